Source: an optimization exercise on an open RTL-to-GDS flow (aim: small area). Production flows keep margins and buffers that such runs may drop.
RTL that was checked went through simulation tests only; none was proved equivalent to the original.
The runs stand in the order in which they began. Some may have run side by side, so a run need not build on the results above it, and the first need not be the original design.
Some runs may be left out. An edit can pass the tests and still lose a function that they never use.
Function not checked in run 2: the RTL went through the layout flow alone.
Power is estimated from default activity; no workload was simulated.

==> flow/design.v <==
`default_nettype none
package commandTimersPkg;
    typedef enum logic [1:0] {
        opCheck = 2'b00,
        opWait  = 2'b01,
        opClear = 2'b10,
        opSet   = 2'b11
    } timerOp_e;
    typedef struct packed {
        logic                            isStore;
        logic                            cmdBit;
        logic [$clog2(8)-1:0] select;
        logic                            prescale;
        logic [27-1:0]     waitTime;
        logic [3:0]                      regDest;
    } timerCmd_t;
    typedef struct packed {
        logic [3:0]  regDest;
        logic [31:0] data;
    } timerResult_t;
endpackage
`default_nettype wire
`default_nettype none
module ioCommandInterface
#(
    parameter int dataWidth = 16
) (
    input  wire logic                 clk,
    input  wire logic                 arstN,
    input  wire logic                 ioInAck,
    output logic                      ioInReq,
    input  wire logic [3:0]           minorOpcodeIn,
    input  wire logic [3:0]           registerDestIn,
    input  wire logic [dataWidth-1:0] dataAddrIn,
    input  wire logic [dataWidth-1:0] dataIn,
    output logic                      cmdValid,
    input  wire logic                 cmdReady,
    output commandTimersPkg::timerCmd_t cmd
);
    localparam int wordWidth = 32;
    localparam int bufCount = (dataWidth >= wordWidth) ? 1 : wordWidth / dataWidth;
    localparam int idxBits = (bufCount > 1) ? $clog2(bufCount) : 1;
    localparam int selBits = $clog2(8);
    localparam int prescalePos = 27;
    localparam int selectLsb = 27 + 1;
    localparam int cmdBitPos = wordWidth - 1;
    logic [dataWidth-1:0] beatBuf [bufCount];
    logic [idxBits-1:0]   beatIdx;
    logic [wordWidth-1:0] cmdWord;
    logic                 beatFire;
    logic                 lastBeat;
    logic                 cmdTaken;
    assign ioInReq = !cmdValid;
    assign beatFire = ioInAck && ioInReq;
    assign cmdTaken = cmdValid && cmdReady;
    assign beatIdx = (bufCount > 1) ? dataAddrIn[idxBits-1:0] : '0;
    assign lastBeat = (beatIdx == idxBits'(bufCount - 1));
    always_comb begin
        cmdWord = '0;
        for (int i = 0; i < bufCount; i++) begin
            if (i == bufCount - 1) begin
                cmdWord[i*dataWidth +: dataWidth] = dataIn;
            end else begin
                cmdWord[i*dataWidth +: dataWidth] = beatBuf[i];
            end
        end
    end
    always_ff @(posedge clk) begin
        if (beatFire) begin
            beatBuf[beatIdx] <= dataIn;
        end
    end
    always_ff @(posedge clk) begin
        if (beatFire && lastBeat) begin
            cmd.isStore  <= minorOpcodeIn[2];
            cmd.cmdBit   <= cmdWord[cmdBitPos];
            cmd.select   <= cmdWord[selectLsb +: selBits];
            cmd.prescale <= cmdWord[prescalePos];
            cmd.waitTime <= cmdWord[27-1:0];
            cmd.regDest  <= registerDestIn;
        end
    end
    always_ff @(posedge clk or negedge arstN) begin
        if (!arstN) begin
            cmdValid <= 1'b0;
        end else if (beatFire && lastBeat) begin
            cmdValid <= 1'b1;
        end else if (cmdTaken) begin
            cmdValid <= 1'b0;
        end
    end
endmodule
`default_nettype wire
`default_nettype none
module timerCell
(
    input  wire logic        clk,
    input  wire logic        arstN,
    input  wire logic [31:0] counter,
    input  wire logic [31:0] deadlineIn,
    input  wire logic        cmdAccept,
    input  wire commandTimersPkg::timerOp_e op,
    input  wire logic [3:0]  regDestIn,
    output logic             timerInReq,
    output logic             timerOutAck,
    input  wire logic        timerOutReq,
    output commandTimersPkg::timerResult_t resultOut
);
    logic [31:0] deadline;
    logic [31:0] remaining;
    logic        armed;
    logic        busy;
    logic        waitPending;
    logic [3:0]  waitDest;
    logic        isStoreOp;
    logic        setAccept;
    logic        clearAccept;
    logic        checkAccept;
    logic        waitAccept;
    logic        waitDone;
    logic        resultTaken;
    assign remaining = deadline - counter;
    assign busy = armed && (remaining != '0) && !remaining[31];
    assign isStoreOp = (op == commandTimersPkg::opSet) || (op == commandTimersPkg::opClear);
    assign timerInReq = isStoreOp || (!timerOutAck && !waitPending);
    assign setAccept = cmdAccept && (op == commandTimersPkg::opSet);
    assign clearAccept = cmdAccept && (op == commandTimersPkg::opClear);
    assign checkAccept = cmdAccept && (op == commandTimersPkg::opCheck);
    assign waitAccept = cmdAccept && (op == commandTimersPkg::opWait);
    assign waitDone = waitPending && !busy;
    assign resultTaken = timerOutAck && timerOutReq;
    always_ff @(posedge clk) begin
        if (setAccept) begin
            deadline <= deadlineIn;
        end
    end
    always_ff @(posedge clk or negedge arstN) begin
        if (!arstN) begin
            armed <= 1'b0;
        end else if (setAccept) begin
            armed <= 1'b1;
        end else if (clearAccept || !busy) begin
            armed <= 1'b0;
        end
    end
    always_ff @(posedge clk or negedge arstN) begin
        if (!arstN) begin
            waitPending <= 1'b0;
        end else if (waitAccept) begin
            waitPending <= 1'b1;
        end else if (waitDone) begin
            waitPending <= 1'b0;
        end
    end
    always_ff @(posedge clk) begin
        if (waitAccept) begin
            waitDest <= regDestIn;
        end
    end
    always_ff @(posedge clk or negedge arstN) begin
        if (!arstN) begin
            timerOutAck <= 1'b0;
        end else if (checkAccept || waitDone) begin
            timerOutAck <= 1'b1;
        end else if (resultTaken) begin
            timerOutAck <= 1'b0;
        end
    end
    always_ff @(posedge clk) begin
        if (checkAccept) begin
            resultOut <= {regDestIn, 31'd0, busy};
        end else if (waitDone) begin
            resultOut <= {waitDest, 32'd0};
        end
    end
endmodule
`default_nettype wire
`default_nettype none
module commandTimers
(
    input  wire logic                         clk,
    input  wire logic                         arstN,
    input  wire logic                         ioInAck,
    output logic                              ioInReq,
    input  wire logic [3:0]                   minorOpcodeIn,
    input  wire logic [3:0]                   registerDestIn,
    input  wire logic [16-1:0] dataAddrIn,
    input  wire logic [16-1:0] dataIn,
    output logic      [8-1:0]      timerOutAck,
    input  wire logic [8-1:0]      timerOutReq,
    output logic [8*5-1:0]        resultOut
);
    localparam int selBits = $clog2(8);
    localparam int padBits = 32 - 27;
    logic [31:0]             counter;
    logic [31:0]             scaledWait;
    logic [31:0]             deadline;
    logic                    cmdValid;
    logic                    cmdReady;
    commandTimersPkg::timerCmd_t               cmd;
    commandTimersPkg::timerOp_e                op;
    logic [8-1:0] cellReq;
    logic [8-1:0] cmdAccept;
    logic [35:0]             cellResult [8];
    ioCommandInterface #(
        .dataWidth(16)
    ) i_ioCommandInterface (
        .clk           (clk),
        .arstN         (arstN),
        .ioInAck       (ioInAck),
        .ioInReq       (ioInReq),
        .minorOpcodeIn (minorOpcodeIn),
        .registerDestIn(registerDestIn),
        .dataAddrIn    (dataAddrIn),
        .dataIn        (dataIn),
        .cmdValid      (cmdValid),
        .cmdReady      (cmdReady),
        .cmd           (cmd)
    );
    always_ff @(posedge clk or negedge arstN) begin
        if (!arstN) begin
            counter <= '0;
        end else begin
            counter <= counter + 32'd1;
        end
    end
    always_comb begin
        scaledWait = {{padBits{1'b0}}, cmd.waitTime};
        if (cmd.prescale) begin
            scaledWait = scaledWait << 5;
        end
    end
    assign deadline = counter + scaledWait;
    assign op = commandTimersPkg::timerOp_e'({cmd.isStore, cmd.cmdBit});
    assign cmdReady = cellReq[cmd.select];
    for (genvar i = 0; i < 8; i++) begin : genTimer
        assign cmdAccept[i] = cmdValid && cmdReady && (cmd.select == selBits'(i));
        assign resultOut[i*5 +: 5] = {cellResult[i][35:32], cellResult[i][0]};
        timerCell i_timerCell (
            .clk        (clk),
            .arstN      (arstN),
            .counter    (counter),
            .deadlineIn (deadline),
            .cmdAccept  (cmdAccept[i]),
            .op         (op),
            .regDestIn  (cmd.regDest),
            .timerInReq (cellReq[i]),
            .timerOutAck(timerOutAck[i]),
            .timerOutReq(timerOutReq[i]),
            .resultOut  (cellResult[i])
        );
    end
endmodule
`default_nettype wire
==> flow/run.sh <==
#!/bin/bash
# synth_recipe.tcl (not shown) runs the flow's synth.tcl, then flattens the netlist and writes it again
# the make line also repeats each setting of config.mk as NAME=value (left out here)
make -C /OpenROAD-flow-scripts/flow DESIGN_CONFIG=/design/flow/config.mk WORK_HOME=/design/flow/orfs CLKGATE_MAP_FILE= SYNTH_SCRIPT=/design/flow/synth_recipe.tcl finish
==> flow/config.mk <==
export PLATFORM = sky130hd
export DESIGN_NAME = commandTimers
export DESIGN_NICKNAME = commandTimers
export VERILOG_FILES = /design/flow/design.v
export SDC_FILE = /design/flow/constraint.sdc
export NUM_CORES = 4
export LEC_CHECK = 0
export CAP_MARGIN = 20
export CORE_MARGIN = 2
export CORE_UTILIZATION = 40
export SLEW_MARGIN = 20
==> flow/constraint.sdc <==
create_clock -name core_clock -period 7.0 [get_ports {clk}]
set_input_delay 1.4000 -clock core_clock [delete_from_list [all_inputs] [get_ports {clk}]]
set_output_delay 1.4000 -clock core_clock [all_outputs]
set_load 0.01 [all_outputs]
==> flow_summary.toml, run 1 <==
[status]
outcome = "finished clean"

[logic_synthesis]
synth_top_area_share_pct = 36.8
synth_sequential_area_ratio_pct = 41.4
synth.most_common_cell = "sky130_fd_sc_hd__edfxtp_1"
synth-edff-count = 381
postSynthAreaPerCell_sq_um = 9.89
ys_ff_latch = 438
share_of_flip_flops_with_an_asynchronous_set_or_reset_after_synthesis_pct = 13.0
ys_warn_count = 4
synthDominantAreaCellType = "sky130_fd_sc_hd__edfxtp_1"
post_synth_most_frequent_cells = "381 x sky130_fd_sc_hd__edfxtp_1, 280 x sky130_fd_sc_hd__ha_1, 253 x sky130_fd_sc_hd__a21oi_1"
post_synth_inst_count = 3142
post_synth_instance_area_sq_mm = 0.0311
post_synth_main_area_contributors = "sky130_fd_sc_hd__edfxtp_1 37%, sky130_fd_sc_hd__ha_1 11%, sky130_fd_sc_hd__dfrtp_1 4.6%"
ys.flop_type = "sky130_fd_sc_hd__edfxtp_1"
syn-num-nets = 3482
netlist-cell-type-count = 88

[setup_path]
r2r_slack_ps = 1240
worst-path-buf-inv = 1
worst_path_max_delay_cell = "sky130_fd_sc_hd__o41ai_1"
crit_path_max_fanout = 10
worstSetupPathType = "reg2reg"
path_cells = "inv_1, ha_1, o21ai_0, a21oi_1, nor4_1, o41ai_1, a31oi_1, xnor2_1, or4_1, a2111oi_0, nand4_1, o211ai_1, a21o_1"
req_time_crit_path_ps = 7350
timing.critical_path.from_type = "register"
critPathArrivalTime_ps = 6110
critPathTopFamily = "compound AO/OA/AOI/OAI gates"
delay_of_the_slowest_cell_on_the_worst_path_ps = 900
critical_path.endpoint_type = "register"

[pwr]
net-switching-power_mw = 1.39
power_frac_comb_pct = 4.4
vdd_drop_max_v = 0.000200
totalPowerFinal_mw = 5.97
share_seq_of_total_power_pct = 48.3
power.switching_fraction_pct = 23.2
pwr-share-clk_pct = 47.3
power_leakage_nw = 13.0
power_per_cell_area_mw_per_mm2 = 170
internal_power_mw = 4.59

[timing]
setup_total_negative_slack_ps = 0
timing.fmax_ghz = 0.174
setup-violations-final = 0
skew_ps = 69.2
grt_setup_unrepaired = "false"
finalMaxSlewViolations = 0
holdWs_ps = 418
min_period_ps = 5760
worstMarginPinSlew_ps = 1200
final_min_period_over_clock_period_pct = 82.3
relSlewSlack_pct = 19.6
hold_viol_final = 0

[place]
detailed_place_hpwl_um = 75500
gp_congestion = 0.961
port_buffers = 81
placed_area_sq_mm = 0.0334

[cts]
cts_hold_buffers = 0
number_of_buffers_created_by_cts = 51
cts.reportedPaths.clkPinSlew_ps = 60
tritoncts_num_sinks = 438
clockBufferDepth = 3
worst_skew_pair.late_latency_ps = 670
cts-resized-gates = 0
cts_tree = "done"
cts-root-buf = "sky130_fd_sc_hd__clkbuf_16"
post_cts_buffers = 0
htree_levels = 2

[drt]
via_per_inst = 6.05
detail-route-antenna-nets = 0
dr_wl_met2_um = 45900
totalWireLength_um = 104000
wl_per_cell_um = 24.1
detail_route.wirelength.met1_um = 45700
drt-initial-drc-count = 3099
remaining_drc_errors = 0
num_vias = 26200
dr.max_layer_used = "met4"
met3_wirelength_um = 8330
drt_first_pass_iters = 7

[floorplan]
die_area_sq_mm = 0.0799
placeableCoreArea_sq_mm = 0.0772
placement_rows = 102
initial_core_util_pct = 40.2
die_width_um = 283
die_h_um = 283
floorplan.io_pins = 100

[finish]
drive_gt1_share_pct = 7.92
antenna_cells = 0
final_core_util_pct = 45.6
design.final.nets = 3582
fillerInstances = 7338
area.growth.synth_to_final_pct = 13.3
design_area_sq_mm = 0.0352

[flow_run]
drv_cap = 0

[global_routing]
grt_pass1_wl_um = 152000
globalRoute.totalOverflow = 0
all_layer_global_routing_usage_pct = 25.6
first_global_vias = 23900
grt_antenna_before_repair = 17
grt_max_degree = 58

[worst_hold_path]
hold_class = "reg2reg"
cell usage in the layout, fill, tap and decap left out, types with 46 or more instances in the layout:
cell type / instances
sky130_fd_sc_hd__a21o_1: 91
sky130_fd_sc_hd__a21oi_1: 252
sky130_fd_sc_hd__buf_4: 57
sky130_fd_sc_hd__clkbuf_16: 51
sky130_fd_sc_hd__clkdlybuf4s50_1: 80
sky130_fd_sc_hd__dfrtp_1: 57
sky130_fd_sc_hd__edfxtp_1: 381
sky130_fd_sc_hd__ha_1: 280
sky130_fd_sc_hd__inv_1: 149
sky130_fd_sc_hd__mux2_2: 55
sky130_fd_sc_hd__nand2_1: 230
sky130_fd_sc_hd__nand2b_1: 64
sky130_fd_sc_hd__nand3_1: 79
sky130_fd_sc_hd__nand4_1: 60
sky130_fd_sc_hd__nor2_1: 216
sky130_fd_sc_hd__nor2b_1: 52
sky130_fd_sc_hd__nor3_1: 66
sky130_fd_sc_hd__o21a_1: 46
sky130_fd_sc_hd__o21ai_0: 174
sky130_fd_sc_hd__xnor2_1: 115
cells by family after synthesis:
group	count (synthesis)	share of synthesized area, %
mux	77	2.70
simple gates	975	15.8
xor+xnor	174	4.90
fa+ha+maj	289	11.9
flops	438	41.4
compound gates	948	20.3
buf+inv	241	3.02
routing by layer:
layer	track usage, %	vias to the layer above
met5	0	-
met4	9.52	0
met3	3.42	175
met2	39.8	1056
met1	36.2	12700
li1	-	12200
state kept, by name (all words and copies together), names as in the netlist:
name	flops
genTimer.i_timerCell.waitPending	8
i_ioCommandInterface.cmdValid	1
genTimer.i_timerCell.waitDest	32
i_ioCommandInterface.beatBuf	16
genTimer.i_timerCell.timerOutAck	8
genTimer.i_timerCell.armed	8
counter	32
genTimer.i_timerCell.deadline	256
i_ioCommandInterface.cmd	37
genTimer.i_timerCell.resultOut	40
metrics by stage:
step           worst slack [ps]  std cells
2_1_floorplan              2210       3142
3_3_place_gp               1350       4228
3_5_place_dp               1380       4228
4_1_cts                    1380       4323
5_1_grt                    1090       4324
6_report                   1240       4324
final timing paths:
check,start,cells after the start,endpoint
min in group asynchronous,arstN,2,genTimer[2].i_timerCell.timerOutAck$_DFFE_PN0P_
hold reg to reg,i_ioCommandInterface.beatBuf[0][12]$_DFFE_PP_,0,i_ioCommandInterface.cmd[16]$_DFFE_PP_
setup / recovery,counter[3]$_DFF_PN0_,13,genTimer[2].i_timerCell.resultOut[32]$_DFFE_PP_
hold / removal,i_ioCommandInterface.beatBuf[0][12]$_DFFE_PP_,0,i_ioCommandInterface.cmd[16]$_DFFE_PP_
max in group asynchronous,arstN,2,genTimer[1].i_timerCell.armed$_DFFE_PN0P_
setup reg to reg,counter[3]$_DFF_PN0_,13,genTimer[2].i_timerCell.resultOut[32]$_DFFE_PP_
power groups by stage:
stage / Clock, mW / Sequential (mW) / Combinational (mW)
after floorplan: 0 / 2.93 / 0.109
final: 2.83 / 2.88 / 0.262
after global placement: 0 / 2.94 / 0.257
after CTS: 2.88 / 2.88 / 0.260
after global routing: 2.96 / 2.89 / 0.273
after detailed placement: 0 / 2.94 / 0.258
layout make-up:
| type | instances | area [sq um] | share of cell area [%] |
|---|---|---|---|
| clock buffers | 59 | 1330 | 3.77 |
| clock inverters | 36 | 462 | 1.31 |
| repair buffers | 139 | 1250 | 3.56 |
| inverters | 149 | 559 | 1.59 |
| multi-input cells | 2463 | 17400 | 49.5 |
| flip-flops and latches | 438 | 12900 | 36.5 |
| well taps | 1040 | 1300 | 3.69 |
==> inputs of run 2 (changes only) <==
==> flow/design.v (replaced) <==
`default_nettype none
package commandTimersPkg;
    typedef enum logic [1:0] {
        opCheck = 2'b00,
        opWait  = 2'b01,
        opClear = 2'b10,
        opSet   = 2'b11
    } timerOp_e;
    typedef struct packed {
        logic                            isStore;
        logic                            cmdBit;
        logic [$clog2(8)-1:0] select;
        logic                            prescale;
        logic [27-1:0]     waitTime;
        logic [3:0]                      regDest;
    } timerCmd_t;
    typedef struct packed {
        logic [3:0]  regDest;
        logic [31:0] data;
    } timerResult_t;
endpackage
`default_nettype wire
`default_nettype none
module commandTimers
(
    input  wire logic                         clk,
    input  wire logic                         arstN,
    input  wire logic                         ioInAck,
    output logic                              ioInReq,
    input  wire logic [3:0]                   minorOpcodeIn,
    input  wire logic [3:0]                   registerDestIn,
    input  wire logic [16-1:0] dataAddrIn,
    input  wire logic [16-1:0] dataIn,
    output logic      [8-1:0]      timerOutAck,
    input  wire logic [8-1:0]      timerOutReq,
    output logic [8*5-1:0]        resultOut
);
    localparam int NT = 8;
    logic [30:0] counter;
    logic [15:0] lowHalf;
    logic        cmdValid;
    logic        pStore;
    logic        pBusy;      
    logic [2:0]  pSel;
    logic [3:0]  pTag;
    logic        beatFire;
    logic        highFire;
    logic [26:0] waitTime;
    logic        prescale;
    logic [31:0] scaledWait;
    logic        waitOk;
    logic [30:0] deadlineIn;
    logic [30:0]   deadline [NT];
    logic [NT-1:0] busy;
    logic [NT-1:0] waitPending;
    logic [NT-1:0] slotTag0, slotTag1, slotTag2, slotTag3;
    logic [NT-1:0] slotData;
    logic [NT-1:0] ready;
    logic [NT-1:0] accept;
    assign ioInReq  = !cmdValid;
    assign beatFire = ioInAck && !cmdValid;
    assign highFire = beatFire && dataAddrIn[0];
    assign waitTime = {dataIn[10:0], lowHalf};
    assign prescale = dataIn[11];
    assign scaledWait = prescale ? {waitTime, 5'd0} : {5'd0, waitTime};
    assign waitOk = prescale ? ((waitTime != '0) && (!waitTime[26] || (waitTime[25:0] == '0)))
                             : (waitTime[26:1] != '0);
    assign deadlineIn = counter + scaledWait[30:0];
    always_ff @(posedge clk or negedge arstN) begin
        if (!arstN) begin
            counter <= '0;
        end else begin
            counter <= counter + 31'd1;
        end
    end
    always_ff @(posedge clk) begin
        if (beatFire && !dataAddrIn[0]) begin
            lowHalf <= dataIn;
        end
    end
    always_ff @(posedge clk) begin
        if (!cmdValid) begin
            pStore <= minorOpcodeIn[2];
            pBusy  <= dataIn[15] && (!minorOpcodeIn[2] || waitOk);
            pSel   <= dataIn[14:12];
            pTag   <= registerDestIn;
        end
    end
    always_ff @(posedge clk or negedge arstN) begin
        if (!arstN) begin
            cmdValid <= 1'b0;
        end else if (highFire) begin
            cmdValid <= 1'b1;
        end else if (accept != '0) begin
            cmdValid <= 1'b0;
        end
    end
    for (genvar i = 0; i < NT; i++) begin : genTimer
        assign ready[i]  = pStore || (!timerOutAck[i] && !waitPending[i]);
        assign accept[i] = cmdValid && (pSel == 3'(i)) && ready[i];
        always_ff @(posedge clk) begin
            if (highFire && minorOpcodeIn[2] && (dataIn[14:12] == 3'(i))) begin
                deadline[i] <= deadlineIn;
            end
        end
        always_ff @(posedge clk or negedge arstN) begin
            if (!arstN) begin
                busy[i] <= 1'b0;
            end else if (accept[i] && pStore) begin
                busy[i] <= pBusy;
            end else if (counter == deadline[i]) begin
                busy[i] <= 1'b0;
            end
        end
        always_ff @(posedge clk or negedge arstN) begin
            if (!arstN) begin
                waitPending[i] <= 1'b0;
            end else if (accept[i] && !pStore && pBusy) begin
                waitPending[i] <= 1'b1;
            end else if (!busy[i]) begin
                waitPending[i] <= 1'b0;
            end
        end
        always_ff @(posedge clk or negedge arstN) begin
            if (!arstN) begin
                timerOutAck[i] <= 1'b0;
            end else if (timerOutAck[i]) begin
                timerOutAck[i] <= !timerOutReq[i];
            end else begin
                timerOutAck[i] <= (accept[i] && !pStore && !pBusy) || (waitPending[i] && !busy[i]);
            end
        end
        always_ff @(posedge clk) begin
            if (accept[i] && !pStore) begin
                {slotTag3[i], slotTag2[i], slotTag1[i], slotTag0[i]} <= pTag;
                slotData[i] <= !pBusy && busy[i];
            end
        end
        assign resultOut[i*5 +: 5] = {slotTag3[i], slotTag2[i], slotTag1[i], slotTag0[i], slotData[i]};
    end
endmodule
`default_nettype wire
==> run 2 against run 1 <==
Against the previous run:
- wire length is 53% lower
- via count down 61%
- final cell count shrank 56%
- critical path type is now in2reg
- critical path depth unchanged
- largest power group unchanged
- setup slack better by 1000 ps
- clock power fell by 25%
- synthesized cell count is 62% lower
- first-iteration DRC count is 72% lower
- still clean
==> flow_summary.toml, run 2 <==
[pwr]
power_frac_comb_pct = 7.6
power_leakage_nw = 7.20
pwr-share-clk_pct = 41.9
share_seq_of_total_power_pct = 50.5
internal_power_mw = 3.89
vdd_drop_max_v = 0.000152
power_per_cell_area_mw_per_mm2 = 256
power.switching_fraction_pct = 23.2
net-switching-power_mw = 1.17

[logic_synthesis]
post_synth_instance_area_sq_mm = 0.0167
post_synth_inst_count = 1200
synth_top_area_share_pct = 56.1
syn-num-nets = 1283
ys_ff_latch = 369
post_synth_main_area_contributors = "sky130_fd_sc_hd__edfxtp_1 56%, sky130_fd_sc_hd__xor2_1 9.3%, sky130_fd_sc_hd__dfrtp_1 8.4%"
ys_warn_count = 2
synth-edff-count = 313
synth_sequential_area_ratio_pct = 64.5
post_synth_most_frequent_cells = "313 x sky130_fd_sc_hd__edfxtp_1, 177 x sky130_fd_sc_hd__xor2_1, 129 x sky130_fd_sc_hd__xnor2_1"
synthDominantAreaCellType = "sky130_fd_sc_hd__edfxtp_1"
ys.flop_type = "sky130_fd_sc_hd__edfxtp_1"
netlist-cell-type-count = 60
synth.most_common_cell = "sky130_fd_sc_hd__edfxtp_1"
share_of_flip_flops_with_an_asynchronous_set_or_reset_after_synthesis_pct = 15.2
postSynthAreaPerCell_sq_um = 14.0

[setup_path]
worst_path_max_delay_cell = "sky130_fd_sc_hd__xnor2_1"
critPathArrivalTime_ps = 4980
delay_of_the_slowest_cell_on_the_worst_path_ps = 760
req_time_crit_path_ps = 7220
worstSetupPathType = "in2reg"
r2r_cell_count = 11
crit_top_cell = "sky130_fd_sc_hd__nor2b_1"
crit_path_max_fanout = 34
timing.critical_path.from_type = "input port"
r2r_slack_ps = 3240
critical_path.endpoint_type = "register"
r2r-end = "deadline[0][30]$_DFFE_PP_"
worst_r2r_startpoint = "counter[0]$_DFF_PN0_"
path_cells = "clkdlybuf4s50_1, buf_4, nor2b_1, ha_1, inv_1, fa_1, nor2b_1, o2111ai_2, a21boi_2, a211oi_4, o21bai_2, a31oi_1, xnor2_1"

[finish]
final_core_util_pct = 48.2
layout_common_cells = "313 x sky130_fd_sc_hd__edfxtp_1, 175 x sky130_fd_sc_hd__xor2_1, 127 x sky130_fd_sc_hd__xnor2_1"
antenna_cells = 0
largest_register = "deadline"
mostFrequentLayoutCell = "sky130_fd_sc_hd__edfxtp_1"
design.final.nets = 1404
drive_gt1_share_pct = 11.8
number_of_flip_flops_in_the_largest_register = 248
design_area_sq_mm = 0.0198
reg_top3 = "deadline: 248 flops, counter: 31 flops, lowHalf: 16 flops"
fillerInstances = 3626
area.growth.synth_to_final_pct = 18.2

[cts]
tritoncts_num_sinks = 369
worst_skew_pair.late_latency_ps = 560
cts_tree = "done"
cts.reportedPaths.clkPinSlew_ps = 60
post_cts_buffers = 0
cts-root-buf = "sky130_fd_sc_hd__clkbuf_16"
clockBufferDepth = 3
number_of_buffers_created_by_cts = 40
htree_levels = 2
cts-resized-gates = 0
cts_hold_buffers = 0

[timing]
relSlewSlack_pct = 18.6
grt_setup_unrepaired = "false"
worstMarginPinSlew_ps = 1220
setup_total_negative_slack_ps = 0
timing.fmax_ghz = 0.210
setup-violations-final = 0
final_min_period_over_clock_period_pct = 67.9
min_period_ps = 4750
finalMaxSlewViolations = 0
hold_viol_final = 0
holdWs_ps = 548
skew_ps = 21.9

[drt]
drt-initial-drc-count = 882
via_per_inst = 5.48
remaining_drc_errors = 0
wl_per_cell_um = 25.8
detail-route-antenna-nets = 0
drt_first_pass_iters = 5
totalWireLength_um = 48700
num_vias = 10300

[place]
placed_area_sq_mm = 0.0185
gp_congestion = 0.862
detailed_place_hpwl_um = 32000
port_buffers = 81

[global_routing]
grt_pass1_wl_um = 70500
globalRoute.totalOverflow = 0
all_layer_global_routing_usage_pct = 22.7
grt_antenna_before_repair = 2
first_global_vias = 10000
grt_max_degree = 57

[floorplan]
die_width_um = 209
placeableCoreArea_sq_mm = 0.0411
initial_core_util_pct = 40.7
die_h_um = 209
floorplan.io_pins = 100
placement_rows = 74
die_area_sq_mm = 0.0435

[worst_hold_path]
worstHoldPathCells = 1
min_delay_worst_endpoint = "timerOutAck[6]$_DFF_PN0_"
timing.hold.worst.start = "timerOutAck[6]$_DFF_PN0_"
hold_class = "reg2reg"

[flow_run]
drv_cap = 0

[status]
outcome = "finished clean"
-- run 2: cell count changes after synthesis, moves of 51 or more --
cell,change
sky130_fd_sc_hd__edfxtp_1,-68
sky130_fd_sc_hd__xor2_1,+128
sky130_fd_sc_hd__ha_1,-249
sky130_fd_sc_hd__clkbuf_1,-56
sky130_fd_sc_hd__nor3_1,-51
sky130_fd_sc_hd__inv_1,-131
sky130_fd_sc_hd__a21o_1,-86
sky130_fd_sc_hd__o21ai_0,-151
sky130_fd_sc_hd__a21oi_1,-221
sky130_fd_sc_hd__nand3_1,-59
sky130_fd_sc_hd__nand2b_1,-56
sky130_fd_sc_hd__nand2_1,-177
sky130_fd_sc_hd__nor2_1,-179
-- run 2: power by group through the flow --
stage,registers [mW],logic (mW),clock network [mW]
global placement,2.59,0.377,0
detailed placement,2.59,0.382,0
CTS,2.55,0.383,2.16
floorplan,2.58,0.167,0
global route,2.56,0.418,2.24
finish,2.55,0.386,2.12
-- run 2: cell type report --
| type | count | area, sq um | share of cell area [%] |
|---|---|---|---|
| clock buffers | 54 | 1110 | 5.63 |
| clock inverters | 20 | 205 | 1.04 |
| inverters | 19 | 71.3 | 0.360 |
| multi-input cells | 765 | 5800 | 29.3 |
| flip-flops and latches | 369 | 10800 | 54.5 |
| well taps | 532 | 666 | 3.36 |
| repair buffers | 126 | 1140 | 5.78 |
-- run 2: cells by family after synthesis --
logic type	after synthesis	share of synthesized area, %
DFF	369	64.5
xor gates and xnor gates	306	16.0
and+or+nand+nor	282	9.00
AOI/OAI and AO/OA	123	5.01
buffers and inverters	66	1.58
adders and majority gates	32	2.44
muxes	22	1.48
-- run 2: layer usage --
metal / share of wire [%] / vias up / track usage, % / wire length [um]
li1: - / 4665 / - / -
met1: 44 / 5221 / 31.6 / 21400
met2: 46 / 372 / 36.0 / 22400
met3: 7.6 / 63 / 4.36 / 3690
met4: 2.4 / 0 / 6.85 / 1190
met5: 0 / - / 0 / 0
-- run 2: how the worst max path moves through the flow --
stage,start,cells past startpoint,endpoint
after global placement,dataIn[11],11,deadline[6][30]$_DFFE_PP_
after floorplan,ioInAck,3,deadline[0][0]$_DFFE_PP_
after CTS,dataIn[11],13,deadline[0][30]$_DFFE_PP_
final,dataIn[11],13,deadline[0][30]$_DFFE_PP_
after global routing,dataIn[11],13,deadline[1][30]$_DFFE_PP_
after detailed placement,dataIn[11],13,deadline[6][30]$_DFFE_PP_
-- run 2: critical path, delay by kind of cell --
| family | cells | cell delay (ps) |
|---|---|---|
| compound gates | 5 | 1060 |
| simple gates | 2 | 400 |
| fa+ha+maj | 2 | 610 |
| xor+xnor | 1 | 760 |
| buf+inv | 3 | 710 |
-- run 2: metrics by stage --
step	std cells	power [mW]	setup slack [ps]
after floorplan	1200	2.74	2600
after global placement	1811	2.97	1820
after detailed placement	1811	2.98	1790
after CTS	1885	5.10	2350
after global routing	1885	5.22	2000
final	1885	5.06	2250
==> inputs of run 3 (changes only) <==
--- a/flow/design.v
+++ b/flow/design.v
@@ -36,7 +36,7 @@
     output logic [8*5-1:0]        resultOut
 );
     localparam int NT = 8;
-    logic [30:0] counter;
+    logic [2:0]  phase;
     logic [15:0] lowHalf;
     logic        cmdValid;
     logic        pStore;
@@ -45,12 +45,20 @@
     logic [3:0]  pTag;
     logic        beatFire;
     logic        highFire;
+    logic        setWrite;
+    logic [2:0]  sel;
     logic [26:0] waitTime;
     logic        prescale;
     logic [31:0] scaledWait;
     logic        waitOk;
-    logic [30:0] deadlineIn;
-    logic [30:0]   deadline [NT];
+    logic [2:0]  ringPos;
+    logic [2:0]  untilPass;
+    logic [31:0] passSpan;
+    logic        nearIn;
+    logic [2:0]  lastLoIn;
+    logic [27:0]   ring [NT];
+    logic [2:0]    lastLo [NT];
+    logic [NT-1:0] near;       
     logic [NT-1:0] busy;
     logic [NT-1:0] waitPending;
     logic [NT-1:0] slotTag0, slotTag1, slotTag2, slotTag3;
@@ -60,17 +68,23 @@
     assign ioInReq  = !cmdValid;
     assign beatFire = ioInAck && !cmdValid;
     assign highFire = beatFire && dataAddrIn[0];
+    assign setWrite = highFire && minorOpcodeIn[2];
+    assign sel      = dataIn[14:12];
     assign waitTime = {dataIn[10:0], lowHalf};
     assign prescale = dataIn[11];
     assign scaledWait = prescale ? {waitTime, 5'd0} : {5'd0, waitTime};
     assign waitOk = prescale ? ((waitTime != '0) && (!waitTime[26] || (waitTime[25:0] == '0)))
                              : (waitTime[26:1] != '0);
-    assign deadlineIn = counter + scaledWait[30:0];
+    assign ringPos = phase + 3'd1 - sel;
+    assign untilPass = 3'd0 - ringPos;
+    assign nearIn = (scaledWait[31:4] == '0) && ({1'b0, scaledWait[3:0]} <= {2'b0, untilPass} + 5'd1);
+    assign passSpan = scaledWait - 32'(untilPass) - 32'd2;
+    assign lastLoIn = phase + scaledWait[2:0];
     always_ff @(posedge clk or negedge arstN) begin
         if (!arstN) begin
-            counter <= '0;
+            phase <= '0;
         end else begin
-            counter <= counter + 31'd1;
+            phase <= phase + 3'd1;
         end
     end
     always_ff @(posedge clk) begin
@@ -82,7 +96,7 @@
         if (!cmdValid) begin
             pStore <= minorOpcodeIn[2];
             pBusy  <= dataIn[15] && (!minorOpcodeIn[2] || waitOk);
-            pSel   <= dataIn[14:12];
+            pSel   <= sel;
             pTag   <= registerDestIn;
         end
     end
@@ -95,12 +109,30 @@
             cmdValid <= 1'b0;
         end
     end
+    for (genvar s = 0; s < NT; s++) begin : genRing
+        always_ff @(posedge clk) begin
+            if (setWrite && (ringPos == 3'(s))) begin
+                ring[s] <= passSpan[30:3];
+            end else if (s == 1) begin
+                ring[s] <= ring[0] - 28'd1;
+            end else begin
+                ring[s] <= ring[(s + NT - 1) % NT];
+            end
+        end
+    end
     for (genvar i = 0; i < NT; i++) begin : genTimer
         assign ready[i]  = pStore || (!timerOutAck[i] && !waitPending[i]);
         assign accept[i] = cmdValid && (pSel == 3'(i)) && ready[i];
         always_ff @(posedge clk) begin
-            if (highFire && minorOpcodeIn[2] && (dataIn[14:12] == 3'(i))) begin
-                deadline[i] <= deadlineIn;
+            if (setWrite && (sel == 3'(i))) begin
+                lastLo[i] <= lastLoIn;
+            end
+        end
+        always_ff @(posedge clk) begin
+            if (setWrite && (sel == 3'(i))) begin
+                near[i] <= nearIn;
+            end else if (phase == 3'(i)) begin
+                near[i] <= (ring[0] == '0);
             end
         end
         always_ff @(posedge clk or negedge arstN) begin
@@ -108,7 +140,7 @@
                 busy[i] <= 1'b0;
             end else if (accept[i] && pStore) begin
                 busy[i] <= pBusy;
-            end else if (counter == deadline[i]) begin
+            end else if (near[i] && (phase == lastLo[i])) begin
                 busy[i] <= 1'b0;
             end
         end
==> run 3 against run 2 <==
Against the previous run:
- clock-buffer cell count is 5 lower
- critical endpoint is now ring[7][18]$_DFF_P_
- core utilization is 0.64 points lower
- register-to-register slack worse by 1300 ps
- fmax is 13% lower
- sequential share of layout area is 6.4 points lower
- non-clock buffer count is 15 lower
- clock power is 6% lower
- via count is 1.4% higher
- still clean
- sequential power is 13% higher
==> flow_summary.toml, run 3 <==
[logic_synthesis]
post_synth_main_area_contributors = "sky130_fd_sc_hd__dfxtp_1 31%, sky130_fd_sc_hd__edfxtp_1 20%, sky130_fd_sc_hd__dfrtp_1 4.9%"
synth_top_area_share_pct = 31.4
post_synth_most_frequent_cells = "224 x sky130_fd_sc_hd__dfxtp_1, 126 x sky130_fd_sc_hd__nand2_1, 125 x sky130_fd_sc_hd__nor2_1"
synthDominantAreaCellType = "sky130_fd_sc_hd__dfxtp_1"
post_synth_instance_area_sq_mm = 0.0143
postSynthAreaPerCell_sq_um = 10.4
netlist-cell-type-count = 75
post_synth_inst_count = 1377
ys_warn_count = 3
syn-num-nets = 1450
synth.most_common_cell = "sky130_fd_sc_hd__dfxtp_1"
ys_ff_latch = 349
ys.flop_type = "sky130_fd_sc_hd__dfxtp_1"
synth_sequential_area_ratio_pct = 56.7
synth-edff-count = 97
share_of_flip_flops_with_an_asynchronous_set_or_reset_after_synthesis_pct = 8.02

[finish]
reg_top3 = "ring: 224 flops, lastLo: 24 flops, lowHalf: 16 flops"
mostFrequentLayoutCell = "sky130_fd_sc_hd__dfxtp_1"
fillerInstances = 3334
layout_common_cells = "224 x sky130_fd_sc_hd__dfxtp_1, 126 x sky130_fd_sc_hd__nand2_1, 125 x sky130_fd_sc_hd__nor2_1"
antenna_cells = 0
design.final.nets = 1512
drive_gt1_share_pct = 10.2
final_core_util_pct = 47.5
design_area_sq_mm = 0.0168
largest_register = "ring"
area.growth.synth_to_final_pct = 17.7
number_of_flip_flops_in_the_largest_register = 224
ff_latch_area_sq_mm = 0.00810
multiInputGateArea_sq_mm = 0.00574

[pwr]
internal_power_mw = 4.27
power_per_cell_area_mw_per_mm2 = 341
power_leakage_nw = 6.50
share_seq_of_total_power_pct = 50.1
totalPowerFinal_mw = 5.74
net-switching-power_mw = 1.47
power_frac_comb_pct = 15.2
power.switching_fraction_pct = 25.6
vdd_drop_max_v = 0.000238
pwr-share-clk_pct = 34.8

[timing]
final_min_period_over_clock_period_pct = 78.0
grt_setup_unrepaired = "false"
hold_viol_final = 0
finalMaxSlewViolations = 0
timing.fmax_ghz = 0.183
worstMarginPinSlew_ps = 1050
setup_total_negative_slack_ps = 0
min_period_ps = 5460
skew_ps = 13.4
setup-violations-final = 0
relSlewSlack_pct = 30.0

[place]
detailed_place_hpwl_um = 23900
placed_area_sq_mm = 0.0156
port_buffers = 81
gp_congestion = 0.867

[drt]
wl_per_cell_um = 18.5
dr.max_layer_used = "met4"
via_per_inst = 5.43
drt_first_pass_iters = 5
totalWireLength_um = 35700
drt-initial-drc-count = 665
detail-route-antenna-nets = 0
remaining_drc_errors = 0
met3_wirelength_um = 1890
dr_wl_met2_um = 16500
num_vias = 10500
detail_route.wirelength.met1_um = 16500

[setup_path]
worst_r2r_startpoint = "phase[0]$_DFF_PN0_"
timing.critical_path.from_type = "input port"
crit_path_max_fanout = 12
critical_path.endpoint_type = "register"
timing.critical_path.to = "ring[7][18]$_DFF_P_"
r2r_slack_ps = 1920
critPathArrivalTime_ps = 5870
worstSetupPathType = "in2reg"
r2r_cell_count = 15
req_time_crit_path_ps = 7410
r2r-end = "ring[7][18]$_DFF_P_"
setup.worst_path.start = "dataIn[12]"

[worst_hold_path]
hold_class = "reg2reg"
timing.hold.worst.start = "ring[4][22]$_DFF_P_"

[global_routing]
first_global_vias = 9834
grt_max_degree = 42
grt_antenna_before_repair = 0
all_layer_global_routing_usage_pct = 19.4
grt_pass1_wl_um = 56300
globalRoute.totalOverflow = 0

[cts]
clockBufferDepth = 3
post_cts_buffers = 0
cts_hold_buffers = 0
cts-root-buf = "sky130_fd_sc_hd__clkbuf_16"
cts-resized-gates = 0
tritoncts_num_sinks = 349
cts_tree = "done"
number_of_buffers_created_by_cts = 37
htree_levels = 2
worst_skew_pair.late_latency_ps = 530
cts.reportedPaths.clkPinSlew_ps = 60

[status]
outcome = "finished clean"

[flow_run]
drv_cap = 0

[floorplan]
placement_rows = 69
die_h_um = 193
initial_core_util_pct = 40.4
floorplan.io_pins = 100
die_area_sq_mm = 0.0373
die_width_um = 193
placeableCoreArea_sq_mm = 0.0354
==> run 3: cell type report <==
| type | instances | share of cell area (%) |
|---|---|---|
| flip-flops and latches | 349 | 48.1 |
| multi-input cells | 905 | 34.1 |
| clock buffers | 49 | 6.40 |
| repair buffers | 111 | 6.13 |
| well taps | 461 | 3.43 |
| clock inverters | 18 | 1.03 |
| inverters | 35 | 0.781 |
==> run 3: how the worst min path moves through the flow <==
stage	end	slack [ps]	cells after the start
6_report	ring[5][22]$_DFF_P_	420	2
5_1_grt	ring[6][9]$_DFF_P_	440	2
4_1_cts	ring[6][6]$_DFF_P_	430	2
3_5_place_dp	ring[5][22]$_DFF_P_	410	2
3_3_place_gp	ring[4][5]$_DFF_P_	410	2
2_1_floorplan	ring[0][22]$_DFF_P_	400	2
==> run 3: critical path: stages <==
cell and delay [ps]:
sky130_fd_sc_hd__clkdlybuf4s50_1 600, sky130_fd_sc_hd__ha_1 310, sky130_fd_sc_hd__fa_1 370, sky130_fd_sc_hd__xor3_1 410, sky130_fd_sc_hd__ha_1 330, sky130_fd_sc_hd__ha_1 280
sky130_fd_sc_hd__inv_1 40, sky130_fd_sc_hd__ha_1 290, sky130_fd_sc_hd__nand4bb_1 110, sky130_fd_sc_hd__buf_4 170, sky130_fd_sc_hd__o211ai_1 130, sky130_fd_sc_hd__nor3_2 510
sky130_fd_sc_hd__nand2_1 460, sky130_fd_sc_hd__a221o_1 440
==> run 3: kinds of logic (layout without fill, tap and decap cells) <==
logic type | Yosys count | count (layout) | share of synthesized area (%)
xor+xnor | 57 | 57 | 3.60
compound gates | 329 | 329 | 14.8
simple gates | 435 | 435 | 14.8
fa+ha+maj | 22 | 22 | 2.03
buf+inv | 123 | 213 | 3.41
mux | 62 | 62 | 4.64
flops | 349 | 349 | 56.7
==> run 3: power by group through the flow <==
stage / clock network [mW] / logic, mW / registers (mW)
after floorplan: 0 / 0.656 / 2.84
after global placement: 0 / 0.854 / 2.90
after detailed placement: 0 / 0.875 / 2.91
after CTS: 2.04 / 0.879 / 2.87
after global routing: 2.12 / 1.00 / 2.93
final: 1.99 / 0.870 / 2.88
==> run 3: per-layer routing <==
metal | vias up | track usage [%]
met5 | - | 0
met4 | 0 | 5.36
met3 | 56 | 2.73
met2 | 281 | 32.1
met1 | 5017 | 26.5
li1 | 5111 | -
==> run 3: per-stage QoR <==
| stage | setup WS (ps) | hold WS (ps) | instances |
|---|---|---|---|
| CTS | 1540 | 428 | 1928 |
| global placement | 1100 | 405 | 1861 |
| detailed placement | 1040 | 414 | 1861 |
| finish | 1540 | 422 | 1928 |
| floorplan | 1810 | 401 | 1377 |
| global route | 1210 | 440 | 1928 |
==> inputs of run 4 (changes only) <==
--- a/flow/design.v
+++ b/flow/design.v
@@ -51,7 +51,15 @@
     logic        prescale;
     logic [31:0] scaledWait;
     logic        waitOk;
+    logic [11:0] highBits;   
+    logic        late;       
+    logic [2:0]  ringSel;
+    logic [26:0] ringWait;
+    logic        ringPrescale;
+    logic [31:0] ringScaled;
+    logic        ringWrite;
     logic [2:0]  ringPos;
+    logic [2:0]  ringUntil;
     logic [2:0]  untilPass;
     logic [31:0] passSpan;
     logic        nearIn;
@@ -75,11 +83,21 @@
     assign scaledWait = prescale ? {waitTime, 5'd0} : {5'd0, waitTime};
     assign waitOk = prescale ? ((waitTime != '0) && (!waitTime[26] || (waitTime[25:0] == '0)))
                              : (waitTime[26:1] != '0);
-    assign ringPos = phase + 3'd1 - sel;
-    assign untilPass = 3'd0 - ringPos;
+    assign untilPass = sel - phase - 3'd1;
     assign nearIn = (scaledWait[31:4] == '0) && ({1'b0, scaledWait[3:0]} <= {2'b0, untilPass} + 5'd1);
-    assign passSpan = scaledWait - 32'(untilPass) - 32'd2;
     assign lastLoIn = phase + scaledWait[2:0];
+    assign ringSel = late ? pSel : sel;
+    assign ringWait = {late ? highBits[10:0] : dataIn[10:0], lowHalf};
+    assign ringPrescale = late ? highBits[11] : dataIn[11];
+    assign ringScaled = ringPrescale ? {ringWait, 5'd0} : {5'd0, ringWait};
+    assign ringPos = phase + 3'd1 - ringSel;
+    assign ringWrite = late || (setWrite && !ringPos[0]);
+    assign ringUntil = 3'd0 - ringPos;
+    assign passSpan = ringScaled - 32'(ringUntil) - 32'd2 - 32'(late);
+    always_ff @(posedge clk) begin
+        highBits <= dataIn[11:0];
+        late     <= setWrite && ringPos[0];
+    end
     always_ff @(posedge clk or negedge arstN) begin
         if (!arstN) begin
             phase <= '0;
@@ -111,7 +129,7 @@
     end
     for (genvar s = 0; s < NT; s++) begin : genRing
         always_ff @(posedge clk) begin
-            if (setWrite && (ringPos == 3'(s))) begin
+            if ((s % 2 == 0) && ringWrite && (ringPos == 3'(s))) begin
                 ring[s] <= passSpan[30:3];
             end else if (s == 1) begin
                 ring[s] <= ring[0] - 28'd1;
==> run 4 against run 3 <==
Against the previous run:
- hold slack got worse by 100 ps
- clock-buffer cell count did not move
- core utilization increased by 1.2 points
- sequential cell count rose by 13
- global-route usage fell by 2.7 points
- final cell count is 13% lower
- clock power barely moved
- wire length decreased by 21%
- via count down 19%
- critical path type unchanged
- critical endpoint is now ring[4][25]$_DFF_P_
==> flow_summary.toml, run 4 <==
[pwr]
power_leakage_nw = 6.26
vdd_drop_max_v = 0.000215
power_per_cell_area_mw_per_mm2 = 343

[floorplan]
placeableCoreArea_sq_mm = 0.0326
initial_core_util_pct = 40.7
die_area_sq_mm = 0.0347
placement_rows = 66
die_width_um = 186
floorplan.io_pins = 100
die_h_um = 186

[finish]
number_of_flip_flops_in_the_largest_register = 224
mostFrequentLayoutCell = "sky130_fd_sc_hd__dfxtp_1"
drive_gt1_share_pct = 12.8
layout_common_cells = "237 x sky130_fd_sc_hd__dfxtp_1, 105 x sky130_fd_sc_hd__nand2_1, 97 x sky130_fd_sc_hd__edfxtp_1"
post_route_non_filler_standard_cell_count = 1680
design_area_sq_mm = 0.0159
fillerInstances = 2973
antenna_cells = 0
area.growth.synth_to_final_pct = 19.8
reg_top3 = "ring: 224 flops, lastLo: 24 flops, lowHalf: 16 flops"
largest_register = "ring"
design.final.nets = 1287

[logic_synthesis]
area_share_of_xor_xnor_cells_in_the_synthesized_design_pct = 5.01
synth_top_area_share_pct = 35.7
synth-adder-area-share_pct = 2.71
synth.most_common_cell = "sky130_fd_sc_hd__dfxtp_1"
post_synth_main_area_contributors = "sky130_fd_sc_hd__dfxtp_1 36%, sky130_fd_sc_hd__edfxtp_1 22%, sky130_fd_sc_hd__dfrtp_1 5.3%"
ys_warn_count = 3
synth-edff-count = 97
ys.flop_type = "sky130_fd_sc_hd__dfxtp_1"
post_synth_most_frequent_cells = "237 x sky130_fd_sc_hd__dfxtp_1, 107 x sky130_fd_sc_hd__nand2_1, 97 x sky130_fd_sc_hd__edfxtp_1"
largest_family_of_logic_cells_by_synthesized_area = "simple AND/OR/NAND/NOR gates"
synth.mux.area_fraction_pct = 7.76
syn-num-nets = 1187
synthDominantAreaCellType = "sky130_fd_sc_hd__dfxtp_1"
post_synth_and_or_nand_nor_area_fraction_pct = 10.6
post_synth_instance_area_sq_mm = 0.0133
ys_ff_latch = 362
postSynthAreaPerCell_sq_um = 12.0
share_of_flip_flops_with_an_asynchronous_set_or_reset_after_synthesis_pct = 7.73
post_synth_inst_count = 1109
complex_gate_fraction_of_the_synthesized_area_pct = 8.53
netlist-cell-type-count = 62
synth_sequential_area_ratio_pct = 62.9

[setup_path]
critical_path.endpoint_type = "register"
crit_path_max_fanout = 7
r2r_cell_count = 17
r2r-end = "ring[4][25]$_DFF_P_"
req_time_crit_path_ps = 7360
worstSetupPathType = "in2reg"
r2r_slack_ps = 1520
timing.critical_path.from_type = "input port"
critPathArrivalTime_ps = 6210
worst_r2r_startpoint = "phase[0]$_DFF_PN0_"

[cts]
tritoncts_num_sinks = 362
number_of_buffers_created_by_cts = 38
cts.reportedPaths.clkPinSlew_ps = 60
cts_hold_buffers = 0
worst_skew_pair.late_latency_ps = 520
clockBufferDepth = 3
cts-root-buf = "sky130_fd_sc_hd__clkbuf_16"
post_cts_buffers = 0
cts-resized-gates = 0
htree_levels = 2
cts_tree = "done"

[global_routing]
first_global_vias = 8219
grt.met1_usage_pct = 22.7
grt_use_met3_pct = 2.88
met2_usage_pct = 27.4
grt_pass1_wl_um = 44800
globalRoute.totalOverflow = 0
grt_max_degree = 46
globalRoute.busiestLayer = "met2"
grt_antenna_before_repair = 1
all_layer_global_routing_usage_pct = 16.7

[timing]
finalMaxSlewViolations = 0
finalWorstSetupSlack_ps = 1150
min_period_ps = 5850
timing.fmax_ghz = 0.171
hold_viol_final = 0
worstMarginPinSlew_ps = 992
setup-violations-final = 0
final_min_period_over_clock_period_pct = 83.6
setup_total_negative_slack_ps = 0
skew_ps = 18.7
grt_setup_unrepaired = "false"
relSlewSlack_pct = 33.6

[status]
outcome = "finished clean"

[drt]
drt-initial-drc-count = 496
remaining_drc_errors = 0
num_vias = 8480
totalWireLength_um = 28300
drt_first_pass_iters = 5
via_per_inst = 5.05
wl_per_cell_um = 16.8
detail-route-antenna-nets = 0

[place]
port_buffers = 81
place.detailed.instances = 1611
gp_congestion = 0.867
dpl_worst_slack_ps = 599
detailed_place_hpwl_um = 19100
placed_area_sq_mm = 0.0146

[worst_hold_path]
worstHoldPathCells = 0
min_delay_worst_endpoint = "ring[7][5]$_DFF_P_"
timing.hold.worst.start = "ring[6][5]$_DFF_P_"
hold_class = "reg2reg"

[flow_run]
drv_cap = 0
-- run 4: cell types whose count changed after synthesis, moves of 12 or more --
cell                       before  now
sky130_fd_sc_hd__a21oi_1       51   24
sky130_fd_sc_hd__a31oi_1       66    1
sky130_fd_sc_hd__clkbuf_1      71   31
sky130_fd_sc_hd__dfxtp_1      224  237
sky130_fd_sc_hd__mux2_2        34   56
sky130_fd_sc_hd__mux2i_1       28   40
sky130_fd_sc_hd__nand2_1      126  107
sky130_fd_sc_hd__nor2_1       125   57
sky130_fd_sc_hd__nor4_1        32   13
sky130_fd_sc_hd__o21ai_0      106   76
sky130_fd_sc_hd__xor2_1         7   27
-- run 4: power by group --
| part | internal (mW) | total (mW) | leakage [nW] | switching, mW |
|---|---|---|---|---|
| clock | 1.17 | 1.97 | 0.632 | 0.803 |
| sequential | 2.66 | 2.86 | 3.26 | 0.192 |
| combinational | 0.302 | 0.617 | 2.37 | 0.315 |
-- run 4: critical path: stages --
cell	delay (ps)
sky130_fd_sc_hd__clkdlybuf4s50_1	470
sky130_fd_sc_hd__mux2_2	290
sky130_fd_sc_hd__ha_1	190
sky130_fd_sc_hd__fa_1	370
sky130_fd_sc_hd__xor2_1	160
sky130_fd_sc_hd__xnor2_1	310
sky130_fd_sc_hd__ha_1	300
sky130_fd_sc_hd__ha_1	290
sky130_fd_sc_hd__inv_1	40
sky130_fd_sc_hd__ha_1	290
sky130_fd_sc_hd__nor2b_1	130
sky130_fd_sc_hd__a221o_2	480
sky130_fd_sc_hd__a221oi_4	450
sky130_fd_sc_hd__nand3_4	190
sky130_fd_sc_hd__nor4_4	350
sky130_fd_sc_hd__xor2_1	340
sky130_fd_sc_hd__o21ai_0	150
-- run 4: area by class of cell --
type | instances | area [sq um] | share of cell area [%]
clock buffer | 49 | 1070 | 6.76
multi-input combinational | 666 | 4620 | 29.1
tap | 442 | 553 | 3.48
clock inverter | 20 | 183 | 1.15
sequential | 362 | 8360 | 52.6
inverter | 40 | 150 | 0.944
timing repair buffer | 101 | 961 | 6.04
-- run 4: worst max path at each step --
| stage | endpoint | startpoint |
|---|---|---|
| 3_5_place_dp | ring[4][25]$_DFF_P_ | dataIn[12] |
| 5_1_grt | ring[4][25]$_DFF_P_ | dataIn[12] |
| 3_3_place_gp | ring[2][25]$_DFF_P_ | dataIn[12] |
| 4_1_cts | ring[4][25]$_DFF_P_ | dataIn[12] |
| 2_1_floorplan | ring[2][25]$_DFF_P_ | dataIn[12] |
| 6_report | ring[4][25]$_DFF_P_ | dataIn[12] |
-- run 4: cells by family (layout without fill, tap and decap cells) --
family / after synthesis / in the layout
xor+xnor: 76 / 76
buf+inv: 81 / 210
compound gates: 174 / 174
fa+ha+maj: 27 / 27
flops: 362 / 362
simple gates: 293 / 293
mux: 96 / 96
-- run 4: metal layers --
| layer | wire length, um | vias up |
|---|---|---|
| met3 | 1510 | 47 |
| met4 | 545 | 2 |
| li1 | - | 4128 |
| met1 | 13300 | 4094 |
| met5 | 13 | - |
| met2 | 12900 | 209 |
-- run 4: stage by stage --
| stage | power [mW] | hold WS [ps] | utilization [%] |
|---|---|---|---|
| floorplan | 3.27 | 310 | - |
| global placement | 3.50 | 310 | 44.9 |
| detailed placement | 3.52 | 312 | 44.9 |
| CTS | 5.52 | 321 | 48.7 |
| global route | 5.74 | 326 | 48.7 |
| finish | 5.45 | 320 | 48.7 |
==> inputs of run 5 (changes only) <==
--- a/flow/config.mk
+++ b/flow/config.mk
@@ -7,5 +7,6 @@
 export LEC_CHECK = 0
 export CAP_MARGIN = 20
 export CORE_MARGIN = 2
-export CORE_UTILIZATION = 40
+export CORE_UTILIZATION = 60
+export CTS_BUF_LIST = sky130_fd_sc_hd__clkbuf_4
 export SLEW_MARGIN = 20
==> run 5 against run 4 <==
Against the previous run:
- still clean
- critical path depth unchanged
- global-route usage increased by 7.5 points
- first-iteration DRC count decreased by 6.5%
- core utilization increased by 23 points
- sequential power about the same
- die area decreased by 33%
- clock power decreased by 17%
- hold slack got worse by 19 ps
- critical path type unchanged
- critical endpoint is now ring[2][25]$_DFF_P_
==> flow_summary.toml, run 5 <==
[cts]
cts-root-buf = "sky130_fd_sc_hd__clkbuf_4"
cts-resized-gates = 0
cts_tree = "done"
cts.reportedPaths.clkPinSlew_ps = 60
cts_hold_buffers = 0
worst_skew_pair.late_latency_ps = 690
clockBufferDepth = 3
number_of_buffers_created_by_cts = 86
htree_levels = 3
post_cts_buffers = 0
tritoncts_num_sinks = 362

[logic_synthesis]
ys_warn_count = 3
post_synth_inst_count = 1109
ys_ff_latch = 362
syn-num-nets = 1187
synth_top_area_share_pct = 35.7
synth_sequential_area_ratio_pct = 62.9
post_synth_main_area_contributors = "sky130_fd_sc_hd__dfxtp_1 36%, sky130_fd_sc_hd__edfxtp_1 22%, sky130_fd_sc_hd__dfrtp_1 5.3%"
ys.flop_type = "sky130_fd_sc_hd__dfxtp_1"
netlist-cell-type-count = 62
post_synth_instance_area_sq_mm = 0.0133
synthDominantAreaCellType = "sky130_fd_sc_hd__dfxtp_1"
postSynthAreaPerCell_sq_um = 12.0
share_of_flip_flops_with_an_asynchronous_set_or_reset_after_synthesis_pct = 7.73
synth-edff-count = 97
synth.most_common_cell = "sky130_fd_sc_hd__dfxtp_1"
post_synth_most_frequent_cells = "237 x sky130_fd_sc_hd__dfxtp_1, 107 x sky130_fd_sc_hd__nand2_1, 97 x sky130_fd_sc_hd__edfxtp_1"

[place]
port_buffers = 81
placed_area_sq_mm = 0.0144
detailed_place_hpwl_um = 18400
dpl_worst_slack_ps = 595
gp_congestion = 0.840

[timing]
grt_setup_unrepaired = "false"
final_min_period_over_clock_period_pct = 81.9
worstMarginPinSlew_ps = 966
min_period_ps = 5740
setup-violations-final = 0
relSlewSlack_pct = 35.4
finalMaxSlewViolations = 0
setup_total_negative_slack_ps = 0
skew_ps = 44.5
hold_viol_final = 0
timing.fmax_ghz = 0.174
holdWs_ps = 301
finalWorstSetupSlack_ps = 1260

[drt]
drt-initial-drc-count = 464
detail-route-antenna-nets = 0
via_per_inst = 5.47
drt_first_pass_iters = 5
num_vias = 8782
wl_per_cell_um = 17.3
remaining_drc_errors = 0
totalWireLength_um = 27800

[finish]
mostFrequentLayoutCell = "sky130_fd_sc_hd__dfxtp_1"
multiInputGateArea_sq_mm = 0.00462
number_of_flip_flops_in_the_largest_register = 224
fillerInstances = 1618
layout_common_cells = "237 x sky130_fd_sc_hd__dfxtp_1, 125 x sky130_fd_sc_hd__clkbuf_4, 106 x sky130_fd_sc_hd__nand2_1"
ff_latch_area_sq_mm = 0.00836
largest_register = "ring"
design_area_sq_mm = 0.0155
final_core_util_pct = 71.3
drive_gt1_share_pct = 16.9
area.growth.synth_to_final_pct = 16.9
design.final.nets = 1334
reg_top3 = "ring: 224 flops, lastLo: 24 flops, lowHalf: 16 flops"

[global_routing]
grt_pass1_wl_um = 44600
all_layer_global_routing_usage_pct = 24.1
grt_max_degree = 39
grt_antenna_before_repair = 1
first_global_vias = 8689
globalRoute.totalOverflow = 0

[floorplan]
die_width_um = 153
placeableCoreArea_sq_mm = 0.0218
placement_rows = 54
die_h_um = 153
initial_core_util_pct = 61.0
die_area_sq_mm = 0.0233
floorplan.io_pins = 100

[worst_hold_path]
hold_class = "reg2reg"

[setup_path]
r2r-end = "ring[2][25]$_DFF_P_"
r2r_cell_count = 17
req_time_crit_path_ps = 7510
worstSetupPathType = "in2reg"
timing.critical_path.from_type = "input port"
timing.critical_path.to = "ring[2][25]$_DFF_P_"
setup.worst_path.start = "dataIn[12]"
critPathArrivalTime_ps = 6250
worst_r2r_startpoint = "phase[0]$_DFF_PN0_"
critical_path.endpoint_type = "register"
r2r_slack_ps = 1450
crit_path_max_fanout = 7

[pwr]
vdd_drop_max_v = 0.000231
power_leakage_nw = 6.26
power_per_cell_area_mw_per_mm2 = 329

[flow_run]
drv_cap = 0

[status]
outcome = "finished clean"
[run 5: how the worst min path moves through the flow]
stage                   startpoint             endpoint  slack, ps  cells past startpoint
6_report        ring[6][9]$_DFF_P_   ring[7][9]$_DFF_P_        300                      0
5_1_grt         ring[6][9]$_DFF_P_   ring[7][9]$_DFF_P_        320                      0
4_1_cts         ring[6][9]$_DFF_P_   ring[7][9]$_DFF_P_        290                      0
3_5_place_dp   ring[4][14]$_DFF_P_  ring[5][14]$_DFF_P_        310                      0
3_3_place_gp    ring[2][2]$_DFF_P_   ring[3][2]$_DFF_P_        310                      0
2_1_floorplan   ring[2][0]$_DFF_P_   ring[3][0]$_DFF_P_        310                      0
[run 5: per-stage QoR]
step | cells | power (mW)
2_1_floorplan | 1109 | 3.27
3_3_place_gp | 1448 | 3.49
3_5_place_dp | 1448 | 3.52
4_1_cts | 1604 | 5.17
5_1_grt | 1606 | 5.40
6_report | 1606 | 5.11
[run 5: layer usage]
metal	vias up	global-route usage (%)	routed length, um
li1	4276	-	-
met5	-	0	0
met2	244	40.3	13600
met1	4217	30.5	12100
met4	0	10.5	722
met3	45	5.15	1400
[run 5: cell type report]
class                           instances  share of cell area (%)
Sequential cell                       362                    53.9
Tap cell                              280                    2.26
Inverter                               40                   0.968
Clock buffer                          125                    6.05
Antenna cell                            2                  0.0323
Timing Repair Buffer                  100                    6.14
Clock inverter                         31                   0.927
Multi-Input combinational cell        666                    29.8
[run 5: cells by family (layout without fill, tap and decap cells)]
logic type,count (synthesis),in the layout,share of synthesized area (%)
AOI/OAI and AO/OA,174,174,8.53
xor gates and xnor gates,76,76,5.01
adders and majority gates,27,27,2.71
buffers and inverters,81,296,2.38
DFF,362,362,62.9
muxes,96,96,7.76
other,0,2,0
and+or+nand+nor,293,293,10.6
[run 5: worst max-delay path: stages]
cell	delay, ps
sky130_fd_sc_hd__clkdlybuf4s50_1	450
sky130_fd_sc_hd__mux2_2	280
sky130_fd_sc_hd__ha_1	200
sky130_fd_sc_hd__fa_1	390
sky130_fd_sc_hd__xor2_1	170
sky130_fd_sc_hd__xnor2_1	320
sky130_fd_sc_hd__ha_1	300
sky130_fd_sc_hd__ha_1	280
sky130_fd_sc_hd__inv_1	40
sky130_fd_sc_hd__ha_1	290
sky130_fd_sc_hd__nor2b_1	130
sky130_fd_sc_hd__a221o_2	480
sky130_fd_sc_hd__a221oi_4	420
sky130_fd_sc_hd__nand3_4	160
sky130_fd_sc_hd__nor4_4	360
sky130_fd_sc_hd__xor2_1	390
sky130_fd_sc_hd__o21ai_0	170
[run 5: where the power goes]
part / internal [mW] / total, mW / switching, mW
logic: 0.301 / 0.618 / 0.317
clock network: 0.831 / 1.63 / 0.801
registers: 2.66 / 2.86 / 0.198
==> inputs of run 6 (changes only) <==
--- a/flow/config.mk
+++ b/flow/config.mk
@@ -8,5 +8,7 @@
 export CAP_MARGIN = 20
 export CORE_MARGIN = 2
 export CORE_UTILIZATION = 60
-export CTS_BUF_LIST = sky130_fd_sc_hd__clkbuf_4
+export CTS_BUF_LIST = sky130_fd_sc_hd__clkbuf_16
+export CTS_CLUSTER_DIAMETER = 80
+export CTS_CLUSTER_SIZE = 30
 export SLEW_MARGIN = 20
==> run 6 against run 5 <==
Against the previous run:
- final area decreased by 3.9%
- synthesized area stayed put
- wire length is 3.2% lower
- global-route usage is 0.99 points lower
- largest power group unchanged
- first-iteration DRC count down 3.0%
- final cell count is 8.2% lower
- largest cell class unchanged
- power is 11% lower
- sequential power is essentially flat
- clock power shrank 34%
- clock-buffer cell count shrank 108
- fmax shrank 2.7%
==> flow_summary.toml, run 6 <==
[drt]
remaining_drc_errors = 0
wl_per_cell_um = 18.3
via_per_inst = 5.63
drt_first_pass_iters = 4
num_vias = 8293
drt-initial-drc-count = 450
detail-route-antenna-nets = 0
totalWireLength_um = 26900

[place]
gp_congestion = 0.840
dpl_worst_slack_ps = 595
detailed_place_hpwl_um = 18400
port_buffers = 81

[cts]
cts_tree = "done"
clockBufferDepth = 3
worst_skew_pair.late_latency_ps = 510
number_of_buffers_created_by_cts = 16
cts-root-buf = "sky130_fd_sc_hd__clkbuf_16"
htree_levels = 1
tritoncts_num_sinks = 362
post_cts_buffers = 0
cts.reportedPaths.clkPinSlew_ps = 110
cts_hold_buffers = 0
cts-resized-gates = 0

[floorplan]
initial_core_util_pct = 61.0
placeableCoreArea_sq_mm = 0.0218
placement_rows = 54
die_area_sq_mm = 0.0233
floorplan.io_pins = 100
die_h_um = 153
die_width_um = 153

[logic_synthesis]
synth-edff-count = 97
share_of_flip_flops_with_an_asynchronous_set_or_reset_after_synthesis_pct = 7.73
synth.mux.area_fraction_pct = 7.76
ys_warn_count = 3
post_synth_most_frequent_cells = "237 x sky130_fd_sc_hd__dfxtp_1, 107 x sky130_fd_sc_hd__nand2_1, 97 x sky130_fd_sc_hd__edfxtp_1"
synth_top_area_share_pct = 35.7
post_synth_and_or_nand_nor_area_fraction_pct = 10.6
syn-num-nets = 1187
ys.flop_type = "sky130_fd_sc_hd__dfxtp_1"
post_synth_inst_count = 1109
synth.most_common_cell = "sky130_fd_sc_hd__dfxtp_1"
synth_sequential_area_ratio_pct = 62.9
ys_ff_latch = 362
largest_family_of_logic_cells_by_synthesized_area = "simple AND/OR/NAND/NOR gates"
netlist-cell-type-count = 62
complex_gate_fraction_of_the_synthesized_area_pct = 8.53
postSynthAreaPerCell_sq_um = 12.0
area_share_of_xor_xnor_cells_in_the_synthesized_design_pct = 5.01
synth-adder-area-share_pct = 2.71
post_synth_instance_area_sq_mm = 0.0133
synthDominantAreaCellType = "sky130_fd_sc_hd__dfxtp_1"
post_synth_main_area_contributors = "sky130_fd_sc_hd__dfxtp_1 36%, sky130_fd_sc_hd__edfxtp_1 22%, sky130_fd_sc_hd__dfrtp_1 5.3%"

[setup_path]
critical_path.endpoint_type = "register"
timing.critical_path.from_type = "input port"
r2r_slack_ps = 1430
r2r-end = "ring[2][13]$_DFF_P_"
crit_path_max_fanout = 7
worstSetupPathType = "in2reg"
critPathArrivalTime_ps = 6290
req_time_crit_path_ps = 7390
worst_r2r_startpoint = "phase[0]$_DFF_PN0_"
r2r_cell_count = 17

[worst_hold_path]
min_delay_worst_endpoint = "ring[7][3]$_DFF_P_"
worstHoldPathCells = 0
hold_class = "reg2reg"
timing.hold.worst.start = "ring[6][3]$_DFF_P_"

[global_routing]
globalRoute.totalOverflow = 0
grt_antenna_before_repair = 0
first_global_vias = 8054
grt_max_degree = 39
grt_pass1_wl_um = 43200
all_layer_global_routing_usage_pct = 23.1

[pwr]
power_per_cell_area_mw_per_mm2 = 305
vdd_drop_max_v = 0.000271
power_leakage_nw = 5.87

[finish]
number_of_flip_flops_in_the_largest_register = 224
area.growth.synth_to_final_pct = 12.3
antenna_cells = 0
fillerInstances = 1640
drive_gt1_share_pct = 9.30
layout_common_cells = "237 x sky130_fd_sc_hd__dfxtp_1, 106 x sky130_fd_sc_hd__nand2_1, 97 x sky130_fd_sc_hd__edfxtp_1"
largest_register = "ring"
design.final.nets = 1264
mostFrequentLayoutCell = "sky130_fd_sc_hd__dfxtp_1"
reg_top3 = "ring: 224 flops, lastLo: 24 flops, lowHalf: 16 flops"

[timing]
setup-violations-final = 0
relSlewSlack_pct = 35.3
min_period_ps = 5900
skew_ps = 20.8
final_min_period_over_clock_period_pct = 84.2
grt_setup_unrepaired = "false"
setup_total_negative_slack_ps = 0
timing.fmax_ghz = 0.170
finalWorstSetupSlack_ps = 1100
worstMarginPinSlew_ps = 967
hold_viol_final = 0
finalMaxSlewViolations = 0

[status]
outcome = "finished clean"

[flow_run]
drv_cap = 0
[run 6: cell counts after synthesis]
Identical to the previous run, type by type.
[run 6: layer usage]
layer / GRT usage (%) / part of all wire (%)
met1: 31.2 / 45
met5: 0 / 0
met3: 3.21 / 4.3
met4: 7.85 / 3.4
met2: 38.8 / 48
[run 6: area by class of cell]
cell class / count / area, sq um / area share (%)
clock buffer: 17 / 425 / 2.85
clock inverter: 9 / 50.0 / 0.336
inverter: 40 / 150 / 1.01
multi-input combinational: 666 / 4620 / 31.0
sequential: 362 / 8360 / 56.1
tap: 280 / 350 / 2.35
timing repair buffer: 100 / 953 / 6.40
[run 6: worst max-delay path: stages]
cell and delay [ps]:
sky130_fd_sc_hd__clkdlybuf4s50_1 450, sky130_fd_sc_hd__mux2_2 280, sky130_fd_sc_hd__ha_1 200, sky130_fd_sc_hd__fa_1 390, sky130_fd_sc_hd__xor2_1 170, sky130_fd_sc_hd__xnor2_1 330, sky130_fd_sc_hd__ha_1 300, sky130_fd_sc_hd__ha_1 280
sky130_fd_sc_hd__inv_1 40, sky130_fd_sc_hd__ha_1 290, sky130_fd_sc_hd__nor2b_1 130, sky130_fd_sc_hd__a221o_2 480, sky130_fd_sc_hd__a211oi_1 600, sky130_fd_sc_hd__nand2_1 180, sky130_fd_sc_hd__a21oi_1 150, sky130_fd_sc_hd__o21ai_0 250
sky130_fd_sc_hd__mux2_2 360
[run 6: how the worst max path moves through the flow]
stage | cells past startpoint | slack (ps) | endpoint | startpoint
after floorplan | 16 | 1720 | ring[2][25]$_DFF_P_ | dataIn[12]
final | 17 | 1100 | ring[2][13]$_DFF_P_ | dataIn[12]
after detailed placement | 17 | 600 | ring[2][25]$_DFF_P_ | dataIn[12]
after global placement | 17 | 720 | ring[4][25]$_DFF_P_ | dataIn[12]
after CTS | 17 | 1100 | ring[2][25]$_DFF_P_ | dataIn[12]
after global routing | 17 | 840 | ring[2][13]$_DFF_P_ | dataIn[12]
[run 6: cells by family after synthesis]
group | count (synthesis)
xor+xnor | 76
compound gates | 174
buf+inv | 81
mux | 96
fa+ha+maj | 27
simple gates | 293
flops | 362
[run 6: power breakdown]
part	total [mW]	switching (mW)	internal, mW
clock	1.07	0.619	0.452
sequential	2.86	0.197	2.66
combinational	0.616	0.315	0.301
[run 6: metrics by stage]
stage               utilization, %  hold slack [ps]  power [mW]  area (sq um)  cells
floorplan                        -              310        3.27         13300   1109
global placement              66.3              310        3.49         14400   1448
detailed placement            66.3              312        3.52         14400   1448
CTS                           68.5              330        4.58         14900   1474
global route                  68.5              334        4.78         14900   1474
finish                        68.5              325        4.54         14900   1474
==> inputs of run 7 (changes only) <==
--- a/flow/config.mk
+++ b/flow/config.mk
@@ -8,7 +8,7 @@
 export CAP_MARGIN = 20
 export CORE_MARGIN = 2
 export CORE_UTILIZATION = 60
-export CTS_BUF_LIST = sky130_fd_sc_hd__clkbuf_16
-export CTS_CLUSTER_DIAMETER = 80
-export CTS_CLUSTER_SIZE = 30
+export CTS_BUF_LIST = sky130_fd_sc_hd__clkbuf_8
+export CTS_CLUSTER_DIAMETER = 60
+export CTS_CLUSTER_SIZE = 18
 export SLEW_MARGIN = 20
==> run 7 against run 6 <==
Against the previous run:
- global-route usage hardly changed
- clock skew up 7.4 ps
- fmax is 1.6% higher
- critical path type unchanged
- register-to-register slack improved by 30 ps
==> flow_summary.toml, run 7 <==
[status]
outcome = "finished clean"

[cts]
worst_skew_pair.late_latency_ps = 570
cts-root-buf = "sky130_fd_sc_hd__clkbuf_8"
cts_tree = "done"
clockBufferDepth = 3
cts-resized-gates = 0
post_cts_buffers = 0
cts_hold_buffers = 0
cts.reportedPaths.clkPinSlew_ps = 110
htree_levels = 1
number_of_buffers_created_by_cts = 24
tritoncts_num_sinks = 362

[worst_hold_path]
worstHoldPathCells = 0
timing.hold.worst.start = "ring[6][18]$_DFF_P_"
min_delay_worst_endpoint = "ring[7][18]$_DFF_P_"
hold_class = "reg2reg"

[global_routing]
all_layer_global_routing_usage_pct = 23.1
grt_pass1_wl_um = 43100
grt_antenna_before_repair = 0
grt_max_degree = 39
first_global_vias = 7992
globalRoute.totalOverflow = 0

[timing]
finalMaxSlewViolations = 0
finalWorstSetupSlack_ps = 1200
grt_setup_unrepaired = "false"
skew_ps = 28.2
hold_viol_final = 0
setup_total_negative_slack_ps = 0
min_period_ps = 5800
setup-violations-final = 0
worstMarginPinSlew_ps = 932
final_min_period_over_clock_period_pct = 82.9
relSlewSlack_pct = 37.6
holdWs_ps = 319
timing.fmax_ghz = 0.172

[logic_synthesis]
synth_sequential_area_ratio_pct = 62.9
synth-adder-area-share_pct = 2.71
ys_ff_latch = 362
share_of_flip_flops_with_an_asynchronous_set_or_reset_after_synthesis_pct = 7.73
synth.mux.area_fraction_pct = 7.76
area_share_of_xor_xnor_cells_in_the_synthesized_design_pct = 5.01
post_synth_inst_count = 1109
synth-edff-count = 97
post_synth_instance_area_sq_mm = 0.0133
postSynthAreaPerCell_sq_um = 12.0
post_synth_most_frequent_cells = "237 x sky130_fd_sc_hd__dfxtp_1, 107 x sky130_fd_sc_hd__nand2_1, 97 x sky130_fd_sc_hd__edfxtp_1"
post_synth_and_or_nand_nor_area_fraction_pct = 10.6
synth_top_area_share_pct = 35.7
ys.flop_type = "sky130_fd_sc_hd__dfxtp_1"
synthDominantAreaCellType = "sky130_fd_sc_hd__dfxtp_1"
netlist-cell-type-count = 62
ys_warn_count = 3
synth.most_common_cell = "sky130_fd_sc_hd__dfxtp_1"
syn-num-nets = 1187
post_synth_main_area_contributors = "sky130_fd_sc_hd__dfxtp_1 36%, sky130_fd_sc_hd__edfxtp_1 22%, sky130_fd_sc_hd__dfrtp_1 5.3%"
complex_gate_fraction_of_the_synthesized_area_pct = 8.53
largest_family_of_logic_cells_by_synthesized_area = "simple AND/OR/NAND/NOR gates"

[finish]
multiInputGateArea_sq_mm = 0.00462
fillerInstances = 1659
drive_gt1_share_pct = 9.97
ff_latch_area_sq_mm = 0.00836
number_of_flip_flops_in_the_largest_register = 224
mostFrequentLayoutCell = "sky130_fd_sc_hd__dfxtp_1"
post_route_non_filler_standard_cell_count = 1484
layout_common_cells = "237 x sky130_fd_sc_hd__dfxtp_1, 106 x sky130_fd_sc_hd__nand2_1, 97 x sky130_fd_sc_hd__edfxtp_1"
reg_top3 = "ring: 224 flops, lastLo: 24 flops, lowHalf: 16 flops"
largest_register = "ring"
antenna_cells = 0
design.final.nets = 1272
area.growth.synth_to_final_pct = 11.8

[setup_path]
req_time_crit_path_ps = 7440
r2r_cell_count = 17
crit_path_max_fanout = 7
timing.critical_path.from_type = "input port"
worstSetupPathType = "in2reg"
r2r_slack_ps = 1460
critical_path.endpoint_type = "register"
r2r-end = "ring[2][25]$_DFF_P_"
critPathArrivalTime_ps = 6240
worst_r2r_startpoint = "phase[0]$_DFF_PN0_"

[flow_run]
drv_cap = 0

[place]
port_buffers = 81
gp_congestion = 0.840
detailed_place_hpwl_um = 18400
place.detailed.instances = 1448
dpl_worst_slack_ps = 595

[pwr]
power_per_cell_area_mw_per_mm2 = 299
power_leakage_nw = 5.86
totalPowerFinal_mw = 4.43
vdd_drop_max_v = 0.000285

[drt]
drt-initial-drc-count = 444
num_vias = 8284
detail-route-antenna-nets = 0
remaining_drc_errors = 0
drt_first_pass_iters = 5
wl_per_cell_um = 18.0
totalWireLength_um = 26800
via_per_inst = 5.58

[floorplan]
placement_rows = 54
placeableCoreArea_sq_mm = 0.0218
die_width_um = 153
floorplan.io_pins = 100
initial_core_util_pct = 61.0
die_area_sq_mm = 0.0233
die_h_um = 153
[run 7: report_power, final]
group	total, mW	switching, mW	internal [mW]
Sequential	2.86	0.198	2.66
Combinational	0.613	0.313	0.301
Clock	0.961	0.616	0.345
Total	4.43	1.13	3.31
[run 7: kinds of logic (layout without fill, tap and decap cells)]
| family | Yosys count | count (layout) |
|---|---|---|
| flip-flops | 362 | 362 |
| AND/OR/NAND/NOR | 293 | 293 |
| AO/OA/AOI/OAI | 174 | 174 |
| multiplexers | 96 | 96 |
| buffers and inverters | 81 | 176 |
| XOR/XNOR | 76 | 76 |
| adder cells (fa/ha/maj) | 27 | 27 |
[run 7: routing by layer]
| metal | vias up | wire length [um] | part of all wire [%] | GRT usage [%] |
|---|---|---|---|---|
| met5 | - | 0 | 0 | 0 |
| met4 | 0 | 701 | 2.6 | 7.01 |
| met3 | 44 | 1330 | 4.9 | 3.24 |
| met2 | 206 | 12700 | 47 | 38.9 |
| met1 | 3977 | 12000 | 45 | 31.4 |
| li1 | 4057 | - | - | - |
[run 7: worst max path at each step]
stage | start | slack, ps | cells after the start | endpoint
after floorplan | dataIn[12] | 1720 | 16 | ring[2][25]$_DFF_P_
after global placement | dataIn[12] | 720 | 17 | ring[4][25]$_DFF_P_
after detailed placement | dataIn[12] | 600 | 17 | ring[2][25]$_DFF_P_
after CTS | dataIn[12] | 1180 | 17 | ring[2][25]$_DFF_P_
after global routing | dataIn[12] | 930 | 17 | ring[2][13]$_DFF_P_
final | dataIn[12] | 1200 | 17 | ring[2][25]$_DFF_P_
[run 7: final cells by class]
type / instances / area share [%]
Sequential cell: 362 / 56.3
Clock buffer: 26 / 2.41
Inverter: 40 / 1.01
Timing Repair Buffer: 100 / 6.42
Multi-Input combinational cell: 666 / 31.1
Clock inverter: 10 / 0.337
Tap cell: 280 / 2.36
[run 7: worst max-delay path, cell delays in order]
cell,delay [ps]
sky130_fd_sc_hd__clkdlybuf4s50_1,450
sky130_fd_sc_hd__mux2_2,280
sky130_fd_sc_hd__ha_1,200
sky130_fd_sc_hd__fa_1,390
sky130_fd_sc_hd__xor2_1,170
sky130_fd_sc_hd__xnor2_1,330
sky130_fd_sc_hd__ha_1,300
sky130_fd_sc_hd__ha_1,280
sky130_fd_sc_hd__inv_1,40
sky130_fd_sc_hd__ha_1,290
sky130_fd_sc_hd__nor2b_1,130
sky130_fd_sc_hd__a221o_2,480
sky130_fd_sc_hd__a221oi_4,420
sky130_fd_sc_hd__nand3_4,160
sky130_fd_sc_hd__nor4_4,360
sky130_fd_sc_hd__xor2_1,390
sky130_fd_sc_hd__o21ai_0,170
[run 7: stage by stage]
step	area (sq um)	utilization, %
floorplan	13300	-
global placement	14400	66.3
detailed placement	14400	66.3
CTS	14800	68.2
global route	14800	68.2
finish	14800	68.2
==> inputs of run 8 (changes only) <==
--- a/flow/design.v
+++ b/flow/design.v
@@ -61,7 +61,9 @@
     logic [2:0]  ringPos;
     logic [2:0]  ringUntil;
     logic [2:0]  untilPass;
-    logic [31:0] passSpan;
+    logic [3:0]  spanOffset;
+    logic [4:0]  spanLow;
+    logic [27:0] passSpan;
     logic        nearIn;
     logic [2:0]  lastLoIn;
     logic [27:0]   ring [NT];
@@ -93,7 +95,20 @@
     assign ringPos = phase + 3'd1 - ringSel;
     assign ringWrite = late || (setWrite && !ringPos[0]);
     assign ringUntil = 3'd0 - ringPos;
-    assign passSpan = ringScaled - 32'(ringUntil) - 32'd2 - 32'(late);
+    assign spanOffset = {1'b0, ringUntil} + 4'd2 + 4'(late);
+    assign spanLow = {1'b0, ringScaled[3:0]} - {1'b0, spanOffset};
+    logic [26:0] spanZeros;
+    logic [26:0] spanHigh;
+    always_comb begin
+        spanZeros[0] = spanLow[4];
+        for (int k = 1; k < 27; k++) begin
+            spanZeros[k] = spanZeros[k-1] && !ringScaled[k+3];
+        end
+        for (int k = 0; k < 27; k++) begin
+            spanHigh[k] = ringScaled[k+4] ^ spanZeros[k];
+        end
+    end
+    assign passSpan = {spanHigh, spanLow[3]};
     always_ff @(posedge clk) begin
         highBits <= dataIn[11:0];
         late     <= setWrite && ringPos[0];
@@ -130,7 +145,7 @@
     for (genvar s = 0; s < NT; s++) begin : genRing
         always_ff @(posedge clk) begin
             if ((s % 2 == 0) && ringWrite && (ringPos == 3'(s))) begin
-                ring[s] <= passSpan[30:3];
+                ring[s] <= passSpan;
             end else if (s == 1) begin
                 ring[s] <= ring[0] - 28'd1;
             end else begin
==> flow/flow/run.sh (new file) <==
#!/bin/bash
# The standard layout, with single-drive port buffers and a clock tree
# built from mid-size buffers without dummy loads.
set -euo pipefail
export BUFFER_PORTS_ARGS="-buffer_cell sky130_fd_sc_hd__buf_1"
export CTS_ARGS="-sink_clustering_enable -repair_clock_nets -buf_list sky130_fd_sc_hd__clkbuf_8 -sink_clustering_size 18 -sink_clustering_max_diameter 60 -dont_use_dummy_load"
bash standard.sh > standard.log 2>&1
==> flow/standard.sh (new file) <==
#!/bin/bash
# synth_recipe.tcl (not shown) runs the flow's synth.tcl, then flattens the netlist and writes it again
# the make line also repeats each setting of config.mk as NAME=value (left out here)
make -C /OpenROAD-flow-scripts/flow DESIGN_CONFIG=/design/flow/config.mk WORK_HOME=/design/flow/orfs CLKGATE_MAP_FILE= SYNTH_SCRIPT=/design/flow/synth_recipe.tcl "${@:-finish}"
removed: flow/run.sh
==> run 8 against run 7 <==
Against the previous run:
- the layout now fails its checks (negative setup slack)
- global-route usage grew 0.25 points
- setup slack lost 2000 ps
- critical path depth grew 24
- highest routed layer unchanged
- clock-buffer cell count shrank 1
- clock power shrank 5.4%
- hold slack lost 3.3 ps
- combinational power shrank 9.1%
==> flow_summary.toml, run 8 <==
[setup_path]
crit_top_cell = "sky130_fd_sc_hd__ha_4"
delay_of_the_slowest_cell_on_the_worst_path_ps = 390
timing.critical_path.from_type = "input port"
worstSetupPathType = "in2reg"
crit_path_max_fanout = 4
critical_path.endpoint_type = "register"
req_time_crit_path_ps = 7450
worst_path_max_delay_cell = "sky130_fd_sc_hd__fa_2"
critPathArrivalTime_ps = 8200

[timing]
min_period_ps = 7760
hold_viol_final = 0
timing.fmax_ghz = 0.129
grt_setup_unrepaired = "true"
finalWorstSetupSlack_ps = -755
relSlewSlack_pct = 46.8
finalMaxSlewViolations = 0
setup-violations-final = 24
skew_ps = 46.4
holdWs_ps = 316
final_min_period_over_clock_period_pct = 111
worstMarginPinSlew_ps = 793

[cts]
tritoncts_num_sinks = 362
htree_levels = 1
worst_skew_pair.late_latency_ps = 570
number_of_buffers_created_by_cts = 25
cts_hold_buffers = 0
cts_tree = "done"
clockBufferDepth = 3
cts-root-buf = "sky130_fd_sc_hd__clkbuf_8"
cts.reportedPaths.clkPinSlew_ps = 100

[floorplan]
floorplan.io_pins = 100
die_h_um = 149
initial_core_util_pct = 60.6
placeableCoreArea_sq_mm = 0.0209
die_area_sq_mm = 0.0223
die_width_um = 149
placement_rows = 53

[global_routing]
grt_antenna_before_repair = 0
globalRoute.totalOverflow = 0
grt_pass1_wl_um = 40500
grt_max_degree = 56
first_global_vias = 7558
all_layer_global_routing_usage_pct = 23.4

[finish]
antenna_cells = 0
reg_top3 = "ring: 224 flops, lastLo: 24 flops, lowHalf: 16 flops"
post_route_non_filler_standard_cell_count = 1426
final_core_util_pct = 68.4
mostFrequentLayoutCell = "sky130_fd_sc_hd__dfxtp_1"
area.growth.synth_to_final_pct = 12.9
layout_common_cells = "237 x sky130_fd_sc_hd__dfxtp_1, 131 x sky130_fd_sc_hd__nand2_1, 97 x sky130_fd_sc_hd__edfxtp_1"
number_of_flip_flops_in_the_largest_register = 224
drive_gt1_share_pct = 12.6
largest_register = "ring"
design.final.nets = 1257

[logic_synthesis]
postSynthAreaPerCell_sq_um = 12.1
synthDominantAreaCellType = "sky130_fd_sc_hd__dfxtp_1"
synth_top_area_share_pct = 37.5
ys_ff_latch = 362
synth-edff-count = 97
post_synth_instance_area_sq_mm = 0.0126
synth_sequential_area_ratio_pct = 66.1
synth.most_common_cell = "sky130_fd_sc_hd__dfxtp_1"
ys_warn_count = 3
post_synth_main_area_contributors = "sky130_fd_sc_hd__dfxtp_1 38%, sky130_fd_sc_hd__edfxtp_1 23%, sky130_fd_sc_hd__dfrtp_1 5.5%"
post_synth_most_frequent_cells = "237 x sky130_fd_sc_hd__dfxtp_1, 133 x sky130_fd_sc_hd__nand2_1, 125 x sky130_fd_sc_hd__o21ai_0"
netlist-cell-type-count = 47
post_synth_inst_count = 1048
syn-num-nets = 1152
ys.flop_type = "sky130_fd_sc_hd__dfxtp_1"
share_of_flip_flops_with_an_asynchronous_set_or_reset_after_synthesis_pct = 7.73

[place]
place.detailed.instances = 1400
detailed_place_hpwl_um = 17600
gp_congestion = 0.781
port_buffers = 81
dpl_worst_slack_ps = -1500

[worst_hold_path]
hold_class = "reg2reg"

[pwr]
vdd_drop_max_v = 0.000244
power_per_cell_area_mw_per_mm2 = 303
power_leakage_nw = 5.70

[drt]
drt-initial-drc-count = 342
remaining_drc_errors = 0
totalWireLength_um = 25400
drt_first_pass_iters = 5
num_vias = 7728
wl_per_cell_um = 17.8
via_per_inst = 5.42
detail-route-antenna-nets = 0

[status]
failed_layout_checks = "negative setup slack"
outcome = "failed layout checks"

[flow_run]
drv_cap = 0
==> run 8: cell types whose count changed after synthesis, sizes merged, moves of 8 or more <==
| cell | change |
|---|---|
| nand2 | +26 |
| o31ai | -8 |
| mux2 | -45 |
| xor2 | -9 |
| clkbuf | +9 |
| xnor2 | -10 |
| nor3 | -19 |
| nor2 | -25 |
| ha | +26 |
| o21ai | +50 |
| buf | -8 |
==> run 8: power by group <==
part	internal (mW)	switching [mW]	leakage [nW]	total, mW
combinational	0.255	0.302	2.24	0.557
clock	0.321	0.588	0.180	0.909
sequential	2.67	0.197	3.28	2.87
==> run 8: routing by layer <==
metal | vias to the layer above | share of wire (%) | global-route usage [%]
li1 | 3823 | - | -
met3 | 48 | 4.3 | 3.09
met1 | 3701 | 45 | 31.9
met4 | 0 | 2.6 | 6.57
met2 | 156 | 48 | 39.5
met5 | - | 0 | 0
==> run 8: stage by stage <==
step / area [sq um] / TNS (ps) / total power, mW
after floorplan: 13000 / -19690 / 3.23
after global placement: 13800 / -29410 / 3.42
after detailed placement: 13800 / -33970 / 3.45
after CTS: 14200 / -12000 / 4.35
after global routing: 14300 / -13230 / 4.59
final: 14300 / -10130 / 4.34
==> run 8: path summary, 6_finish.rpt <==
check	start	endpoint	slack (ps)	depth (start not counted)
worst max register to register	pSel[0]$_DFFE_PN_	ring[0][27]$_DFF_P_	-220	40
worst max-delay path	dataIn[12]	ring[0][27]$_DFF_P_	-760	41
min in group asynchronous	arstN	timerOutAck[6]$_DFF_PN0_	880	1
worst min register to register	ring[6][26]$_DFF_P_	ring[7][26]$_DFF_P_	320	0
max in group asynchronous	arstN	busy[0]$_DFFE_PN0P_	5600	1
worst min-delay path	ring[6][26]$_DFF_P_	ring[7][26]$_DFF_P_	320	0
==> run 8: repair_timing <==
action                     4_1_cts  5_1_grt
gates resized for setup          3       22
hold endpoints to repair         0        0
setup endpoints to repair       27       32
pin swaps                       13       15
setup buffers                    1        0
==> run 8: worst max-delay path: cells and delay by family <==
kind	cells	cell delay, ps
adders and majority gates	31	5600
xor gates and xnor gates	3	480
muxes	1	270
AOI/OAI and AO/OA	3	270
buffers and inverters	2	140
and+or+nand+nor	1	50
==> run 8: cells by family after synthesis <==
family / share of synthesized area (%)
DFF: 66.1
AOI/OAI and AO/OA: 8.59
adders and majority gates: 5.42
buffers and inverters: 2.46
xor gates and xnor gates: 3.95
and+or+nand+nor: 9.76
muxes: 3.75
==> run 8: cell type report <==
type                            instances  area (sq um)
Sequential cell                       362          8360
Fill cell                            1606          6600
Multi-Input combinational cell        603          4480
Timing Repair Buffer                  120           603
Clock buffer                           25           344
Tap cell                              275           344
Inverter                               41           154
==> inputs of run 9 (changes only) <==
==> flow/flow/run.sh (replaced) <==
#!/bin/bash
# The standard layout, with single-drive port buffers and a clock tree
# built from mid-size buffers without dummy loads.
set -euo pipefail
export BUFFER_PORTS_ARGS="-buffer_cell sky130_fd_sc_hd__buf_1"
export CTS_ARGS="-sink_clustering_enable -repair_clock_nets -buf_list sky130_fd_sc_hd__clkbuf_4 -sink_clustering_size 10 -sink_clustering_max_diameter 40 -dont_use_dummy_load"
bash standard.sh > standard.log 2>&1
==> run 9 against run 8 <==
Against the previous run:
- still fails the layout checks on negative setup slack
- final area hardly changed
- clock power is 0.6% lower
- synthesized cell count stayed put
- largest power group unchanged
- global-route usage is 0.39 points higher
- sequential share of layout area hardly changed
- final cell count is 1.5% higher
- combinational power hardly changed
- synthesized area stayed put
- hold slack worse by 0.54 ps
- critical path type unchanged
- core utilization hardly changed
==> flow_summary.toml, run 9 <==
[drt]
via_per_inst = 5.44
num_vias = 7871
drt-initial-drc-count = 287
wl_per_cell_um = 17.7
totalWireLength_um = 25600
remaining_drc_errors = 0
drt_first_pass_iters = 5
detail-route-antenna-nets = 0

[place]
port_buffers = 81
dpl_worst_slack_ps = -1500
gp_congestion = 0.781
place.detailed.instances = 1400
detailed_place_hpwl_um = 17600

[global_routing]
first_global_vias = 7785
grt_max_degree = 56
globalRoute.totalOverflow = 0
all_layer_global_routing_usage_pct = 23.8
grt_pass1_wl_um = 40900
grt_antenna_before_repair = 1

[pwr]
power_per_cell_area_mw_per_mm2 = 303
power_leakage_nw = 5.72
totalPowerFinal_mw = 4.33
vdd_drop_max_v = 0.000203

[logic_synthesis]
netlist-cell-type-count = 47
synth_top_area_share_pct = 37.5
post_synth_instance_area_sq_mm = 0.0126
ys.flop_type = "sky130_fd_sc_hd__dfxtp_1"
synth_sequential_area_ratio_pct = 66.1
syn-num-nets = 1152
ys_ff_latch = 362
share_of_flip_flops_with_an_asynchronous_set_or_reset_after_synthesis_pct = 7.73
synth-edff-count = 97
post_synth_most_frequent_cells = "237 x sky130_fd_sc_hd__dfxtp_1, 133 x sky130_fd_sc_hd__nand2_1, 125 x sky130_fd_sc_hd__o21ai_0"
post_synth_main_area_contributors = "sky130_fd_sc_hd__dfxtp_1 38%, sky130_fd_sc_hd__edfxtp_1 23%, sky130_fd_sc_hd__dfrtp_1 5.5%"
synth.most_common_cell = "sky130_fd_sc_hd__dfxtp_1"
post_synth_inst_count = 1048
postSynthAreaPerCell_sq_um = 12.1
synthDominantAreaCellType = "sky130_fd_sc_hd__dfxtp_1"
ys_warn_count = 3

[setup_path]
crit_top_cell = "sky130_fd_sc_hd__ha_4"
critPathTopFamily = "adder cells"
worst-path-buf-inv = 2
worstSetupPathType = "in2reg"
worst_path_max_delay_cell = "sky130_fd_sc_hd__fa_2"
req_time_crit_path_ps = 7540
critical_path.endpoint_type = "register"
crit_path_max_fanout = 4
timing.critical_path.from_type = "input port"
critPathArrivalTime_ps = 8180
delay_of_the_slowest_cell_on_the_worst_path_ps = 390

[worst_hold_path]
hold_class = "reg2reg"

[floorplan]
die_area_sq_mm = 0.0223
placeableCoreArea_sq_mm = 0.0209
initial_core_util_pct = 60.6
placement_rows = 53
die_width_um = 149
floorplan.io_pins = 100
die_h_um = 149

[finish]
number_of_flip_flops_in_the_largest_register = 224
area.growth.synth_to_final_pct = 12.9
largest_register = "ring"
drive_gt1_share_pct = 14.0
layout_common_cells = "237 x sky130_fd_sc_hd__dfxtp_1, 131 x sky130_fd_sc_hd__nand2_1, 97 x sky130_fd_sc_hd__edfxtp_1"
final_core_util_pct = 68.4
design.final.nets = 1277
reg_top3 = "ring: 224 flops, lastLo: 24 flops, lowHalf: 16 flops"
mostFrequentLayoutCell = "sky130_fd_sc_hd__dfxtp_1"
fillerInstances = 1634
post_route_non_filler_standard_cell_count = 1447

[cts]
tritoncts_num_sinks = 362
cts.reportedPaths.clkPinSlew_ps = 100
cts-root-buf = "sky130_fd_sc_hd__clkbuf_4"
htree_levels = 2
cts_tree = "done"
worst_skew_pair.late_latency_ps = 670
clockBufferDepth = 3
number_of_buffers_created_by_cts = 45

[timing]
hold_viol_final = 0
final_min_period_over_clock_period_pct = 109
skew_ps = 65.4
timing.fmax_ghz = 0.131
grt_setup_unrepaired = "true"
min_period_ps = 7650
relSlewSlack_pct = 49.2
worstMarginPinSlew_ps = 757
finalWorstSetupSlack_ps = -645
finalMaxSlewViolations = 0
setup-violations-final = 20

[status]
failed_layout_checks = "negative setup slack"
outcome = "failed layout checks"

[flow_run]
drv_cap = 0
[run 9: kinds of logic (layout without fill, tap and decap cells)]
| family | after synthesis | count (layout) | synth area share (%) |
|---|---|---|---|
| multiplexers | 46 | 46 | 3.75 |
| buffers and inverters | 83 | 206 | 2.46 |
| AO/OA/AOI/OAI | 189 | 189 | 8.59 |
| adder cells (fa/ha/maj) | 53 | 53 | 5.42 |
| AND/OR/NAND/NOR | 258 | 258 | 9.76 |
| XOR/XNOR | 57 | 57 | 3.95 |
| flip-flops | 362 | 362 | 66.1 |
| other | 0 | 1 | 0 |
[run 9: worst register-to-register path: cells and delay by family (launching register included)]
| kind | cells | cell delay (ps) |
|---|---|---|
| AOI/OAI and AO/OA | 3 | 270 |
| xor gates and xnor gates | 3 | 470 |
| adders and majority gates | 31 | 5620 |
| buffers and inverters | 1 | 40 |
| DFF | 1 | 420 |
| muxes | 1 | 290 |
| and+or+nand+nor | 1 | 50 |
[run 9: metrics by stage]
stage	setup TNS (ps)	hold slack [ps]	cell area [sq um]
global placement	-29410	309	13800
detailed placement	-33970	312	13800
floorplan	-19690	310	13000
finish	-7980	315	14300
global route	-10650	317	14300
CTS	-9190	313	14200
[run 9: routing by layer]
metal / share of wire (%) / GRT usage [%] / routed length [um]
met1: 44 / 31.4 / 11400
met2: 48 / 39.6 / 12200
met3: 4.5 / 3.88 / 1150
met4: 3.6 / 9.10 / 920
met5: 0 / 0 / 0
[run 9: final timing paths]
| kind | from | endpoint | slack, ps | depth (start not counted) |
|---|---|---|---|---|
| worst max-delay path | dataIn[12] | ring[0][27]$_DFF_P_ | -650 | 41 |
| worst min-delay path | ring[2][12]$_DFF_P_ | ring[3][12]$_DFF_P_ | 320 | 0 |
| worst max register to register | pSel[0]$_DFFE_PN_ | ring[0][27]$_DFF_P_ | -200 | 40 |
| worst min register to register | ring[2][12]$_DFF_P_ | ring[3][12]$_DFF_P_ | 320 | 0 |
| max in group asynchronous | arstN | waitPending[6]$_DFFE_PN0P_ | 5660 | 1 |
| min in group asynchronous | arstN | timerOutAck[7]$_DFF_PN0_ | 800 | 1 |
[run 9: what timing repair did]
item                                    in CTS  in global routing
resized for setup                            3                 21
hold buffers                                 0                  0
setup buffers                                1                  0
endpoints found under the setup margin      24                 28
endpoints found under the hold margin        0                  0
pin swaps                                   13                 15
[run 9: final cells by class]
class / instances / area (sq um) / share of cell area (%)
antenna: 1 / 2.50 / 0.0175
clock buffer: 45 / 338 / 2.37
inverter: 41 / 154 / 1.08
multi-input combinational: 603 / 4480 / 31.4
sequential: 362 / 8360 / 58.5
tap: 275 / 344 / 2.41
timing repair buffer: 120 / 603 / 4.22
[run 9: where the power goes]
group / internal (mW) / total [mW] / switching, mW
registers: 2.67 / 2.87 / 0.198
logic: 0.255 / 0.556 / 0.301
clock network: 0.297 / 0.904 / 0.608
==> inputs of run 10 (changes only) <==
==> flow/flow/run.sh (replaced) <==
#!/bin/bash
# The standard layout, with single-drive port buffers and a clock tree
# built from mid-size buffers without dummy loads.
set -euo pipefail
export BUFFER_PORTS_ARGS="-buffer_cell sky130_fd_sc_hd__buf_1"
export CTS_ARGS="-sink_clustering_enable -repair_clock_nets -buf_list sky130_fd_sc_hd__clkbuf_8 -sink_clustering_size 18 -sink_clustering_max_diameter 60 -dont_use_dummy_load"
bash standard.sh > standard.log 2>&1
--- a/flow/config.mk
+++ b/flow/config.mk
@@ -7,7 +7,7 @@
 export LEC_CHECK = 0
 export CAP_MARGIN = 20
 export CORE_MARGIN = 2
-export CORE_UTILIZATION = 60
+export CORE_UTILIZATION = 75
 export CTS_BUF_LIST = sky130_fd_sc_hd__clkbuf_8
 export CTS_CLUSTER_DIAMETER = 60
 export CTS_CLUSTER_SIZE = 18
==> run 10 against run 9 <==
Against the previous run:
- the layout still fails its checks (negative setup slack)
- die area is 19% lower
- clock skew increased by 1.1 ps
- sequential power about the same
- fmax down 2.0%
- largest power group unchanged
- first-iteration DRC count increased by 100%
- via count increased by 4.1%
- power grew 0.20%
- final cell count is 5.3% lower
- synthesized area did not move
- synthesized cell count stayed put
- critical path type unchanged
- sequential cell count stayed put
==> flow_summary.toml, run 10 <==
[status]
outcome = "failed layout checks"
failed_layout_checks = "negative setup slack"

[timing]
min_period_ps = 7800
hold_viol_final = 0
worstMarginPinSlew_ps = 1020
finalWorstSetupSlack_ps = -798
timing.fmax_ghz = 0.128
setup-violations-final = 24
grt_setup_unrepaired = "true"
relSlewSlack_pct = 31.7
finalMaxSlewViolations = 0
skew_ps = 66.5
final_min_period_over_clock_period_pct = 111
setup_total_negative_slack_ps = -11590

[drt]
drt-initial-drc-count = 587
totalWireLength_um = 26800
drt_first_pass_iters = 5
num_vias = 8190
via_per_inst = 5.98
detail-route-antenna-nets = 0
wl_per_cell_um = 19.5
remaining_drc_errors = 0

[pwr]
power_per_cell_area_mw_per_mm2 = 306
vdd_drop_max_v = 0.000289
power_leakage_nw = 5.66

[cts]
cts_hold_buffers = 0
clockBufferDepth = 3
htree_levels = 1
cts.reportedPaths.clkPinSlew_ps = 110
cts-root-buf = "sky130_fd_sc_hd__clkbuf_8"
worst_skew_pair.late_latency_ps = 560
tritoncts_num_sinks = 362
cts_tree = "done"
number_of_buffers_created_by_cts = 24

[logic_synthesis]
postSynthAreaPerCell_sq_um = 12.1
synth_sequential_area_ratio_pct = 66.1
share_of_flip_flops_with_an_asynchronous_set_or_reset_after_synthesis_pct = 7.73
synth_top_area_share_pct = 37.5
synth-edff-count = 97
post_synth_main_area_contributors = "sky130_fd_sc_hd__dfxtp_1 38%, sky130_fd_sc_hd__edfxtp_1 23%, sky130_fd_sc_hd__dfrtp_1 5.5%"
syn-num-nets = 1152
post_synth_inst_count = 1048
synthDominantAreaCellType = "sky130_fd_sc_hd__dfxtp_1"
ys.flop_type = "sky130_fd_sc_hd__dfxtp_1"
post_synth_instance_area_sq_mm = 0.0126
post_synth_most_frequent_cells = "237 x sky130_fd_sc_hd__dfxtp_1, 133 x sky130_fd_sc_hd__nand2_1, 125 x sky130_fd_sc_hd__o21ai_0"
ys_ff_latch = 362
netlist-cell-type-count = 47
synth.most_common_cell = "sky130_fd_sc_hd__dfxtp_1"
ys_warn_count = 3

[finish]
mostFrequentLayoutCell = "sky130_fd_sc_hd__dfxtp_1"
number_of_flip_flops_in_the_largest_register = 224
drive_gt1_share_pct = 12.3
largest_register = "ring"
layout_common_cells = "237 x sky130_fd_sc_hd__dfxtp_1, 131 x sky130_fd_sc_hd__nand2_1, 97 x sky130_fd_sc_hd__edfxtp_1"
reg_top3 = "ring: 224 flops, lastLo: 24 flops, lowHalf: 16 flops"
area.growth.synth_to_final_pct = 12.1
fillerInstances = 838
post_route_non_filler_standard_cell_count = 1370
design.final.nets = 1255

[setup_path]
timing.critical_path.from_type = "input port"
critical_path.endpoint_type = "register"
worst_path_max_delay_cell = "sky130_fd_sc_hd__fa_2"
worst-path-buf-inv = 2
r2r_slack_ps = -310
req_time_crit_path_ps = 7430
worstSetupPathType = "in2reg"
r2r-end = "ring[2][27]$_DFF_P_"
critPathArrivalTime_ps = 8220
worst_r2r_startpoint = "phase[1]$_DFF_PN0_"
r2r_cell_count = 41
crit_top_cell = "sky130_fd_sc_hd__ha_4"
critPathTopFamily = "adder cells"
crit_path_max_fanout = 4
delay_of_the_slowest_cell_on_the_worst_path_ps = 350

[floorplan]
placeableCoreArea_sq_mm = 0.0165
initial_core_util_pct = 76.6
die_width_um = 134
die_area_sq_mm = 0.0179
floorplan.io_pins = 100
die_h_um = 134
placement_rows = 47

[worst_hold_path]
timing.hold.worst.start = "ring[6][3]$_DFF_P_"
hold_class = "reg2reg"
min_delay_worst_endpoint = "ring[7][3]$_DFF_P_"
worstHoldPathCells = 0

[place]
dpl_worst_slack_ps = -1580
port_buffers = 81
detailed_place_hpwl_um = 18400
gp_congestion = 0.906
place.detailed.instances = 1342

[global_routing]
grt_pass1_wl_um = 42100
grt_max_degree = 56
grt_antenna_before_repair = 2
first_global_vias = 8170
all_layer_global_routing_usage_pct = 29.7
globalRoute.totalOverflow = 0

[flow_run]
drv_cap = 0
[run 10: cell counts after synthesis]
No cell type changed its count.
[run 10: timing repair]
| action | in CTS | in global routing |
|---|---|---|
| pin swaps | 14 | 8 |
| endpoints found under the setup margin | 28 | 32 |
| setup buffers | 1 | 1 |
| resized for setup | 10 | 15 |
[run 10: layer usage]
| metal | track usage [%] | routed length, um | vias to the layer above |
|---|---|---|---|
| met4 | 10.2 | 818 | 2 |
| li1 | - | - | 3834 |
| met1 | 38.6 | 11000 | 3961 |
| met2 | 51.3 | 13200 | 320 |
| met3 | 4.88 | 1770 | 73 |
| met5 | 0 | 11 | - |
[run 10: power by group]
| part | switching (mW) | leakage (nW) | internal [mW] |
|---|---|---|---|
| Clock | 0.578 | 0.173 | 0.308 |
| Sequential | 0.216 | 3.28 | 2.67 |
| Combinational | 0.317 | 2.21 | 0.248 |
[run 10: worst max path at each step]
stage          startpoint             endpoint  depth (start not counted)
2_1_floorplan  dataIn[12]  ring[2][27]$_DFF_P_                         40
3_5_place_dp   dataIn[12]  ring[0][27]$_DFF_P_                         41
5_1_grt        dataIn[12]  ring[4][27]$_DFF_P_                         41
4_1_cts        dataIn[12]  ring[0][27]$_DFF_P_                         41
6_report       dataIn[12]  ring[2][27]$_DFF_P_                         41
3_3_place_gp   dataIn[12]  ring[0][27]$_DFF_P_                         41
[run 10: final cells by class]
cell class / count / area, sq um / area share (%)
Multi-Input combinational cell: 603 / 4440 / 31.3
Tap cell: 220 / 275 / 1.94
Sequential cell: 362 / 8360 / 58.9
Timing Repair Buffer: 119 / 621 / 4.38
Inverter: 41 / 154 / 1.08
Antenna cell: 1 / 2.50 / 0.0176
Clock buffer: 24 / 330 / 2.33
[run 10: cell families (layout without fill, tap and decap cells)]
family / Yosys count / in the layout / synth area share (%)
XOR/XNOR: 57 / 57 / 3.95
buffers and inverters: 83 / 184 / 2.46
flip-flops: 362 / 362 / 66.1
AO/OA/AOI/OAI: 189 / 189 / 8.59
AND/OR/NAND/NOR: 258 / 258 / 9.76
other: 0 / 1 / 0
multiplexers: 46 / 46 / 3.75
adder cells (fa/ha/maj): 53 / 53 / 5.42
[run 10: per-stage QoR]
step | utilization, % | hold WS [ps] | total power, mW | instance area, sq um
floorplan | - | 310 | 3.23 | 13000
global placement | 83.0 | 310 | 3.40 | 13700
detailed placement | 83.0 | 312 | 3.47 | 13700
CTS | 85.3 | 325 | 4.34 | 14100
global route | 85.8 | 327 | 4.54 | 14200
finish | 85.8 | 327 | 4.34 | 14200
[run 10: worst register-to-register path, delay by kind of cell, from the launching register on]
kind,cells,cell delay (ps)
xor+xnor,3,480
fa+ha+maj,31,5750
simple gates,1,50
buf+inv,3,190
flops,1,410
compound gates,3,370
==> inputs of run 11 (changes only) <==
--- a/flow/design.v
+++ b/flow/design.v
@@ -61,9 +61,7 @@
     logic [2:0]  ringPos;
     logic [2:0]  ringUntil;
     logic [2:0]  untilPass;
-    logic [3:0]  spanOffset;
-    logic [4:0]  spanLow;
-    logic [27:0] passSpan;
+    logic [31:0] passSpan;
     logic        nearIn;
     logic [2:0]  lastLoIn;
     logic [27:0]   ring [NT];
@@ -95,20 +93,7 @@
     assign ringPos = phase + 3'd1 - ringSel;
     assign ringWrite = late || (setWrite && !ringPos[0]);
     assign ringUntil = 3'd0 - ringPos;
-    assign spanOffset = {1'b0, ringUntil} + 4'd2 + 4'(late);
-    assign spanLow = {1'b0, ringScaled[3:0]} - {1'b0, spanOffset};
-    logic [26:0] spanZeros;
-    logic [26:0] spanHigh;
-    always_comb begin
-        spanZeros[0] = spanLow[4];
-        for (int k = 1; k < 27; k++) begin
-            spanZeros[k] = spanZeros[k-1] && !ringScaled[k+3];
-        end
-        for (int k = 0; k < 27; k++) begin
-            spanHigh[k] = ringScaled[k+4] ^ spanZeros[k];
-        end
-    end
-    assign passSpan = {spanHigh, spanLow[3]};
+    assign passSpan = ringScaled - 32'(ringUntil) - 32'd2 - 32'(late);
     always_ff @(posedge clk) begin
         highBits <= dataIn[11:0];
         late     <= setWrite && ringPos[0];
@@ -145,7 +130,7 @@
     for (genvar s = 0; s < NT; s++) begin : genRing
         always_ff @(posedge clk) begin
             if ((s % 2 == 0) && ringWrite && (ringPos == 3'(s))) begin
-                ring[s] <= passSpan;
+                ring[s] <= passSpan[30:3];
             end else if (s == 1) begin
                 ring[s] <= ring[0] - 28'd1;
             end else begin
--- a/flow/config.mk
+++ b/flow/config.mk
@@ -7,7 +7,7 @@
 export LEC_CHECK = 0
 export CAP_MARGIN = 20
 export CORE_MARGIN = 2
-export CORE_UTILIZATION = 75
+export CORE_UTILIZATION = 60
 export CTS_BUF_LIST = sky130_fd_sc_hd__clkbuf_8
 export CTS_CLUSTER_DIAMETER = 60
 export CTS_CLUSTER_SIZE = 18
==> run 11 against run 10 <==
Against the previous run:
- now clean on timing, DRC and antenna
- register-to-register slack better by 1800 ps
- clock-buffer cell count is 1 higher
- global-route usage decreased by 6.8 points
- fmax up 41%
==> flow_summary.toml, run 11 <==
[setup_path]
timing.critical_path.from_type = "register"
worst_r2r_startpoint = "phase[0]$_DFF_PN0_"
crit_top_cell = "sky130_fd_sc_hd__ha_1"
critical_path.endpoint_type = "register"
worstSetupPathDepth = 17
worst-path-buf-inv = 3
r2r-end = "ring[2][13]$_DFF_P_"
req_time_crit_path_ps = 7470
delay_of_the_slowest_cell_on_the_worst_path_ps = 820
critPathTopFamily = "adder cells"
worstSetupPathType = "reg2reg"
r2r_cell_count = 17
r2r_slack_ps = 1480
crit_path_max_fanout = 13
critPathArrivalTime_ps = 5980
path_cells = "inv_1, ha_1, inv_1, fa_1, xor2_1, xnor2_1, ha_1, ha_1, inv_1, ha_1, nor2b_1, a221o_2, a211oi_1, nand2_1, a21oi_1, o21ai_0, mux2_2"
worst_path_max_delay_cell = "sky130_fd_sc_hd__dfrtp_1"

[cts]
worst_skew_pair.late_latency_ps = 570
htree_levels = 1
cts_tree = "done"
cts.reportedPaths.clkPinSlew_ps = 100
cts-root-buf = "sky130_fd_sc_hd__clkbuf_8"
tritoncts_num_sinks = 362
number_of_buffers_created_by_cts = 25
cts-resized-gates = 0
post_cts_buffers = 0
clockBufferDepth = 3
cts_hold_buffers = 0

[logic_synthesis]
post_synth_instance_area_sq_mm = 0.0133
synth_top_area_share_pct = 35.7
post_synth_inst_count = 1109
postSynthAreaPerCell_sq_um = 12.0
synth.most_common_cell = "sky130_fd_sc_hd__dfxtp_1"
post_synth_most_frequent_cells = "237 x sky130_fd_sc_hd__dfxtp_1, 107 x sky130_fd_sc_hd__nand2_1, 97 x sky130_fd_sc_hd__edfxtp_1"
ys_warn_count = 3
synthDominantAreaCellType = "sky130_fd_sc_hd__dfxtp_1"
synth_sequential_area_ratio_pct = 62.9
ys_ff_latch = 362
ys.flop_type = "sky130_fd_sc_hd__dfxtp_1"
syn-num-nets = 1187
netlist-cell-type-count = 62
synth-edff-count = 97
share_of_flip_flops_with_an_asynchronous_set_or_reset_after_synthesis_pct = 7.73
post_synth_main_area_contributors = "sky130_fd_sc_hd__dfxtp_1 36%, sky130_fd_sc_hd__edfxtp_1 22%, sky130_fd_sc_hd__dfrtp_1 5.3%"

[drt]
dr.max_layer_used = "met4"
drt-initial-drc-count = 413
remaining_drc_errors = 0
detail_route.wirelength.met1_um = 11800
met3_wirelength_um = 1380
drt_first_pass_iters = 5
num_vias = 8160
dr_wl_met2_um = 13200
via_per_inst = 5.55
totalWireLength_um = 26800
detail-route-antenna-nets = 0
wl_per_cell_um = 18.3

[floorplan]
die_width_um = 153
floorplan.io_pins = 100
placement_rows = 54
initial_core_util_pct = 61.0
die_h_um = 153
placeableCoreArea_sq_mm = 0.0218
die_area_sq_mm = 0.0233

[timing]
setup-violations-final = 0
grt_setup_unrepaired = "false"
final_min_period_over_clock_period_pct = 78.8
setup_total_negative_slack_ps = 0
min_period_ps = 5520
worstMarginPinSlew_ps = 965
timing.fmax_ghz = 0.181
relSlewSlack_pct = 35.4
skew_ps = 38.6
finalMaxSlewViolations = 0
hold_viol_final = 0

[finish]
largest_register = "ring"
layout_common_cells = "237 x sky130_fd_sc_hd__dfxtp_1, 105 x sky130_fd_sc_hd__nand2_1, 97 x sky130_fd_sc_hd__edfxtp_1"
antenna_cells = 0
number_of_flip_flops_in_the_largest_register = 224
final_core_util_pct = 65.5
drive_gt1_share_pct = 9.50
reg_top3 = "ring: 224 flops, lastLo: 24 flops, lowHalf: 16 flops"
area.growth.synth_to_final_pct = 7.31
design_area_sq_mm = 0.0142
design.final.nets = 1270
mostFrequentLayoutCell = "sky130_fd_sc_hd__dfxtp_1"
post_route_non_filler_standard_cell_count = 1470

[place]
gp_congestion = 0.842
place.detailed.instances = 1445
detailed_place_hpwl_um = 18200
port_buffers = 81
placed_area_sq_mm = 0.0139

[worst_hold_path]
timing.hold.worst.start = "ring[4][18]$_DFF_P_"
hold_class = "reg2reg"
worstHoldPathCells = 0
min_delay_worst_endpoint = "ring[5][18]$_DFF_P_"

[pwr]
power_leakage_nw = 5.57
vdd_drop_max_v = 0.000244
power_per_cell_area_mw_per_mm2 = 304
totalPowerFinal_mw = 4.33

[global_routing]
grt_antenna_before_repair = 0
grt_pass1_wl_um = 42900
first_global_vias = 7893
grt_max_degree = 46
all_layer_global_routing_usage_pct = 22.9
globalRoute.totalOverflow = 0

[flow_run]
drv_cap = 0

[status]
outcome = "finished clean"
[run 11: where the power goes]
group,total [mW],internal (mW),switching (mW)
clock,0.913,0.321,0.592
combinational,0.564,0.256,0.308
sequential,2.86,2.66,0.198
total,4.33,3.24,1.10
[run 11: layer usage]
layer | vias to the layer above | global-route usage, %
met3 | 43 | 2.84
met1 | 3864 | 31.6
met5 | - | 0
met2 | 214 | 39.5
met4 | 0 | 4.67
li1 | 4039 | -
[run 11: how the worst max path moves through the flow]
| stage | to | slack, ps | startpoint |
|---|---|---|---|
| 2_1_floorplan | ring[2][25]$_DFF_P_ | 1720 | dataIn[12] |
| 3_3_place_gp | ring[2][10]$_DFF_P_ | 1040 | dataIn[13] |
| 3_5_place_dp | ring[2][13]$_DFF_P_ | 1000 | dataIn[13] |
| 4_1_cts | ring[2][13]$_DFF_P_ | 1510 | phase[0]$_DFF_PN0_ |
| 5_1_grt | ring[0][13]$_DFF_P_ | 1050 | phase[0]$_DFF_PN0_ |
| 6_report | ring[2][13]$_DFF_P_ | 1480 | phase[0]$_DFF_PN0_ |
[run 11: stage by stage]
stage	setup WS, ps	hold WS, ps
floorplan	1720	310
global placement	1040	310
detailed placement	1000	312
CTS	1510	308
global route	1050	299
finish	1480	302
[run 11: kinds of logic (layout without fill, tap and decap cells)]
group | count (synthesis) | after routing | share of synthesized area [%]
flops | 362 | 362 | 62.9
mux | 96 | 96 | 7.76
buf+inv | 81 | 162 | 2.38
xor+xnor | 76 | 76 | 5.01
fa+ha+maj | 27 | 27 | 2.71
compound gates | 174 | 174 | 8.53
simple gates | 293 | 293 | 10.6
[run 11: cell type report]
| cell class | instances | area, sq um |
|---|---|---|
| flip-flops and latches | 362 | 8360 |
| fillers | 1750 | 7510 |
| multi-input cells | 666 | 4620 |
| repair buffers | 97 | 424 |
| well taps | 280 | 350 |
| clock buffers | 25 | 344 |
| inverters | 40 | 150 |
[run 11: worst register-to-register path: stages (launching register included)]
cell and delay [ps]:
sky130_fd_sc_hd__dfrtp_1 820, sky130_fd_sc_hd__inv_1 220, sky130_fd_sc_hd__ha_1 370, sky130_fd_sc_hd__inv_1 70, sky130_fd_sc_hd__fa_1 430, sky130_fd_sc_hd__xor2_1 170, sky130_fd_sc_hd__xnor2_1 320, sky130_fd_sc_hd__ha_1 290
sky130_fd_sc_hd__ha_1 270, sky130_fd_sc_hd__inv_1 40, sky130_fd_sc_hd__ha_1 280, sky130_fd_sc_hd__nor2b_1 130, sky130_fd_sc_hd__a221o_2 470, sky130_fd_sc_hd__a211oi_1 610, sky130_fd_sc_hd__nand2_1 200, sky130_fd_sc_hd__a21oi_1 150
sky130_fd_sc_hd__o21ai_0 250, sky130_fd_sc_hd__mux2_2 360
==> inputs of run 12 (changes only) <==
--- a/flow/config.mk
+++ b/flow/config.mk
@@ -5,10 +5,10 @@
 export SDC_FILE = /design/flow/constraint.sdc
 export NUM_CORES = 4
 export LEC_CHECK = 0
-export CAP_MARGIN = 20
+export CAP_MARGIN = 0
 export CORE_MARGIN = 2
 export CORE_UTILIZATION = 60
 export CTS_BUF_LIST = sky130_fd_sc_hd__clkbuf_8
 export CTS_CLUSTER_DIAMETER = 60
 export CTS_CLUSTER_SIZE = 18
-export SLEW_MARGIN = 20
+export SLEW_MARGIN = 0
==> run 12 against run 11 <==
Against the previous run:
- final area did not move
- setup slack did not move
- sequential cell count did not move
- synthesized area did not move
- critical path type unchanged
- clock power barely moved
- global-route usage did not move
- first-iteration DRC count did not move
==> flow_summary.toml, run 12 <==
[finish]
mostFrequentLayoutCell = "sky130_fd_sc_hd__dfxtp_1"
fillerInstances = 1750
ff_latch_area_sq_mm = 0.00836
post_route_non_filler_standard_cell_count = 1470
drive_gt1_share_pct = 9.50
antenna_cells = 0
multiInputGateArea_sq_mm = 0.00462
layout_common_cells = "237 x sky130_fd_sc_hd__dfxtp_1, 105 x sky130_fd_sc_hd__nand2_1, 97 x sky130_fd_sc_hd__edfxtp_1"
reg_top3 = "ring: 224 flops, lastLo: 24 flops, lowHalf: 16 flops"
number_of_flip_flops_in_the_largest_register = 224
largest_register = "ring"
design.final.nets = 1270
area.growth.synth_to_final_pct = 7.31

[setup_path]
timing.critical_path.from_type = "register"
critPathArrivalTime_ps = 5980
crit_path_max_fanout = 13
worstSetupPathType = "reg2reg"
req_time_crit_path_ps = 7470
path_cells = "inv_1, ha_1, inv_1, fa_1, xor2_1, xnor2_1, ha_1, ha_1, inv_1, ha_1, nor2b_1, a221o_2, a211oi_1, nand2_1, a21oi_1, o21ai_0, mux2_2"
critical_path.endpoint_type = "register"
crit_top_cell = "sky130_fd_sc_hd__ha_1"
worst_path_max_delay_cell = "sky130_fd_sc_hd__dfrtp_1"
delay_of_the_slowest_cell_on_the_worst_path_ps = 820

[global_routing]
grt_max_degree = 46
first_global_vias = 7893
all_layer_global_routing_usage_pct = 22.9
grt_pass1_wl_um = 42900
globalRoute.totalOverflow = 0
grt_antenna_before_repair = 0

[logic_synthesis]
post_synth_instance_area_sq_mm = 0.0133
synth-edff-count = 97
ys.flop_type = "sky130_fd_sc_hd__dfxtp_1"
ys_ff_latch = 362
ys_warn_count = 3
post_synth_main_area_contributors = "sky130_fd_sc_hd__dfxtp_1 36%, sky130_fd_sc_hd__edfxtp_1 22%, sky130_fd_sc_hd__dfrtp_1 5.3%"
syn-num-nets = 1187
share_of_flip_flops_with_an_asynchronous_set_or_reset_after_synthesis_pct = 7.73
complex_gate_fraction_of_the_synthesized_area_pct = 8.53
largest_family_of_logic_cells_by_synthesized_area = "simple AND/OR/NAND/NOR gates"
synth.mux.area_fraction_pct = 7.76
netlist-cell-type-count = 62
synth-adder-area-share_pct = 2.71
area_share_of_xor_xnor_cells_in_the_synthesized_design_pct = 5.01
post_synth_inst_count = 1109
synth.most_common_cell = "sky130_fd_sc_hd__dfxtp_1"
post_synth_most_frequent_cells = "237 x sky130_fd_sc_hd__dfxtp_1, 107 x sky130_fd_sc_hd__nand2_1, 97 x sky130_fd_sc_hd__edfxtp_1"
synth_top_area_share_pct = 35.7
synth_sequential_area_ratio_pct = 62.9
postSynthAreaPerCell_sq_um = 12.0
post_synth_and_or_nand_nor_area_fraction_pct = 10.6
synthDominantAreaCellType = "sky130_fd_sc_hd__dfxtp_1"

[cts]
cts_hold_buffers = 0
cts-resized-gates = 0
post_cts_buffers = 0
cts.reportedPaths.clkPinSlew_ps = 100
htree_levels = 1
cts-root-buf = "sky130_fd_sc_hd__clkbuf_8"
number_of_buffers_created_by_cts = 25
tritoncts_num_sinks = 362
cts_tree = "done"
worst_skew_pair.late_latency_ps = 570
clockBufferDepth = 3

[place]
detailed_place_hpwl_um = 18200
port_buffers = 81
place.detailed.instances = 1445
gp_congestion = 0.842
dpl_worst_slack_ps = 1000

[flow_run]
drv_cap = 0

[floorplan]
die_area_sq_mm = 0.0233
floorplan.io_pins = 100
die_width_um = 153
placement_rows = 54
placeableCoreArea_sq_mm = 0.0218
die_h_um = 153
initial_core_util_pct = 61.0

[drt]
totalWireLength_um = 26800
via_per_inst = 5.55
remaining_drc_errors = 0
drt-initial-drc-count = 413
num_vias = 8160
detail-route-antenna-nets = 0
drt_first_pass_iters = 5
wl_per_cell_um = 18.3

[worst_hold_path]
hold_class = "reg2reg"

[timing]
setup-violations-final = 0
worstMarginPinSlew_ps = 965
final_min_period_over_clock_period_pct = 78.8
finalMaxSlewViolations = 0
relSlewSlack_pct = 35.4
finalWorstSetupSlack_ps = 1480
hold_viol_final = 0
holdWs_ps = 302
min_period_ps = 5520
skew_ps = 38.6
grt_setup_unrepaired = "false"
setup_total_negative_slack_ps = 0
timing.fmax_ghz = 0.181

[pwr]
vdd_drop_max_v = 0.000244
totalPowerFinal_mw = 4.33
power_per_cell_area_mw_per_mm2 = 304
power_leakage_nw = 5.57

[status]
outcome = "finished clean"
-- run 12: cell counts in the layout (fill, tap and decap cells not counted) --
No cell type changed its count.
-- run 12: metal layers --
layer | vias to the layer above | global-route usage (%) | wire [um]
li1 | 4039 | - | -
met1 | 3864 | 31.6 | 11800
met2 | 214 | 39.5 | 13200
met3 | 43 | 2.84 | 1380
met4 | 0 | 4.67 | 499
met5 | - | 0 | 0
-- run 12: critical path: cells and delay by family (launching register included) --
family	cells	cell delay [ps]
AO/OA/AOI/OAI	4	1480
XOR/XNOR	2	490
adder cells (fa/ha/maj)	5	1640
buffers and inverters	3	320
flip-flops	1	820
multiplexers	1	350
AND/OR/NAND/NOR	2	330
-- run 12: power by group --
| group | internal (mW) | switching [mW] | total (mW) |
|---|---|---|---|
| logic | 0.256 | 0.308 | 0.564 |
| registers | 2.66 | 0.198 | 2.86 |
| clock network | 0.321 | 0.592 | 0.913 |
-- run 12: area by class of cell --
class	instances	area share (%)
multi-input cells	666	32.4
clock buffers	25	2.41
repair buffers	97	2.98
inverters	40	1.05
flip-flops and latches	362	58.7
well taps	280	2.46
-- run 12: per-stage QoR --
stage,instance area [sq um],utilization [%]
after floorplan,13300,-
after global placement,13900,63.9
after detailed placement,13900,63.9
after CTS,14200,65.5
after global routing,14200,65.5
final,14200,65.5
-- run 12: final timing paths --
kind	depth (start not counted)	end	slack [ps]	start
setup / recovery	17	ring[2][13]$_DFF_P_	1480	phase[0]$_DFF_PN0_
hold / removal	0	ring[5][18]$_DFF_P_	300	ring[4][18]$_DFF_P_
setup reg to reg	17	ring[2][13]$_DFF_P_	1480	phase[0]$_DFF_PN0_
hold reg to reg	0	ring[5][18]$_DFF_P_	300	ring[4][18]$_DFF_P_
max in group asynchronous	2	phase[1]$_DFF_PN0_	5870	arstN
min in group asynchronous	2	timerOutAck[1]$_DFF_PN0_	820	arstN
-- run 12: logic make-up (layout without fill, tap and decap cells) --
kind of cell,after synthesis,count (layout)
buffers and inverters,81,162
adders and majority gates,27,27
xor gates and xnor gates,76,76
AOI/OAI and AO/OA,174,174
and+or+nand+nor,293,293
muxes,96,96
DFF,362,362
==> inputs of run 13 (changes only) <==
==> flow/config.mk (replaced) <==
export PLATFORM = sky130hd
export DESIGN_NAME = commandTimers
export DESIGN_NICKNAME = commandTimers
export VERILOG_FILES = /design/flow/design.v
export SDC_FILE = /design/flow/constraint.sdc
export NUM_CORES = 4
export LEC_CHECK = 0
export CAP_MARGIN = 20
export CORE_MARGIN = 2
export CORE_UTILIZATION = 75
export CTS_BUF_LIST = sky130_fd_sc_hd__clkbuf_8
export CTS_CLUSTER_DIAMETER = 60
export CTS_CLUSTER_SIZE = 18
export SLEW_MARGIN = 20
==> run 13 against run 12 <==
Against the previous run:
- via count is 5.6% higher
- critical endpoint is now ring[4][25]$_DFF_P_
- core utilization is 16 points higher
- final cell count is 3.9% lower
- still clean on timing, DRC and antenna
- highest routed layer unchanged
- sequential cell count stayed put
- synthesized cell count stayed put
- clock power is 2% lower
- critical path type is now in2reg
==> flow_summary.toml, run 13 <==
[logic_synthesis]
synth-edff-count = 97
ys_warn_count = 3
post_synth_main_area_contributors = "sky130_fd_sc_hd__dfxtp_1 36%, sky130_fd_sc_hd__edfxtp_1 22%, sky130_fd_sc_hd__dfrtp_1 5.3%"
netlist-cell-type-count = 62
post_synth_instance_area_sq_mm = 0.0133
synth_top_area_share_pct = 35.7
synth_sequential_area_ratio_pct = 62.9
share_of_flip_flops_with_an_asynchronous_set_or_reset_after_synthesis_pct = 7.73
ys_ff_latch = 362
ys.flop_type = "sky130_fd_sc_hd__dfxtp_1"
post_synth_inst_count = 1109
post_synth_most_frequent_cells = "237 x sky130_fd_sc_hd__dfxtp_1, 107 x sky130_fd_sc_hd__nand2_1, 97 x sky130_fd_sc_hd__edfxtp_1"
synthDominantAreaCellType = "sky130_fd_sc_hd__dfxtp_1"
syn-num-nets = 1187
synth.most_common_cell = "sky130_fd_sc_hd__dfxtp_1"
postSynthAreaPerCell_sq_um = 12.0

[finish]
final_core_util_pct = 81.8
post_route_non_filler_standard_cell_count = 1412
design.final.nets = 1267
reg_top3 = "ring: 224 flops, lastLo: 24 flops, lowHalf: 16 flops"
antenna_cells = 0
number_of_flip_flops_in_the_largest_register = 224
largest_register = "ring"
mostFrequentLayoutCell = "sky130_fd_sc_hd__dfxtp_1"
drive_gt1_share_pct = 9.27
area.growth.synth_to_final_pct = 6.59
layout_common_cells = "237 x sky130_fd_sc_hd__dfxtp_1, 106 x sky130_fd_sc_hd__nand2_1, 97 x sky130_fd_sc_hd__edfxtp_1"
design_area_sq_mm = 0.0142

[pwr]
power_leakage_nw = 5.55
internal_power_mw = 3.23
totalPowerFinal_mw = 4.37
vdd_drop_max_v = 0.000331
pwr-share-clk_pct = 20.6
power_frac_comb_pct = 13.5
power.switching_fraction_pct = 26.2
net-switching-power_mw = 1.15
power_per_cell_area_mw_per_mm2 = 309
share_seq_of_total_power_pct = 65.9

[flow_run]
drv_cap = 0

[floorplan]
die_area_sq_mm = 0.0188
floorplan.io_pins = 100
die_h_um = 137
die_width_um = 137
placeableCoreArea_sq_mm = 0.0173
placement_rows = 48
initial_core_util_pct = 76.8

[setup_path]
worst_path_max_delay_cell = "sky130_fd_sc_hd__a221o_2"
crit_top_cell = "sky130_fd_sc_hd__ha_1"
crit_path_max_fanout = 11
r2r_slack_ps = 1510
critical_path.endpoint_type = "register"
delay_of_the_slowest_cell_on_the_worst_path_ps = 430
setup.worst_path.start = "dataIn[12]"
worst_r2r_startpoint = "phase[0]$_DFF_PN0_"
critPathArrivalTime_ps = 5920
timing.critical_path.from_type = "input port"
worstSetupPathType = "in2reg"
r2r-end = "ring[4][25]$_DFF_P_"
r2r_cell_count = 17
path_cells = "buf_1, buf_4, mux2_2, ha_1, fa_1, xor2_1, xnor2_1, ha_1, ha_1, inv_1, ha_1, and4b_1, a221o_2, a221oi_4, nand3_4, nor4_4, xor2_1, o21ai_0"
req_time_crit_path_ps = 7400

[drt]
drt_first_pass_iters = 5
wl_per_cell_um = 19.9
via_per_inst = 6.11
detail-route-antenna-nets = 0
totalWireLength_um = 28100
remaining_drc_errors = 0
drt-initial-drc-count = 827
num_vias = 8621

[cts]
clockBufferDepth = 3
htree_levels = 1
cts-root-buf = "sky130_fd_sc_hd__clkbuf_8"
cts_tree = "done"
cts.reportedPaths.clkPinSlew_ps = 110
tritoncts_num_sinks = 362
number_of_buffers_created_by_cts = 24
worst_skew_pair.late_latency_ps = 560
cts-resized-gates = 0
post_cts_buffers = 0
cts_hold_buffers = 0

[timing]
finalWorstSetupSlack_ps = 1480
hold_viol_final = 0
skew_ps = 31.2
finalMaxSlewViolations = 0
timing.fmax_ghz = 0.181
grt_setup_unrepaired = "false"
relSlewSlack_pct = 32.6
setup-violations-final = 0
holdWs_ps = 329
final_min_period_over_clock_period_pct = 78.9
min_period_ps = 5520
worstMarginPinSlew_ps = 1010
setup_total_negative_slack_ps = 0

[place]
detailed_place_hpwl_um = 19200
dpl_worst_slack_ps = 887
placed_area_sq_mm = 0.0138
port_buffers = 81
gp_congestion = 0.943
place.detailed.instances = 1388

[global_routing]
grt_pass1_wl_um = 43500
grt_antenna_before_repair = 0
globalRoute.totalOverflow = 0
first_global_vias = 8142
all_layer_global_routing_usage_pct = 30.3
grt_max_degree = 46

[worst_hold_path]
hold_class = "reg2reg"
min_delay_worst_endpoint = "ring[7][10]$_DFF_P_"
worstHoldPathCells = 0
timing.hold.worst.start = "ring[6][10]$_DFF_P_"

[status]
outcome = "finished clean"
## run 13: critical path: cells and delay by family
family	cells	cell delay [ps]
mux	1	270
simple gates	3	720
xor+xnor	3	800
compound gates	3	1020
fa+ha+maj	5	1420
buf+inv	3	280
## run 13: how the worst max path moves through the flow
stage	to	slack (ps)	depth (start not counted)
2_1_floorplan	ring[2][25]$_DFF_P_	1720	16
3_3_place_gp	ring[4][25]$_DFF_P_	1050	18
3_5_place_dp	ring[4][25]$_DFF_P_	890	18
4_1_cts	ring[4][25]$_DFF_P_	1490	18
5_1_grt	ring[2][13]$_DFF_P_	1180	17
6_report	ring[4][25]$_DFF_P_	1480	18
## run 13: final cells by class
class                   count  area (sq um)
fillers                  1011          3140
flip-flops and latches    362          8360
clock buffers              24           330
repair buffers             95           407
multi-input cells         666          4630
inverters                  40           150
well taps                 225           282
## run 13: logic make-up after synthesis
family	after synthesis	share of synthesized area, %
flip-flops	362	62.9
AND/OR/NAND/NOR	293	10.6
adder cells (fa/ha/maj)	27	2.71
buffers and inverters	81	2.38
multiplexers	96	7.76
XOR/XNOR	76	5.01
AO/OA/AOI/OAI	174	8.53
## run 13: per-layer routing
| layer | track usage (%) | up-vias | wire length, um |
|---|---|---|---|
| met5 | 0 | - | 0 |
| met4 | 7.39 | 0 | 529 |
| met3 | 4.81 | 46 | 1950 |
| met2 | 48.3 | 351 | 13100 |
| met1 | 43.9 | 4184 | 12500 |
| li1 | - | 4040 | - |
## run 13: power groups by stage
stage          registers [mW]  logic, mW  clock network [mW]
6_report                 2.88      0.591               0.899
3_3_place_gp             2.89      0.549                   0
2_1_floorplan            2.85      0.421                   0
4_1_cts                  2.88      0.591               0.905
3_5_place_dp             2.92      0.586                   0
5_1_grt                  2.92      0.663               0.974
==> inputs of run 14 (changes only) <==
==> flow/flow/run.sh (replaced) <==
#!/bin/bash
# The standard layout with three changes:
#  - synthesis maps the logic with ABC's area-oriented mapper (amap) instead
#    of the delay-oriented script; registers, passes and naming are unchanged
#  - single-drive port buffers
#  - a clock tree of mid-size buffers without dummy loads
set -euo pipefail
work=$PWD

# A copy of ORFS's scripts that differs only in the ABC area script
rm -rf "$work/scripts"
cp -r "$FLOW_HOME/scripts" "$work/scripts"
printf 'strash\ndc2\ndch -f\namap\ntopo\nstime -c\ndnsize -c\n' > "$work/scripts/abc_area.script"

export BUFFER_PORTS_ARGS="-buffer_cell sky130_fd_sc_hd__buf_1"
export CTS_ARGS="-sink_clustering_enable -repair_clock_nets -buf_list sky130_fd_sc_hd__clkbuf_8 -sink_clustering_size 18 -sink_clustering_max_diameter 60 -dont_use_dummy_load"

bash standard.sh SCRIPTS_DIR="$work/scripts" ABC_AREA=1 synth > "$work/synth.log" 2>&1
bash standard.sh finish > "$work/layout.log" 2>&1
--- a/flow/config.mk
+++ b/flow/config.mk
@@ -7,7 +7,7 @@
 export LEC_CHECK = 0
 export CAP_MARGIN = 20
 export CORE_MARGIN = 2
-export CORE_UTILIZATION = 75
+export CORE_UTILIZATION = 70
 export CTS_BUF_LIST = sky130_fd_sc_hd__clkbuf_8
 export CTS_CLUSTER_DIAMETER = 60
 export CTS_CLUSTER_SIZE = 18
==> run 14 against run 13 <==
Against the previous run:
- now fails the layout checks on negative setup slack
- synthesized cell count is 0.36% higher
- final area is 1.5% higher
- clock power is 0.7% lower
- register-to-register slack worse by 2100 ps
- non-clock buffer count is 71 higher
- core utilization is 1.8 points higher
- critical path depth is 43 higher
- sequential power is 3% higher
- global-route usage is 1.7 points lower
- synthesized area is 8.1% lower
- critical path type unchanged
- critical endpoint is now ring[4][27]$_DFF_P_
- largest cell class unchanged
==> flow_summary.toml, run 14 <==
[status]
outcome = "failed layout checks"
failed_layout_checks = "negative setup slack"

[finish]
antenna_cells = 0
mostFrequentLayoutCell = "sky130_fd_sc_hd__dfxtp_1"
fillerInstances = 963
area.growth.synth_to_final_pct = 17.7
number_of_flip_flops_in_the_largest_register = 224
drive_gt1_share_pct = 16.1
design_area_sq_mm = 0.0144
design.final.nets = 1383
layout_common_cells = "237 x sky130_fd_sc_hd__dfxtp_1, 158 x sky130_fd_sc_hd__nor2_1, 130 x sky130_fd_sc_hd__a21oi_1"
reg_top3 = "ring: 224 flops, lastLo: 24 flops, lowHalf: 16 flops"
largest_register = "ring"

[drt]
totalWireLength_um = 26500
via_per_inst = 5.82
drt-initial-drc-count = 718
remaining_drc_errors = 0
num_vias = 8895
drt_first_pass_iters = 5
detail-route-antenna-nets = 0
wl_per_cell_um = 17.4

[place]
detailed_place_hpwl_um = 17400
gp_congestion = 0.860
dpl_worst_slack_ps = -1670
port_buffers = 81
placed_area_sq_mm = 0.0135

[global_routing]
grt_antenna_before_repair = 0
globalRoute.totalOverflow = 0
all_layer_global_routing_usage_pct = 28.5
grt_pass1_wl_um = 41500
first_global_vias = 8375
grt_max_degree = 57

[pwr]
power_leakage_nw = 5.42
power_per_cell_area_mw_per_mm2 = 326
vdd_drop_max_v = 0.000300

[logic_synthesis]
ys_warn_count = 3
share_of_flip_flops_with_an_asynchronous_set_or_reset_after_synthesis_pct = 7.73
netlist-cell-type-count = 36
synth_top_area_share_pct = 38.9
post_synth_instance_area_sq_mm = 0.0122
post_synth_most_frequent_cells = "237 x sky130_fd_sc_hd__dfxtp_1, 185 x sky130_fd_sc_hd__nor2_1, 158 x sky130_fd_sc_hd__a21oi_1"
ys_ff_latch = 362
synth_sequential_area_ratio_pct = 68.5
synthDominantAreaCellType = "sky130_fd_sc_hd__dfxtp_1"
ys.flop_type = "sky130_fd_sc_hd__dfxtp_1"
synth-edff-count = 97
post_synth_inst_count = 1113
synth.most_common_cell = "sky130_fd_sc_hd__dfxtp_1"
post_synth_main_area_contributors = "sky130_fd_sc_hd__dfxtp_1 39%, sky130_fd_sc_hd__edfxtp_1 24%, sky130_fd_sc_hd__a21oi_1 6.5%"
syn-num-nets = 1191
postSynthAreaPerCell_sq_um = 11.0

[timing]
hold_viol_final = 0
final_min_period_over_clock_period_pct = 113
setup_total_negative_slack_ps = -19590
skew_ps = 55.3
min_period_ps = 7930
finalWorstSetupSlack_ps = -926
worstMarginPinSlew_ps = 845
grt_setup_unrepaired = "true"
finalMaxSlewViolations = 0
relSlewSlack_pct = 43.6
timing.fmax_ghz = 0.126
setup-violations-final = 32

[floorplan]
floorplan.io_pins = 100
placement_rows = 48
placeableCoreArea_sq_mm = 0.0172
die_width_um = 136
initial_core_util_pct = 71.0
die_area_sq_mm = 0.0185
die_h_um = 136

[setup_path]
critPathArrivalTime_ps = 8380
crit_top_cell = "sky130_fd_sc_hd__nor2_4"
req_time_crit_path_ps = 7450
crit_path_max_fanout = 4
worst_path_max_delay_cell = "sky130_fd_sc_hd__fa_2"
delay_of_the_slowest_cell_on_the_worst_path_ps = 400
timing.critical_path.from_type = "input port"
worstSetupPathType = "in2reg"
critical_path.endpoint_type = "register"

[cts]
number_of_buffers_created_by_cts = 24
tritoncts_num_sinks = 362
cts_tree = "done"
clockBufferDepth = 3
worst_skew_pair.late_latency_ps = 570
cts-root-buf = "sky130_fd_sc_hd__clkbuf_8"
cts.reportedPaths.clkPinSlew_ps = 100
htree_levels = 1

[flow_run]
drv_cap = 0

[worst_hold_path]
hold_class = "reg2reg"
-- run 14: cell count changes in the layout (fill, tap and decap cells not counted), sizes merged, moves of 50 or more --
| cell | before | now |
|---|---|---|
| mux2 | 56 | 0 |
| clkinv | 0 | 77 |
| buf | 95 | 165 |
| a21oi | 24 | 158 |
| nor2 | 57 | 185 |
| nand2 | 107 | 57 |
-- run 14: where the power goes --
group	switching [mW]	internal [mW]	total, mW
Sequential	0.234	2.75	2.98
Combinational	0.480	0.337	0.817
Clock	0.584	0.309	0.893
Total	1.30	3.39	4.69
-- run 14: final timing paths --
path | startpoint | end | slack (ps) | cells after the start
min reg2reg | ring[4][27]$_DFF_P_ | ring[5][27]$_DFF_P_ | 290 | 0
max in group asynchronous | arstN | phase[2]$_DFF_PN0_ | 5590 | 1
max reg2reg | phase[0]$_DFF_PN0_ | ring[4][27]$_DFF_P_ | -570 | 60
min in group asynchronous | arstN | waitPending[0]$_DFFE_PN0P_ | 890 | 1
max | dataIn[12] | ring[4][27]$_DFF_P_ | -930 | 61
min | ring[4][27]$_DFF_P_ | ring[5][27]$_DFF_P_ | 290 | 0
-- run 14: area by class of cell --
cell class                 count  area (sq um)  share of cell area (%)
multi-input combinational    653          3960                    27.5
tap                          225           282                    1.96
clock buffer                  24           330                    2.30
timing repair buffer         166           980                    6.82
sequential                   362          8360                    58.2
inverter                      98           460                    3.20
-- run 14: timing repair --
action,4_1_cts,5_1_grt
gates resized for setup,33,48
pin swaps,15,40
setup buffers,28,10
setup endpoints to repair,36,40
hold buffers,0,0
-- run 14: cell families after synthesis --
logic type	count (synthesis)	synth area share [%]
flip-flops	362	68.5
AND/OR/NAND/NOR	329	11.6
AO/OA/AOI/OAI	297	13.9
buffers and inverters	98	3.01
adder cells (fa/ha/maj)	27	2.95
-- run 14: metal layers --
layer | GRT usage (%) | routed length (um) | up-vias
met5 | 0 | 0 | -
met4 | 7.70 | 520 | 0
met3 | 4.55 | 1800 | 48
met2 | 48.6 | 13100 | 329
met1 | 38.4 | 11100 | 4249
li1 | - | - | 4269
-- run 14: critical path, delay by kind of cell --
family	cells	cell delay (ps)
adder cells (fa/ha/maj)	5	1270
buffers and inverters	25	1530
AO/OA/AOI/OAI	7	950
AND/OR/NAND/NOR	24	3230
-- run 14: per-stage QoR --
| step | std cells | power [mW] | hold slack, ps | utilization [%] |
|---|---|---|---|---|
| after floorplan | 1113 | 3.46 | 310 | - |
| after global placement | 1469 | 3.69 | 310 | 78.5 |
| after detailed placement | 1469 | 3.76 | 312 | 78.5 |
| after CTS | 1518 | 4.67 | 288 | 82.4 |
| after global routing | 1528 | 4.93 | 297 | 83.6 |
| final | 1528 | 4.69 | 291 | 83.6 |
==> inputs of run 15 (changes only) <==
--- a/flow/design.v
+++ b/flow/design.v
@@ -61,10 +61,14 @@
     logic [2:0]  ringPos;
     logic [2:0]  ringUntil;
     logic [2:0]  untilPass;
-    logic [31:0] passSpan;
+    logic [3:0]  spanOffset;
+    logic [4:0]  spanLow;
+    logic [27:0] passSpan;
     logic        nearIn;
     logic [2:0]  lastLoIn;
     logic [27:0]   ring [NT];
+    logic [NT-1:0] ringBorrow;
+    logic          passZero;
     logic [2:0]    lastLo [NT];
     logic [NT-1:0] near;       
     logic [NT-1:0] busy;
@@ -93,7 +97,9 @@
     assign ringPos = phase + 3'd1 - ringSel;
     assign ringWrite = late || (setWrite && !ringPos[0]);
     assign ringUntil = 3'd0 - ringPos;
-    assign passSpan = ringScaled - 32'(ringUntil) - 32'd2 - 32'(late);
+    assign spanOffset = {1'b0, ringUntil} + 4'd2 + 4'(late);
+    assign spanLow = {1'b0, ringScaled[3:0]} - {1'b0, spanOffset};
+    assign passSpan = {ringScaled[30:4], spanLow[3]};
     always_ff @(posedge clk) begin
         highBits <= dataIn[11:0];
         late     <= setWrite && ringPos[0];
@@ -127,14 +133,18 @@
             cmdValid <= 1'b0;
         end
     end
+    assign passZero = (ring[0][27:2] == '0) && (ring[0][1] == ringBorrow[0]) && !ring[0][0];
     for (genvar s = 0; s < NT; s++) begin : genRing
         always_ff @(posedge clk) begin
             if ((s % 2 == 0) && ringWrite && (ringPos == 3'(s))) begin
-                ring[s] <= passSpan[30:3];
+                ring[s]       <= passSpan;
+                ringBorrow[s] <= spanLow[4];
             end else if (s == 1) begin
-                ring[s] <= ring[0] - 28'd1;
+                ring[s]       <= ring[0] - {26'd0, ringBorrow[0], 1'b1};
+                ringBorrow[s] <= 1'b0;
             end else begin
-                ring[s] <= ring[(s + NT - 1) % NT];
+                ring[s]       <= ring[(s + NT - 1) % NT];
+                ringBorrow[s] <= ringBorrow[(s + NT - 1) % NT];
             end
         end
     end
@@ -150,7 +160,7 @@
             if (setWrite && (sel == 3'(i))) begin
                 near[i] <= nearIn;
             end else if (phase == 3'(i)) begin
-                near[i] <= (ring[0] == '0);
+                near[i] <= passZero;
             end
         end
         always_ff @(posedge clk or negedge arstN) begin
==> run 15 against run 14 <==
Against the previous run:
- now clean on timing, DRC and antenna
- critical path type is now reg2reg
- sequential share of layout area rose by 6.6 points
- power shrank 2.8%
- clock skew shrank 2.4 ps
- die area decreased by 0.61%
- final area shrank 8.7%
- setup slack better by 2900 ps
- combinational power fell by 19%
- first-iteration DRC count fell by 15%
- hold slack better by 23 ps
- highest routed layer unchanged
==> flow_summary.toml, run 15 <==
[finish]
area.growth.synth_to_final_pct = 8.23
number_of_flip_flops_in_the_largest_register = 224
layout_common_cells = "244 x sky130_fd_sc_hd__dfxtp_1, 181 x sky130_fd_sc_hd__nor2_1, 139 x sky130_fd_sc_hd__a21oi_1"
fillerInstances = 1160
antenna_cells = 0
final_core_util_pct = 76.7
mostFrequentLayoutCell = "sky130_fd_sc_hd__dfxtp_1"
reg_top3 = "ring: 224 flops, lastLo: 24 flops, lowHalf: 16 flops"
drive_gt1_share_pct = 3.05
largest_register = "ring"
design_area_sq_mm = 0.0131
design.final.nets = 1260

[logic_synthesis]
synth.mux.area_fraction_pct = 0
ys_ff_latch = 369
synth.most_common_cell = "sky130_fd_sc_hd__dfxtp_1"
largest_family_of_logic_cells_by_synthesized_area = "compound AO/OA/AOI/OAI gates"
post_synth_and_or_nand_nor_area_fraction_pct = 11.1
synth-adder-area-share_pct = 3.14
synth_sequential_area_ratio_pct = 70.1
share_of_flip_flops_with_an_asynchronous_set_or_reset_after_synthesis_pct = 7.59
post_synth_instance_area_sq_mm = 0.0121
synthDominantAreaCellType = "sky130_fd_sc_hd__dfxtp_1"
netlist-cell-type-count = 35
synth-edff-count = 97
post_synth_main_area_contributors = "sky130_fd_sc_hd__dfxtp_1 40%, sky130_fd_sc_hd__edfxtp_1 24%, sky130_fd_sc_hd__dfrtp_1 5.8%"
ys_warn_count = 3
complex_gate_fraction_of_the_synthesized_area_pct = 13.1
synth_top_area_share_pct = 40.3
syn-num-nets = 1147
ys.flop_type = "sky130_fd_sc_hd__dfxtp_1"
post_synth_inst_count = 1068
postSynthAreaPerCell_sq_um = 11.4
post_synth_most_frequent_cells = "244 x sky130_fd_sc_hd__dfxtp_1, 183 x sky130_fd_sc_hd__nor2_1, 139 x sky130_fd_sc_hd__a21oi_1"
area_share_of_xor_xnor_cells_in_the_synthesized_design_pct = 0.0722

[timing]
relSlewSlack_pct = 31.5
hold_viol_final = 0
grt_setup_unrepaired = "false"
min_period_ps = 4980
worstMarginPinSlew_ps = 1000
final_min_period_over_clock_period_pct = 71.2
finalWorstSetupSlack_ps = 2020
timing.fmax_ghz = 0.201
setup-violations-final = 0
finalMaxSlewViolations = 0
skew_ps = 52.9
setup_total_negative_slack_ps = 0

[global_routing]
grt_pass1_wl_um = 37800
globalRoute.totalOverflow = 0
all_layer_global_routing_usage_pct = 26.3
first_global_vias = 7511
grt_antenna_before_repair = 0
grt_max_degree = 41

[setup_path]
crit_path_max_fanout = 20
critical_path.endpoint_type = "register"
worstSetupPathType = "reg2reg"
req_time_crit_path_ps = 7430
timing.critical_path.from_type = "register"
critPathArrivalTime_ps = 5410

[cts]
cts_tree = "done"
post_cts_buffers = 0
tritoncts_num_sinks = 369
clockBufferDepth = 3
cts-root-buf = "sky130_fd_sc_hd__clkbuf_8"
cts-resized-gates = 0
number_of_buffers_created_by_cts = 24
cts.reportedPaths.clkPinSlew_ps = 100
worst_skew_pair.late_latency_ps = 570
cts_hold_buffers = 0
htree_levels = 1

[drt]
drt-initial-drc-count = 608
via_per_inst = 5.77
num_vias = 8102
remaining_drc_errors = 0
wl_per_cell_um = 17.0
totalWireLength_um = 23800
drt_first_pass_iters = 5
detail-route-antenna-nets = 0

[floorplan]
initial_core_util_pct = 70.8
floorplan.io_pins = 100
placeableCoreArea_sq_mm = 0.0171
die_area_sq_mm = 0.0184
die_h_um = 136
placement_rows = 48
die_width_um = 136

[flow_run]
drv_cap = 0

[pwr]
power_leakage_nw = 4.84
totalPowerFinal_mw = 4.56
power_per_cell_area_mw_per_mm2 = 347
vdd_drop_max_v = 0.000312

[place]
placed_area_sq_mm = 0.0128
gp_congestion = 0.816
port_buffers = 81
dpl_worst_slack_ps = 1570
detailed_place_hpwl_um = 16600

[status]
outcome = "finished clean"

[worst_hold_path]
hold_class = "reg2reg"
-- run 15: cell types whose count changed after synthesis, sizes merged, moves of 5 or more --
| cell | before | now |
|---|---|---|
| dfxtp | 237 | 244 |
| o22ai | 45 | 40 |
| o22a | 0 | 6 |
| or3 | 24 | 14 |
| nand4 | 1 | 6 |
| a21oi | 158 | 139 |
| clkinv | 98 | 82 |
| nand2 | 57 | 49 |
-- run 15: worst paths after layout --
check                                     from                  end  slack (ps)  cells past startpoint
setup / recovery            phase[0]$_DFF_PN0_   ring[6][0]$_DFF_P_        2020                     16
setup reg to reg            phase[0]$_DFF_PN0_   ring[6][0]$_DFF_P_        2020                     16
hold reg to reg            ring[6][16]$_DFF_P_  ring[7][16]$_DFF_P_         310                      0
hold / removal             ring[6][16]$_DFF_P_  ring[7][16]$_DFF_P_         310                      0
max in group asynchronous                arstN   phase[0]$_DFF_PN0_        5630                      1
min in group asynchronous                arstN  busy[7]$_DFFE_PN0P_         880                      1
-- run 15: logic make-up (layout without fill, tap and decap cells) --
logic type | Yosys count | count (layout)
xor gates and xnor gates | 1 | 1
adders and majority gates | 28 | 28
and+or+nand+nor | 314 | 314
buffers and inverters | 82 | 193
DFF | 369 | 369
AOI/OAI and AO/OA | 274 | 274
-- run 15: cell type report --
class	instances	area, sq um	share of cell area (%)
inverter	82	308	2.35
sequential	369	8500	64.8
tap	225	282	2.15
multi-input combinational	617	3360	25.6
timing repair buffer	87	350	2.67
clock buffer	24	330	2.52
-- run 15: worst max-delay path, cell delays in order (launching register included) --
cell and delay, ps:
sky130_fd_sc_hd__dfrtp_1 450, sky130_fd_sc_hd__clkinv_1 490, sky130_fd_sc_hd__ha_1 530, sky130_fd_sc_hd__clkinv_1 120, sky130_fd_sc_hd__fa_1 450, sky130_fd_sc_hd__nor2_1 110
sky130_fd_sc_hd__a21oi_1 60, sky130_fd_sc_hd__o21ai_0 490, sky130_fd_sc_hd__clkinv_1 290, sky130_fd_sc_hd__ha_1 350, sky130_fd_sc_hd__clkinv_1 50, sky130_fd_sc_hd__ha_1 280
sky130_fd_sc_hd__clkinv_1 60, sky130_fd_sc_hd__ha_1 290, sky130_fd_sc_hd__a31o_1 190, sky130_fd_sc_hd__o21ai_0 520, sky130_fd_sc_hd__a21oi_1 140
-- run 15: through the flow --
step / hold slack [ps] / instances
after floorplan: 310 / 1068
after global placement: 310 / 1380
after detailed placement: 312 / 1380
after CTS: 311 / 1404
after global routing: 309 / 1404
final: 314 / 1404
-- run 15: power by group --
group          switching, mW  total, mW  internal (mW)
registers              0.228       3.01           2.78
logic                  0.404      0.658          0.254
clock network          0.587      0.896          0.309
total                   1.22       4.56           3.34
-- run 15: metal layers --
layer  wire, um  global-route usage, %  share of wire (%)
met1      11100                   39.0                 47
met2      11000                   41.4                 46
met3       1250                   3.63                5.2
met4        488                   7.12                2.0
met5          0                      0                  0
==> inputs of run 16 (changes only) <==
--- a/flow/config.mk
+++ b/flow/config.mk
@@ -7,7 +7,7 @@
 export LEC_CHECK = 0
 export CAP_MARGIN = 20
 export CORE_MARGIN = 2
-export CORE_UTILIZATION = 70
+export CORE_UTILIZATION = 80
 export CTS_BUF_LIST = sky130_fd_sc_hd__clkbuf_8
 export CTS_CLUSTER_DIAMETER = 60
 export CTS_CLUSTER_SIZE = 18
==> run 16 against run 15 <==
Against the previous run:
- first-iteration DRC count rose by 33%
- synthesized area did not move
- clock skew is 7.8 ps lower
- critical path depth unchanged
- global-route usage up 7.7 points
- power up 1.4%
- critical endpoint is now ring[4][0]$_DFF_P_
- largest power group unchanged
- highest routed layer unchanged
==> flow_summary.toml, run 16 <==
[worst_hold_path]
worstHoldPathCells = 0
hold_class = "reg2reg"

[cts]
worst_skew_pair.late_latency_ps = 560
cts_hold_buffers = 0
cts-resized-gates = 0
htree_levels = 1
number_of_buffers_created_by_cts = 24
cts_tree = "done"
cts-root-buf = "sky130_fd_sc_hd__clkbuf_8"
tritoncts_num_sinks = 369
post_cts_buffers = 0
cts.reportedPaths.clkPinSlew_ps = 120
clockBufferDepth = 3

[floorplan]
floorplan.io_pins = 100
placement_rows = 44
die_area_sq_mm = 0.0162
initial_core_util_pct = 82.8
placeableCoreArea_sq_mm = 0.0146
die_h_um = 127
die_width_um = 127

[logic_synthesis]
post_synth_main_area_contributors = "sky130_fd_sc_hd__dfxtp_1 40%, sky130_fd_sc_hd__edfxtp_1 24%, sky130_fd_sc_hd__dfrtp_1 5.8%"
synth_top_area_share_pct = 40.3
ys.flop_type = "sky130_fd_sc_hd__dfxtp_1"
synthDominantAreaCellType = "sky130_fd_sc_hd__dfxtp_1"
post_synth_most_frequent_cells = "244 x sky130_fd_sc_hd__dfxtp_1, 183 x sky130_fd_sc_hd__nor2_1, 139 x sky130_fd_sc_hd__a21oi_1"
syn-num-nets = 1147
ys_warn_count = 3
post_synth_instance_area_sq_mm = 0.0121
synth-edff-count = 97
share_of_flip_flops_with_an_asynchronous_set_or_reset_after_synthesis_pct = 7.59
synth_sequential_area_ratio_pct = 70.1
post_synth_inst_count = 1068
netlist-cell-type-count = 35
postSynthAreaPerCell_sq_um = 11.4
ys_ff_latch = 369
synth.most_common_cell = "sky130_fd_sc_hd__dfxtp_1"

[setup_path]
crit_path_max_fanout = 20
worstSetupPathDepth = 16
r2r_cell_count = 16
worst-path-buf-inv = 5
req_time_crit_path_ps = 7410
timing.critical_path.from_type = "register"
delay_of_the_slowest_cell_on_the_worst_path_ps = 530
r2r_slack_ps = 1930
r2r-end = "ring[4][0]$_DFF_P_"
path_cells = "clkinv_1, ha_1, clkinv_1, fa_1, nor2_1, a21oi_1, o21ai_0, clkinv_1, ha_1, clkinv_1, ha_1, clkinv_1, ha_1, a31o_1, o21ai_0, a21oi_1"
critPathArrivalTime_ps = 5480
worst_r2r_startpoint = "phase[0]$_DFF_PN0_"
timing.critical_path.to = "ring[4][0]$_DFF_P_"
setup.worst_path.start = "phase[0]$_DFF_PN0_"
crit_top_cell = "sky130_fd_sc_hd__clkinv_1"
critPathTopFamily = "adder cells"
worstSetupPathType = "reg2reg"
critical_path.endpoint_type = "register"
worst_path_max_delay_cell = "sky130_fd_sc_hd__ha_1"

[global_routing]
first_global_vias = 8452
grt_pass1_wl_um = 43000
grt_max_degree = 45
all_layer_global_routing_usage_pct = 34.0
globalRoute.totalOverflow = 0
grt_antenna_before_repair = 0

[finish]
design_area_sq_mm = 0.0131
ff_latch_area_sq_mm = 0.00850
area.growth.synth_to_final_pct = 7.86
multiInputGateArea_sq_mm = 0.00336
drive_gt1_share_pct = 3.05
number_of_flip_flops_in_the_largest_register = 224
largest_register = "ring"
antenna_cells = 0
layout_common_cells = "244 x sky130_fd_sc_hd__dfxtp_1, 181 x sky130_fd_sc_hd__nor2_1, 139 x sky130_fd_sc_hd__a21oi_1"
reg_top3 = "ring: 224 flops, lastLo: 24 flops, lowHalf: 16 flops"
mostFrequentLayoutCell = "sky130_fd_sc_hd__dfxtp_1"
fillerInstances = 666
design.final.nets = 1261

[place]
detailed_place_hpwl_um = 18400
dpl_worst_slack_ps = 1540
port_buffers = 81
placed_area_sq_mm = 0.0127
gp_congestion = 0.900

[status]
outcome = "finished clean"

[timing]
setup-violations-final = 0
setup_total_negative_slack_ps = 0
min_period_ps = 5070
worstMarginPinSlew_ps = 847
final_min_period_over_clock_period_pct = 72.4
finalMaxSlewViolations = 0
finalWorstSetupSlack_ps = 1930
relSlewSlack_pct = 42.1
skew_ps = 45.2
hold_viol_final = 0
grt_setup_unrepaired = "false"
timing.fmax_ghz = 0.197

[flow_run]
drv_cap = 0

[pwr]
internal_power_mw = 3.34
pwr-share-clk_pct = 19.5
net-switching-power_mw = 1.28
vdd_drop_max_v = 0.000330
share_seq_of_total_power_pct = 65.6
power_per_cell_area_mw_per_mm2 = 353
power_frac_comb_pct = 14.9
power_leakage_nw = 4.84
power.switching_fraction_pct = 27.7
totalPowerFinal_mw = 4.62

[drt]
detail-route-antenna-nets = 0
remaining_drc_errors = 0
met3_wirelength_um = 2360
detail_route.wirelength.met1_um = 10500
num_vias = 8589
drt_first_pass_iters = 5
dr.max_layer_used = "met4"
dr_wl_met2_um = 13500
wl_per_cell_um = 19.9
via_per_inst = 6.30
totalWireLength_um = 27100
drt-initial-drc-count = 810
-- run 16: changes by cell type in the layout (fill, tap and decap cells not counted), sizes merged --
cell | previous run | this run
buf | 86 | 88
clkbuf | 25 | 24
-- run 16: power by group through the flow --
stage	Clock (mW)	Combinational, mW	Sequential (mW)
CTS	0.902	0.687	3.02
global route	0.980	0.780	3.07
global placement	0	0.618	3.02
finish	0.901	0.691	3.03
floorplan	0	0.460	2.99
detailed placement	0	0.671	3.07
-- run 16: cell families after synthesis --
group | synth area share (%)
AO/OA/AOI/OAI | 13.1
AND/OR/NAND/NOR | 11.1
adder cells (fa/ha/maj) | 3.14
flip-flops | 70.1
XOR/XNOR | 0.0722
buffers and inverters | 2.54
-- run 16: final cells by class --
cell class | count | area share, %
flip-flops and latches | 369 | 65.0
multi-input cells | 617 | 25.7
repair buffers | 88 | 2.73
clock buffers | 24 | 2.53
inverters | 82 | 2.35
well taps | 184 | 1.76
-- run 16: per-layer routing --
| metal | global-route usage, % | up-vias |
|---|---|---|
| met5 | 0 | - |
| met1 | 45.1 | 4120 |
| met3 | 5.70 | 61 |
| met2 | 58.6 | 457 |
| met4 | 10.3 | 0 |
| li1 | - | 3951 |
-- run 16: worst min path at each step --
| stage | slack (ps) | to | from |
|---|---|---|---|
| detailed placement | 310 | ring[3][23]$_DFF_P_ | ring[2][23]$_DFF_P_ |
| CTS | 330 | ring[7][18]$_DFF_P_ | ring[6][18]$_DFF_P_ |
| global route | 340 | ring[5][7]$_DFF_P_ | ring[4][7]$_DFF_P_ |
| global placement | 310 | ring[3][11]$_DFF_P_ | ring[2][11]$_DFF_P_ |
| floorplan | 310 | ringBorrow[3]$_DFF_P_ | ringBorrow[2]$_SDFF_PP0_ |
| finish | 320 | ring[7][18]$_DFF_P_ | ring[6][18]$_DFF_P_ |
-- run 16: worst reg2reg max path: stages, from the launching register on --
cell                       delay [ps]
sky130_fd_sc_hd__dfrtp_1          470
sky130_fd_sc_hd__clkinv_1         520
sky130_fd_sc_hd__ha_1             530
sky130_fd_sc_hd__clkinv_1         110
sky130_fd_sc_hd__fa_1             470
sky130_fd_sc_hd__nor2_1           140
sky130_fd_sc_hd__a21oi_1           70
sky130_fd_sc_hd__o21ai_0          520
sky130_fd_sc_hd__clkinv_1         310
sky130_fd_sc_hd__ha_1             360
sky130_fd_sc_hd__clkinv_1          60
sky130_fd_sc_hd__ha_1             280
sky130_fd_sc_hd__clkinv_1          60
sky130_fd_sc_hd__ha_1             280
sky130_fd_sc_hd__a31o_1           200
sky130_fd_sc_hd__o21ai_0          410
sky130_fd_sc_hd__a21oi_1          130
-- run 16: metrics by stage --
step	hold WS, ps	utilization [%]	instances
finish	323	89.3	1364
global route	341	89.3	1364
CTS	328	89.3	1364
detailed placement	312	87.1	1340
global placement	310	87.1	1340
floorplan	310	-	1068
==> inputs of run 17 (changes only) <==
--- a/flow/flow/run.sh
+++ b/flow/flow/run.sh
@@ -13,7 +13,7 @@
 printf 'strash\ndc2\ndch -f\namap\ntopo\nstime -c\ndnsize -c\n' > "$work/scripts/abc_area.script"
 
 export BUFFER_PORTS_ARGS="-buffer_cell sky130_fd_sc_hd__buf_1"
-export CTS_ARGS="-sink_clustering_enable -repair_clock_nets -buf_list sky130_fd_sc_hd__clkbuf_8 -sink_clustering_size 18 -sink_clustering_max_diameter 60 -dont_use_dummy_load"
+export CTS_ARGS="-sink_clustering_enable -repair_clock_nets -buf_list sky130_fd_sc_hd__clkbuf_8 -sink_clustering_size 22 -sink_clustering_max_diameter 45 -dont_use_dummy_load"
 
 bash standard.sh SCRIPTS_DIR="$work/scripts" ABC_AREA=1 synth > "$work/synth.log" 2>&1
 bash standard.sh finish > "$work/layout.log" 2>&1
--- a/flow/config.mk
+++ b/flow/config.mk
@@ -7,7 +7,7 @@
 export LEC_CHECK = 0
 export CAP_MARGIN = 20
 export CORE_MARGIN = 2
-export CORE_UTILIZATION = 80
+export CORE_UTILIZATION = 70
 export CTS_BUF_LIST = sky130_fd_sc_hd__clkbuf_8
 export CTS_CLUSTER_DIAMETER = 60
 export CTS_CLUSTER_SIZE = 18
==> run 17 against run 16 <==
Against the previous run:
- fmax increased by 1.3%
- combinational power decreased by 4.9%
- core utilization decreased by 12 points
- sequential cell count unchanged
- non-clock buffer count decreased by 1
- clock skew increased by 7.1 ps
- synthesized area unchanged
- power increased by 2.2%
==> flow_summary.toml, run 17 <==
[drt]
num_vias = 8159
drt-initial-drc-count = 529
remaining_drc_errors = 0
totalWireLength_um = 24000
detail-route-antenna-nets = 0
wl_per_cell_um = 17.0
via_per_inst = 5.77
drt_first_pass_iters = 5

[finish]
antenna_cells = 0
layout_common_cells = "244 x sky130_fd_sc_hd__dfxtp_1, 181 x sky130_fd_sc_hd__nor2_1, 139 x sky130_fd_sc_hd__a21oi_1"
design.final.nets = 1270
reg_top3 = "ring: 224 flops, lastLo: 24 flops, lowHalf: 16 flops"
drive_gt1_share_pct = 3.87
area.growth.synth_to_final_pct = 9.37
largest_register = "ring"
number_of_flip_flops_in_the_largest_register = 224
mostFrequentLayoutCell = "sky130_fd_sc_hd__dfxtp_1"

[pwr]
power_per_cell_area_mw_per_mm2 = 356
pwr-share-clk_pct = 22.3
power.switching_fraction_pct = 26.5
power_frac_comb_pct = 13.9
share_seq_of_total_power_pct = 63.7
vdd_drop_max_v = 0.000254
power_leakage_nw = 4.91
internal_power_mw = 3.47
net-switching-power_mw = 1.25

[setup_path]
worstSetupPathType = "reg2reg"
timing.critical_path.from_type = "register"
critical_path.endpoint_type = "register"
worst_r2r_startpoint = "phase[0]$_DFF_PN0_"
crit_path_max_fanout = 20
req_time_crit_path_ps = 7380
r2r_slack_ps = 2000
r2r_cell_count = 16
critPathArrivalTime_ps = 5380
r2r-end = "ring[2][0]$_DFF_P_"

[flow_run]
drv_cap = 0

[logic_synthesis]
synth.mux.area_fraction_pct = 0
ys.flop_type = "sky130_fd_sc_hd__dfxtp_1"
area_share_of_xor_xnor_cells_in_the_synthesized_design_pct = 0.0722
postSynthAreaPerCell_sq_um = 11.4
syn-num-nets = 1147
complex_gate_fraction_of_the_synthesized_area_pct = 13.1
post_synth_instance_area_sq_mm = 0.0121
synth.most_common_cell = "sky130_fd_sc_hd__dfxtp_1"
synthDominantAreaCellType = "sky130_fd_sc_hd__dfxtp_1"
post_synth_most_frequent_cells = "244 x sky130_fd_sc_hd__dfxtp_1, 183 x sky130_fd_sc_hd__nor2_1, 139 x sky130_fd_sc_hd__a21oi_1"
post_synth_and_or_nand_nor_area_fraction_pct = 11.1
synth-adder-area-share_pct = 3.14
share_of_flip_flops_with_an_asynchronous_set_or_reset_after_synthesis_pct = 7.59
post_synth_inst_count = 1068
largest_family_of_logic_cells_by_synthesized_area = "compound AO/OA/AOI/OAI gates"
synth_top_area_share_pct = 40.3
ys_ff_latch = 369
synth_sequential_area_ratio_pct = 70.1
ys_warn_count = 3
post_synth_main_area_contributors = "sky130_fd_sc_hd__dfxtp_1 40%, sky130_fd_sc_hd__edfxtp_1 24%, sky130_fd_sc_hd__dfrtp_1 5.8%"
synth-edff-count = 97
netlist-cell-type-count = 35

[place]
gp_congestion = 0.816
port_buffers = 81
dpl_worst_slack_ps = 1570
detailed_place_hpwl_um = 16600

[cts]
post_cts_buffers = 0
cts-resized-gates = 0
htree_levels = 2
cts-root-buf = "sky130_fd_sc_hd__clkbuf_8"
clockBufferDepth = 3
cts.reportedPaths.clkPinSlew_ps = 90
cts_hold_buffers = 0
worst_skew_pair.late_latency_ps = 550
cts_tree = "done"
number_of_buffers_created_by_cts = 34
tritoncts_num_sinks = 369

[worst_hold_path]
min_delay_worst_endpoint = "ringBorrow[5]$_DFF_P_"
worstHoldPathCells = 0
timing.hold.worst.start = "ringBorrow[4]$_DFF_P_"
hold_class = "reg2reg"

[timing]
timing.fmax_ghz = 0.200
setup-violations-final = 0
finalWorstSetupSlack_ps = 2000
worstMarginPinSlew_ps = 979
grt_setup_unrepaired = "false"
finalMaxSlewViolations = 0
setup_total_negative_slack_ps = 0
min_period_ps = 5000
hold_viol_final = 0
relSlewSlack_pct = 33.0
final_min_period_over_clock_period_pct = 71.5
skew_ps = 52.3

[floorplan]
die_h_um = 136
die_area_sq_mm = 0.0184
floorplan.io_pins = 100
die_width_um = 136
placeableCoreArea_sq_mm = 0.0171
initial_core_util_pct = 70.8
placement_rows = 48

[status]
outcome = "finished clean"

[global_routing]
all_layer_global_routing_usage_pct = 26.7
globalRoute.totalOverflow = 0
grt_pass1_wl_um = 38000
first_global_vias = 7508
grt_max_degree = 41
grt_antenna_before_repair = 0
run 17: worst max-delay path by stage:
| stage | slack [ps] | end | start |
|---|---|---|---|
| finish | 2000 | ring[2][0]$_DFF_P_ | phase[0]$_DFF_PN0_ |
| global route | 1570 | ring[4][0]$_DFF_P_ | phase[0]$_DFF_PN0_ |
| CTS | 2050 | ring[2][0]$_DFF_P_ | phase[0]$_DFF_PN0_ |
| detailed placement | 1570 | ring[6][0]$_DFF_P_ | dataIn[12] |
| global placement | 1730 | ring[0][0]$_DFF_P_ | dataIn[12] |
| floorplan | 2010 | ringBorrow[0]$_DFF_P_ | dataIn[12] |
run 17: per-layer routing:
metal  GRT usage (%)  wire length, um
met5               0                0
met4            7.81              535
met3            5.35             1510
met2            40.9            10900
met1            39.3            11100
run 17: power by group through the flow:
stage          Combinational [mW]  Sequential [mW]  Clock, mW
2_1_floorplan               0.460             2.99          0
3_3_place_gp                0.624             3.03          0
3_5_place_dp                0.653             3.05          0
4_1_cts                     0.659             3.01       1.07
5_1_grt                     0.748             3.06       1.15
6_report                    0.657             3.01       1.06
run 17: per-stage QoR:
stage               utilization, %  std cells  power, mW  instance area (sq um)  hold WS [ps]
global route                  77.5       1414       4.97                  13300           294
global placement              74.7       1380       3.65                  12800           310
floorplan                        -       1068       3.45                  12100           310
CTS                           77.5       1414       4.74                  13300           300
finish                        77.5       1414       4.72                  13300           291
detailed placement            74.7       1380       3.71                  12800           312
run 17: area by class of cell:
| class | count | area [sq um] |
|---|---|---|
| flip-flops and latches | 369 | 8500 |
| fillers | 1146 | 3850 |
| multi-input cells | 617 | 3360 |
| clock buffers | 34 | 468 |
| repair buffers | 87 | 350 |
| inverters | 82 | 308 |
| well taps | 225 | 282 |
run 17: cell families after synthesis:
| logic type | after synthesis |
|---|---|
| AO/OA/AOI/OAI | 274 |
| flip-flops | 369 |
| adder cells (fa/ha/maj) | 28 |
| buffers and inverters | 82 |
| XOR/XNOR | 1 |
| AND/OR/NAND/NOR | 314 |
run 17: critical path, stage by stage, from the launching register on:
cell and delay [ps]:
sky130_fd_sc_hd__dfrtp_1 440, sky130_fd_sc_hd__clkinv_1 490, sky130_fd_sc_hd__ha_1 530, sky130_fd_sc_hd__clkinv_1 120
sky130_fd_sc_hd__fa_1 450, sky130_fd_sc_hd__nor2_1 110, sky130_fd_sc_hd__a21oi_1 60, sky130_fd_sc_hd__o21ai_0 480
sky130_fd_sc_hd__clkinv_1 290, sky130_fd_sc_hd__ha_1 350, sky130_fd_sc_hd__clkinv_1 50, sky130_fd_sc_hd__ha_1 270
sky130_fd_sc_hd__clkinv_1 50, sky130_fd_sc_hd__ha_1 290, sky130_fd_sc_hd__a31o_1 190, sky130_fd_sc_hd__o21ai_0 550
sky130_fd_sc_hd__a21oi_1 130
==> inputs of run 18 (changes only) <==
--- a/flow/flow/run.sh
+++ b/flow/flow/run.sh
@@ -13,7 +13,7 @@
 printf 'strash\ndc2\ndch -f\namap\ntopo\nstime -c\ndnsize -c\n' > "$work/scripts/abc_area.script"
 
 export BUFFER_PORTS_ARGS="-buffer_cell sky130_fd_sc_hd__buf_1"
-export CTS_ARGS="-sink_clustering_enable -repair_clock_nets -buf_list sky130_fd_sc_hd__clkbuf_8 -sink_clustering_size 22 -sink_clustering_max_diameter 45 -dont_use_dummy_load"
+export CTS_ARGS="-sink_clustering_enable -repair_clock_nets -buf_list sky130_fd_sc_hd__clkbuf_8 -sink_clustering_size 20 -sink_clustering_max_diameter 90 -dont_use_dummy_load"
 
 bash standard.sh SCRIPTS_DIR="$work/scripts" ABC_AREA=1 synth > "$work/synth.log" 2>&1
 bash standard.sh finish > "$work/layout.log" 2>&1
==> run 18 against run 17 <==
Against the previous run:
- still clean
- critical path depth is 1 lower
- combinational power hardly changed
- core utilization down 0.96 points
- sequential share of layout area grew 0.81 points
- critical endpoint is now ring[6][0]$_DFF_P_
- largest cell class unchanged
- largest power group unchanged
==> flow_summary.toml, run 18 <==
[cts]
cts.reportedPaths.clkPinSlew_ps = 120
cts-root-buf = "sky130_fd_sc_hd__clkbuf_8"
clockBufferDepth = 3
worst_skew_pair.late_latency_ps = 560
cts_tree = "done"
htree_levels = 1
post_cts_buffers = 0
number_of_buffers_created_by_cts = 22
cts-resized-gates = 0
tritoncts_num_sinks = 369
cts_hold_buffers = 0

[status]
outcome = "finished clean"

[finish]
largest_register = "ring"
layout_common_cells = "244 x sky130_fd_sc_hd__dfxtp_1, 181 x sky130_fd_sc_hd__nor2_1, 139 x sky130_fd_sc_hd__a21oi_1"
area.growth.synth_to_final_pct = 8.01
drive_gt1_share_pct = 2.89
design.final.nets = 1258
reg_top3 = "ring: 224 flops, lastLo: 24 flops, lowHalf: 16 flops"
mostFrequentLayoutCell = "sky130_fd_sc_hd__dfxtp_1"
antenna_cells = 0
final_core_util_pct = 76.5
fillerInstances = 1168
number_of_flip_flops_in_the_largest_register = 224

[drt]
num_vias = 8110
remaining_drc_errors = 0
wl_per_cell_um = 16.9
drt-initial-drc-count = 603
via_per_inst = 5.78
totalWireLength_um = 23600
drt_first_pass_iters = 5
detail-route-antenna-nets = 0

[logic_synthesis]
post_synth_inst_count = 1068
synth-edff-count = 97
post_synth_main_area_contributors = "sky130_fd_sc_hd__dfxtp_1 40%, sky130_fd_sc_hd__edfxtp_1 24%, sky130_fd_sc_hd__dfrtp_1 5.8%"
ys_ff_latch = 369
syn-num-nets = 1147
synth.most_common_cell = "sky130_fd_sc_hd__dfxtp_1"
netlist-cell-type-count = 35
ys_warn_count = 3
ys.flop_type = "sky130_fd_sc_hd__dfxtp_1"
post_synth_instance_area_sq_mm = 0.0121
post_synth_most_frequent_cells = "244 x sky130_fd_sc_hd__dfxtp_1, 183 x sky130_fd_sc_hd__nor2_1, 139 x sky130_fd_sc_hd__a21oi_1"
synth_top_area_share_pct = 40.3
postSynthAreaPerCell_sq_um = 11.4
share_of_flip_flops_with_an_asynchronous_set_or_reset_after_synthesis_pct = 7.59
synth_sequential_area_ratio_pct = 70.1
synthDominantAreaCellType = "sky130_fd_sc_hd__dfxtp_1"

[floorplan]
die_h_um = 136
placeableCoreArea_sq_mm = 0.0171
placement_rows = 48
die_width_um = 136
initial_core_util_pct = 70.8
die_area_sq_mm = 0.0184
floorplan.io_pins = 100

[timing]
holdWs_ps = 326
hold_viol_final = 0
finalMaxSlewViolations = 0
setup_total_negative_slack_ps = 0
skew_ps = 71.4
min_period_ps = 4920
final_min_period_over_clock_period_pct = 70.3
worstMarginPinSlew_ps = 1000
setup-violations-final = 0
grt_setup_unrepaired = "false"
relSlewSlack_pct = 31.4
timing.fmax_ghz = 0.203

[place]
detailed_place_hpwl_um = 16600
gp_congestion = 0.816
port_buffers = 81

[pwr]
power_leakage_nw = 4.82
vdd_drop_max_v = 0.000322
power_per_cell_area_mw_per_mm2 = 345

[flow_run]
drv_cap = 0

[setup_path]
critical_path.endpoint_type = "register"
timing.critical_path.from_type = "register"
path_cells = "clkinv_1, o22ai_1, ha_1, fa_1, a21oi_1, o21ai_0, clkinv_1, ha_1, clkinv_1, ha_1, clkinv_1, ha_1, a31o_1, o21ai_0, a21oi_1"
critPathArrivalTime_ps = 5350
worst_path_max_delay_cell = "sky130_fd_sc_hd__dfxtp_1"
crit_path_max_fanout = 17
worstSetupPathType = "reg2reg"
critPathTopFamily = "compound AO/OA/AOI/OAI gates"
delay_of_the_slowest_cell_on_the_worst_path_ps = 740
worst-path-buf-inv = 4
req_time_crit_path_ps = 7420

[global_routing]
globalRoute.totalOverflow = 0
grt_pass1_wl_um = 37700
grt_antenna_before_repair = 0
first_global_vias = 7441
grt_max_degree = 41
all_layer_global_routing_usage_pct = 26.2

[worst_hold_path]
hold_class = "reg2reg"
==> run 18: cell counts after synthesis <==
Identical to the previous run, type by type.
==> run 18: layout make-up <==
class	instances	area (sq um)	share of cell area [%]
multi-input cells	617	3360	25.6
inverters	82	308	2.35
flip-flops and latches	369	8500	64.9
clock buffers	22	303	2.31
well taps	225	282	2.15
repair buffers	87	350	2.68
==> run 18: worst reg2reg max path, cell delays in order, from the launching register on <==
cell and delay, ps:
sky130_fd_sc_hd__dfxtp_1 740, sky130_fd_sc_hd__clkinv_1 610, sky130_fd_sc_hd__o22ai_1 330, sky130_fd_sc_hd__ha_1 200
sky130_fd_sc_hd__fa_1 190, sky130_fd_sc_hd__a21oi_1 90, sky130_fd_sc_hd__o21ai_0 480, sky130_fd_sc_hd__clkinv_1 290
sky130_fd_sc_hd__ha_1 350, sky130_fd_sc_hd__clkinv_1 50, sky130_fd_sc_hd__ha_1 270, sky130_fd_sc_hd__clkinv_1 50
sky130_fd_sc_hd__ha_1 290, sky130_fd_sc_hd__a31o_1 190, sky130_fd_sc_hd__o21ai_0 530, sky130_fd_sc_hd__a21oi_1 140
==> run 18: cells by family (layout without fill, tap and decap cells) <==
logic type / count (synthesis) / in the layout / synth area share, %
XOR/XNOR: 1 / 1 / 0.0722
AND/OR/NAND/NOR: 314 / 314 / 11.1
adder cells (fa/ha/maj): 28 / 28 / 3.14
buffers and inverters: 82 / 191 / 2.54
flip-flops: 369 / 369 / 70.1
AO/OA/AOI/OAI: 274 / 274 / 13.1
==> run 18: worst paths after layout <==
check	start	to	slack (ps)	cells past startpoint
max in group asynchronous	arstN	phase[0]$_DFF_PN0_	5570	1
min in group asynchronous	arstN	busy[7]$_DFFE_PN0P_	890	1
worst min-delay path	ring[2][4]$_DFF_P_	ring[3][4]$_DFF_P_	330	0
worst max-delay path	late$_DFF_P_	ring[6][0]$_DFF_P_	2080	15
worst max register to register	late$_DFF_P_	ring[6][0]$_DFF_P_	2080	15
worst min register to register	ring[2][4]$_DFF_P_	ring[3][4]$_DFF_P_	330	0
==> run 18: power breakdown <==
group	internal (mW)	leakage, nW	total, mW	switching, mW
Sequential	2.78	3.30	3.00	0.227
Clock	0.285	0.158	0.863	0.577
Combinational	0.254	1.37	0.658	0.404
==> run 18: metrics by stage <==
stage	total power, mW	worst slack [ps]	area (sq um)	cells
global route	4.76	1600	13100	1402
floorplan	3.45	2010	12100	1068
detailed placement	3.71	1570	12800	1380
CTS	4.54	2050	13100	1402
finish	4.52	2080	13100	1402
global placement	3.65	1730	12800	1380
==> run 18: per-layer routing <==
| layer | vias up | global-route usage [%] | part of all wire, % |
|---|---|---|---|
| met5 | - | 0 | 0 |
| met1 | 3884 | 39.5 | 47 |
| li1 | 3951 | - | - |
| met2 | 241 | 40.7 | 45 |
| met4 | 0 | 6.89 | 2.2 |
| met3 | 34 | 3.40 | 5.6 |
==> inputs of run 19 (changes only) <==
--- a/flow/flow/run.sh
+++ b/flow/flow/run.sh
@@ -13,7 +13,7 @@
 printf 'strash\ndc2\ndch -f\namap\ntopo\nstime -c\ndnsize -c\n' > "$work/scripts/abc_area.script"
 
 export BUFFER_PORTS_ARGS="-buffer_cell sky130_fd_sc_hd__buf_1"
-export CTS_ARGS="-sink_clustering_enable -repair_clock_nets -buf_list sky130_fd_sc_hd__clkbuf_8 -sink_clustering_size 20 -sink_clustering_max_diameter 90 -dont_use_dummy_load"
+export CTS_ARGS="-sink_clustering_enable -repair_clock_nets -buf_list {sky130_fd_sc_hd__clkbuf_4 sky130_fd_sc_hd__clkbuf_8} -sink_clustering_size 18 -sink_clustering_max_diameter 60 -dont_use_dummy_load"
 
 bash standard.sh SCRIPTS_DIR="$work/scripts" ABC_AREA=1 synth > "$work/synth.log" 2>&1
 bash standard.sh finish > "$work/layout.log" 2>&1
==> run 19 against run 18 <==
Against the previous run:
- wire length rose by 0.84%
- hold slack got worse by 13 ps
- sequential share of layout area fell by 0.14 points
- clock-buffer cell count rose by 2
- combinational power barely moved
- global-route usage rose by 0.12 points
- die area did not move
- power rose by 0.79%
- clock power rose by 3.8%
==> flow_summary.toml, run 19 <==
[logic_synthesis]
synth_sequential_area_ratio_pct = 70.1
share_of_flip_flops_with_an_asynchronous_set_or_reset_after_synthesis_pct = 7.59
post_synth_inst_count = 1068
ys_warn_count = 3
synth_top_area_share_pct = 40.3
post_synth_instance_area_sq_mm = 0.0121
syn-num-nets = 1147
synth-edff-count = 97
synthDominantAreaCellType = "sky130_fd_sc_hd__dfxtp_1"
netlist-cell-type-count = 35
ys_ff_latch = 369
ys.flop_type = "sky130_fd_sc_hd__dfxtp_1"
synth.most_common_cell = "sky130_fd_sc_hd__dfxtp_1"
post_synth_main_area_contributors = "sky130_fd_sc_hd__dfxtp_1 40%, sky130_fd_sc_hd__edfxtp_1 24%, sky130_fd_sc_hd__dfrtp_1 5.8%"
post_synth_most_frequent_cells = "244 x sky130_fd_sc_hd__dfxtp_1, 183 x sky130_fd_sc_hd__nor2_1, 139 x sky130_fd_sc_hd__a21oi_1"
postSynthAreaPerCell_sq_um = 11.4

[global_routing]
first_global_vias = 7511
grt_pass1_wl_um = 37800
grt_antenna_before_repair = 0
all_layer_global_routing_usage_pct = 26.3
grt_max_degree = 41
globalRoute.totalOverflow = 0

[cts]
clockBufferDepth = 3
number_of_buffers_created_by_cts = 24
cts_tree = "done"
cts.reportedPaths.clkPinSlew_ps = 100
post_cts_buffers = 0
tritoncts_num_sinks = 369
cts_hold_buffers = 0
cts-root-buf = "sky130_fd_sc_hd__clkbuf_8"
cts-resized-gates = 0
worst_skew_pair.late_latency_ps = 570
htree_levels = 1

[finish]
number_of_flip_flops_in_the_largest_register = 224
post_route_non_filler_standard_cell_count = 1404
area.growth.synth_to_final_pct = 8.23
reg_top3 = "ring: 224 flops, lastLo: 24 flops, lowHalf: 16 flops"
drive_gt1_share_pct = 3.05
fillerInstances = 1160
mostFrequentLayoutCell = "sky130_fd_sc_hd__dfxtp_1"
layout_common_cells = "244 x sky130_fd_sc_hd__dfxtp_1, 181 x sky130_fd_sc_hd__nor2_1, 139 x sky130_fd_sc_hd__a21oi_1"
antenna_cells = 0
largest_register = "ring"
design.final.nets = 1260

[timing]
setup_total_negative_slack_ps = 0
min_period_ps = 4980
timing.fmax_ghz = 0.201
hold_viol_final = 0
grt_setup_unrepaired = "false"
setup-violations-final = 0
final_min_period_over_clock_period_pct = 71.2
worstMarginPinSlew_ps = 1000
finalWorstSetupSlack_ps = 2020
finalMaxSlewViolations = 0
skew_ps = 52.9
relSlewSlack_pct = 31.5

[place]
place.detailed.instances = 1380
port_buffers = 81
gp_congestion = 0.816
detailed_place_hpwl_um = 16600
dpl_worst_slack_ps = 1570

[floorplan]
floorplan.io_pins = 100
die_width_um = 136
die_h_um = 136
placeableCoreArea_sq_mm = 0.0171
placement_rows = 48
die_area_sq_mm = 0.0184
initial_core_util_pct = 70.8

[setup_path]
crit_path_max_fanout = 20
critical_path.endpoint_type = "register"
req_time_crit_path_ps = 7430
critPathArrivalTime_ps = 5410
timing.critical_path.from_type = "register"
worstSetupPathType = "reg2reg"

[drt]
remaining_drc_errors = 0
via_per_inst = 5.77
detail-route-antenna-nets = 0
num_vias = 8102
totalWireLength_um = 23800
wl_per_cell_um = 17.0
drt_first_pass_iters = 5
drt-initial-drc-count = 608

[pwr]
power_per_cell_area_mw_per_mm2 = 347
power_leakage_nw = 4.84
vdd_drop_max_v = 0.000312

[status]
outcome = "finished clean"

[flow_run]
drv_cap = 0

[worst_hold_path]
hold_class = "reg2reg"
-- run 19: worst max-delay path, stage by stage, from the launching register on --
cell	delay, ps
sky130_fd_sc_hd__dfrtp_1	450
sky130_fd_sc_hd__clkinv_1	490
sky130_fd_sc_hd__ha_1	530
sky130_fd_sc_hd__clkinv_1	120
sky130_fd_sc_hd__fa_1	450
sky130_fd_sc_hd__nor2_1	110
sky130_fd_sc_hd__a21oi_1	60
sky130_fd_sc_hd__o21ai_0	490
sky130_fd_sc_hd__clkinv_1	290
sky130_fd_sc_hd__ha_1	350
sky130_fd_sc_hd__clkinv_1	50
sky130_fd_sc_hd__ha_1	280
sky130_fd_sc_hd__clkinv_1	60
sky130_fd_sc_hd__ha_1	290
sky130_fd_sc_hd__a31o_1	190
sky130_fd_sc_hd__o21ai_0	520
sky130_fd_sc_hd__a21oi_1	140
-- run 19: power breakdown --
group / switching (mW) / internal, mW
combinational: 0.404 / 0.254
clock: 0.587 / 0.309
sequential: 0.228 / 2.78
total: 1.22 / 3.34
-- run 19: layout make-up --
cell class	count	area (sq um)	share of cell area, %
sequential	369	8500	64.8
multi-input combinational	617	3360	25.6
timing repair buffer	87	350	2.67
clock buffer	24	330	2.52
inverter	82	308	2.35
tap	225	282	2.15
-- run 19: metal layers --
layer,global-route usage [%],share of wire [%],vias up
met1,39.0,47,3884
met4,7.12,2.0,0
met5,0,0,-
met3,3.63,5.2,32
met2,41.4,46,234
li1,-,-,3952
-- run 19: final timing paths --
| path | endpoint | cells after the start | slack (ps) | startpoint |
|---|---|---|---|---|
| worst min-delay path | ring[7][16]$_DFF_P_ | 0 | 310 | ring[6][16]$_DFF_P_ |
| worst max-delay path | ring[6][0]$_DFF_P_ | 16 | 2020 | phase[0]$_DFF_PN0_ |
| worst min register to register | ring[7][16]$_DFF_P_ | 0 | 310 | ring[6][16]$_DFF_P_ |
| max in group asynchronous | phase[0]$_DFF_PN0_ | 1 | 5630 | arstN |
| min in group asynchronous | busy[7]$_DFFE_PN0P_ | 1 | 880 | arstN |
| worst max register to register | ring[6][0]$_DFF_P_ | 16 | 2020 | phase[0]$_DFF_PN0_ |
-- run 19: per-stage QoR --
stage	power (mW)	area [sq um]	util, %	hold slack, ps
2_1_floorplan	3.45	12100	-	310
3_3_place_gp	3.65	12800	74.7	310
3_5_place_dp	3.71	12800	74.7	312
4_1_cts	4.58	13100	76.7	311
5_1_grt	4.79	13100	76.7	309
6_report	4.56	13100	76.7	314
-- run 19: kinds of logic after synthesis --
logic type                 after synthesis  synth area share [%]
AOI/OAI and AO/OA                      274                  13.1
xor gates and xnor gates                 1                0.0722
adders and majority gates               28                  3.14
buffers and inverters                   82                  2.54
DFF                                    369                  70.1
and+or+nand+nor                        314                  11.1
==> inputs of run 20 (changes only) <==
--- a/flow/design.v
+++ b/flow/design.v
@@ -65,12 +65,15 @@
     logic [4:0]  spanLow;
     logic [27:0] passSpan;
     logic        nearIn;
-    logic [2:0]  lastLoIn;
+    logic [2:0]  lastIn;
     logic [27:0]   ring [NT];
     logic [NT-1:0] ringBorrow;
     logic          passZero;
-    logic [2:0]    lastLo [NT];
-    logic [NT-1:0] near;       
+    logic [NT-1:0] ringNear;   
+    logic [2:0]    ringLast [NT];
+    logic [NT-1:0] stageDone;  
+    logic [NT-1:0] stageRev;
+    logic [NT-1:0] done;       
     logic [NT-1:0] busy;
     logic [NT-1:0] waitPending;
     logic [NT-1:0] slotTag0, slotTag1, slotTag2, slotTag3;
@@ -87,9 +90,6 @@
     assign scaledWait = prescale ? {waitTime, 5'd0} : {5'd0, waitTime};
     assign waitOk = prescale ? ((waitTime != '0) && (!waitTime[26] || (waitTime[25:0] == '0)))
                              : (waitTime[26:1] != '0);
-    assign untilPass = sel - phase - 3'd1;
-    assign nearIn = (scaledWait[31:4] == '0) && ({1'b0, scaledWait[3:0]} <= {2'b0, untilPass} + 5'd1);
-    assign lastLoIn = phase + scaledWait[2:0];
     assign ringSel = late ? pSel : sel;
     assign ringWait = {late ? highBits[10:0] : dataIn[10:0], lowHalf};
     assign ringPrescale = late ? highBits[11] : dataIn[11];
@@ -97,6 +97,9 @@
     assign ringPos = phase + 3'd1 - ringSel;
     assign ringWrite = late || (setWrite && !ringPos[0]);
     assign ringUntil = 3'd0 - ringPos;
+    assign untilPass = ringUntil + 3'(late);
+    assign nearIn = (ringScaled[31:4] == '0) && ({1'b0, ringScaled[3:0]} <= {2'b0, untilPass} + 5'd1);
+    assign lastIn = ringPos + ringScaled[2:0] - 3'd1 - 3'(late);
     assign spanOffset = {1'b0, ringUntil} + 4'd2 + 4'(late);
     assign spanLow = {1'b0, ringScaled[3:0]} - {1'b0, spanOffset};
     assign passSpan = {ringScaled[30:4], spanLow[3]};
@@ -139,36 +142,37 @@
             if ((s % 2 == 0) && ringWrite && (ringPos == 3'(s))) begin
                 ring[s]       <= passSpan;
                 ringBorrow[s] <= spanLow[4];
+                ringNear[s]   <= nearIn;
+                ringLast[s]   <= lastIn;
             end else if (s == 1) begin
                 ring[s]       <= ring[0] - {26'd0, ringBorrow[0], 1'b1};
                 ringBorrow[s] <= 1'b0;
+                ringNear[s]   <= passZero;
+                ringLast[s]   <= ringLast[0];
             end else begin
                 ring[s]       <= ring[(s + NT - 1) % NT];
                 ringBorrow[s] <= ringBorrow[(s + NT - 1) % NT];
-            end
-        end
-    end
+                ringNear[s]   <= ringNear[(s + NT - 1) % NT];
+                ringLast[s]   <= ringLast[(s + NT - 1) % NT];
+            end
+        end
+        assign stageDone[s] = ringNear[s] && (ringLast[s] == 3'(s));
+    end
+    always_comb begin
+        for (int k = 0; k < NT; k++) begin
+            stageRev[k] = stageDone[(NT - k) % NT];
+        end
+    end
+    assign done = (NT)'({stageRev, stageRev} >> (3'd0 - phase));
     for (genvar i = 0; i < NT; i++) begin : genTimer
         assign ready[i]  = pStore || (!timerOutAck[i] && !waitPending[i]);
         assign accept[i] = cmdValid && (pSel == 3'(i)) && ready[i];
-        always_ff @(posedge clk) begin
-            if (setWrite && (sel == 3'(i))) begin
-                lastLo[i] <= lastLoIn;
-            end
-        end
-        always_ff @(posedge clk) begin
-            if (setWrite && (sel == 3'(i))) begin
-                near[i] <= nearIn;
-            end else if (phase == 3'(i)) begin
-                near[i] <= passZero;
-            end
-        end
         always_ff @(posedge clk or negedge arstN) begin
             if (!arstN) begin
                 busy[i] <= 1'b0;
             end else if (accept[i] && pStore) begin
                 busy[i] <= pBusy;
-            end else if (near[i] && (phase == lastLo[i])) begin
+            end else if (done[i]) begin
                 busy[i] <= 1'b0;
             end
         end
--- a/flow/flow/run.sh
+++ b/flow/flow/run.sh
@@ -13,7 +13,7 @@
 printf 'strash\ndc2\ndch -f\namap\ntopo\nstime -c\ndnsize -c\n' > "$work/scripts/abc_area.script"
 
 export BUFFER_PORTS_ARGS="-buffer_cell sky130_fd_sc_hd__buf_1"
-export CTS_ARGS="-sink_clustering_enable -repair_clock_nets -buf_list {sky130_fd_sc_hd__clkbuf_4 sky130_fd_sc_hd__clkbuf_8} -sink_clustering_size 18 -sink_clustering_max_diameter 60 -dont_use_dummy_load"
+export CTS_ARGS="-sink_clustering_enable -repair_clock_nets -buf_list sky130_fd_sc_hd__clkbuf_8 -sink_clustering_size 18 -sink_clustering_max_diameter 60 -dont_use_dummy_load"
 
 bash standard.sh SCRIPTS_DIR="$work/scripts" ABC_AREA=1 synth > "$work/synth.log" 2>&1
 bash standard.sh finish > "$work/layout.log" 2>&1
==> run 20 against run 19 <==
Against the previous run:
- still clean on timing, DRC and antenna
- clock power shrank 0.7%
- largest power group unchanged
- final area shrank 2.9%
- synthesized area fell by 3.1%
- final cell count is 1.8% lower
- highest routed layer unchanged
==> flow_summary.toml, run 20 <==
[timing]
grt_setup_unrepaired = "false"
min_period_ps = 5320
holdWs_ps = 326
timing.fmax_ghz = 0.188
finalMaxSlewViolations = 0
setup-violations-final = 0
hold_viol_final = 0
relSlewSlack_pct = 29.4
setup_total_negative_slack_ps = 0
skew_ps = 21.8
final_min_period_over_clock_period_pct = 75.9
worstMarginPinSlew_ps = 1060

[pwr]
vdd_drop_max_v = 0.000259
power_frac_comb_pct = 15.5
internal_power_mw = 3.44
power_per_cell_area_mw_per_mm2 = 373
power.switching_fraction_pct = 27.6
net-switching-power_mw = 1.31
pwr-share-clk_pct = 18.7
totalPowerFinal_mw = 4.75
share_seq_of_total_power_pct = 65.8
power_leakage_nw = 5.11

[finish]
antenna_cells = 0
reg_top3 = "ring: 224 flops, ringLast: 24 flops, lowHalf: 16 flops"
layout_common_cells = "276 x sky130_fd_sc_hd__dfxtp_1, 161 x sky130_fd_sc_hd__nand2_1, 155 x sky130_fd_sc_hd__o21ai_0"
largest_register = "ring"
area.growth.synth_to_final_pct = 8.50
mostFrequentLayoutCell = "sky130_fd_sc_hd__dfxtp_1"
drive_gt1_share_pct = 3.02
number_of_flip_flops_in_the_largest_register = 224
design_area_sq_mm = 0.0127
design.final.nets = 1236

[global_routing]
grt_antenna_before_repair = 0
all_layer_global_routing_usage_pct = 27.0
globalRoute.totalOverflow = 0
grt_pass1_wl_um = 37900
first_global_vias = 7377
grt_max_degree = 59

[logic_synthesis]
syn-num-nets = 1121
ys_ff_latch = 369
post_synth_inst_count = 1046
share_of_flip_flops_with_an_asynchronous_set_or_reset_after_synthesis_pct = 7.59
synth_top_area_share_pct = 47.0
post_synth_main_area_contributors = "sky130_fd_sc_hd__dfxtp_1 47%, sky130_fd_sc_hd__edfxtp_1 17%, sky130_fd_sc_hd__o21ai_0 6.7%"
netlist-cell-type-count = 38
post_synth_instance_area_sq_mm = 0.0117
ys_warn_count = 3
synth.most_common_cell = "sky130_fd_sc_hd__dfxtp_1"
synthDominantAreaCellType = "sky130_fd_sc_hd__dfxtp_1"
ys.flop_type = "sky130_fd_sc_hd__dfxtp_1"
synth-edff-count = 65
synth_sequential_area_ratio_pct = 69.6
postSynthAreaPerCell_sq_um = 11.2
post_synth_most_frequent_cells = "276 x sky130_fd_sc_hd__dfxtp_1, 161 x sky130_fd_sc_hd__nand2_1, 157 x sky130_fd_sc_hd__o21ai_0"

[drt]
wl_per_cell_um = 17.3
drt_first_pass_iters = 5
met3_wirelength_um = 1560
via_per_inst = 5.72
detail-route-antenna-nets = 0
drt-initial-drc-count = 523
dr_wl_met2_um = 10800
num_vias = 7892
detail_route.wirelength.met1_um = 10700
dr.max_layer_used = "met4"
totalWireLength_um = 23800
remaining_drc_errors = 0

[place]
port_buffers = 81
gp_congestion = 0.905
placed_area_sq_mm = 0.0124
detailed_place_hpwl_um = 16800

[cts]
cts-resized-gates = 0
number_of_buffers_created_by_cts = 24
htree_levels = 1
cts-root-buf = "sky130_fd_sc_hd__clkbuf_8"
cts_tree = "done"
worst_skew_pair.late_latency_ps = 550
cts.reportedPaths.clkPinSlew_ps = 100
post_cts_buffers = 0
cts_hold_buffers = 0
clockBufferDepth = 3
tritoncts_num_sinks = 369

[floorplan]
placement_rows = 47
die_width_um = 134
placeableCoreArea_sq_mm = 0.0165
die_h_um = 134
initial_core_util_pct = 71.3
floorplan.io_pins = 100
die_area_sq_mm = 0.0178

[setup_path]
worstSetupPathType = "reg2reg"
timing.critical_path.from_type = "register"
critPathArrivalTime_ps = 5790
crit_path_max_fanout = 11
req_time_crit_path_ps = 7470
worst_r2r_startpoint = "phase[0]$_DFF_PN0_"
critical_path.endpoint_type = "register"
setup.worst_path.start = "phase[0]$_DFF_PN0_"

[worst_hold_path]
timing.hold.worst.start = "ring[6][17]$_DFF_P_"
hold_class = "reg2reg"

[flow_run]
drv_cap = 0

[status]
outcome = "finished clean"
[run 20: cell count changes after synthesis, moves of 9 or more]
| cell | change |
|---|---|
| sky130_fd_sc_hd__a21oi_1 | -115 |
| sky130_fd_sc_hd__nor2_1 | -115 |
| sky130_fd_sc_hd__nand2_1 | +112 |
| sky130_fd_sc_hd__o21ai_0 | +112 |
| sky130_fd_sc_hd__dfxtp_1 | +32 |
| sky130_fd_sc_hd__edfxtp_1 | -32 |
| sky130_fd_sc_hd__nor3_1 | -19 |
| sky130_fd_sc_hd__o22a_1 | +16 |
| sky130_fd_sc_hd__nor4_1 | +9 |
| sky130_fd_sc_hd__o31ai_1 | -9 |
| sky130_fd_sc_hd__or3_1 | -9 |
[run 20: worst max-delay path, cell delays in order, from the launching register on]
cell and delay, ps:
sky130_fd_sc_hd__dfrtp_1 560, sky130_fd_sc_hd__clkinv_1 320, sky130_fd_sc_hd__ha_1 560, sky130_fd_sc_hd__clkinv_1 330
sky130_fd_sc_hd__fa_1 670, sky130_fd_sc_hd__clkinv_1 130, sky130_fd_sc_hd__ha_1 300, sky130_fd_sc_hd__clkinv_1 80
sky130_fd_sc_hd__ha_1 310, sky130_fd_sc_hd__ha_1 280, sky130_fd_sc_hd__clkinv_1 50, sky130_fd_sc_hd__ha_1 290
sky130_fd_sc_hd__clkinv_1 50, sky130_fd_sc_hd__o21bai_1 60, sky130_fd_sc_hd__a21o_1 180, sky130_fd_sc_hd__a21oi_1 140
sky130_fd_sc_hd__a41oi_1 60, sky130_fd_sc_hd__nor4b_1 430, sky130_fd_sc_hd__nand2_1 220, sky130_fd_sc_hd__o22ai_1 210
[run 20: area by class of cell]
cell class                 count  area [sq um]
tap                          220           275
timing repair buffer          89           364
clock buffer                  24           330
sequential                   369          8180
fill                        1161          3720
multi-input combinational    602          3310
inverter                      75           282
[run 20: power groups by stage]
| stage | Sequential, mW | Combinational, mW | Clock, mW |
|---|---|---|---|
| after floorplan | 3.10 | 0.498 | 0 |
| after global placement | 3.15 | 0.704 | 0 |
| after detailed placement | 3.17 | 0.737 | 0 |
| after CTS | 3.13 | 0.743 | 0.908 |
| after global routing | 3.19 | 0.859 | 0.985 |
| final | 3.13 | 0.736 | 0.890 |
[run 20: metal layers]
metal  vias up  GRT usage [%]
met5         -              0
met4         0           9.40
met3        57           4.07
met2       258           41.5
met1      3682           39.9
li1       3895              -
[run 20: kinds of logic after synthesis]
kind of cell             Yosys count  synth area share, %
flip-flops                       369                 69.6
AND/OR/NAND/NOR                  301                 11.1
AO/OA/AOI/OAI                    275                 13.9
buffers and inverters             75                 2.40
adder cells (fa/ha/maj)           24                 2.81
XOR/XNOR                           2                0.149
[run 20: through the flow]
step                utilization (%)  instances  setup slack, ps
floorplan                         -       1046             1090
global placement               75.4       1355             1820
detailed placement             75.4       1355             1750
CTS                            77.4       1379             1790
global route                   77.4       1379             1190
finish                         77.4       1379             1680
[run 20: path summary, 6_finish.rpt]
check,cells past startpoint,slack [ps],to
setup / recovery,19,1680,ringNear[4]$_DFF_P_
hold / removal,0,330,ring[7][17]$_DFF_P_
setup reg to reg,19,1680,ringNear[4]$_DFF_P_
hold reg to reg,0,330,ring[7][17]$_DFF_P_
max in group asynchronous,2,5890,phase[0]$_DFF_PN0_
min in group asynchronous,2,840,timerOutAck[4]$_DFF_PN0_
==> inputs of run 21 (changes only) <==
--- a/flow/design.v
+++ b/flow/design.v
@@ -47,9 +47,6 @@
     logic        highFire;
     logic        setWrite;
     logic [2:0]  sel;
-    logic [26:0] waitTime;
-    logic        prescale;
-    logic [31:0] scaledWait;
     logic        waitOk;
     logic [11:0] highBits;   
     logic        late;       
@@ -85,11 +82,7 @@
     assign highFire = beatFire && dataAddrIn[0];
     assign setWrite = highFire && minorOpcodeIn[2];
     assign sel      = dataIn[14:12];
-    assign waitTime = {dataIn[10:0], lowHalf};
-    assign prescale = dataIn[11];
-    assign scaledWait = prescale ? {waitTime, 5'd0} : {5'd0, waitTime};
-    assign waitOk = prescale ? ((waitTime != '0) && (!waitTime[26] || (waitTime[25:0] == '0)))
-                             : (waitTime[26:1] != '0);
+    assign waitOk = (ringScaled[31:1] != '0) && (!ringScaled[31] || (ringScaled[30:0] == '0));
     assign ringSel = late ? pSel : sel;
     assign ringWait = {late ? highBits[10:0] : dataIn[10:0], lowHalf};
     assign ringPrescale = late ? highBits[11] : dataIn[11];
@@ -98,15 +91,15 @@
     assign ringWrite = late || (setWrite && !ringPos[0]);
     assign ringUntil = 3'd0 - ringPos;
     assign untilPass = ringUntil + 3'(late);
-    assign nearIn = (ringScaled[31:4] == '0) && ({1'b0, ringScaled[3:0]} <= {2'b0, untilPass} + 5'd1);
-    assign lastIn = ringPos + ringScaled[2:0] - 3'd1 - 3'(late);
-    assign spanOffset = {1'b0, ringUntil} + 4'd2 + 4'(late);
+    assign spanOffset = {1'b0, untilPass} + 4'd2;
     assign spanLow = {1'b0, ringScaled[3:0]} - {1'b0, spanOffset};
     assign passSpan = {ringScaled[30:4], spanLow[3]};
+    assign nearIn = (ringScaled[31:4] == '0) && spanLow[4];
+    assign lastIn = ringPos + ringScaled[2:0] - 3'd1 - 3'(late);
     always_ff @(posedge clk) begin
         highBits <= dataIn[11:0];
-        late     <= setWrite && ringPos[0];
     end
+    assign late = cmdValid && pStore && (phase[0] ^ pSel[0]);
     always_ff @(posedge clk or negedge arstN) begin
         if (!arstN) begin
             phase <= '0;
==> run 21 against run 20 <==
Against the previous run:
- hold slack got worse by 20 ps
- critical path depth increased by 6
- final cell count down 2.8%
- setup slack better by 9.6 ps
- critical endpoint unchanged
- largest cell class unchanged
- still clean
- core utilization up 0.59 points
- largest power group unchanged
==> flow_summary.toml, run 21 <==
[drt]
via_per_inst = 5.67
wl_per_cell_um = 17.1
remaining_drc_errors = 0
detail-route-antenna-nets = 0
drt-initial-drc-count = 772
drt_first_pass_iters = 5
num_vias = 7608
totalWireLength_um = 22900

[status]
outcome = "finished clean"

[cts]
cts-root-buf = "sky130_fd_sc_hd__clkbuf_8"
cts_hold_buffers = 0
number_of_buffers_created_by_cts = 24
cts_tree = "done"
post_cts_buffers = 0
clockBufferDepth = 3
cts-resized-gates = 0
htree_levels = 1
worst_skew_pair.late_latency_ps = 560
cts.reportedPaths.clkPinSlew_ps = 110
tritoncts_num_sinks = 368

[logic_synthesis]
synth-edff-count = 65
post_synth_instance_area_sq_mm = 0.0115
postSynthAreaPerCell_sq_um = 11.4
ys.flop_type = "sky130_fd_sc_hd__dfxtp_1"
synth_top_area_share_pct = 47.8
syn-num-nets = 1079
post_synth_inst_count = 1013
synth.most_common_cell = "sky130_fd_sc_hd__dfxtp_1"
post_synth_most_frequent_cells = "275 x sky130_fd_sc_hd__dfxtp_1, 154 x sky130_fd_sc_hd__o21ai_0, 153 x sky130_fd_sc_hd__nand2_1"
ys_warn_count = 3
share_of_flip_flops_with_an_asynchronous_set_or_reset_after_synthesis_pct = 7.61
ys_ff_latch = 368
synth_sequential_area_ratio_pct = 70.9
post_synth_main_area_contributors = "sky130_fd_sc_hd__dfxtp_1 48%, sky130_fd_sc_hd__edfxtp_1 17%, sky130_fd_sc_hd__o21ai_0 6.7%"
netlist-cell-type-count = 35
synthDominantAreaCellType = "sky130_fd_sc_hd__dfxtp_1"

[timing]
worstMarginPinSlew_ps = 831
skew_ps = 71.2
final_min_period_over_clock_period_pct = 75.8
hold_viol_final = 0
grt_setup_unrepaired = "false"
min_period_ps = 5310
finalMaxSlewViolations = 0
setup-violations-final = 0
setup_total_negative_slack_ps = 0
timing.fmax_ghz = 0.188
relSlewSlack_pct = 44.5

[pwr]
power_per_cell_area_mw_per_mm2 = 418
vdd_drop_max_v = 0.000307
power_leakage_nw = 4.89

[floorplan]
floorplan.io_pins = 100
die_area_sq_mm = 0.0175
die_h_um = 132
placeableCoreArea_sq_mm = 0.0160
die_width_um = 132
placement_rows = 46
initial_core_util_pct = 71.9

[finish]
reg_top3 = "ring: 224 flops, ringLast: 24 flops, lowHalf: 16 flops"
final_core_util_pct = 78.0
number_of_flip_flops_in_the_largest_register = 224
drive_gt1_share_pct = 2.93
layout_common_cells = "275 x sky130_fd_sc_hd__dfxtp_1, 154 x sky130_fd_sc_hd__o21ai_0, 153 x sky130_fd_sc_hd__nand2_1"
design_area_sq_mm = 0.0125
largest_register = "ring"
antenna_cells = 0
area.growth.synth_to_final_pct = 8.42
mostFrequentLayoutCell = "sky130_fd_sc_hd__dfxtp_1"
design.final.nets = 1193

[global_routing]
grt_max_degree = 67
all_layer_global_routing_usage_pct = 26.4
met2_usage_pct = 40.6
globalRoute.busiestLayer = "met2"
grt_antenna_before_repair = 0
first_global_vias = 7322
grt_use_met3_pct = 4.34
grt_pass1_wl_um = 36900
globalRoute.totalOverflow = 0
grt.met1_usage_pct = 39.2

[flow_run]
drv_cap = 0

[setup_path]
req_time_crit_path_ps = 7440
worstSetupPathType = "reg2reg"
crit_path_max_fanout = 18
timing.critical_path.from_type = "register"
critPathArrivalTime_ps = 5750
critical_path.endpoint_type = "register"

[place]
detailed_place_hpwl_um = 15800
gp_congestion = 0.944
port_buffers = 81
placed_area_sq_mm = 0.0121

[worst_hold_path]
hold_class = "reg2reg"
run 21: changes by cell type after synthesis, moves of 6 or more:
cell,previous run,this run
sky130_fd_sc_hd__nand4_1,9,15
sky130_fd_sc_hd__nor2_1,68,49
sky130_fd_sc_hd__o22ai_1,37,46
sky130_fd_sc_hd__nand2_1,161,153
sky130_fd_sc_hd__o31ai_1,0,6
sky130_fd_sc_hd__nor4_1,13,6
sky130_fd_sc_hd__ha_1,20,12
sky130_fd_sc_hd__nor3_1,7,19
run 21: through the flow:
| stage | hold WS (ps) | setup WS (ps) | instances | total power, mW |
|---|---|---|---|---|
| floorplan | 310 | 1770 | 1013 | 3.96 |
| global placement | 310 | 1920 | 1317 | 4.28 |
| detailed placement | 312 | 1790 | 1317 | 4.36 |
| CTS | 310 | 1730 | 1341 | 5.23 |
| global route | 313 | 1160 | 1341 | 5.54 |
| finish | 306 | 1690 | 1341 | 5.21 |
run 21: critical path, stage by stage, from the launching register on:
cell	delay, ps
sky130_fd_sc_hd__dfrtp_1	580
sky130_fd_sc_hd__clkinv_1	380
sky130_fd_sc_hd__o22ai_1	230
sky130_fd_sc_hd__nand3_1	110
sky130_fd_sc_hd__buf_4	230
sky130_fd_sc_hd__clkinv_1	360
sky130_fd_sc_hd__nor2_1	70
sky130_fd_sc_hd__a21oi_1	130
sky130_fd_sc_hd__ha_1	180
sky130_fd_sc_hd__clkinv_1	70
sky130_fd_sc_hd__fa_1	390
sky130_fd_sc_hd__nor2_1	110
sky130_fd_sc_hd__a21oi_1	60
sky130_fd_sc_hd__o21ai_0	330
sky130_fd_sc_hd__clkinv_1	200
sky130_fd_sc_hd__nand2_1	100
sky130_fd_sc_hd__o21ai_0	80
sky130_fd_sc_hd__ha_1	280
sky130_fd_sc_hd__clkinv_1	50
sky130_fd_sc_hd__ha_1	280
sky130_fd_sc_hd__a31o_1	220
sky130_fd_sc_hd__nand2_1	80
sky130_fd_sc_hd__nand2b_1	130
sky130_fd_sc_hd__nor3_1	160
sky130_fd_sc_hd__nand2_1	180
sky130_fd_sc_hd__o22ai_1	230
run 21: metal layers:
layer | up-vias | routed length (um)
li1 | 3764 | -
met1 | 3553 | 10600
met2 | 245 | 10200
met3 | 46 | 1510
met4 | 0 | 583
met5 | - | 0
run 21: power breakdown:
group	internal [mW]	total, mW	leakage (nW)	switching (mW)
sequential	3.01	3.34	3.28	0.332
combinational	0.350	0.984	1.44	0.634
clock	0.309	0.887	0.173	0.578
run 21: area by class of cell:
type,count,area (sq um)
tap,216,270
timing repair buffer,88,357
sequential,368,8160
multi-input combinational,571,3080
clock buffer,24,330
inverter,74,278
fill,1065,3520
run 21: path summary, 6_finish.rpt:
| kind | from | slack, ps | depth (start not counted) | end |
|---|---|---|---|---|
| worst max register to register | phase[0]$_DFF_PN0_ | 1690 | 25 | ringNear[4]$_DFF_P_ |
| worst max-delay path | phase[0]$_DFF_PN0_ | 1690 | 25 | ringNear[4]$_DFF_P_ |
| max in group asynchronous | arstN | 5820 | 2 | timerOutAck[5]$_DFF_PN0_ |
| worst min register to register | ringLast[6][0]$_DFF_P_ | 310 | 0 | ringLast[7][0]$_DFF_P_ |
| worst min-delay path | ringLast[6][0]$_DFF_P_ | 310 | 0 | ringLast[7][0]$_DFF_P_ |
| min in group asynchronous | arstN | 860 | 2 | timerOutAck[0]$_DFF_PN0_ |
run 21: cells by family after synthesis:
| family | count (synthesis) | synth area share, % |
|---|---|---|
| adder cells (fa/ha/maj) | 15 | 1.83 |
| AO/OA/AOI/OAI | 272 | 13.9 |
| flip-flops | 368 | 70.9 |
| AND/OR/NAND/NOR | 283 | 10.9 |
| buffers and inverters | 74 | 2.41 |
| XOR/XNOR | 1 | 0.0761 |

static timing again, ports no longer ideal:
Ports are ideal in the flow. The routed layouts listed here were re-timed in OpenROAD.
Step 1, drivers: a clkbuf_16 drives clk and a buf_2 each remaining input, both assumed.
Step 2, shift: input delay + t, output delay - t, t = (earliest + latest rising clock arrival at the registers) / 2. This alone moves slack from input paths to output paths.
Three values: ideal, step 1, step 2; two values: the first two.
run	t, ns	slack for setup (ns)	hold WS [ns]	latest minus earliest clock arrival (ns)	cell pins on the clock port's net
run 1	0.693	1.241 / 1.241 / 1.241	0.418 / 0.418 / 0.418	0.069 / 0.070	1
run 2	0.604	2.247 / 2.277 / 1.673	0.548 / 0.548 / 0.548	0.023 / 0.024	1
run 3	0.575	1.542 / 1.574 / 1.000	0.422 / 0.422 / 0.422	0.015 / 0.015	1
run 4	0.556	1.151 / 1.174 / 0.618	0.320 / 0.320 / 0.320	0.019 / 0.019	1
run 5	0.707	1.265 / 1.282 / 0.575	0.301 / 0.301 / 0.301	0.046 / 0.046	1
run 6	0.550	1.105 / 1.129 / 0.579	0.325 / 0.325 / 0.325	0.021 / 0.021	1
run 7	0.605	1.196 / 1.217 / 0.613	0.319 / 0.319 / 0.319	0.028 / 0.029	1
run 8	0.595	-0.755 / -0.745 / -1.339	0.316 / 0.316 / 0.316	0.046 / 0.047	1
run 9	0.674	-0.645 / -0.637 / -1.312	0.315 / 0.315 / 0.315	0.068 / 0.069	1
run 10	0.564	-0.798 / -0.801 / -1.365	0.327 / 0.327 / 0.327	0.067 / 0.066	1
run 11	0.595	1.481 / 1.481 / 0.982	0.302 / 0.302 / 0.302	0.043 / 0.043	1
run 12	0.595	1.481 / 1.481 / 0.982	0.302 / 0.302 / 0.302	0.043 / 0.043	1
run 13	0.585	1.479 / 1.501 / 0.916	0.329 / 0.329 / 0.329	0.032 / 0.031	1
run 14	0.585	-0.926 / -0.937 / -1.521	0.291 / 0.291 / 0.291	0.056 / 0.055	1
run 15	0.585	2.017 / 2.017 / 1.568	0.314 / 0.314 / 0.314	0.053 / 0.053	1
run 16	0.579	1.932 / 1.932 / 1.481	0.323 / 0.323 / 0.323	0.046 / 0.046	1
run 17	0.567	1.997 / 1.997 / 1.512	0.291 / 0.291 / 0.291	0.053 / 0.052	1
run 18	0.567	2.076 / 2.076 / 1.601	0.326 / 0.326 / 0.326	0.071 / 0.071	1
run 19	0.585	2.017 / 2.017 / 1.568	0.314 / 0.314 / 0.314	0.053 / 0.053	1
run 20	0.587	1.685 / 1.685 / 1.646	0.326 / 0.326 / 0.326	0.023 / 0.023	1
run 21	0.572	1.694 / 1.694 / 1.694	0.306 / 0.306 / 0.306	0.075 / 0.076	1
The setup slack of run 5, which loses most, moves by +0.017 ns with the drivers and by -0.690 ns with both steps.
